Source: an optimization exercise on an open RTL-to-GDS flow (aim: small area). Production flows keep margins and buffers that such runs may drop.
Where RTL was checked, it was by simulation tests only, not by an equivalence proof against the original.
Order is by start time. A run may have started before the one above it ended, and the first run may already hold edits.
The series may have gaps, and a smaller design here may also do less where the tests do not look.
Function not checked in run 1: the RTL went through the layout flow alone.

`design/flow/design.v`:
```
package rcm_pkg;
    localparam int ADC_WIDTH_DEFAULT = 12;
    localparam int FRAC_W            = 16;
    localparam int CAL_W             = 24;
    localparam int WIN_W             = 12;
    localparam int SAMPLE_W          = 12;
    localparam int IN_DATA_W         = 16;
    localparam int RESULT_W          = 32;
    localparam int CFG_ADDR_W        = 1;
    localparam int CFG_DATA_W        = 24;
    localparam int MUL_W             = 32;
    localparam logic [WIN_W-1:0] WIN_RESET = 12'd1480;
    localparam logic [CFG_ADDR_W-1:0] REG_CALIBRATION  = 1'b0;
    localparam logic [CFG_ADDR_W-1:0] REG_SAMPLE_COUNT = 1'b1;
    localparam int               SCALE_SHIFT     = 5;
    localparam logic [MUL_W-1:0] SCALE_RCP       = 32'd858993460;
    localparam int               SCALE_RCP_SHIFT = 33;
endpackage
module rcm_sub #(
    parameter int WIDTH = 31
) (
    input  logic [WIDTH-1:0] a,
    input  logic [WIDTH-1:0] b,
    output logic [WIDTH-1:0] diff,
    output logic             ge
);
    logic [WIDTH:0] full;
    assign full = {1'b0, a} - {1'b0, b};
    assign diff = full[WIDTH-1:0];
    assign ge   = ~full[WIDTH];
endmodule
module rcm_mul #(
    parameter int WIDTH = 28
) (
    input  logic               clk,
    input  logic [WIDTH-1:0]   a,
    input  logic [WIDTH-1:0]   b,
    output logic [2*WIDTH-1:0] prod
);
    logic [2*WIDTH-1:0] prod_reg;
    always_ff @(posedge clk)
    begin
        prod_reg <= a * b;
    end
    assign prod = prod_reg;
endmodule
module rms_current_meter #(
    parameter int ADC_WIDTH = rcm_pkg::ADC_WIDTH_DEFAULT
) (
    input  logic                             clk,
    input  logic                             rst_n,
    input  logic [rcm_pkg::IN_DATA_W-1:0]    s_axis_tdata,
    input  logic                             s_axis_tvalid,
    output logic                             s_axis_tready,
    output logic [rcm_pkg::RESULT_W-1:0]     m_axis_tdata,
    output logic                             m_axis_tvalid,
    input  logic                             m_axis_tready,
    input  logic                             cfg_we,
    input  logic [rcm_pkg::CFG_ADDR_W-1:0]   cfg_addr,
    input  logic [rcm_pkg::CFG_DATA_W-1:0]   cfg_data
);
    localparam logic [3:0] S_IDLE = 4'd0;
    localparam logic [3:0] S_UPDP = 4'd1;
    localparam logic [3:0] S_UPDM = 4'd2;
    localparam logic [3:0] S_MUL  = 4'd3;
    localparam logic [3:0] S_WACC = 4'd4;
    localparam logic [3:0] S_ACC  = 4'd5;
    localparam logic [3:0] S_DIV  = 4'd6;
    localparam logic [3:0] S_SQRT = 4'd7;
    localparam logic [3:0] S_CMUL = 4'd8;
    localparam logic [3:0] S_WR5  = 4'd9;
    localparam logic [3:0] S_R5   = 4'd10;
    localparam logic [3:0] S_WQ5  = 4'd11;
    localparam logic [3:0] S_Q5   = 4'd12;
    localparam logic [3:0] S_OUT  = 4'd13;
    logic [7:0] o [4];
    logic [7:0] p [4];
    logic [7:0] a [8];
    logic [7:0] d8;
    logic [7:0] o_in, p_in, a_in;
    logic       p_en, d8_en;
    logic [7:0] d8_in;
    logic [3:0] state, state_n;
    logic [2:0] t;
    logic [5:0] k, k_n;
    logic       ofs_init, ofs_init_n;
    logic       acc_clr, acc_clr_n;
    logic       out_valid, out_valid_n;
    logic       div_tail, div_tail_n;
    logic       sq_tail, sq_tail_n;
    logic       sq_tail_rd, sq_tail_rd_n;
    logic       sq_tail_wr, sq_tail_wr_n;
    logic       cm_tail, cm_tail_n;
    logic [23:0] cal_reg;
    logic [11:0] win_reg;
    logic        cal_def, win_def;
    logic       s_neg, s_neg_n;           
    logic [3:0] dnib, dnib_n;
    logic       dbor, dbor_n;
    logic       ocar, ocar_n;
    logic       mbor, mbor_n;
    logic [3:0] mnib, mnib_n;
    logic       acar, acar_n;
    logic       mcur, mcur_n;
    logic       mnext, mnext_n;
    logic       minit, minit_n;
    logic       sh7, sh7_n;
    logic       rprev, rprev_n;
    logic       dcar, dcar_n;
    logic       rsign, rsign_n;
    logic [1:0] pairr, pairr_n;
    logic       sq_neg, sq_neg_n;
    logic       sq_q, sq_q_n;
    logic       sprev7, sprev7_n;
    logic [2:0] sprev3, sprev3_n;
    logic [1:0] rprev2, rprev2_n;
    logic       scar, scar_n;
    logic [4:0] qprev5, qprev5_n;
    logic       ycar, ycar_n;
    logic [6:0] yprev7, yprev7_n;
    logic [2:0] r5, r5_n;
    logic       wbor, wbor_n;
    logic [1:0] qp67, qp67_n;
    logic       qbor, qbor_n;
    logic [1:0]  tm4;
    logic [11:0] x;
    logic [23:0] cal_eff;
    logic [11:0] win_eff, lmax;
    assign tm4     = t[1:0];
    assign x       = s_axis_tdata[11:0];
    assign cal_eff = cal_def ? 24'd0 : cal_reg;
    assign win_eff = win_def ? 12'd1480 : win_reg;
    assign lmax    = (win_eff == 12'd0) ? 12'd1 : win_eff;
    function automatic logic [7:0] rrow(input logic [1:0] row, input logic [11:0] xv);
        case (row)
            2'd2:    rrow = xv[7:0];
            2'd3:    rrow = {4'h0, xv[11:8]};
            default: rrow = 8'h00;
        endcase
    endfunction
    function automatic logic [7:0] orow(input logic init, input logic [1:0] row, input logic [7:0] v);
        if (init)
            orow = (row == 2'd3) ? 8'h08 : 8'h00;
        else
            orow = v;
    endfunction
    logic       mul_act;
    logic [1:0] mc;
    logic [7:0] mrow;
    logic [7:0] m16, pin, madd;
    logic [8:0] msum;
    logic       mlook;
    always_comb
    begin
        state_n      = state;
        k_n          = k;
        ofs_init_n   = ofs_init;
        acc_clr_n    = acc_clr;
        out_valid_n  = out_valid;
        div_tail_n   = 1'b0;
        sq_tail_n    = 1'b0;
        sq_tail_rd_n = 1'b0;
        sq_tail_wr_n = 1'b0;
        cm_tail_n    = 1'b0;
        s_neg_n      = s_neg;
        dnib_n       = dnib;
        dbor_n       = dbor;
        ocar_n       = ocar;
        mbor_n       = mbor;
        mnib_n       = mnib;
        acar_n       = acar;
        mcur_n       = mcur;
        mnext_n      = mnext;
        minit_n      = minit;
        sh7_n        = sh7;
        rprev_n      = rprev;
        dcar_n       = dcar;
        rsign_n      = rsign;
        pairr_n      = pairr;
        sq_neg_n     = sq_neg;
        sq_q_n       = sq_q;
        sprev7_n     = sprev7;
        sprev3_n     = sprev3;
        rprev2_n     = rprev2;
        scar_n       = scar;
        qprev5_n     = qprev5;
        ycar_n       = ycar;
        yprev7_n     = yprev7;
        r5_n         = r5;
        wbor_n       = wbor;
        qp67_n       = qp67;
        qbor_n       = qbor;
        o_in  = o[0];
        p_in  = p[0];
        a_in  = a[0];
        p_en  = 1'b1;
        d8_en = 1'b0;
        d8_in = d8;
        s_axis_tready = 1'b0;
        mul_act = 1'b0;
        mc      = tm4;
        mrow    = 8'h00;
        if (state == S_UPDP || state == S_UPDM)
        begin
            logic [7:0] tap, drow, dsh, orw;
            logic [8:0] dd, os;
            logic       bin;
            dsh = 8'h00; orw = 8'h00; os = '0;
            tap = orow(ofs_init, tm4 + 2'd2, o[2]);
            bin = (state == S_UPDP && tm4 == 2'd2) ? 1'b0 : dbor;
            dd  = {1'b0, rrow(tm4 + 2'd2, x)} - {1'b0, tap} - {8'd0, bin};
            if (state == S_UPDM && tm4[1])
                drow = {8{s_neg}};
            else
                drow = dd[7:0];
            dnib_n = drow[7:4];
            dbor_n = dd[8];
            if (state == S_UPDM)
            begin
                dsh = {drow[3:0], dnib};
                orw = orow(ofs_init, tm4, o[0]);
                os  = {1'b0, orw} + {1'b0, dsh} + {8'd0, (tm4 == 2'd0) ? 1'b0 : ocar};
                ocar_n = os[8];
                o_in   = os[7:0];
                if (tm4 == 2'd1)
                    s_neg_n = dd[7];
            end
            if (state == S_UPDP && tm4 == 2'd3)
                state_n = S_UPDM;
            if (state == S_UPDM && tm4 == 2'd3)
            begin
                ofs_init_n = 1'b0;
                state_n    = S_MUL;
                k_n        = '0;
                minit_n    = 1'b1;
            end
        end
        if (state == S_MUL)
        begin
            logic [7:0] rr, am, bm;
            logic [8:0] md;
            rr = rrow(tm4, x);
            am = s_neg ? o[0] : rr;
            bm = s_neg ? rr : o[0];
            md = {1'b0, am} - {1'b0, bm} - {8'd0, (tm4 == 2'd0) ? 1'b0 : mbor};
            mbor_n  = md[8];
            mrow    = md[7:0];
            mul_act = 1'b1;
            mc      = tm4;
            if (tm4 == k[4:3])
                mnext_n = mrow[k[2:0]];
            if (tm4 == 2'd0 && k >= 6'd21)
                d8_en = 1'b1;
            if (tm4 == 2'd3)
            begin
                mcur_n  = (k[4:3] == 2'd3) ? mrow[k[2:0]] : mnext;
                minit_n = 1'b0;
                k_n     = k + 6'd1;
                if (k == 6'd28)
                begin
                    s_axis_tready = 1'b1;
                    state_n       = (t == 3'd7) ? S_ACC : S_WACC;
                end
            end
        end
        if (state == S_WACC && t == 3'd7)
            state_n = S_ACC;
        if (state == S_CMUL)
        begin
            if (t == 3'd4)
            begin
                mcur_n  = (k == 6'd0) ? 1'b0 : cal_eff[k[4:0] - 5'd1];
                minit_n = (k == 6'd0);
            end
            if (t >= 3'd5)
            begin
                mul_act = 1'b1;
                mc      = t[1:0] - 2'd1;
                mrow    = a[0];
                if (t == 3'd5 && k >= 6'd17)
                    d8_en = 1'b1;
                if (t == 3'd7)
                begin
                    cm_tail_n = 1'b1;
                    k_n       = k + 6'd1;
                    if (k == 6'd24)
                    begin
                        state_n = S_WR5;
                        k_n     = '0;
                    end
                end
            end
        end
        if (cm_tail)
        begin
            mul_act = 1'b1;
            mc      = 2'd3;
            mrow    = {4'h0, a[0][3:0]};
        end
        m16  = {mrow[3:0], (mc == 2'd0) ? 4'h0 : mnib};
        pin  = minit ? 8'h00 : p[0];
        madd = (mcur && !minit) ? m16 : 8'h00;
        msum = {1'b0, pin} + {1'b0, madd} + {8'd0, (mc == 2'd0) ? 1'b0 : acar};
        if (mc == 2'd3)
            mlook = msum[8];
        else
            mlook = (p[1][0] & !minit) ^ (mcur & !minit & mrow[4]) ^ msum[8];
        if (mul_act)
        begin
            mnib_n = mrow[7:4];
            acar_n = msum[8];
            p_in   = {mlook, msum[7:1]};
            d8_in  = {msum[0], d8[7:1]};
        end
        if (state == S_ACC)
        begin
            logic [7:0] av, ad;
            logic [4:0] lo, hi;
            logic [11:0] n_new;
            av = acc_clr ? 8'h00 : a[0];
            if (t == 3'd0)
                ad = d8;
            else if (t <= 3'd4)
                ad = p[3];
            else
                ad = 8'h00;
            lo = {1'b0, av[3:0]} + {1'b0, ad[3:0]} + {4'd0, (t == 3'd0) ? 1'b0 : acar};
            hi = {1'b0, av[7:4]} + {1'b0, ad[7:4]} + {4'd0, (t == 3'd6) ? 1'b1 : lo[4]};
            acar_n = hi[4];
            a_in   = {hi[3:0], lo[3:0]};
            n_new  = {a_in, a[7][7:4]};
            if (t == 3'd7)
            begin
                acc_clr_n = 1'b0;
                if (n_new >= lmax)
                begin
                    state_n = S_DIV;
                    k_n     = '0;
                    rsign_n = 1'b0;
                end
                else
                    state_n = S_IDLE;
            end
        end
        if (state == S_DIV || div_tail)
        begin
            logic       sub, qbit;
            logic [7:0] ain, bin;
            logic [8:0] ds;
            logic       cin;
            sub  = !rsign;
            ain  = 8'h00;
            bin  = 8'h00;
            cin  = 1'b0;
            qbit = 1'b0;
            ds   = '0;
            if (div_tail)
            begin
                ain     = {6'd0, p[0][0], rprev};
                bin     = {8{sub}};
                cin     = dcar;
                ds      = {1'b0, ain} + {1'b0, bin} + {8'd0, cin};
                rsign_n = ds[1];
                qbit    = !ds[1];
                p_in    = {p[0][7:2], ds[1:0]};
            end
            if (state == S_DIV)
            begin
                if (t <= 3'd5)
                    a_in = {a[0][6:0], (t == 3'd0) ? qbit : sh7};
                else if (t == 3'd6)
                    a_in = {a[0][7:4], a[0][2:0], sh7};
                sh7_n = a[0][7];
                if (k != 6'd52 && t == 3'd6)
                begin
                    ain    = {p[0][6:4], a[0][3], 4'h0};
                    bin    = {a[0][7:4] ^ {4{sub}}, {4{sub}}};
                    ds     = {1'b0, ain} + {1'b0, bin} + {8'd0, sub};
                    p_in   = {ds[7:4], p[0][3:0]};
                    rprev_n = p[0][7];
                    dcar_n = ds[8];
                end
                if (k != 6'd52 && t == 3'd7)
                begin
                    ain    = {p[0][6:0], rprev};
                    bin    = a[0] ^ {8{sub}};
                    ds     = {1'b0, ain} + {1'b0, bin} + {8'd0, dcar};
                    p_in   = ds[7:0];
                    rprev_n = p[0][7];
                    dcar_n = ds[8];
                    div_tail_n = 1'b1;
                end
                if ((k == 6'd0 && t <= 3'd3) || k == 6'd52)
                    p_in = 8'h00;
                if (t == 3'd7)
                begin
                    k_n = k + 6'd1;
                    if (k == 6'd52)
                    begin
                        state_n  = S_SQRT;
                        k_n      = '0;
                        sq_neg_n = 1'b0;
                        sq_q_n   = 1'b0;
                    end
                end
            end
        end
        if (state == S_SQRT || sq_tail)
        begin
            logic [1:0] c;
            logic [7:0] srow, root, v, r4, rn;
            logic [8:0] rs;
            logic       sub;
            logic       win;
            root = 8'h00; v = 8'h00; r4 = 8'h00; rn = 8'h00; rs = '0; sub = 1'b0;
            win = 1'b0;
            c   = 2'd0;
            if (sq_tail)
            begin
                win  = 1'b1;
                c    = 2'd3;
                srow = sq_tail_rd ? {4'h0, a[0][3:0]} : 8'h00;
            end
            else
                srow = (k == 6'd0) ? 8'h00 : a[0];
            if (state == S_SQRT)
            begin
                logic [5:0] idx;
                idx = 6'd39 - {k[4:0], 1'b0};
                if (k < 6'd20)
                begin
                    if (t == idx[5:3])
                        pairr_n = a[0][{idx[2:1], 1'b1} -: 2];
                end
                else if (t == 3'd0)
                    pairr_n = 2'b00;
                if (t >= 3'd5)
                begin
                    win = 1'b1;
                    c   = t[1:0] - 2'd1;
                end
            end
            if (win)
            begin
                sub  = !sq_neg;
                root = {srow[6:0], (c == 2'd0) ? sq_q : sprev7};
                v    = {srow[4:0], (c == 2'd0) ? {sq_q, sq_neg, 1'b1} : sprev3};
                r4   = {p[0][5:0], (c == 2'd0) ? pairr : rprev2};
                rs   = {1'b0, r4} + {1'b0, v ^ {8{sub}}} + {8'd0, (c == 2'd0) ? sub : scar};
                rn   = rs[7:0];
                sprev7_n = srow[7];
                sprev3_n = srow[7:5];
                rprev2_n = p[0][7:6];
                scar_n   = rs[8];
                p_in     = rn;
                if (c == 2'd3)
                begin
                    sq_neg_n = rn[7];
                    sq_q_n   = !rn[7];
                    if (sq_tail_wr)
                        a_in = {a[0][7:4], root[3:0]};
                end
                else
                    a_in = root;
            end
            if (state == S_SQRT && t == 3'd7)
            begin
                sq_tail_n    = 1'b1;
                sq_tail_rd_n = (k >= 6'd21);
                sq_tail_wr_n = (k >= 6'd20);
                k_n          = k + 6'd1;
                if (k == 6'd28)
                begin
                    state_n = S_CMUL;
                    k_n     = '0;
                end
            end
        end
        if (state == S_WR5 && t == 3'd1)
        begin
            state_n = S_R5;
            k_n     = '0;
        end
        if (state == S_WQ5 && t == 3'd1)
        begin
            state_n = S_Q5;
            k_n     = '0;
        end
        if (state == S_R5 || state == S_Q5)
        begin
            logic [7:0] qr, q5, zr, wr, qo;
            logic [8:0] ys, ws;
            logic [9:0] rsum;
            logic [2:0] tau;
            logic       br;
            logic [9:0] qq;
            wr = 8'h00; ws = '0; qo = 8'h00; rsum = '0; br = 1'b0; qq = '0;
            tau = k[2:0];
            if (tau == 3'd0)
                qr = d8;
            else if (tau <= 3'd4)
                qr = p[2];
            else
                qr = 8'h00;
            q5 = {qr[2:0], (tau == 3'd0) ? 5'd0 : qprev5};
            ys = {1'b0, qr} + {1'b0, q5} + {8'd0, (tau == 3'd0) ? 1'b0 : ycar};
            qprev5_n = qr[7:3];
            ycar_n   = ys[8];
            yprev7_n = ys[7:1];
            zr = {ys[0], yprev7};
            if (state == S_R5)
            begin
                rsum = {2'b00, zr} + {7'd0, (tau == 3'd0) ? 3'd0 : r5};
                if (tau == 3'd0)
                    r5_n = 3'd0;
                else if (tau >= 3'd3)
                    r5_n = 3'(rsum % 10'd5);
            end
            else
            begin
                ws = {1'b0, zr} - {6'd0, (tau == 3'd3) ? r5 : 3'd0}
                                - {8'd0, (tau == 3'd3) ? 1'b0 : wbor};
                wr = ws[7:0];
                qq[1:0] = (tau == 3'd3) ? 2'b00 : qp67;
                br = (tau == 3'd3) ? 1'b0 : qbor;
                for (int b = 0; b < 8; b++)
                begin
                    logic [1:0] fs;
                    fs = {1'b0, wr[b]} - {1'b0, qq[b]} - {1'b0, br};
                    qq[b + 2] = fs[0];
                    br        = fs[1];
                end
                qo = qq[9:2];
                if (tau >= 3'd3)
                begin
                    wbor_n = ws[8];
                    qp67_n = qo[7:6];
                    qbor_n = br;
                    p_in   = qo;
                end
            end
            k_n = k + 6'd1;
            if (tau == 3'd6)
            begin
                if (state == S_R5)
                    state_n = S_WQ5;
                else
                begin
                    state_n     = S_OUT;
                    out_valid_n = 1'b1;
                    acc_clr_n   = 1'b1;
                end
            end
        end
        if (state == S_OUT)
        begin
            p_en = 1'b0;
            if (m_axis_tready)
            begin
                out_valid_n = 1'b0;
                state_n     = S_IDLE;
            end
        end
        if (state == S_IDLE && s_axis_tvalid && tm4 == 2'd1)
            state_n = S_UPDP;
    end
    always_ff @(posedge clk or negedge rst_n)
    begin
        if (!rst_n)
        begin
            state      <= S_IDLE;
            t          <= '0;
            k          <= '0;
            ofs_init   <= 1'b1;
            acc_clr    <= 1'b1;
            out_valid  <= 1'b0;
            div_tail   <= 1'b0;
            sq_tail    <= 1'b0;
            sq_tail_rd <= 1'b0;
            sq_tail_wr <= 1'b0;
            cm_tail    <= 1'b0;
            cal_def    <= 1'b1;
            win_def    <= 1'b1;
        end
        else
        begin
            state      <= state_n;
            t          <= t + 3'd1;
            k          <= k_n;
            ofs_init   <= ofs_init_n;
            acc_clr    <= acc_clr_n;
            out_valid  <= out_valid_n;
            div_tail   <= div_tail_n;
            sq_tail    <= sq_tail_n;
            sq_tail_rd <= sq_tail_rd_n;
            sq_tail_wr <= sq_tail_wr_n;
            cm_tail    <= cm_tail_n;
            if (cfg_we && cfg_addr == rcm_pkg::REG_CALIBRATION)
                cal_def <= 1'b0;
            if (cfg_we && cfg_addr == rcm_pkg::REG_SAMPLE_COUNT)
                win_def <= 1'b0;
        end
    end
    always_ff @(posedge clk)
    begin
        if (cfg_we && cfg_addr == rcm_pkg::REG_CALIBRATION)
            cal_reg <= cfg_data[23:0];
        if (cfg_we && cfg_addr == rcm_pkg::REG_SAMPLE_COUNT)
            win_reg <= cfg_data[11:0];
        o[0] <= o[1];
        o[1] <= o[2];
        o[2] <= o[3];
        o[3] <= o_in;
        if (p_en)
        begin
            p[0] <= p[1];
            p[1] <= p[2];
            p[2] <= p[3];
            p[3] <= p_in;
        end
        for (int i = 0; i < 7; i++)
            a[i] <= a[i + 1];
        a[7] <= a_in;
        if (d8_en)
            d8 <= d8_in;
        s_neg  <= s_neg_n;
        dnib   <= dnib_n;
        dbor   <= dbor_n;
        ocar   <= ocar_n;
        mbor   <= mbor_n;
        mnib   <= mnib_n;
        acar   <= acar_n;
        mcur   <= mcur_n;
        mnext  <= mnext_n;
        minit  <= minit_n;
        sh7    <= sh7_n;
        rprev  <= rprev_n;
        dcar   <= dcar_n;
        rsign  <= rsign_n;
        pairr  <= pairr_n;
        sq_neg <= sq_neg_n;
        sq_q   <= sq_q_n;
        sprev7 <= sprev7_n;
        sprev3 <= sprev3_n;
        rprev2 <= rprev2_n;
        scar   <= scar_n;
        qprev5 <= qprev5_n;
        ycar   <= ycar_n;
        yprev7 <= yprev7_n;
        r5     <= r5_n;
        wbor   <= wbor_n;
        qp67   <= qp67_n;
        qbor   <= qbor_n;
    end
    assign m_axis_tdata  = {p[3], p[2], p[1], p[0]};
    assign m_axis_tvalid = out_valid;
endmodule
```
`design/flow/run.sh`:
```
#!/bin/bash
# synth_recipe.tcl (not shown) runs the flow's synth.tcl, then flattens the netlist and writes it again
# the make line also repeats each setting of config.mk as NAME=value (left out here)
make -C /OpenROAD-flow-scripts/flow DESIGN_CONFIG=/design/flow/config.mk WORK_HOME=/design/flow/orfs CLKGATE_MAP_FILE= SYNTH_SCRIPT=/design/flow/synth_recipe.tcl finish
```
`design/flow/config.mk`:
```
export PLATFORM = sky130hd
export DESIGN_NAME = rms_current_meter
export DESIGN_NICKNAME = rms_current_meter
export VERILOG_FILES = /design/flow/design.v
export SDC_FILE = /design/flow/constraint.sdc
export NUM_CORES = 4
export LEC_CHECK = 0
export CAP_MARGIN = 20
export CORE_MARGIN = 2
export CORE_UTILIZATION = 40
export SLEW_MARGIN = 20
```
`design/flow/constraint.sdc`:
```
create_clock -name core_clock -period 11.0 [get_ports {clk}]
set_input_delay 2.2000 -clock core_clock [delete_from_list [all_inputs] [get_ports {clk}]]
set_output_delay 2.2000 -clock core_clock [all_outputs]
set_load 0.01 [all_outputs]
```
==> reports/qor.csv, run 1 <==
stage,metric,value,unit
place,routability cong.,0.907,
finish,top flop regs,"a (64), o (32), p (32)",
route,top sig layer,met4,
die,I/O pins,80,
synthesis,Synth Area per Inst,9.62,sq um
route,met3 wire length,2570,um
sta,RSZ-0062 raised after global routing,false,
clocking,Clock Tree Root,clkbuf_16,
route,overall routed net length,42800,um
global_routing,largest net degree at the start of global routing,33,
run,Maximum Capacitance Violations,0,
die,Die Area,0.0405,sq mm
critical_path,CP max stage delay,0.61,ns
finish,area added between synthesis and finish,14.3,%
status,status,"complete, no violations",
synthesis,Post-synth EDFFs,121,
clocking,H-tree depth,1,
route,met1 WL,19400,um
die,die extent in y,201,um
route,Vias/cell,5.56,
critical_path,Reg2Reg Setup Slack,0.85,ns
synthesis,fraction of registers with async set/reset,0.0939,
clocking,CTS Buf Count,29,
clocking,post-CTS resize count,0,
global_routing,first-pass GRT wire length,67500,um
sta,max-slew violations,0,
synthesis,Yosys reg bits,245,
critical_path,"Data required, critical path",11.32,ns
die,die width,201,um
place,DP HPWL,32400,um
synthesis,Synth cell types,93,
route,vias,12297,
die,Initial Util,0.404,
finish,Final nets,1853,
critical_path,Worst Path Arrival,10.47,ns
sta,clk_skew,0.0262,ns
route,met2 routed WL,19500,um
critical_path,most used cell along the critical path,ha_1,
sta,Final Hold Vio Count,0,
critical_path,Setup crit start,k[0],
clocking,CTS tree,built,
route,drt wl/cell,19.3,um
finish,Biggest register,a,
critical_path,Crit-path slowest cell,a211oi_2,
die,row cnt,72,
die,core area,0.0386,sq mm
clocking,Clock Tree Buf Depth,3,
global_routing,antenna violations before repair,0,
finish,Largest register FFs,64,
sta,final setup violation count,0,
synthesis,share of the yosys chip area belonging to registers,0.400,
critical_path,Crit. End Element,flip-flop,
finish,share of layout cells above drive strength 1,0.0679,
critical_path,CP max FO,19,
global_routing,vias in the first global route,11910,
clocking,clock-pin slew on the worst setup and hold paths,0.06,ns
clocking,worst-skew pair later-pin latency,0.59,ns
synthesis,ys flop type,edfxtp_1,
critical_path,CP startpoint kind,flip-flop,
place,Port Buffers,75,
critical_path,CP endpoint,r5[2],
critical_path,CP Class,reg -> reg,
synthesis,Syn Inst Count,1619,
clocking,CTS Sinks,245,
route,Initial DRC Count,1012,
worst_hold_path,hold depth,0,
synthesis,Ys Warns,4,
sta,Fin Setup TNS,0,ns
critical_path,FF-to-FF End,r5[2],
synthesis,Mapped Area,0.0156,sq mm
sta,Slew @ Worst Pin,1.05,ns
route,DRC violations left,0,
global_routing,GR Util All Layers,0.210,
critical_path,worst r2r src,k[0],
clocking,"Setup Fix Bufs, Post-CTS",0,
global_routing,"Remaining Overflow, GRT",0,
sta,Max Clock Freq,98.5,MHz
route,Post-DRT Antenna Nets,0,
sta,fin crit share,0.923,
critical_path,reg2reg path depth,35,
worst_hold_path,worst min path class,reg -> reg,
sta,Slew HR,0.298,
sta,Tmin final,10.15,ns
worst_hold_path,worst hold start,a[2][4],
route,drt pass-1 iters,5,
finish,ANT cells,0,
clocking,cts hold-fix bufs,0,
-- critical path, delay by kind of cell, from the launching register on --
family                     cells  cell delay (ns)
AOI/OAI and AO/OA             12             3.25
and+or+nand+nor               11             2.95
adders and majority gates      5             1.65
xor gates and xnor gates       3             0.73
buffers and inverters          3             0.58
DFF                            1             0.38
muxes                          1             0.29
-- cell type report --
type / count / area [sq um]
inverters: 110 / 413
fillers: 3729 / 20800
repair buffers: 91 / 871
flip-flops and latches: 245 / 6240
multi-input cells: 1193 / 8640
well taps: 518 / 648
clock inverters: 20 / 165
clock buffers: 34 / 818
-- how the worst min path moves through the flow --
stage / endpoint / slack [ns]
2_1_floorplan: a[0][0] / 0.31
3_3_place_gp: a[3][3] / 0.31
3_5_place_dp: a[0][1] / 0.31
4_1_cts: a[2][6] / 0.32
5_1_grt: a[5][3] / 0.33
6_report: a[1][4] / 0.32
-- routing by layer --
metal,vias up,global-route usage
met1,5899,0.294
met3,73,0.0279
met5,-,0
met2,414,0.340
met4,0,0.0614
li1,5911,-
-- cells in the mapped netlist (19+ instances only) --
library cell / instances / area share
nand2_1: 137 / 0.033
edfxtp_1: 121 / 0.23
nor2_1: 112 / 0.027
ha_1: 108 / 0.087
inv_1: 106 / 0.026
o21ai_0: 106 / 0.034
dfxtp_1: 101 / 0.13
a21oi_1: 100 / 0.032
xnor2_1: 66 / 0.037
nor2b_1: 53 / 0.021
clkbuf_1: 52 / 0.013
nand2b_1: 39 / 0.016
nand3_1: 34 / 0.011
a21o_1: 33 / 0.016
xor2_1: 32 / 0.018
mux2i_1: 30 / 0.019
fa_1: 29 / 0.037
and2_1: 24 / 0.0096
nor3_1: 23 / 0.0074
a22oi_1: 21 / 0.010
dfrtp_1: 19 / 0.031
-- cell usage in the layout (no fill, tap or decap), drive strengths merged, types with 9 or more instances in the layout --
| cell | instances |
|---|---|
| inv | 118 |
| o21ai | 110 |
| nor2 | 113 |
| nor3 | 24 |
| a22oi | 21 |
| mux4 | 10 |
| xor2 | 32 |
| o22ai | 14 |
| mux2i | 30 |
| ha | 108 |
| o21a | 17 |
| clkinv | 11 |
| fa | 29 |
| a31oi | 14 |
| a21o | 34 |
| mux2 | 9 |
| nand4 | 12 |
| nand3 | 34 |
| nand2 | 137 |
| clkdlybuf4s50 | 75 |
| edfxtp | 121 |
| dfxtp | 101 |
| nor2b | 53 |
| o211ai | 13 |
| a211oi | 11 |
| clkbuf | 34 |
| dfrtp | 19 |
| and2 | 25 |
| nand2b | 39 |
| a21oi | 101 |
| xnor2 | 66 |
| o31ai | 9 |
| buf | 16 |
-- cells by family (layout without fill, tap and decap cells) --
logic type,Yosys count,count (layout),synth area share
flip-flops,245,245,0.400
adder cells (fa/ha/maj),138,138,0.125
XOR/XNOR,98,98,0.0551
multiplexers,49,49,0.0403
AO/OA/AOI/OAI,428,428,0.183
buffers and inverters,181,255,0.0456
AND/OR/NAND/NOR,480,480,0.151
-- through the flow --
step / hold WS [ns] / util / area, sq um / std cells / worst slack [ns]
floorplan: 0.310 / - / 15600 / 1619 / 2.02
global placement: 0.310 / 0.436 / 16800 / 2157 / 1.13
detailed placement: 0.312 / 0.436 / 16800 / 2157 / 1.01
CTS: 0.324 / 0.461 / 17800 / 2211 / 0.933
global route: 0.326 / 0.462 / 17800 / 2211 / 0.187
finish: 0.323 / 0.462 / 17800 / 2211 / 0.848
Power of run 1 is not shown: the default activity estimate is doubtful for this run.
==> run 2: changes to the inputs <==
==> design/flow/design.v (replaced) <==
package rcm_pkg;
    localparam int ADC_WIDTH_DEFAULT = 12;
    localparam int FRAC_W            = 16;
    localparam int CAL_W             = 24;
    localparam int WIN_W             = 12;
    localparam int SAMPLE_W          = 12;
    localparam int IN_DATA_W         = 16;
    localparam int RESULT_W          = 32;
    localparam int CFG_ADDR_W        = 1;
    localparam int CFG_DATA_W        = 24;
    localparam int MUL_W             = 32;
    localparam logic [WIN_W-1:0] WIN_RESET = 12'd1480;
    localparam logic [CFG_ADDR_W-1:0] REG_CALIBRATION  = 1'b0;
    localparam logic [CFG_ADDR_W-1:0] REG_SAMPLE_COUNT = 1'b1;
    localparam int               SCALE_SHIFT     = 5;
    localparam logic [MUL_W-1:0] SCALE_RCP       = 32'd858993460;
    localparam int               SCALE_RCP_SHIFT = 33;
endpackage
module rcm_sub #(
    parameter int WIDTH = 31
) (
    input  logic [WIDTH-1:0] a,
    input  logic [WIDTH-1:0] b,
    output logic [WIDTH-1:0] diff,
    output logic             ge
);
    logic [WIDTH:0] full;
    assign full = {1'b0, a} - {1'b0, b};
    assign diff = full[WIDTH-1:0];
    assign ge   = ~full[WIDTH];
endmodule
module rcm_mul #(
    parameter int WIDTH = 28
) (
    input  logic               clk,
    input  logic [WIDTH-1:0]   a,
    input  logic [WIDTH-1:0]   b,
    output logic [2*WIDTH-1:0] prod
);
    logic [2*WIDTH-1:0] prod_reg;
    always_ff @(posedge clk)
    begin
        prod_reg <= a * b;
    end
    assign prod = prod_reg;
endmodule
module rms_current_meter #(
    parameter int ADC_WIDTH = rcm_pkg::ADC_WIDTH_DEFAULT
) (
    input  logic                             clk,
    input  logic                             rst_n,
    input  logic [rcm_pkg::IN_DATA_W-1:0]    s_axis_tdata,
    input  logic                             s_axis_tvalid,
    output logic                             s_axis_tready,
    output logic [rcm_pkg::RESULT_W-1:0]     m_axis_tdata,
    output logic                             m_axis_tvalid,
    input  logic                             m_axis_tready,
    input  logic                             cfg_we,
    input  logic [rcm_pkg::CFG_ADDR_W-1:0]   cfg_addr,
    input  logic [rcm_pkg::CFG_DATA_W-1:0]   cfg_data
);
    localparam logic [3:0] S_IDLE = 4'd0;
    localparam logic [3:0] S_UPDP = 4'd1;
    localparam logic [3:0] S_UPDM = 4'd2;
    localparam logic [3:0] S_MUL  = 4'd3;
    localparam logic [3:0] S_WACC = 4'd4;
    localparam logic [3:0] S_ACC  = 4'd5;
    localparam logic [3:0] S_DIV  = 4'd6;
    localparam logic [3:0] S_SQRT = 4'd7;
    localparam logic [3:0] S_CMUL = 4'd8;
    localparam logic [3:0] S_WR5  = 4'd9;
    localparam logic [3:0] S_R5   = 4'd10;
    localparam logic [3:0] S_WQ5  = 4'd11;
    localparam logic [3:0] S_Q5   = 4'd12;
    localparam logic [3:0] S_OUT  = 4'd13;
    logic [7:0] o [4];
    logic [7:0] p [4];
    logic [7:0] a [8];
    logic [7:0] d8;
    logic [7:0] o_in, p_in, a_in;
    logic       p_en, d8_en;
    logic [3:0] state, state_n;
    logic [2:0] t;
    logic [5:0] k, k_n;
    logic       ofs_init, ofs_init_n;
    logic       acc_clr, acc_clr_n;
    logic       out_valid, out_valid_n;
    logic       div_tail, div_tail_n;
    logic       sq_tail, sq_tail_n;
    logic       sq_tail_rd, sq_tail_rd_n;
    logic       sq_tail_wr, sq_tail_wr_n;
    logic       cm_tail, cm_tail_n;
    logic [23:0] cal_reg;
    logic [11:0] win_reg;
    logic        cal_def, win_def;
    logic       s_neg, s_neg_n;           
    logic       mcur, mcur_n;             
    logic       mnext, mnext_n;           
    logic       minit, minit_n;           
    logic       rsign, rsign_n;           
    logic       sq_q, sq_q_n;             
    logic [1:0] pairr, pairr_n;           
    logic [2:0] r5, r5_n;                 
    logic       xcar, ybor;
    logic [3:0] nib;
    logic       sh7;
    logic [1:0] rprev;                    
    logic [2:0] sprev;                    
    logic [4:0] qprev5;
    logic [6:0] yprev7;
    logic [1:0] qp67;
    logic       qbor;
    logic [1:0]  tm4;
    logic [11:0] x;
    logic [23:0] cal_eff;
    logic [11:0] win_eff, lmax;
    assign tm4     = t[1:0];
    assign x       = s_axis_tdata[11:0];
    assign cal_eff = cal_def ? 24'd0 : cal_reg;
    assign win_eff = win_def ? 12'd1480 : win_reg;
    assign lmax    = (win_eff == 12'd0) ? 12'd1 : win_eff;
    function automatic logic [7:0] rrow(input logic [1:0] row, input logic [11:0] xv);
        case (row)
            2'd2:    rrow = xv[7:0];
            2'd3:    rrow = {4'h0, xv[11:8]};
            default: rrow = 8'h00;
        endcase
    endfunction
    function automatic logic [7:0] orow(input logic init, input logic [1:0] row, input logic [7:0] v);
        if (init)
            orow = (row == 2'd3) ? 8'h08 : 8'h00;
        else
            orow = v;
    endfunction
    logic m_upd, m_updm, m_mul, m_acc, m_divw, m_div, m_sqw, m_sq, m_y, m_q5;
    logic [1:0] mc;      
    logic [1:0] sc;      
    logic [2:0] tau;
    logic [7:0] xa, xb, ya, yb;
    logic       xc, yc;
    logic [8:0] xs, ys;
    logic [7:0] tap, drow, dsh, orw;
    logic [7:0] rr, am, bm, mrow, m16, pin, madd;
    logic       mlook;
    logic [7:0] av, ad;
    logic [11:0] n_new;
    logic       dsub, qbit;
    logic [7:0] dain, dbin;
    logic [7:0] srow, root, sv, r4;
    logic       ssub;
    logic [7:0] qr, q5, zr, qo;
    logic [5:0] rsum;
    logic [9:0] qq;
    logic       br;
    logic [5:0] idx;
    always_comb
    begin
        tau    = k[2:0];
        m_upd  = (state == S_UPDP) || (state == S_UPDM);
        m_updm = (state == S_UPDM);
        m_mul  = (state == S_MUL) || (state == S_CMUL && t >= 3'd5) || cm_tail;
        m_acc  = (state == S_ACC);
        m_divw = (state == S_DIV) && (k != 6'd52) && (t >= 3'd6);
        m_div  = m_divw || div_tail;
        m_sqw  = (state == S_SQRT) && (t >= 3'd5);
        m_sq   = m_sqw || sq_tail;
        m_y    = (state == S_R5) || (state == S_Q5);
        m_q5   = (state == S_Q5) && (tau >= 3'd3);
        if (state == S_MUL)
            mc = tm4;
        else if (cm_tail)
            mc = 2'd3;
        else
            mc = t[1:0] - 2'd1;
        sc = sq_tail ? 2'd3 : (t[1:0] - 2'd1);
        tap  = orow(ofs_init, tm4 + 2'd2, o[2]);
        orw  = orow(ofs_init, tm4, o[0]);
        rr   = rrow(tm4, x);
        am   = s_neg ? o[0] : rr;
        bm   = s_neg ? rr : o[0];
        if (m_upd)
        begin
            ya = rrow(tm4 + 2'd2, x);
            yb = tap;
            yc = (state == S_UPDP && tm4 == 2'd2) ? 1'b0 : ybor;
        end
        else if (m_y)
        begin
            ya = zr;
            yb = (tau == 3'd3) ? {5'd0, r5} : 8'h00;
            yc = (tau == 3'd3) ? 1'b0 : ybor;
        end
        else
        begin
            ya = am;
            yb = bm;
            yc = (tm4 == 2'd0) ? 1'b0 : ybor;
        end
        ys = {1'b0, ya} - {1'b0, yb} - {8'd0, yc};
        drow = (m_updm && tm4[1]) ? {8{s_neg}} : ys[7:0];
        dsh  = {drow[3:0], nib};
        if (state == S_MUL)
            mrow = ys[7:0];
        else if (mc == 2'd3)
            mrow = {4'h0, a[0][3:0]};
        else
            mrow = a[0];
        m16  = {mrow[3:0], (mc == 2'd0) ? 4'h0 : nib};
        pin  = minit ? 8'h00 : p[0];
        madd = (mcur && !minit) ? m16 : 8'h00;
        av = acc_clr ? 8'h00 : a[0];
        if (t == 3'd0)
            ad = d8;
        else if (t <= 3'd4)
            ad = p[3];
        else if (t == 3'd6)
            ad = 8'h10;
        else
            ad = 8'h00;
        dsub = !rsign;
        if (div_tail)
        begin
            dain = {6'd0, p[0][0], rprev[1]};
            dbin = {8{dsub}};
        end
        else if (t == 3'd6)
        begin
            dain = {p[0][6:4], a[0][3], 4'h0};
            dbin = {a[0][7:4] ^ {4{dsub}}, {4{dsub}}};
        end
        else
        begin
            dain = {p[0][6:0], rprev[1]};
            dbin = a[0] ^ {8{dsub}};
        end
        if (sq_tail)
            srow = sq_tail_rd ? {4'h0, a[0][3:0]} : 8'h00;
        else
            srow = (k == 6'd0) ? 8'h00 : a[0];
        ssub = !rsign;
        root = {srow[6:0], (sc == 2'd0) ? sq_q : sprev[2]};
        sv   = {srow[4:0], (sc == 2'd0) ? {sq_q, rsign, 1'b1} : sprev};
        r4   = {p[0][5:0], (sc == 2'd0) ? pairr : rprev};
        if (tau == 3'd0)
            qr = d8;
        else if (tau <= 3'd4)
            qr = p[2];
        else
            qr = 8'h00;
        q5 = {qr[2:0], (tau == 3'd0) ? 5'd0 : qprev5};
        xa = ({8{m_updm}} & orw)
           | ({8{m_mul}}  & pin)
           | ({8{m_acc}}  & av)
           | ({8{m_div}}  & dain)
           | ({8{m_sq}}   & r4)
           | ({8{m_y}}    & qr);
        xb = ({8{m_updm}} & dsh)
           | ({8{m_mul}}  & madd)
           | ({8{m_acc}}  & ad)
           | ({8{m_div}}  & dbin)
           | ({8{m_sq}}   & (sv ^ {8{ssub}}))
           | ({8{m_y}}    & q5);
        if (m_updm)
            xc = (tm4 == 2'd0) ? 1'b0 : xcar;
        else if (m_mul)
            xc = (mc == 2'd0) ? 1'b0 : xcar;
        else if (m_acc)
            xc = (t == 3'd0) ? 1'b0 : xcar;
        else if (m_div)
            xc = (t == 3'd6) ? dsub : xcar;
        else if (m_sq)
            xc = (sc == 2'd0) ? ssub : xcar;
        else
            xc = (tau == 3'd0) ? 1'b0 : xcar;
        xs = {1'b0, xa} + {1'b0, xb} + {8'd0, xc};
        if (mc == 2'd3)
            mlook = xs[8];
        else
            mlook = (p[1][0] & !minit) ^ (mcur & !minit & mrow[4]) ^ xs[8];
        n_new = {xs[7:0], a[7][7:4]};
        qbit  = div_tail & !xs[1];
        zr   = {xs[0], yprev7};
        rsum = {3'd0, r5} + {2'd0, zr[7:4]} + {2'd0, zr[3:0]};
        qq[1:0] = (tau == 3'd3) ? 2'b00 : qp67;
        br      = (tau == 3'd3) ? 1'b0 : qbor;
        for (int b = 0; b < 8; b++)
        begin
            qq[b + 2] = ys[b] ^ qq[b] ^ br;
            br        = (!ys[b] & (qq[b] | br)) | (qq[b] & br);
        end
        qo = qq[9:2];
        idx = 6'd39 - {k[4:0], 1'b0};
    end
    always_comb
    begin
        state_n      = state;
        k_n          = k;
        ofs_init_n   = ofs_init;
        acc_clr_n    = acc_clr;
        out_valid_n  = out_valid;
        div_tail_n   = 1'b0;
        sq_tail_n    = 1'b0;
        sq_tail_rd_n = 1'b0;
        sq_tail_wr_n = 1'b0;
        cm_tail_n    = 1'b0;
        s_neg_n      = s_neg;
        mcur_n       = mcur;
        mnext_n      = mnext;
        minit_n      = minit;
        rsign_n      = rsign;
        sq_q_n       = sq_q;
        pairr_n      = pairr;
        r5_n         = r5;
        o_in  = o[0];
        p_in  = p[0];
        a_in  = a[0];
        p_en  = 1'b1;
        d8_en = 1'b0;
        s_axis_tready = 1'b0;
        if (m_updm)
        begin
            o_in = xs[7:0];
            if (tm4 == 2'd1)
                s_neg_n = ys[7];
        end
        if (state == S_UPDP && tm4 == 2'd3)
            state_n = S_UPDM;
        if (state == S_UPDM && tm4 == 2'd3)
        begin
            ofs_init_n = 1'b0;
            state_n    = S_MUL;
            k_n        = '0;
            minit_n    = 1'b1;
        end
        if (m_mul)
            p_in = {mlook, xs[7:1]};
        if (state == S_MUL)
        begin
            if (tm4 == k[4:3])
                mnext_n = mrow[k[2:0]];
            if (tm4 == 2'd0 && k >= 6'd21)
                d8_en = 1'b1;
            if (tm4 == 2'd3)
            begin
                mcur_n  = (k[4:3] == 2'd3) ? mrow[k[2:0]] : mnext;
                minit_n = 1'b0;
                k_n     = k + 6'd1;
                if (k == 6'd28)
                begin
                    s_axis_tready = 1'b1;
                    state_n       = (t == 3'd7) ? S_ACC : S_WACC;
                end
            end
        end
        if (state == S_WACC && t == 3'd7)
            state_n = S_ACC;
        if (state == S_CMUL)
        begin
            if (t == 3'd4)
            begin
                mcur_n  = (k == 6'd0) ? 1'b0 : cal_eff[k[4:0] - 5'd1];
                minit_n = (k == 6'd0);
            end
            if (t == 3'd5 && k >= 6'd17)
                d8_en = 1'b1;
            if (t == 3'd7)
            begin
                cm_tail_n = 1'b1;
                k_n       = k + 6'd1;
                if (k == 6'd24)
                begin
                    state_n = S_WR5;
                    k_n     = '0;
                end
            end
        end
        if (m_acc)
        begin
            a_in = xs[7:0];
            if (t == 3'd7)
            begin
                acc_clr_n = 1'b0;
                if (n_new >= lmax)
                begin
                    state_n = S_DIV;
                    k_n     = '0;
                    rsign_n = 1'b0;
                end
                else
                    state_n = S_IDLE;
            end
        end
        if (div_tail)
        begin
            rsign_n = xs[1];
            p_in    = {p[0][7:2], xs[1:0]};
        end
        if (m_divw)
        begin
            if (t == 3'd6)
                p_in = {xs[7:4], p[0][3:0]};
            else
            begin
                p_in       = xs[7:0];
                div_tail_n = 1'b1;
            end
        end
        if (state == S_DIV)
        begin
            if (t <= 3'd5)
                a_in = {a[0][6:0], (t == 3'd0) ? qbit : sh7};
            else if (t == 3'd6)
                a_in = {a[0][7:4], a[0][2:0], sh7};
            if ((k == 6'd0 && t <= 3'd3) || k == 6'd52)
                p_in = 8'h00;
            if (t == 3'd7)
            begin
                k_n = k + 6'd1;
                if (k == 6'd52)
                begin
                    state_n = S_SQRT;
                    k_n     = '0;
                    rsign_n = 1'b0;
                    sq_q_n  = 1'b0;
                end
            end
        end
        if (state == S_SQRT)
        begin
            if (k < 6'd20)
            begin
                if (t == idx[5:3])
                    pairr_n = a[0][{idx[2:1], 1'b1} -: 2];
            end
            else if (t == 3'd0)
                pairr_n = 2'b00;
        end
        if (m_sq)
        begin
            p_in = xs[7:0];
            if (sc == 2'd3)
            begin
                rsign_n = xs[7];
                sq_q_n  = !xs[7];
                if (sq_tail_wr)
                    a_in = {a[0][7:4], root[3:0]};
            end
            else
                a_in = root;
        end
        if (state == S_SQRT && t == 3'd7)
        begin
            sq_tail_n    = 1'b1;
            sq_tail_rd_n = (k >= 6'd21);
            sq_tail_wr_n = (k >= 6'd20);
            k_n          = k + 6'd1;
            if (k == 6'd28)
            begin
                state_n = S_CMUL;
                k_n     = '0;
            end
        end
        if (state == S_WR5 && t == 3'd1)
        begin
            state_n = S_R5;
            k_n     = '0;
        end
        if (state == S_WQ5 && t == 3'd1)
        begin
            state_n = S_Q5;
            k_n     = '0;
        end
        if (state == S_R5)
        begin
            if (tau == 3'd0)
                r5_n = 3'd0;
            else if (tau >= 3'd3)
                r5_n = 3'(rsum % 6'd5);
        end
        if (m_q5)
            p_in = qo;
        if (m_y)
        begin
            k_n = k + 6'd1;
            if (tau == 3'd6)
            begin
                if (state == S_R5)
                    state_n = S_WQ5;
                else
                begin
                    state_n     = S_OUT;
                    out_valid_n = 1'b1;
                    acc_clr_n   = 1'b1;
                end
            end
        end
        if (state == S_OUT)
        begin
            p_en = 1'b0;
            if (m_axis_tready)
            begin
                out_valid_n = 1'b0;
                state_n     = S_IDLE;
            end
        end
        if (state == S_IDLE && s_axis_tvalid && tm4 == 2'd1)
            state_n = S_UPDP;
    end
    always_ff @(posedge clk or negedge rst_n)
    begin
        if (!rst_n)
        begin
            state     <= S_IDLE;
            t         <= '0;
            ofs_init  <= 1'b1;
            acc_clr   <= 1'b1;
            out_valid <= 1'b0;
            cal_def   <= 1'b1;
            win_def   <= 1'b1;
        end
        else
        begin
            state     <= state_n;
            t         <= t + 3'd1;
            ofs_init  <= ofs_init_n;
            acc_clr   <= acc_clr_n;
            out_valid <= out_valid_n;
            if (cfg_we && cfg_addr == rcm_pkg::REG_CALIBRATION)
                cal_def <= 1'b0;
            if (cfg_we && cfg_addr == rcm_pkg::REG_SAMPLE_COUNT)
                win_def <= 1'b0;
        end
    end
    always_ff @(posedge clk)
    begin
        if (cfg_we && cfg_addr == rcm_pkg::REG_CALIBRATION)
            cal_reg <= cfg_data[23:0];
        if (cfg_we && cfg_addr == rcm_pkg::REG_SAMPLE_COUNT)
            win_reg <= cfg_data[11:0];
        o[0] <= o[1];
        o[1] <= o[2];
        o[2] <= o[3];
        o[3] <= o_in;
        if (p_en)
        begin
            p[0] <= p[1];
            p[1] <= p[2];
            p[2] <= p[3];
            p[3] <= p_in;
        end
        for (int i = 0; i < 7; i++)
            a[i] <= a[i + 1];
        a[7] <= a_in;
        if (d8_en)
            d8 <= {xs[0], d8[7:1]};
        k          <= k_n;
        div_tail   <= div_tail_n;
        sq_tail    <= sq_tail_n;
        sq_tail_rd <= sq_tail_rd_n;
        sq_tail_wr <= sq_tail_wr_n;
        cm_tail    <= cm_tail_n;
        s_neg <= s_neg_n;
        mcur  <= mcur_n;
        mnext <= mnext_n;
        minit <= minit_n;
        rsign <= rsign_n;
        sq_q  <= sq_q_n;
        pairr <= pairr_n;
        r5    <= r5_n;
        xcar   <= xs[8];
        ybor   <= ys[8];
        nib    <= m_upd ? drow[7:4] : mrow[7:4];
        sh7    <= a[0][7];
        rprev  <= p[0][7:6];
        sprev  <= srow[7:5];
        qprev5 <= qr[7:3];
        yprev7 <= xs[7:1];
        qp67   <= qo[7:6];
        qbor   <= br;
    end
    assign m_axis_tdata  = {p[3], p[2], p[1], p[0]};
    assign m_axis_tvalid = out_valid;
endmodule
==> reports/qor.csv, run 2 <==
stage,metric,value,unit,change
status,status,"complete, no violations",,unchanged
global_routing,antenna violations before repair,0,,unchanged
critical_path,CP startpoint kind,flip-flop,,unchanged
clocking,clock-pin slew on the worst setup and hold paths,0.07,ns,was 0.06 ns
finish,ANT cells,0,,unchanged
critical_path,Crit. End Element,flip-flop,,unchanged
synthesis,Synth Area per Inst,9.74,sq um,was 9.62 sq um
synthesis,Mapped Area,0.0121,sq mm,was 0.0156 sq mm
route,Initial DRC Count,989,,was 1012
critical_path,"Data required, critical path",11.25,ns,was 11.32 ns
clocking,cts hold-fix bufs,0,,unchanged
synthesis,"top cells by area, synth","dfxtp_1 23%, edfxtp_1 21%, ha_1 5.7%",,"was edfxtp_1 23%, dfxtp_1 13%, ha_1 8.7%"
synthesis,Synth cell types,80,,was 93
die,die extent in y,178,um,was 201 um
die,I/O pins,80,,unchanged
synthesis,Synth top cells by count,"138 x dfxtp_1, 122 x nand2_1, 91 x nor2_1",,"was 137 x nand2_1, 121 x edfxtp_1, 112 x nor2_1"
global_routing,"Remaining Overflow, GRT",0,,unchanged
sta,final setup violation count,0,,unchanged
worst_hold_path,hold depth,0,,unchanged
global_routing,first-pass GRT wire length,56900,um,was 67500 um
clocking,CTS Buf Count,25,,was 29
route,Vias/cell,5.85,,was 5.56
die,Die Area,0.0317,sq mm,was 0.0405 sq mm
sta,Final Hold Vio Count,0,,unchanged
critical_path,WP depth,32,,was 35
global_routing,largest net degree at the start of global routing,34,,was 33
clocking,post-CTS resize count,0,,unchanged
worst_hold_path,Worst Hold End,a[1][7],,was a[1][4]
finish,Biggest register,a,,unchanged
critical_path,worst r2r src,t[1],,was k[0]
critical_path,Crit-path slowest cell,dfrtp_1,,was a211oi_2
critical_path,reg2reg path depth,32,,was 35
sta,RSZ-0062 raised after global routing,false,,unchanged
sta,Slew HR,0.351,,was 0.298
clocking,"Setup Fix Bufs, Post-CTS",0,,unchanged
critical_path,CP max FO,15,,was 19
finish,share of layout cells above drive strength 1,0.0825,,was 0.0679
place,routability cong.,0.984,,was 0.907
route,drt pass-1 iters,6,,was 5
die,die width,178,um,was 201 um
die,core area,0.0297,sq mm,was 0.0386 sq mm
clocking,Clock Tree Buf Depth,3,,unchanged
finish,Final nets,1419,,was 1853
clocking,CTS Sinks,233,,was 245
sta,fin crit share,0.872,,was 0.923
synthesis,top-count cell post-synth,dfxtp_1,,was nand2_1
worst_hold_path,worst hold start,a[2][7],,was a[2][4]
route,Post-DRT Antenna Nets,0,,unchanged
global_routing,GR Util All Layers,0.234,,was 0.210
finish,"commonest non-fill, non-tap cell in the layout",dfxtp_1,,was nand2_1
finish,most frequent cells in the layout,"138 x dfxtp_1, 122 x nand2_1, 91 x nor2_1",,"was 137 x nand2_1, 121 x edfxtp_1, 112 x nor2_1"
critical_path,CP bufs+invs,3,,unchanged
clocking,worst-skew pair later-pin latency,0.55,ns,was 0.59 ns
finish,top flop regs,"a (64), o (32), p (32)",,unchanged
finish,area added between synthesis and finish,16.8,%,was 14.3%
synthesis,Post-synth EDFFs,83,,was 121
global_routing,vias in the first global route,9758,,was 11910
critical_path,CP max stage delay,0.73,ns,was 0.61 ns
synthesis,ys flop type,dfxtp_1,,was edfxtp_1
place,Port Buffers,75,,unchanged
clocking,H-tree depth,1,,unchanged
worst_hold_path,worst min path class,reg -> reg,,unchanged
die,row cnt,63,,was 72
synthesis,top cell type's share of synthesized area,0.228,,was 0.233
critical_path,"CP delay by family, top",compound AO/OA/AOI/OAI gates,,unchanged
die,Initial Util,0.408,,was 0.404
critical_path,FF-to-FF End,r5[0],,was r5[2]
synthesis,Ys Warns,4,,unchanged
clocking,CTS tree,built,,unchanged
critical_path,Worst Path Arrival,9.84,ns,was 10.47 ns
place,DP HPWL,26400,um,was 32400 um
critical_path,most used cell along the critical path,ha_1,,unchanged
run,Maximum Capacitance Violations,0,,unchanged
route,overall routed net length,36300,um,was 42800 um
finish,Largest register FFs,64,,unchanged
synthesis,Synth area leader,dfxtp_1,,was edfxtp_1
critical_path,Reg2Reg Setup Slack,1.41,ns,was 0.85 ns
route,vias,10009,,was 12297
synthesis,share of the yosys chip area belonging to registers,0.458,,was 0.400
sta,Tmin final,9.59,ns,was 10.15 ns
synthesis,Yosys reg bits,233,,was 245
critical_path,CP Class,reg -> reg,,unchanged
synthesis,Syn Inst Count,1246,,was 1619
sta,max-slew violations,0,,unchanged
clocking,Clock Tree Root,clkbuf_16,,unchanged
sta,Max Clock Freq,104,MHz,was 98.5 MHz
sta,Fin Setup TNS,0,ns,unchanged
sta,Slew @ Worst Pin,0.974,ns,was 1.05 ns
synthesis,fraction of registers with async set/reset,0.0515,,was 0.0939
route,DRC violations left,0,,unchanged
sta,clk_skew,0.0213,ns,was 0.0262 ns
route,drt wl/cell,21.2,um,was 19.3 um
run 2: final cells by class:
class | instances | area, sq um
fillers | 2754 | 15500
multi-input cells | 884 | 6110
clock inverters | 17 | 211
flip-flops and latches | 233 | 5560
well taps | 390 | 488
clock buffers | 29 | 651
repair buffers | 99 | 931
inverters | 59 | 221
run 2: worst register-to-register path: cells and delay by family (launching register included):
family | cells | cell delay, ns
fa+ha+maj | 7 | 2.42
compound gates | 12 | 3.48
xor+xnor | 2 | 0.36
flops | 1 | 0.73
simple gates | 7 | 1.38
buf+inv | 3 | 0.75
mux | 1 | 0.19
run 2: stage by stage:
stage	instance area [sq um]	setup WS (ns)	util	cells	hold slack [ns]
detailed placement	13300	1.61	0.448	1665	0.312
global route	14200	0.705	0.477	1711	0.329
CTS	14200	1.56	0.477	1711	0.325
finish	14200	1.41	0.477	1711	0.322
floorplan	12100	3.30	-	1246	0.310
global placement	13300	1.65	0.448	1665	0.310
run 2: cells by family (layout without fill, tap and decap cells):
family | count (synthesis) | after routing | synth area share
AOI/OAI and AO/OA | 341 | 341 | 0.186
buffers and inverters | 129 | 204 | 0.0409
muxes | 46 | 46 | 0.0489
adders and majority gates | 71 | 71 | 0.0831
xor gates and xnor gates | 38 | 38 | 0.0287
DFF | 233 | 233 | 0.458
and+or+nand+nor | 388 | 388 | 0.154
run 2: worst max path at each step:
stage / from / end / slack [ns]
final: t[1] / r5[0] / 1.41
after global placement: t[1] / r5[0] / 1.65
after detailed placement: t[1] / r5[0] / 1.61
after floorplan: t[1] / r5[0] / 3.30
after global routing: t[1] / r5[0] / 0.71
after CTS: t[1] / r5[0] / 1.56
run 2: metal layers:
metal,up-vias,global-route usage,wire length (um)
met5,-,0,0
met4,0,0.0994,1610
met3,92,0.0309,2630
met2,442,0.373,16400
met1,4808,0.319,15700
li1,4667,-,-
Power of run 2 is left out: the tool's default activity adds up to more than one toggle a clock period on the data nets, which glitch-free logic cannot reach.
==> run 3: changes to the inputs <==
--- a/design/flow/config.mk
+++ b/design/flow/config.mk
@@ -6,6 +6,8 @@
 export NUM_CORES = 4
 export LEC_CHECK = 0
+export ABC_AREA = 1
 export CAP_MARGIN = 20
 export CORE_MARGIN = 2
-export CORE_UTILIZATION = 40
+export CORE_UTILIZATION = 60
+export CTS_BUF_LIST = sky130_fd_sc_hd__clkbuf_4
 export SLEW_MARGIN = 20
==> reports/qor.csv, run 3 <==
stage,metric,value,unit,change
critical_path,"CP delay by family, top",adder cells,,was compound AO/OA/AOI/OAI gates
critical_path,WP depth,41,,was 32
clocking,post-CTS resize count,0,,unchanged
critical_path,reg2reg path depth,41,,was 32
sta,Final Hold Vio Count,0,,unchanged
sta,RSZ-0062 raised after global routing,false,,unchanged
sta,Max Clock Freq,120,MHz,was 104 MHz
route,Post-DRT Antenna Nets,0,,unchanged
synthesis,Synth cell types,66,,was 80
synthesis,Ys Warns,4,,unchanged
finish,Biggest register,a,,unchanged
critical_path,CP Class,reg -> reg,,unchanged
synthesis,share of the yosys chip area belonging to registers,0.462,,was 0.458
die,row cnt,51,,was 63
finish,top flop regs,"a (64), o (32), p (32)",,unchanged
route,Initial DRC Count,1320,,was 989
worst_hold_path,worst min path class,reg -> reg,,unchanged
clocking,CTS tree,built,,unchanged
run,Maximum Capacitance Violations,0,,unchanged
synthesis,ys flop type,dfxtp_1,,unchanged
clocking,CTS Sinks,233,,unchanged
clocking,Clock Tree Buf Depth,3,,unchanged
finish,most frequent cells in the layout,"285 x nand2_1, 179 x inv_1, 155 x nor2_1",,"was 138 x dfxtp_1, 122 x nand2_1, 91 x nor2_1"
synthesis,Syn Inst Count,1452,,was 1246
global_routing,GR Util All Layers,0.364,,was 0.234
critical_path,Crit-path slowest cell,fa_1,,was dfrtp_1
synthesis,Synth top cells by count,"285 x nand2_1, 179 x inv_1, 156 x nor2_1",,"was 138 x dfxtp_1, 122 x nand2_1, 91 x nor2_1"
critical_path,Setup crit start,k[0],,was t[1]
route,drt pass-1 iters,8,,was 6
critical_path,most used cell along the critical path,nand2_1,,was ha_1
synthesis,top-count cell post-synth,nand2_1,,was dfxtp_1
die,die width,146,um,was 178 um
sta,max-slew violations,0,,unchanged
die,die extent in y,146,um,was 178 um
route,overall routed net length,38700,um,was 36300 um
critical_path,Reg2Reg Setup Slack,2.70,ns,was 1.41 ns
clocking,clock-pin slew on the worst setup and hold paths,0.07,ns,about the same
clocking,Clock Tree Root,clkbuf_4,,was clkbuf_16
synthesis,Mapped Area,0.0120,sq mm,was 0.0121 sq mm
sta,Fin Setup TNS,0,ns,unchanged
synthesis,Synth area leader,dfxtp_1,,unchanged
synthesis,Yosys reg bits,233,,unchanged
critical_path,CP startpoint kind,flip-flop,,unchanged
clocking,CTS Buf Count,57,,was 25
finish,Largest register FFs,64,,unchanged
critical_path,Crit. End Element,flip-flop,,unchanged
clocking,H-tree depth,2,,was 1
sta,Tmin final,8.30,ns,was 9.59 ns
global_routing,largest net degree at the start of global routing,36,,was 34
clocking,"Setup Fix Bufs, Post-CTS",0,,unchanged
place,Port Buffers,75,,unchanged
place,routability cong.,1.04,,was 0.984
synthesis,fraction of registers with async set/reset,0.0515,,unchanged
critical_path,CP max stage delay,0.64,ns,was 0.73 ns
synthesis,Post-synth EDFFs,83,,unchanged
critical_path,FF-to-FF End,r5[0],,unchanged
critical_path,worst r2r src,k[0],,was t[1]
critical_path,CP endpoint,r5[0],,unchanged
sta,clk_skew,0.0516,ns,was 0.0213 ns
sta,Slew HR,0.172,,was 0.351
route,DRC violations left,0,,unchanged
die,Initial Util,0.615,,was 0.408
finish,Final nets,1676,,was 1419
critical_path,CP max FO,30,,was 15
die,Die Area,0.0212,sq mm,was 0.0317 sq mm
sta,fin crit share,0.755,,was 0.872
route,vias,11173,,was 10009
critical_path,"Data required, critical path",11.46,ns,was 11.25 ns
clocking,cts hold-fix bufs,0,,unchanged
die,I/O pins,80,,unchanged
place,DP HPWL,28600,um,was 26400 um
sta,Slew @ Worst Pin,1.23,ns,was 0.974 ns
sta,final setup violation count,0,,unchanged
global_routing,first-pass GRT wire length,59600,um,was 56900 um
synthesis,top cell type's share of synthesized area,0.229,,was 0.228
critical_path,CP bufs+invs,7,,was 3
clocking,worst-skew pair later-pin latency,0.72,ns,was 0.55 ns
synthesis,Synth Area per Inst,8.30,sq um,was 9.74 sq um
status,status,"complete, no violations",,unchanged
route,drt wl/cell,20.7,um,was 21.2 um
global_routing,antenna violations before repair,2,,was 0
worst_hold_path,hold depth,0,,unchanged
route,Vias/cell,5.98,,was 5.85
finish,share of layout cells above drive strength 1,0.0976,,was 0.0825
global_routing,"Remaining Overflow, GRT",0,,unchanged
die,core area,0.0196,sq mm,was 0.0297 sq mm
synthesis,"top cells by area, synth","dfxtp_1 23%, edfxtp_1 21%, nand2_1 8.9%",,"was dfxtp_1 23%, edfxtp_1 21%, ha_1 5.7%"
finish,"commonest non-fill, non-tap cell in the layout",nand2_1,,was dfxtp_1
critical_path,Worst Path Arrival,8.76,ns,was 9.84 ns
finish,area added between synthesis and finish,14.7,%,was 16.8%
global_routing,vias in the first global route,10801,,was 9758
[run 3: changes by cell type in the layout (fill, tap and decap cells not counted), sizes merged, moves of 19 or more]
cell    change
nand2     +174
inv       +134
nor2       +73
clkbuf     +53
nand3      +42
o21ai      +31
mux2i      -30
nor2b      -25
nand2b     -21
xnor2      -19
[run 3: kinds of logic (layout without fill, tap and decap cells)]
logic type | count (synthesis) | after routing | share of synthesized area
simple gates | 565 | 565 | 0.198
compound gates | 329 | 329 | 0.166
flops | 233 | 233 | 0.462
buf+inv | 229 | 376 | 0.0720
fa+ha+maj | 71 | 71 | 0.0837
xor+xnor | 24 | 24 | 0.0181
mux | 1 | 1 | 0.000935
other cells | 0 | 3 | 0
[run 3: worst min-delay path by stage]
stage / startpoint / endpoint / slack [ns]
finish: o[1][3] / o[0][3] / 0.31
global route: o[1][5] / o[0][5] / 0.32
CTS: o[1][3] / o[0][3] / 0.32
detailed placement: a[3][1] / a[2][1] / 0.31
global placement: a[5][2] / a[4][2] / 0.31
floorplan: a[1][0] / a[0][0] / 0.31
[run 3: cell type report]
type / count / area (sq um)
tap: 265 / 332
inverter: 194 / 728
antenna: 3 / 7.51
sequential: 233 / 5560
clock inverter: 17 / 125
timing repair buffer: 83 / 811
multi-input combinational: 990 / 5640
clock buffer: 82 / 616
fill: 1569 / 5780
[run 3: per-stage QoR]
step           setup slack, ns  instances  utilization  hold slack [ns]  area, sq um
2_1_floorplan             4.25       1452            -            0.310        12000
3_3_place_gp              2.62       1765        0.667            0.309        13100
3_5_place_dp              2.63       1765        0.667            0.312        13100
4_1_cts                   2.82       1864        0.705            0.316        13800
5_1_grt                   2.00       1865        0.705            0.316        13800
6_report                  2.70       1867        0.705            0.314        13800
[run 3: worst reg2reg max path, delay by kind of cell, from the launching register on]
family	cells	cell delay (ns)
AND/OR/NAND/NOR	19	1.79
flip-flops	1	0.31
XOR/XNOR	1	0.19
buffers and inverters	7	1.50
adder cells (fa/ha/maj)	8	2.84
AO/OA/AOI/OAI	6	1.41
[run 3: layer usage]
layer  GRT usage  up-vias  wire length (um)
met3      0.0730      137              3730
met4       0.196        0              2060
met2       0.587      656             17500
li1            -     5162                 -
met1       0.466     5218             15400
met5           0        -                 0
Power of run 3 is left out for the same reason.
==> run 4: changes to the inputs <==
--- a/design/flow/design.v
+++ b/design/flow/design.v
@@ -69,8 +69,7 @@
     localparam logic [3:0] S_SQRT = 4'd7;
     localparam logic [3:0] S_CMUL = 4'd8;
-    localparam logic [3:0] S_WR5  = 4'd9;
-    localparam logic [3:0] S_R5   = 4'd10;
-    localparam logic [3:0] S_WQ5  = 4'd11;
-    localparam logic [3:0] S_Q5   = 4'd12;
+    localparam logic [3:0] S_WQ5  = 4'd9;
+    localparam logic [3:0] S_Q5   = 4'd10;
+    localparam logic [3:0] S_FIX  = 4'd11;
     localparam logic [3:0] S_OUT  = 4'd13;
     logic [7:0] o [4];
@@ -100,24 +99,47 @@
     logic       rsign, rsign_n;           
     logic       sq_q, sq_q_n;             
-    logic [1:0] pairr, pairr_n;           
     logic [2:0] r5, r5_n;                 
     logic       xcar, ybor;
     logic [3:0] nib;
-    logic       sh7;
+    logic [1:0] sh2;                      
     logic [1:0] rprev;                    
     logic [2:0] sprev;                    
-    logic [4:0] qprev5;
-    logic [6:0] yprev7;
     logic [1:0] qp67;
     logic       qbor;
     logic [1:0]  tm4;
     logic [11:0] x;
-    logic [23:0] cal_eff;
-    logic [11:0] win_eff, lmax;
+    logic [31:0] calx;
+    logic [11:0] win_eff;
     assign tm4     = t[1:0];
     assign x       = s_axis_tdata[11:0];
-    assign cal_eff = cal_def ? 24'd0 : cal_reg;
+    assign calx    = {7'd0, cal_reg, 1'b0};
     assign win_eff = win_def ? 12'd1480 : win_reg;
-    assign lmax    = (win_eff == 12'd0) ? 12'd1 : win_eff;
+    function automatic logic [8:0] add8(input logic [7:0] fa, input logic [7:0] fb, input logic fc);
+        logic c;
+        c = fc;
+        for (int i = 0; i < 8; i++)
+        begin
+            add8[i] = fa[i] ^ fb[i] ^ c;
+            c       = (fa[i] & fb[i]) | (fa[i] & c) | (fb[i] & c);
+        end
+        add8[8] = c;
+    endfunction
+    function automatic logic [8:0] sub8(input logic [7:0] fa, input logic [7:0] fb, input logic fc);
+        logic c;
+        c = fc;
+        for (int i = 0; i < 8; i++)
+        begin
+            sub8[i] = fa[i] ^ fb[i] ^ c;
+            c       = (!fa[i] & fb[i]) | (!fa[i] & c) | (fb[i] & c);
+        end
+        sub8[8] = c;
+    endfunction
+    function automatic logic geq12(input logic [11:0] fa, input logic [11:0] fb);
+        logic c;
+        c = 1'b1;
+        for (int i = 0; i < 12; i++)
+            c = (fa[i] & !fb[i]) | (fa[i] & c) | (!fb[i] & c);
+        geq12 = c;
+    endfunction
     function automatic logic [7:0] rrow(input logic [1:0] row, input logic [11:0] xv);
         case (row)
@@ -133,5 +155,6 @@
             orow = v;
     endfunction
-    logic m_upd, m_updm, m_mul, m_acc, m_divw, m_div, m_sqw, m_sq, m_y, m_q5;
+    logic m_upd, m_updm, m_mul, m_acc, m_divw, m_div, m_sqw, m_sq, m_y, m_q5, m_fix;
+    logic [7:0] krow;
     logic [1:0] mc;      
     logic [1:0] sc;      
@@ -149,9 +172,7 @@
     logic [7:0] srow, root, sv, r4;
     logic       ssub;
-    logic [7:0] qr, q5, zr, qo;
-    logic [5:0] rsum;
+    logic [7:0] qm, q0, qp, qr, q5, zr, qo;
     logic [9:0] qq;
     logic       br;
-    logic [5:0] idx;
     always_comb
     begin
@@ -165,6 +186,7 @@
         m_sqw  = (state == S_SQRT) && (t >= 3'd5);
         m_sq   = m_sqw || sq_tail;
-        m_y    = (state == S_R5) || (state == S_Q5);
-        m_q5   = (state == S_Q5) && (tau >= 3'd3);
+        m_y    = (state == S_Q5);
+        m_fix  = (state == S_FIX);
+        m_q5   = (state == S_Q5) && (tau >= 3'd2);
         if (state == S_MUL)
             mc = tm4;
@@ -185,10 +207,4 @@
             yc = (state == S_UPDP && tm4 == 2'd2) ? 1'b0 : ybor;
         end
-        else if (m_y)
-        begin
-            ya = zr;
-            yb = (tau == 3'd3) ? {5'd0, r5} : 8'h00;
-            yc = (tau == 3'd3) ? 1'b0 : ybor;
-        end
         else
         begin
@@ -197,5 +213,5 @@
             yc = (tm4 == 2'd0) ? 1'b0 : ybor;
         end
-        ys = {1'b0, ya} - {1'b0, yb} - {8'd0, yc};
+        ys = sub8(ya, yb, yc);
         drow = (m_updm && tm4[1]) ? {8{s_neg}} : ys[7:0];
         dsh  = {drow[3:0], nib};
@@ -208,5 +224,5 @@
         m16  = {mrow[3:0], (mc == 2'd0) ? 4'h0 : nib};
         pin  = minit ? 8'h00 : p[0];
-        madd = (mcur && !minit) ? m16 : 8'h00;
+        madd = mcur ? m16 : 8'h00;
         av = acc_clr ? 8'h00 : a[0];
         if (t == 3'd0)
@@ -241,12 +257,16 @@
         root = {srow[6:0], (sc == 2'd0) ? sq_q : sprev[2]};
         sv   = {srow[4:0], (sc == 2'd0) ? {sq_q, rsign, 1'b1} : sprev};
-        r4   = {p[0][5:0], (sc == 2'd0) ? pairr : rprev};
-        if (tau == 3'd0)
-            qr = d8;
-        else if (tau <= 3'd4)
-            qr = p[2];
-        else
-            qr = 8'h00;
-        q5 = {qr[2:0], (tau == 3'd0) ? 5'd0 : qprev5};
+        r4   = {p[0][5:0], (sc == 2'd0) ? sh2 : rprev};
+        case (tau)
+            3'd0:    begin qm = 8'h00; q0 = d8;     qp = p[2];  end
+            3'd1:    begin qm = d8;    q0 = p[1];   qp = p[2];  end
+            3'd2,
+            3'd3:    begin qm = p[0];  q0 = p[1];   qp = p[2];  end
+            3'd4:    begin qm = p[0];  q0 = p[1];   qp = 8'h00; end
+            3'd5:    begin qm = p[0];  q0 = 8'h00;  qp = 8'h00; end
+            default: begin qm = 8'h00; q0 = 8'h00;  qp = 8'h00; end
+        endcase
+        qr = {qp[0], q0[7:1]};
+        q5 = {q0[3:0], qm[7:4]};
         xa = ({8{m_updm}} & orw)
            | ({8{m_mul}}  & pin)
@@ -254,5 +274,6 @@
            | ({8{m_div}}  & dain)
            | ({8{m_sq}}   & r4)
-           | ({8{m_y}}    & qr);
+           | ({8{m_y}}    & qr)
+           | ({8{m_fix}}  & p[0]);
         xb = ({8{m_updm}} & dsh)
            | ({8{m_mul}}  & madd)
@@ -260,5 +281,6 @@
            | ({8{m_div}}  & dbin)
            | ({8{m_sq}}   & (sv ^ {8{ssub}}))
-           | ({8{m_y}}    & q5);
+           | ({8{m_y}}    & q5)
+           | ({8{m_fix}}  & ~krow);
         if (m_updm)
             xc = (tm4 == 2'd0) ? 1'b0 : xcar;
@@ -271,24 +293,31 @@
         else if (m_sq)
             xc = (sc == 2'd0) ? ssub : xcar;
-        else
+        else if (m_y)
             xc = (tau == 3'd0) ? 1'b0 : xcar;
-        xs = {1'b0, xa} + {1'b0, xb} + {8'd0, xc};
+        else
+            xc = (tm4 == 2'd1) ? 1'b1 : xcar;
+        xs = add8(xa, xb, xc);
         if (mc == 2'd3)
             mlook = xs[8];
         else
-            mlook = (p[1][0] & !minit) ^ (mcur & !minit & mrow[4]) ^ xs[8];
+            mlook = (p[1][0] & !minit) ^ (mcur & mrow[4]) ^ xs[8];
         n_new = {xs[7:0], a[7][7:4]};
         qbit  = div_tail & !xs[1];
-        zr   = {xs[0], yprev7};
-        rsum = {3'd0, r5} + {2'd0, zr[7:4]} + {2'd0, zr[3:0]};
-        qq[1:0] = (tau == 3'd3) ? 2'b00 : qp67;
-        br      = (tau == 3'd3) ? 1'b0 : qbor;
+        zr = xs[7:0];
+        case (r5)
+            3'b110:  krow = (tm4 == 2'd1) ? 8'hcd : 8'hcc;
+            3'b100:  krow = (tm4 == 2'd1) ? 8'h9a : 8'h99;
+            3'b011:  krow = (tm4 == 2'd1) ? 8'h67 : 8'h66;
+            3'b001:  krow = (tm4 == 2'd1) ? 8'h34 : 8'h33;
+            default: krow = 8'h00;
+        endcase
+        qq[1:0] = (tau == 3'd2) ? 2'b00 : qp67;
+        br      = (tau == 3'd2) ? 1'b0 : qbor;
         for (int b = 0; b < 8; b++)
         begin
-            qq[b + 2] = ys[b] ^ qq[b] ^ br;
-            br        = (!ys[b] & (qq[b] | br)) | (qq[b] & br);
+            qq[b + 2] = zr[b] ^ qq[b] ^ br;
+            br        = (!zr[b] & (qq[b] | br)) | (qq[b] & br);
         end
         qo = qq[9:2];
-        idx = 6'd39 - {k[4:0], 1'b0};
     end
     always_comb
@@ -310,5 +339,4 @@
         rsign_n      = rsign;
         sq_q_n       = sq_q;
-        pairr_n      = pairr;
         r5_n         = r5;
         o_in  = o[0];
@@ -332,4 +360,5 @@
             k_n        = '0;
             minit_n    = 1'b1;
+            mcur_n     = 1'b0;
         end
         if (m_mul)
@@ -359,5 +388,5 @@
             if (t == 3'd4)
             begin
-                mcur_n  = (k == 6'd0) ? 1'b0 : cal_eff[k[4:0] - 5'd1];
+                mcur_n  = calx[k[4:0]] & !cal_def;
                 minit_n = (k == 6'd0);
             end
@@ -370,5 +399,5 @@
                 if (k == 6'd24)
                 begin
-                    state_n = S_WR5;
+                    state_n = S_WQ5;
                     k_n     = '0;
                 end
@@ -381,5 +410,5 @@
             begin
                 acc_clr_n = 1'b0;
-                if (n_new >= lmax)
+                if (geq12(n_new, win_eff))
                 begin
                     state_n = S_DIV;
@@ -394,22 +423,18 @@
         begin
             rsign_n = xs[1];
-            p_in    = {p[0][7:2], xs[1:0]};
+            p_in    = xs[7:0];
         end
         if (m_divw)
         begin
-            if (t == 3'd6)
-                p_in = {xs[7:4], p[0][3:0]};
-            else
-            begin
-                p_in       = xs[7:0];
+            p_in = xs[7:0];
+            if (t == 3'd7)
                 div_tail_n = 1'b1;
-            end
         end
         if (state == S_DIV)
         begin
             if (t <= 3'd5)
-                a_in = {a[0][6:0], (t == 3'd0) ? qbit : sh7};
+                a_in = {a[0][6:0], (t == 3'd0) ? qbit : sh2[1]};
             else if (t == 3'd6)
-                a_in = {a[0][7:4], a[0][2:0], sh7};
+                a_in = {a[0][7:4], a[0][2:0], sh2[1]};
             if ((k == 6'd0 && t <= 3'd3) || k == 6'd52)
                 p_in = 8'h00;
@@ -426,14 +451,6 @@
             end
         end
-        if (state == S_SQRT)
-        begin
-            if (k < 6'd20)
-            begin
-                if (t == idx[5:3])
-                    pairr_n = a[0][{idx[2:1], 1'b1} -: 2];
-            end
-            else if (t == 3'd0)
-                pairr_n = 2'b00;
-        end
+        if (state == S_SQRT && k < 6'd20 && t <= 3'd4)
+            a_in = {a[0][5:0], (t == 3'd0) ? 2'b00 : sh2};
         if (m_sq)
         begin
@@ -461,21 +478,9 @@
             end
         end
-        if (state == S_WR5 && t == 3'd1)
-        begin
-            state_n = S_R5;
-            k_n     = '0;
-        end
-        if (state == S_WQ5 && t == 3'd1)
+        if (state == S_WQ5 && t == 3'd2)
         begin
             state_n = S_Q5;
             k_n     = '0;
         end
-        if (state == S_R5)
-        begin
-            if (tau == 3'd0)
-                r5_n = 3'd0;
-            else if (tau >= 3'd3)
-                r5_n = 3'(rsum % 6'd5);
-        end
         if (m_q5)
             p_in = qo;
@@ -483,14 +488,18 @@
         begin
             k_n = k + 6'd1;
-            if (tau == 3'd6)
+            if (tau == 3'd5)
             begin
-                if (state == S_R5)
-                    state_n = S_WQ5;
-                else
-                begin
-                    state_n     = S_OUT;
-                    out_valid_n = 1'b1;
-                    acc_clr_n   = 1'b1;
-                end
+                r5_n    = qo[7:5];
+                state_n = S_FIX;
+            end
+        end
+        if (m_fix)
+        begin
+            p_in = xs[7:0];
+            if (tm4 == 2'd0)
+            begin
+                state_n     = S_OUT;
+                out_valid_n = 1'b1;
+                acc_clr_n   = 1'b1;
             end
         end
@@ -547,6 +556,7 @@
             p[1] <= p[2];
             p[2] <= p[3];
-            p[3] <= p_in;
+            p[3][1:0] <= p_in[1:0];
         end
+        p[3][7:2] <= p_in[7:2];
         for (int i = 0; i < 7; i++)
             a[i] <= a[i + 1];
@@ -566,18 +576,15 @@
         rsign <= rsign_n;
         sq_q  <= sq_q_n;
-        pairr <= pairr_n;
         r5    <= r5_n;
         xcar   <= xs[8];
         ybor   <= ys[8];
         nib    <= m_upd ? drow[7:4] : mrow[7:4];
-        sh7    <= a[0][7];
+        sh2    <= a[0][7:6];
         rprev  <= p[0][7:6];
         sprev  <= srow[7:5];
-        qprev5 <= qr[7:3];
-        yprev7 <= xs[7:1];
         qp67   <= qo[7:6];
         qbor   <= br;
     end
-    assign m_axis_tdata  = {p[3], p[2], p[1], p[0]};
+    assign m_axis_tdata  = {6'd0, p[3][1:0], p[2], p[1], p[0]};
     assign m_axis_tvalid = out_valid;
 endmodule
==> reports/qor.csv, run 4 <==
stage,metric,value,unit,change
global_routing,first-pass GRT wire length,50400,um,was 59600 um
finish,share of layout cells above drive strength 1,0.106,,was 0.0976
clocking,"Setup Fix Bufs, Post-CTS",0,,unchanged
synthesis,Synth area leader,dfxtp_1,,unchanged
clocking,clock-pin slew on the worst setup and hold paths,0.07,ns,about the same
route,Post-DRT Antenna Nets,0,,unchanged
synthesis,Post-synth EDFFs,75,,was 83
route,DRC violations left,0,,unchanged
route,Initial DRC Count,1169,,was 1320
global_routing,"Remaining Overflow, GRT",0,,unchanged
clocking,Clock Tree Root,clkbuf_4,,unchanged
route,vias,9651,,was 11173
synthesis,Yosys reg bits,220,,was 233
sta,clk_skew,0.0391,ns,was 0.0516 ns
sta,max-slew violations,0,,unchanged
place,Post-Place Cells,1515,,was 1765
clocking,worst-skew pair later-pin latency,0.68,ns,was 0.72 ns
sta,Max Clock Freq,121,MHz,was 120 MHz
die,die width,137,um,was 146 um
die,core area,0.0174,sq mm,was 0.0196 sq mm
finish,"commonest non-fill, non-tap cell in the layout",nand2_1,,unchanged
clocking,CTS Sinks,220,,was 233
global_routing,vias in the first global route,9085,,was 10801
critical_path,Worst Path Arrival,8.80,ns,was 8.76 ns
place,Port Buffers,69,,was 75
sta,Slew @ Worst Pin,1.06,ns,was 1.23 ns
run,Maximum Capacitance Violations,0,,unchanged
critical_path,Reg2Reg Setup Slack,2.76,ns,was 2.70 ns
route,drt wl/cell,20.5,um,was 20.7 um
sta,Tmin final,8.24,ns,was 8.30 ns
die,die extent in y,137,um,was 146 um
global_routing,antenna violations before repair,1,,was 2
clocking,cts hold-fix bufs,0,,unchanged
synthesis,ys flop type,dfxtp_1,,unchanged
die,I/O pins,80,,unchanged
finish,top flop regs,"a (64), o (32), p (32)",,unchanged
synthesis,Synth top cells by count,"237 x nand2_1, 164 x inv_1, 133 x dfxtp_1",,"was 285 x nand2_1, 179 x inv_1, 156 x nor2_1"
status,status,"complete, no violations",,unchanged
finish,Final nets,1428,,was 1676
worst_hold_path,worst min path class,reg -> reg,,unchanged
finish,area added between synthesis and finish,13.9,%,was 14.7%
synthesis,top-count cell post-synth,nand2_1,,unchanged
critical_path,CP Class,reg -> reg,,unchanged
sta,fin crit share,0.749,,was 0.755
place,routability cong.,1.00,,was 1.04
die,row cnt,48,,was 51
critical_path,CP startpoint kind,flip-flop,,unchanged
sta,Final Hold Vio Count,0,,unchanged
die,Die Area,0.0189,sq mm,was 0.0212 sq mm
finish,fin cells,1615,,was 1867
synthesis,"top cells by area, synth","dfxtp_1 25%, edfxtp_1 21%, nand2_1 8.3%",,"was dfxtp_1 23%, edfxtp_1 21%, nand2_1 8.9%"
synthesis,share of the yosys chip area belonging to registers,0.489,,was 0.462
clocking,CTS Buf Count,55,,was 57
synthesis,Mapped Area,0.0107,sq mm,was 0.0120 sq mm
critical_path,"Data required, critical path",11.55,ns,was 11.46 ns
sta,Slew HR,0.291,,was 0.172
synthesis,Ys Warns,4,,unchanged
finish,Largest register FFs,64,,unchanged
finish,most frequent cells in the layout,"237 x nand2_1, 164 x inv_1, 133 x dfxtp_1",,"was 285 x nand2_1, 179 x inv_1, 155 x nor2_1"
synthesis,Synth Area per Inst,8.48,sq um,was 8.30 sq um
synthesis,Syn Inst Count,1260,,was 1452
route,drt pass-1 iters,5,,was 8
global_routing,GR Util All Layers,0.360,,was 0.364
sta,RSZ-0062 raised after global routing,false,,unchanged
clocking,Clock Tree Buf Depth,3,,unchanged
critical_path,Crit. End Element,flip-flop,,unchanged
clocking,H-tree depth,2,,unchanged
synthesis,top cell type's share of synthesized area,0.249,,was 0.229
sta,Fin Setup TNS,0,ns,unchanged
route,Vias/cell,5.98,,about the same
global_routing,largest net degree at the start of global routing,31,,was 36
die,Initial Util,0.615,,about the same
synthesis,Synth cell types,57,,was 66
sta,final setup violation count,0,,unchanged
finish,Biggest register,a,,unchanged
clocking,post-CTS resize count,0,,unchanged
synthesis,fraction of registers with async set/reset,0.0545,,was 0.0515
route,overall routed net length,33000,um,was 38700 um
place,DP HPWL,24400,um,was 28600 um
critical_path,CP max FO,17,,was 30
clocking,CTS tree,built,,unchanged
run 4: per-layer routing:
metal / global-route usage / share of wire / routed length (um) / vias to the layer above
met2: 0.571 / 0.45 / 15000 / 625
met1: 0.460 / 0.38 / 12700 / 4456
li1: - / - / - / 4443
met3: 0.0762 / 0.10 / 3420 / 125
met5: 0.0250 / 0.0019 / 63 / -
met4: 0.195 / 0.057 / 1900 / 2
run 4: final timing paths:
kind	startpoint	end	cells after the start
worst max-delay path	t[0]	p[3][7]	25
worst min-delay path	a[5][3]	a[4][3]	0
worst max register to register	t[0]	p[3][7]	25
worst min register to register	a[5][3]	a[4][3]	0
max in group asynchronous	rst_n	state[0]	1
min in group asynchronous	rst_n	state[1]	1
run 4: area by class of cell:
| class | instances | area (sq um) |
|---|---|---|
| diodes | 1 | 2.50 |
| clock buffers | 88 | 661 |
| clock inverters | 11 | 52.6 |
| fillers | 1414 | 5190 |
| inverters | 176 | 661 |
| multi-input cells | 824 | 4590 |
| flip-flops and latches | 220 | 5220 |
| well taps | 225 | 282 |
| repair buffers | 70 | 698 |
run 4: worst max-delay path, stage by stage (launching register included):
cell and delay (ns):
dfrtp_1 0.50, inv_1 0.22, ha_1 0.53, inv_1 0.29, a21oi_1 0.23, nand3_2 0.20, nand2_2 0.19, inv_2 0.17
nand2_1 0.11, nand3_1 0.07, o311ai_1 0.10, a31oi_1 0.22, fa_1 0.52, fa_1 0.47, fa_1 0.49, fa_1 0.47
fa_1 0.47, fa_1 0.85, inv_1 0.25, fa_1 0.44, fa_1 0.42, fa_1 0.52, o21ai_0 0.20, inv_1 0.07
nand2_1 0.06, nand2_1 0.04
run 4: per-stage QoR:
stage               area, sq um  setup slack (ns)   util  hold WS, ns
detailed placement        11400              3.02  0.659        0.312
floorplan                 10700              4.39      -        0.310
CTS                       12200              2.95  0.700        0.324
global placement          11400              3.01  0.659        0.310
global route              12200              2.50  0.701        0.328
finish                    12200              2.76  0.701        0.321
run 4: cell families after synthesis:
kind of cell,after synthesis,synth area share
AOI/OAI and AO/OA,313,0.177
DFF,220,0.489
xor gates and xnor gates,13,0.0107
buffers and inverters,221,0.0842
and+or+nand+nor,457,0.181
other,1,0.000351
adders and majority gates,35,0.0579
Power of run 4 is not shown: the default activity estimate is doubtful for this run.
==> run 5: changes to the inputs <==
==> design/flow/design.v (replaced) <==
package rcm_pkg;
    localparam int ADC_WIDTH_DEFAULT = 12;
    localparam int FRAC_W            = 16;
    localparam int CAL_W             = 24;
    localparam int WIN_W             = 12;
    localparam int SAMPLE_W          = 12;
    localparam int IN_DATA_W         = 16;
    localparam int RESULT_W          = 32;
    localparam int CFG_ADDR_W        = 1;
    localparam int CFG_DATA_W        = 24;
    localparam int MUL_W             = 32;
    localparam logic [WIN_W-1:0] WIN_RESET = 12'd1480;
    localparam logic [CFG_ADDR_W-1:0] REG_CALIBRATION  = 1'b0;
    localparam logic [CFG_ADDR_W-1:0] REG_SAMPLE_COUNT = 1'b1;
    localparam int               SCALE_SHIFT     = 5;
    localparam logic [MUL_W-1:0] SCALE_RCP       = 32'd858993460;
    localparam int               SCALE_RCP_SHIFT = 33;
endpackage
module rcm_sub #(
    parameter int WIDTH = 31
) (
    input  logic [WIDTH-1:0] a,
    input  logic [WIDTH-1:0] b,
    output logic [WIDTH-1:0] diff,
    output logic             ge
);
    logic [WIDTH:0] full;
    assign full = {1'b0, a} - {1'b0, b};
    assign diff = full[WIDTH-1:0];
    assign ge   = ~full[WIDTH];
endmodule
module rcm_mul #(
    parameter int WIDTH = 28
) (
    input  logic               clk,
    input  logic [WIDTH-1:0]   a,
    input  logic [WIDTH-1:0]   b,
    output logic [2*WIDTH-1:0] prod
);
    logic [2*WIDTH-1:0] prod_reg;
    always_ff @(posedge clk)
    begin
        prod_reg <= a * b;
    end
    assign prod = prod_reg;
endmodule
module rms_current_meter #(
    parameter int ADC_WIDTH = rcm_pkg::ADC_WIDTH_DEFAULT
) (
    input  logic                             clk,
    input  logic                             rst_n,
    input  logic [rcm_pkg::IN_DATA_W-1:0]    s_axis_tdata,
    input  logic                             s_axis_tvalid,
    output logic                             s_axis_tready,
    output logic [rcm_pkg::RESULT_W-1:0]     m_axis_tdata,
    output logic                             m_axis_tvalid,
    input  logic                             m_axis_tready,
    input  logic                             cfg_we,
    input  logic [rcm_pkg::CFG_ADDR_W-1:0]   cfg_addr,
    input  logic [rcm_pkg::CFG_DATA_W-1:0]   cfg_data
);
    localparam logic [3:0] S_IDLE = 4'd0;
    localparam logic [3:0] S_UPDP = 4'd1;
    localparam logic [3:0] S_UPDM = 4'd2;
    localparam logic [3:0] S_MUL  = 4'd3;
    localparam logic [3:0] S_WACC = 4'd4;
    localparam logic [3:0] S_ACC  = 4'd5;
    localparam logic [3:0] S_DIV  = 4'd6;
    localparam logic [3:0] S_SQRT = 4'd7;
    localparam logic [3:0] S_CMUL = 4'd8;
    localparam logic [3:0] S_WQ5  = 4'd9;
    localparam logic [3:0] S_Q5   = 4'd10;
    localparam logic [3:0] S_FIX  = 4'd11;
    localparam logic [3:0] S_OUT  = 4'd12;
    logic [3:0] o [8];
    logic [3:0] p [8];
    logic [3:0] a [16];
    logic [7:0] d8;
    logic [3:0] o_in, p_in, a_in;
    logic       p_en, d8_en;
    logic [3:0] state, state_n;
    logic [3:0] t;
    logic [5:0] k, k_n;
    logic       ofs_init, ofs_init_n;
    logic       acc_clr, acc_clr_n;
    logic       out_valid, out_valid_n;
    logic       div_tail, div_tail_n;
    logic       sq_tail0, sq_tail0_n, sq_tail1;
    logic       sq_rd, sq_rd_n;
    logic       sq_wr, sq_wr_n;
    logic       cm_tail0, cm_tail0_n, cm_tail1;
    logic [23:0] cal_reg;
    logic [11:0] win_reg;
    logic        cal_def, win_def;
    logic       s_neg, s_neg_n;           
    logic [1:0] mcur, mcur_n;             
    logic [1:0] mnext, mnext_n;           
    logic       minit, minit_n;           
    logic       rsign, rsign_n;           
    logic       sq_q, sq_q_n;             
    logic [2:0] r5, r5_n;                 
    logic       xcar, ybor, cyc;
    logic [3:0] mp;                       
    logic       mq;                       
    logic [1:0] sh2;                      
    logic [1:0] rprev;                    
    logic [2:0] sprev;                    
    logic [1:0] qp;                       
    logic       qbor;
    logic [2:0]  tm8;
    logic [11:0] x;
    logic [11:0] win_eff;
    logic [25:0] calx;
    assign tm8     = t[2:0];
    assign x       = s_axis_tdata[11:0];
    assign win_eff = win_def ? 12'd1480 : win_reg;
    assign calx    = {cal_reg, 2'b00};
    function automatic logic [4:0] add4(input logic [3:0] fa, input logic [3:0] fb, input logic fc);
        logic c;
        c = fc;
        for (int i = 0; i < 4; i++)
        begin
            add4[i] = fa[i] ^ fb[i] ^ c;
            c       = (fa[i] & fb[i]) | (fa[i] & c) | (fb[i] & c);
        end
        add4[4] = c;
    endfunction
    function automatic logic [4:0] sub4(input logic [3:0] fa, input logic [3:0] fb, input logic fc);
        logic c;
        c = fc;
        for (int i = 0; i < 4; i++)
        begin
            sub4[i] = fa[i] ^ fb[i] ^ c;
            c       = (!fa[i] & fb[i]) | (!fa[i] & c) | (fb[i] & c);
        end
        sub4[4] = c;
    endfunction
    function automatic logic geq12(input logic [11:0] fa, input logic [11:0] fb);
        logic c;
        c = 1'b1;
        for (int i = 0; i < 12; i++)
            c = (fa[i] & !fb[i]) | (fa[i] & c) | (!fb[i] & c);
        geq12 = c;
    endfunction
    function automatic logic [3:0] rrow(input logic [2:0] row, input logic [11:0] xv);
        case (row)
            3'd4:    rrow = xv[3:0];
            3'd5:    rrow = xv[7:4];
            3'd6:    rrow = xv[11:8];
            default: rrow = 4'h0;
        endcase
    endfunction
    function automatic logic [3:0] orow(input logic init, input logic [2:0] row, input logic [3:0] v);
        if (init)
            orow = (row == 3'd6) ? 4'h8 : 4'h0;
        else
            orow = v;
    endfunction
    logic m_upd, m_updm, m_mul, m_mulw, m_acc, m_divw, m_div, m_sqw, m_sq, m_y, m_q5, m_fix;
    logic [2:0] mc;      
    logic [2:0] sc;      
    logic [3:0] tau;
    logic [2:0] fc;
    logic [3:0] xa, xb, ya, yb;
    logic       xc, yc;
    logic [4:0] xs, ys;
    logic [3:0] drow, orw;
    logic [3:0] rr, am, bm, mrow, mpe, m16, m32, pin, a1, a2, s1, cy, csh;
    logic [1:0] pin1, a1n, a2n, s1n, cyn, cshn, sumn;
    logic       cn1;
    logic [3:0] av, ad;
    logic [11:0] n_new;
    logic       dsub, qbit;
    logic [3:0] dain, dbin;
    logic [3:0] srow, root, sv, r4;
    logic       ssub;
    logic [3:0] qm, q0, qn, qr, zr, qo, krow;
    logic [5:0] qq;
    logic       br;
    always_comb
    begin
        tau    = k[3:0];
        fc     = k[2:0] - 3'd4;
        m_upd  = (state == S_UPDP) || (state == S_UPDM);
        m_updm = (state == S_UPDM);
        m_mulw = (state == S_CMUL) && (t >= 4'd10);
        m_mul  = (state == S_MUL) || m_mulw || cm_tail0 || cm_tail1;
        m_acc  = (state == S_ACC);
        m_divw = (state == S_DIV) && (k != 6'd52) && (t >= 4'd13);
        m_div  = m_divw || div_tail;
        m_sqw  = (state == S_SQRT) && (t >= 4'd10);
        m_sq   = m_sqw || sq_tail0 || sq_tail1;
        m_y    = (state == S_Q5);
        m_q5   = (state == S_Q5) && (tau >= 4'd4);
        m_fix  = (state == S_FIX);
        if (state == S_MUL)
            mc = tm8;
        else if (cm_tail0)
            mc = 3'd6;
        else if (cm_tail1)
            mc = 3'd7;
        else
            mc = tm8 - 3'd2;
        if (sq_tail0)
            sc = 3'd6;
        else if (sq_tail1)
            sc = 3'd7;
        else
            sc = tm8 - 3'd2;
        orw = orow(ofs_init, tm8, o[0]);
        rr  = rrow(tm8, x);
        am  = s_neg ? o[0] : rr;
        bm  = s_neg ? rr : o[0];
        if (m_upd)
        begin
            ya = rrow(tm8 + 3'd3, x);
            yb = orow(ofs_init, tm8 + 3'd3, o[3]);
            yc = (state == S_UPDP && tm8 == 3'd5) ? 1'b0 : ybor;
        end
        else
        begin
            ya = am;
            yb = bm;
            yc = (tm8 == 3'd0) ? 1'b0 : ybor;
        end
        ys = sub4(ya, yb, yc);
        drow = (m_updm && tm8 >= 3'd5) ? {4{s_neg}} : ys[3:0];
        if (state == S_MUL)
            mrow = ys[3:0];
        else if (mc == 3'd7)
            mrow = 4'h0;
        else
            mrow = a[0];
        mpe  = (mc == 3'd0) ? 4'h0 : mp;
        m16  = mpe;
        m32  = {mpe[2:0], (mc <= 3'd1) ? 1'b0 : mq};
        pin  = minit ? 4'h0 : p[0];
        a1   = mcur[0] ? m16 : 4'h0;
        a2   = mcur[1] ? m32 : 4'h0;
        s1   = pin ^ a1 ^ a2;
        cy   = (pin & a1) | (pin & a2) | (a1 & a2);
        csh  = {cy[2:0], (mc == 3'd0) ? 1'b0 : cyc};
        pin1 = (minit || mc == 3'd7) ? 2'b00 : p[1][1:0];
        a1n  = mcur[0] ? mrow[1:0] : 2'b00;
        a2n  = mcur[1] ? {mrow[0], mpe[3]} : 2'b00;
        s1n  = pin1 ^ a1n ^ a2n;
        cyn  = (pin1 & a1n) | (pin1 & a2n) | (a1n & a2n);
        cshn = {cyn[0], cy[3]};
        av = acc_clr ? 4'h0 : a[0];
        if (t == 4'd0)
            ad = d8[3:0];
        else if (t == 4'd1)
            ad = d8[7:4];
        else if (t <= 4'd9)
            ad = p[6];
        else if (t == 4'd13)
            ad = 4'h1;
        else
            ad = 4'h0;
        dsub = !rsign;
        if (div_tail)
        begin
            dain = {2'b00, p[0][0], rprev[1]};
            dbin = {4{dsub}};
        end
        else
        begin
            dain = {p[0][2:0], (t == 4'd13) ? sh2[1] : rprev[1]};
            dbin = a[0] ^ {4{dsub}};
        end
        if (sq_tail0)
            srow = sq_rd ? a[0] : 4'h0;
        else if (sq_tail1)
            srow = 4'h0;
        else
            srow = (k == 6'd0) ? 4'h0 : a[0];
        ssub = !rsign;
        root = {srow[2:0], (sc == 3'd0) ? sq_q : sprev[2]};
        sv   = (sc == 3'd0) ? {srow[0], sq_q, rsign, 1'b1} : {srow[0], sprev};
        r4   = {p[0][1:0], (sc == 3'd0) ? sh2 : rprev};
        case (tau)
            4'd0:    begin qm = 4'h0;     q0 = d8[3:0];  qn = d8[7:4]; end
            4'd1:    begin qm = d8[3:0];  q0 = d8[7:4];  qn = p[3];    end
            4'd2:    begin qm = d8[7:4];  q0 = p[2];     qn = p[3];    end
            4'd9:    begin qm = p[1];     q0 = p[2];     qn = 4'h0;    end
            4'd10:   begin qm = p[1];     q0 = 4'h0;     qn = 4'h0;    end
            4'd11:   begin qm = 4'h0;     q0 = 4'h0;     qn = 4'h0;    end
            default: begin qm = p[1];     q0 = p[2];     qn = p[3];    end
        endcase
        qr = {qn[0], q0[3:1]};
        case (r5)
            3'b110:  krow = (fc == 3'd0) ? 4'hd : 4'hc;
            3'b100:  krow = (fc == 3'd0) ? 4'ha : 4'h9;
            3'b011:  krow = (fc == 3'd0) ? 4'h7 : 4'h6;
            3'b001:  krow = (fc == 3'd0) ? 4'h4 : 4'h3;
            default: krow = 4'h0;
        endcase
        xa = ({4{m_updm}} & orw)
           | ({4{m_mul}}  & s1)
           | ({4{m_acc}}  & av)
           | ({4{m_div}}  & dain)
           | ({4{m_sq}}   & r4)
           | ({4{m_y}}    & qr)
           | ({4{m_fix}}  & p[0]);
        xb = ({4{m_updm}} & drow)
           | ({4{m_mul}}  & csh)
           | ({4{m_acc}}  & ad)
           | ({4{m_div}}  & dbin)
           | ({4{m_sq}}   & (sv ^ {4{ssub}}))
           | ({4{m_y}}    & qm)
           | ({4{m_fix}}  & ~krow);
        if (m_updm)
            xc = (tm8 == 3'd0) ? 1'b0 : xcar;
        else if (m_mul)
            xc = (mc == 3'd0) ? 1'b0 : xcar;
        else if (m_acc)
            xc = (t == 4'd0) ? 1'b0 : xcar;
        else if (m_div)
            xc = (t == 4'd13) ? dsub : xcar;
        else if (m_sq)
            xc = (sc == 3'd0) ? ssub : xcar;
        else if (m_y)
            xc = (tau == 4'd0) ? 1'b0 : xcar;
        else
            xc = (fc == 3'd0) ? 1'b1 : xcar;
        xs = add4(xa, xb, xc);
        sumn[0] = s1n[0] ^ cshn[0] ^ xs[4];
        cn1     = (s1n[0] & cshn[0]) | (s1n[0] & xs[4]) | (cshn[0] & xs[4]);
        sumn[1] = s1n[1] ^ cshn[1] ^ cn1;
        n_new = {xs[3:0], a[15], a[14]};
        qbit  = div_tail & !xs[1];
        zr = xs[3:0];
        qq[1:0] = (tau == 4'd4) ? 2'b00 : qp;
        br      = (tau == 4'd4) ? 1'b0 : qbor;
        for (int b = 0; b < 4; b++)
        begin
            qq[b + 2] = zr[b] ^ qq[b] ^ br;
            br        = (!zr[b] & (qq[b] | br)) | (qq[b] & br);
        end
        qo = qq[5:2];
    end
    always_comb
    begin
        state_n     = state;
        k_n         = k;
        ofs_init_n  = ofs_init;
        acc_clr_n   = acc_clr;
        out_valid_n = out_valid;
        div_tail_n  = 1'b0;
        sq_tail0_n  = 1'b0;
        sq_rd_n     = sq_rd;
        sq_wr_n     = sq_wr;
        cm_tail0_n  = 1'b0;
        s_neg_n     = s_neg;
        mcur_n      = mcur;
        mnext_n     = mnext;
        minit_n     = minit;
        rsign_n     = rsign;
        sq_q_n      = sq_q;
        r5_n        = r5;
        o_in  = o[0];
        p_in  = p[0];
        a_in  = a[0];
        p_en  = 1'b1;
        d8_en = 1'b0;
        s_axis_tready = 1'b0;
        if (m_updm)
        begin
            o_in = xs[3:0];
            if (tm8 == 3'd4)
                s_neg_n = ys[3];
        end
        if (state == S_UPDP && tm8 == 3'd7)
            state_n = S_UPDM;
        if (state == S_UPDM && tm8 == 3'd7)
        begin
            ofs_init_n = 1'b0;
            state_n    = S_MUL;
            k_n        = '0;
            minit_n    = 1'b1;
            mcur_n     = 2'b00;
        end
        if (m_mul)
            p_in = {sumn, xs[3:2]};
        if (state == S_MUL)
        begin
            if (tm8 == k[3:1])
                mnext_n = k[0] ? mrow[3:2] : mrow[1:0];
            if (tm8 == 3'd0 && k >= 6'd11)
                d8_en = 1'b1;
            if (tm8 == 3'd7)
            begin
                mcur_n  = mnext;
                minit_n = 1'b0;
                k_n     = k + 6'd1;
                if (k == 6'd14)
                begin
                    s_axis_tready = 1'b1;
                    state_n       = (t == 4'd15) ? S_ACC : S_WACC;
                end
            end
        end
        if (state == S_WACC && t == 4'd15)
            state_n = S_ACC;
        if (state == S_CMUL)
        begin
            if (t == 4'd9)
            begin
                mcur_n  = calx[{k[3:0], 1'b0} +: 2] & {2{!cal_def}};
                minit_n = (k == 6'd0);
            end
            if (t == 4'd10 && k >= 6'd9)
                d8_en = 1'b1;
            if (t == 4'd15)
            begin
                cm_tail0_n = 1'b1;
                k_n        = k + 6'd1;
                if (k == 6'd12)
                begin
                    state_n = S_WQ5;
                    k_n     = '0;
                end
            end
        end
        if (m_acc)
        begin
            a_in = xs[3:0];
            if (t == 4'd15)
            begin
                acc_clr_n = 1'b0;
                if (geq12(n_new, win_eff))
                begin
                    state_n = S_DIV;
                    k_n     = '0;
                    rsign_n = 1'b0;
                end
                else
                    state_n = S_IDLE;
            end
        end
        if (div_tail)
            rsign_n = xs[1];
        if (m_div)
            p_in = xs[3:0];
        if (m_divw && t == 4'd15)
            div_tail_n = 1'b1;
        if (state == S_DIV)
        begin
            if (t <= 4'd12)
                a_in = {a[0][2:0], (t == 4'd0) ? qbit : sh2[1]};
            if ((k == 6'd0 && t <= 4'd7) || k == 6'd52)
                p_in = 4'h0;
            if (t == 4'd15)
            begin
                k_n = k + 6'd1;
                if (k == 6'd52)
                begin
                    state_n = S_SQRT;
                    k_n     = '0;
                    rsign_n = 1'b0;
                    sq_q_n  = 1'b0;
                end
            end
        end
        if (state == S_SQRT && k < 6'd20 && t <= 4'd9)
            a_in = {a[0][1:0], (t == 4'd0) ? 2'b00 : sh2};
        if (m_sq)
        begin
            p_in = xs[3:0];
            if (sc == 3'd7)
            begin
                rsign_n = xs[3];
                sq_q_n  = !xs[3];
            end
            else if (sc != 3'd6 || sq_wr)
                a_in = root;
        end
        if (state == S_SQRT && t == 4'd15)
        begin
            sq_tail0_n = 1'b1;
            sq_rd_n    = (k >= 6'd21);
            sq_wr_n    = (k >= 6'd20);
            k_n        = k + 6'd1;
            if (k == 6'd28)
            begin
                state_n = S_CMUL;
                k_n     = '0;
            end
        end
        if (state == S_WQ5 && tm8 == 3'd5)
        begin
            state_n = S_Q5;
            k_n     = '0;
        end
        if (m_q5)
            p_in = qo;
        if (m_y)
        begin
            k_n = k + 6'd1;
            if (tau == 4'd11)
            begin
                r5_n    = qo[3:1];
                state_n = S_FIX;
            end
        end
        if (m_fix)
        begin
            p_in = xs[3:0];
            k_n  = k + 6'd1;
            if (fc == 3'd7)
            begin
                state_n     = S_OUT;
                out_valid_n = 1'b1;
                acc_clr_n   = 1'b1;
            end
        end
        if (state == S_OUT)
        begin
            p_en = 1'b0;
            if (m_axis_tready)
            begin
                out_valid_n = 1'b0;
                state_n     = S_IDLE;
            end
        end
        if (state == S_IDLE && s_axis_tvalid && tm8 == 3'd4)
            state_n = S_UPDP;
    end
    always_ff @(posedge clk or negedge rst_n)
    begin
        if (!rst_n)
        begin
            state     <= S_IDLE;
            t         <= '0;
            ofs_init  <= 1'b1;
            acc_clr   <= 1'b1;
            out_valid <= 1'b0;
            cal_def   <= 1'b1;
            win_def   <= 1'b1;
        end
        else
        begin
            state     <= state_n;
            t         <= t + 4'd1;
            ofs_init  <= ofs_init_n;
            acc_clr   <= acc_clr_n;
            out_valid <= out_valid_n;
            if (cfg_we && cfg_addr == rcm_pkg::REG_CALIBRATION)
                cal_def <= 1'b0;
            if (cfg_we && cfg_addr == rcm_pkg::REG_SAMPLE_COUNT)
                win_def <= 1'b0;
        end
    end
    always_ff @(posedge clk)
    begin
        if (cfg_we && cfg_addr == rcm_pkg::REG_CALIBRATION)
            cal_reg <= cfg_data[23:0];
        if (cfg_we && cfg_addr == rcm_pkg::REG_SAMPLE_COUNT)
            win_reg <= cfg_data[11:0];
        for (int i = 0; i < 7; i++)
            o[i] <= o[i + 1];
        o[7] <= o_in;
        if (p_en)
        begin
            for (int i = 0; i < 6; i++)
                p[i] <= p[i + 1];
            p[6][1:0] <= p[7][1:0];
        end
        p[6][3:2] <= p[7][3:2];
        p[7]      <= p_in;
        for (int i = 0; i < 15; i++)
            a[i] <= a[i + 1];
        a[15] <= a_in;
        if (d8_en)
            d8 <= {xs[1:0], d8[7:2]};
        k        <= k_n;
        div_tail <= div_tail_n;
        sq_tail0 <= sq_tail0_n;
        sq_tail1 <= sq_tail0;
        sq_rd    <= sq_rd_n;
        sq_wr    <= sq_wr_n;
        cm_tail0 <= cm_tail0_n;
        cm_tail1 <= cm_tail0;
        s_neg <= s_neg_n;
        mcur  <= mcur_n;
        mnext <= mnext_n;
        minit <= minit_n;
        rsign <= rsign_n;
        sq_q  <= sq_q_n;
        r5    <= r5_n;
        xcar  <= xs[4];
        cyc   <= cy[3];
        ybor  <= ys[4];
        mp    <= mrow;
        mq    <= mp[3];
        sh2   <= a[0][3:2];
        rprev <= p[0][3:2];
        sprev <= srow[3:1];
        qp    <= qo[3:2];
        qbor  <= br;
    end
    assign m_axis_tdata  = {6'd0, p[6][1:0], p[5], p[4], p[3], p[2], p[1], p[0]};
    assign m_axis_tvalid = out_valid;
endmodule
==> reports/qor.csv, run 5 <==
stage,metric,value,unit,change
critical_path,"CP delay by family, top",adder cells,,unchanged
synthesis,top cell type's share of synthesized area,0.276,,was 0.249
place,routability cong.,0.985,,was 1.00
die,I/O pins,80,,unchanged
finish,top flop regs,"a (64), o (32), p (32)",,unchanged
die,Initial Util,0.616,,was 0.615
global_routing,vias in the first global route,7845,,was 9085
synthesis,ys flop type,dfxtp_1,,unchanged
sta,Slew HR,0.312,,was 0.291
clocking,"Setup Fix Bufs, Post-CTS",0,,unchanged
finish,Largest register FFs,64,,unchanged
run,Maximum Capacitance Violations,0,,unchanged
sta,Final Hold Vio Count,0,,unchanged
clocking,H-tree depth,2,,unchanged
worst_hold_path,hold depth,0,,unchanged
synthesis,"top cells by area, synth","dfxtp_1 28%, edfxtp_1 24%, nand2_1 8.8%",,"was dfxtp_1 25%, edfxtp_1 21%, nand2_1 8.3%"
sta,max-slew violations,0,,unchanged
critical_path,reg2reg path depth,33,,was 25
finish,share of layout cells above drive strength 1,0.103,,was 0.106
route,DRC violations left,0,,unchanged
sta,clk_skew,0.0690,ns,was 0.0391 ns
worst_hold_path,worst hold start,a[4][3],,was a[5][3]
clocking,CTS Sinks,227,,was 220
critical_path,CP max stage delay,0.58,ns,was 0.85 ns
critical_path,Reg2Reg Setup Slack,4.58,ns,was 2.76 ns
sta,Slew @ Worst Pin,1.03,ns,was 1.06 ns
clocking,Clock Tree Root,clkbuf_4,,unchanged
die,row cnt,46,,was 48
synthesis,top-count cell post-synth,nand2_1,,unchanged
synthesis,Yosys reg bits,227,,was 220
sta,final setup violation count,0,,unchanged
die,die width,132,um,was 137 um
synthesis,share of the yosys chip area belonging to registers,0.547,,was 0.489
finish,Final nets,1282,,was 1428
sta,Fin Setup TNS,0,ns,unchanged
global_routing,"Remaining Overflow, GRT",0,,unchanged
worst_hold_path,Worst Hold End,a[3][3],,was a[4][3]
clocking,clock-pin slew on the worst setup and hold paths,0.07,ns,about the same
clocking,CTS tree,built,,unchanged
critical_path,CP bufs+invs,6,,was 5
die,core area,0.0160,sq mm,was 0.0174 sq mm
route,vias,8051,,was 9651
synthesis,Synth top cells by count,"231 x nand2_1, 136 x dfxtp_1, 136 x inv_1",,"was 237 x nand2_1, 164 x inv_1, 133 x dfxtp_1"
clocking,CTS Buf Count,54,,was 55
synthesis,Synth cell types,52,,was 57
critical_path,worst r2r src,t[0],,unchanged
route,overall routed net length,25500,um,was 33000 um
finish,most frequent cells in the layout,"231 x nand2_1, 136 x dfxtp_1, 135 x inv_1",,"was 237 x nand2_1, 164 x inv_1, 133 x dfxtp_1"
die,Die Area,0.0175,sq mm,was 0.0189 sq mm
global_routing,GR Util All Layers,0.297,,was 0.360
critical_path,most used cell along the critical path,nand2_1,,was fa_1
sta,RSZ-0062 raised after global routing,false,,unchanged
clocking,worst-skew pair later-pin latency,0.71,ns,was 0.68 ns
synthesis,Post-synth EDFFs,78,,was 75
synthesis,Synth area leader,dfxtp_1,,unchanged
critical_path,CP startpoint kind,input port,,was flip-flop
critical_path,CP max FO,9,,was 17
finish,Biggest register,a,,unchanged
sta,worst hold slack,0.324,ns,was 0.321 ns
route,Post-DRT Antenna Nets,0,,unchanged
route,drt wl/cell,17.4,um,was 20.5 um
route,Vias/cell,5.50,,was 5.98
critical_path,CP Class,in -> reg,,was reg -> reg
synthesis,Ys Warns,4,,unchanged
die,die extent in y,132,um,was 137 um
place,DP HPWL,19200,um,was 24400 um
worst_hold_path,worst min path class,reg -> reg,,unchanged
critical_path,Worst Path Arrival,7.34,ns,was 8.80 ns
synthesis,Mapped Area,0.00986,sq mm,was 0.0107 sq mm
global_routing,largest net degree at the start of global routing,27,,was 31
global_routing,antenna violations before repair,1,,unchanged
critical_path,Crit-path slowest cell,fa_1,,unchanged
finish,"commonest non-fill, non-tap cell in the layout",nand2_1,,unchanged
critical_path,Crit. End Element,flip-flop,,unchanged
synthesis,Synth Area per Inst,8.99,sq um,was 8.48 sq um
sta,fin crit share,0.615,,was 0.749
clocking,cts hold-fix bufs,0,,unchanged
route,drt pass-1 iters,5,,unchanged
global_routing,first-pass GRT wire length,40600,um,was 50400 um
clocking,post-CTS resize count,0,,unchanged
critical_path,FF-to-FF End,k[1],,was p[3][7]
synthesis,fraction of registers with async set/reset,0.0573,,was 0.0545
clocking,Clock Tree Buf Depth,3,,unchanged
place,Port Buffers,69,,unchanged
sta,Tmin final,6.76,ns,was 8.24 ns
finish,fillers,1292,,was 1414
synthesis,Syn Inst Count,1096,,was 1260
critical_path,"Data required, critical path",11.57,ns,was 11.55 ns
route,Initial DRC Count,880,,was 1169
finish,area added between synthesis and finish,16.0,%,was 13.9%
sta,Max Clock Freq,148,MHz,was 121 MHz
status,status,"complete, no violations",,unchanged
[run 5: changes by cell type after synthesis, moves of 6 or more]
cell | before | now
buf_2 | 17 | 6
fa_1 | 24 | 18
clkbuf_1 | 16 | 8
a211oi_1 | 7 | 1
nand3_1 | 54 | 67
inv_1 | 164 | 136
nand2_1 | 237 | 231
o22ai_1 | 16 | 6
a21oi_1 | 78 | 48
a31oi_1 | 22 | 13
o21ai_0 | 111 | 63
[run 5: worst max-delay path by stage]
stage                        to  depth (start not counted)  slack [ns]            start
after detailed placement   k[1]                         28        3.59  s_axis_tdata[8]
after CTS                  k[5]                         28        4.28  s_axis_tdata[8]
after floorplan           r5[2]                         19        4.88  s_axis_tdata[8]
after global placement     k[1]                         28        3.69  s_axis_tdata[0]
final                      k[1]                         28        4.24  s_axis_tdata[8]
after global routing       k[1]                         28        3.79  s_axis_tdata[8]
[run 5: logic make-up after synthesis]
kind of cell / after synthesis / share of synthesized area
other: 1 / 0.000380
AOI/OAI and AO/OA: 197 / 0.124
adders and majority gates: 32 / 0.0543
buffers and inverters: 174 / 0.0712
muxes: 1 / 0.00114
and+or+nand+nor: 455 / 0.194
DFF: 227 / 0.547
xor gates and xnor gates: 9 / 0.00800
[run 5: metrics by stage]
stage          std cells  utilization  cell area [sq um]  setup slack [ns]
6_report            1464        0.715              11400              4.24
5_1_grt             1464        0.715              11400              3.79
4_1_cts             1463        0.714              11400              4.28
3_5_place_dp        1364        0.670              10700              3.59
3_3_place_gp        1364        0.670              10700              3.69
2_1_floorplan       1101            -               9880              4.88
[run 5: layer usage]
layer | GRT usage | vias to the layer above | wire length, um
li1 | - | 3892 | -
met1 | 0.390 | 3737 | 10600
met2 | 0.477 | 366 | 11900
met3 | 0.0715 | 56 | 2230
met4 | 0.116 | 0 | 768
met5 | 0.0167 | - | 0
[run 5: area by class of cell]
cell class | count | area (sq um) | area share
diodes | 1 | 2.50 | 0.000219
inverters | 150 | 563 | 0.0492
multi-input cells | 700 | 3790 | 0.331
clock buffers | 72 | 541 | 0.0473
repair buffers | 71 | 706 | 0.0617
flip-flops and latches | 227 | 5400 | 0.472
well taps | 216 | 270 | 0.0236
clock inverters | 27 | 173 | 0.0151
Power of run 5 is not shown: the default activity estimate is doubtful for this run.
==> run 6: changes to the inputs <==
==> design/flow/flow/run.sh (new file) <==
#!/bin/bash
# The standard layout (bash standard.sh: the standard flow's synthesis and ORFS flow, unchanged steps)
# with two settings passed to ORFS through its environment:
#  - ports are buffered with the smallest buffer, sky130_fd_sc_hd__buf_1;
#  - clock tree synthesis clusters sinks more widely, uses clkbuf_4 and adds no dummy loads.
# Everything make prints goes to standard_make.log; ORFS keeps each step's log in orfs/logs.
set -euo pipefail
export BUFFER_PORTS_ARGS="-buffer_cell sky130_fd_sc_hd__buf_1"
export CTS_ARGS="-sink_clustering_enable -sink_clustering_size 8 -sink_clustering_max_diameter 60 -repair_clock_nets -dont_use_dummy_load -buf_list sky130_fd_sc_hd__clkbuf_4"
bash standard.sh > standard_make.log 2>&1
==> design/flow/standard.sh (new file) <==
#!/bin/bash
# synth_recipe.tcl (not shown) runs the flow's synth.tcl, then flattens the netlist and writes it again
# the make line also repeats each setting of config.mk as NAME=value (left out here)
make -C /OpenROAD-flow-scripts/flow DESIGN_CONFIG=/design/flow/config.mk WORK_HOME=/design/flow/orfs CLKGATE_MAP_FILE= SYNTH_SCRIPT=/design/flow/synth_recipe.tcl "${@:-finish}"
--- a/design/flow/config.mk
+++ b/design/flow/config.mk
@@ -10,4 +10,3 @@
 export CORE_MARGIN = 2
 export CORE_UTILIZATION = 60
-export CTS_BUF_LIST = sky130_fd_sc_hd__clkbuf_4
 export SLEW_MARGIN = 20
removed: design/flow/run.sh
==> reports/qor.csv, run 6 <==
stage,metric,value,unit,change
critical_path,reg2reg path depth,33,,unchanged
clocking,post-CTS resize count,0,,unchanged
synthesis,Syn Inst Count,1096,,unchanged
clocking,Clock Tree Root,clkbuf_4,,unchanged
sta,Tmin final,6.43,ns,was 6.76 ns
sta,RSZ-0062 raised after global routing,false,,unchanged
route,drt pass-1 iters,6,,was 5
global_routing,largest net degree at the start of global routing,27,,unchanged
die,I/O pins,80,,unchanged
synthesis,Ys Warns,4,,unchanged
clocking,CTS tree,built,,unchanged
global_routing,GR Util All Layers,0.286,,was 0.297
clocking,Clock Tree Buf Depth,3,,unchanged
clocking,"Setup Fix Bufs, Post-CTS",0,,unchanged
critical_path,CP Class,in -> reg,,unchanged
finish,most frequent cells in the layout,"231 x nand2_1, 136 x inv_1, 136 x dfxtp_1",,"was 231 x nand2_1, 136 x dfxtp_1, 135 x inv_1"
synthesis,Post-synth EDFFs,78,,unchanged
sta,clk_skew,0.0586,ns,was 0.0690 ns
synthesis,top cell type's share of synthesized area,0.276,,unchanged
critical_path,FF-to-FF End,k[1],,unchanged
run,Maximum Capacitance Violations,0,,unchanged
synthesis,post-synthesis mux area share,0.00114,,unchanged
synthesis,ys flop type,dfxtp_1,,unchanged
synthesis,Synth Area per Inst,8.99,sq um,unchanged
place,Port Buffers,69,,unchanged
route,Vias/cell,5.69,,was 5.50
critical_path,CP startpoint kind,input port,,unchanged
clocking,CTS Buf Count,34,,was 54
place,DP HPWL,18600,um,was 19200 um
critical_path,Reg2Reg Setup Slack,4.69,ns,was 4.58 ns
sta,max-slew violations,0,,unchanged
route,vias,7959,,was 8051
route,drt wl/cell,17.7,um,was 17.4 um
critical_path,CP endpoint,k[1],,unchanged
synthesis,top-count cell post-synth,nand2_1,,unchanged
sta,Slew @ Worst Pin,1.05,ns,was 1.03 ns
synthesis,Mapped Area,0.00986,sq mm,unchanged
synthesis,Synth top cells by count,"231 x nand2_1, 136 x dfxtp_1, 136 x inv_1",,unchanged
die,row cnt,46,,unchanged
die,die width,132,um,unchanged
die,Initial Util,0.616,,unchanged
sta,Fin Setup TNS,0,ns,unchanged
synthesis,Synth cell types,52,,unchanged
synthesis,adder-cell share of the synthesized area,0.0543,,unchanged
worst_hold_path,worst min path class,reg -> reg,,unchanged
synthesis,share of the yosys chip area belonging to registers,0.547,,unchanged
synthesis,share of the synthesized area in compound gates (AO/OA/AOI/OAI),0.124,,unchanged
finish,Final nets,1263,,was 1282
synthesis,Yosys reg bits,227,,unchanged
clocking,H-tree depth,2,,unchanged
sta,Final Hold Vio Count,0,,unchanged
clocking,clock-pin slew on the worst setup and hold paths,0.09,ns,was 0.07 ns
critical_path,CP max FO,9,,unchanged
finish,area added between synthesis and finish,7.07,%,was 16.0%
finish,"commonest non-fill, non-tap cell in the layout",nand2_1,,unchanged
synthesis,fraction of the mapped netlist area in simple logic gates,0.194,,unchanged
clocking,CTS Sinks,227,,unchanged
place,routability cong.,0.972,,was 0.985
synthesis,"top cells by area, synth","dfxtp_1 28%, edfxtp_1 24%, nand2_1 8.8%",,unchanged
sta,Slew HR,0.290,,was 0.312
global_routing,vias in the first global route,7302,,was 7845
route,DRC violations left,0,,unchanged
finish,fillers,1393,,was 1292
sta,final setup violation count,0,,unchanged
status,status,"complete, no violations",,unchanged
route,Post-DRT Antenna Nets,0,,unchanged
finish,Largest register FFs,64,,unchanged
die,core area,0.0160,sq mm,unchanged
critical_path,"Data required, critical path",11.51,ns,was 11.57 ns
finish,share of layout cells above drive strength 1,0.0702,,was 0.103
global_routing,first-pass GRT wire length,38700,um,was 40600 um
finish,Biggest register,a,,unchanged
finish,top flop regs,"a (64), o (32), p (32)",,unchanged
critical_path,Setup crit start,s_axis_tdata[8],,unchanged
die,die extent in y,132,um,unchanged
clocking,cts hold-fix bufs,0,,unchanged
global_routing,antenna violations before repair,1,,unchanged
critical_path,Worst Path Arrival,6.93,ns,was 7.34 ns
critical_path,worst r2r src,t[0],,unchanged
clocking,worst-skew pair later-pin latency,0.62,ns,was 0.71 ns
route,overall routed net length,24800,um,was 25500 um
critical_path,Crit. End Element,flip-flop,,unchanged
sta,fin crit share,0.584,,was 0.615
synthesis,Synth area leader,dfxtp_1,,unchanged
route,Initial DRC Count,865,,was 880
sta,Max Clock Freq,156,MHz,was 148 MHz
synthesis,xor/xnor cell area share of the yosys netlist,0.00800,,unchanged
synthesis,fraction of registers with async set/reset,0.0573,,unchanged
synthesis,main combinational cell family by area after synthesis,simple AND/OR/NAND/NOR gates,,unchanged
global_routing,"Remaining Overflow, GRT",0,,unchanged
die,Die Area,0.0175,sq mm,unchanged
## run 6: cell counts after synthesis
Identical to the previous run, type by type.
## run 6: how the worst min path moves through the flow
stage | start | endpoint | slack (ns) | cells past startpoint
final | a[5][3] | a[4][3] | 0.31 | 0
after global routing | a[5][3] | a[4][3] | 0.30 | 0
after CTS | a[5][3] | a[4][3] | 0.31 | 0
after detailed placement | o[1][1] | o[0][1] | 0.31 | 0
after global placement | a[1][0] | a[0][0] | 0.31 | 0
after floorplan | a[1][0] | a[0][0] | 0.31 | 0
## run 6: cell type report
type                       count  area (sq um)  area share
antenna                        1          2.50    0.000237
tap                          216           270      0.0256
multi-input combinational    700          3790       0.359
timing repair buffer          72           282      0.0267
inverter                     150           563      0.0533
sequential                   227          5400       0.511
clock buffer                  34           255      0.0242
## run 6: metal layers
metal  part of all wire  vias up  wire, um  global-route usage
met5                  0        -         0                   0
met4              0.040        0       981               0.126
met3              0.089       73      2210              0.0507
met2               0.45      397     11100               0.440
met1               0.42     3677     10500               0.402
li1                   -     3812         -                   -
## run 6: critical path, stage by stage
cell       delay (ns)
buf_1            0.09
nand2_1          0.06
nand3_1          0.09
nor2_1           0.10
nor2_1           0.06
a31oi_1          0.20
fa_1             0.20
inv_1            0.05
fa_1             0.35
inv_1            0.07
fa_1             0.41
inv_1            0.09
a21oi_1          0.10
a2111oi_2        0.37
o2111ai_1        0.23
fa_1             0.43
inv_1            0.07
fa_1             0.60
inv_1            0.28
nor2_1           0.08
a21oi_1          0.11
nand2_1          0.06
nand2_1          0.07
nand2_1          0.25
nand3_1          0.15
nand2_1          0.06
nand3_1          0.06
nand2_1          0.05
## run 6: kinds of logic (layout without fill, tap and decap cells)
logic type / count (synthesis) / count (layout)
muxes: 1 / 1
and+or+nand+nor: 455 / 455
AOI/OAI and AO/OA: 197 / 197
xor gates and xnor gates: 9 / 9
other: 1 / 7
buffers and inverters: 174 / 256
adders and majority gates: 32 / 32
DFF: 227 / 227
## run 6: through the flow
stage               setup slack (ns)  std cells  area (sq um)  hold slack [ns]  utilization
floorplan                       4.88       1101          9880            0.310            -
global placement                4.04       1365         10300            0.310        0.643
detailed placement              4.03       1365         10300            0.312        0.643
CTS                             4.68       1399         10500            0.311        0.659
global route                    4.19       1400         10600            0.302        0.660
finish                          4.57       1400         10600            0.309        0.660
Power of run 6 is not shown: the default activity estimate is doubtful for this run.
==> run 7: changes to the inputs <==
==> design/flow/flow/run.sh (replaced) <==
#!/bin/bash
# The standard layout (bash standard.sh: the standard flow's synthesis script and the ORFS flow) with
# three changes passed to ORFS through its environment:
#  - synthesis maps logic with flow/abc_area.script (a deeper area-oriented ABC script);
#    ORFS's scripts are copied to scripts_area/ and only abc_area.script is replaced, so
#    every other step, and the flip-flop mapping, are the standard ones;
#  - ports are buffered with the smallest buffer, sky130_fd_sc_hd__buf_1;
#  - clock tree synthesis uses clkbuf_4 in clusters of at most 8 sinks, no dummy loads.
# Everything make prints goes to standard_make.log; ORFS keeps each step's log in orfs/logs.
set -euo pipefail
rm -rf scripts_area
cp -r "$FLOW_HOME/scripts" scripts_area
cp flow/abc_area.script scripts_area/abc_area.script
export SCRIPTS_DIR="$PWD/scripts_area"
export BUFFER_PORTS_ARGS="-buffer_cell sky130_fd_sc_hd__buf_1"
export CTS_ARGS="-sink_clustering_enable -sink_clustering_size 8 -sink_clustering_max_diameter 60 -repair_clock_nets -dont_use_dummy_load -buf_list sky130_fd_sc_hd__clkbuf_4"
bash standard.sh > standard_make.log 2>&1
==> design/flow/flow/abc_area.script (new file) <==
strash
&get -n
&deepsyn -T 90
&dch -f
&nf -R 1000
&put
topo
==> reports/qor.csv, run 7 <==
stage,metric,value,unit,change
finish,"commonest non-fill, non-tap cell in the layout",dfxtp_1,,was nand2_1
finish,most frequent cells in the layout,"136 x dfxtp_1, 81 x nand2_1, 78 x edfxtp_1",,"was 231 x nand2_1, 136 x inv_1, 136 x dfxtp_1"
clocking,CTS Sinks,227,,unchanged
route,vias,6843,,was 7959
synthesis,Post-synth EDFFs,78,,unchanged
clocking,Clock Tree Root,clkbuf_4,,unchanged
clocking,Clock Tree Buf Depth,3,,unchanged
global_routing,largest net degree at the start of global routing,27,,unchanged
place,DP HPWL,17800,um,was 18600 um
sta,RSZ-0062 raised after global routing,false,,unchanged
route,DRC violations left,0,,unchanged
sta,Slew @ Worst Pin,0.920,ns,was 1.05 ns
route,drt pass-1 iters,6,,unchanged
critical_path,CP max stage delay,0.79,ns,was 0.60 ns
finish,Biggest register,a,,unchanged
critical_path,Crit-path slowest cell,fa_1,,unchanged
finish,fillers,1128,,was 1393
place,Port Buffers,69,,unchanged
sta,Final Hold Vio Count,0,,unchanged
synthesis,Yosys reg bits,227,,unchanged
global_routing,first-pass GRT wire length,37300,um,was 38700 um
critical_path,"Data required, critical path",11.45,ns,was 11.51 ns
clocking,clock-pin slew on the worst setup and hold paths,0.10,ns,was 0.09 ns
critical_path,Crit. End Element,flip-flop,,unchanged
critical_path,CP max FO,10,,was 9
sta,Tmin final,7.97,ns,was 6.43 ns
global_routing,GR Util All Layers,0.307,,was 0.286
clocking,H-tree depth,2,,unchanged
synthesis,fraction of registers with async set/reset,0.0573,,unchanged
finish,multi-input logic area,0.00334,sq mm,was 0.00379 sq mm
die,die width,126,um,was 132 um
sta,Slew HR,0.378,,was 0.290
status,status,"complete, no violations",,unchanged
synthesis,Synth cell types,56,,was 52
route,Initial DRC Count,812,,was 865
synthesis,Syn Inst Count,787,,was 1096
global_routing,antenna violations before repair,1,,unchanged
synthesis,ys flop type,dfxtp_1,,unchanged
synthesis,Synth top cells by count,"136 x dfxtp_1, 81 x nand2_1, 78 x edfxtp_1",,"was 231 x nand2_1, 136 x dfxtp_1, 136 x inv_1"
clocking,CTS tree,built,,unchanged
clocking,post-CTS resize count,0,,unchanged
critical_path,CP Class,reg -> reg,,was in -> reg
clocking,cts hold-fix bufs,0,,unchanged
route,Vias/cell,6.35,,was 5.69
sta,Max Clock Freq,126,MHz,was 156 MHz
finish,Largest register FFs,64,,unchanged
die,row cnt,44,,was 46
sta,Fin Setup TNS,0,ns,unchanged
finish,Reg area,0.00540,sq mm,unchanged
finish,share of layout cells above drive strength 1,0.0515,,was 0.0702
synthesis,top-count cell post-synth,dfxtp_1,,was nand2_1
sta,final setup violation count,0,,unchanged
route,overall routed net length,23900,um,was 24800 um
global_routing,vias in the first global route,6821,,was 7302
die,I/O pins,80,,unchanged
finish,area added between synthesis and finish,8.57,%,was 7.07%
critical_path,Worst Path Arrival,8.41,ns,was 6.93 ns
sta,max-slew violations,0,,unchanged
synthesis,Mapped Area,0.00891,sq mm,was 0.00986 sq mm
run,Maximum Capacitance Violations,0,,unchanged
place,routability cong.,0.963,,was 0.972
synthesis,top cell type's share of synthesized area,0.306,,was 0.276
die,core area,0.0145,sq mm,was 0.0160 sq mm
global_routing,"Remaining Overflow, GRT",0,,unchanged
route,Post-DRT Antenna Nets,0,,unchanged
clocking,worst-skew pair later-pin latency,0.62,ns,about the same
die,Initial Util,0.613,,was 0.616
synthesis,Synth Area per Inst,11.3,sq um,was 8.99 sq um
sta,fin crit share,0.724,,was 0.584
synthesis,share of the yosys chip area belonging to registers,0.606,,was 0.547
critical_path,CP startpoint kind,flip-flop,,was input port
sta,clk_skew,0.0723,ns,was 0.0586 ns
synthesis,Synth area leader,dfxtp_1,,unchanged
synthesis,"top cells by area, synth","dfxtp_1 31%, edfxtp_1 26%, fa_1 4.0%",,"was dfxtp_1 28%, edfxtp_1 24%, nand2_1 8.8%"
finish,ANT cells,0,,was 1
worst_hold_path,worst min path class,reg -> reg,,unchanged
synthesis,Ys Warns,4,,unchanged
route,drt wl/cell,22.2,um,was 17.7 um
finish,Final nets,974,,was 1263
clocking,"Setup Fix Bufs, Post-CTS",0,,unchanged
clocking,CTS Buf Count,34,,unchanged
finish,top flop regs,"a (64), o (32), p (32)",,unchanged
die,Die Area,0.0158,sq mm,was 0.0175 sq mm
die,die extent in y,126,um,was 132 um
==> run 7: changes by cell type in the layout (fill, tap and decap cells not counted), sizes merged, moves of 10 or more <==
| cell | delta |
|---|---|
| o211ai | -17 |
| o21ai | -36 |
| inv | -148 |
| nand2 | -159 |
| nor2 | -52 |
| and3 | +13 |
| a22oi | +10 |
| and2 | +23 |
| clkinv | +34 |
| a222oi | +18 |
| nand3 | -41 |
| nor2b | +19 |
==> run 7: kinds of logic after synthesis <==
kind of cell	share of synthesized area
buf+inv	0.0219
compound gates	0.143
fa+ha+maj	0.0613
simple gates	0.149
xor+xnor	0.0148
other cells	0.000421
flops	0.606
mux	0.00365
==> run 7: per-layer routing <==
metal	global-route usage	part of all wire
met2	0.507	0.48
met4	0.125	0.039
met1	0.410	0.39
met3	0.0467	0.089
met5	0	0
==> run 7: cell type report <==
type                    instances  share of cell area
flip-flops and latches        227               0.558
inverters                      36              0.0140
repair buffers                 76              0.0322
clock buffers                  34              0.0264
well taps                     184              0.0238
multi-input cells             521               0.346
==> run 7: critical path, delay by kind of cell (launching register included) <==
kind	cells	cell delay (ns)
adder cells (fa/ha/maj)	7	3.33
AO/OA/AOI/OAI	9	2.03
buffers and inverters	6	1.03
AND/OR/NAND/NOR	4	0.79
flip-flops	1	0.62
==> run 7: stage by stage <==
stage	instance area (sq um)	setup slack (ns)	util	hold slack [ns]	std cells
6_report	9670	3.03	0.665	0.325	1078
5_1_grt	9670	2.64	0.665	0.329	1078
4_1_cts	9660	3.19	0.665	0.326	1078
3_5_place_dp	9410	2.77	0.647	0.312	1044
3_3_place_gp	9410	2.92	0.647	0.310	1044
2_1_floorplan	8920	3.98	-	0.310	792
==> run 7: worst paths after layout <==
kind / from / endpoint / slack [ns] / depth (start not counted)
max in group asynchronous: rst_n / state[3] / 8.86 / 1
hold reg to reg: a[12][2] / a[11][2] / 0.32 / 0
setup reg to reg: t[1] / p[7][3] / 3.03 / 26
hold / removal: a[12][2] / a[11][2] / 0.32 / 0
min in group asynchronous: rst_n / state[1] / 1.63 / 1
setup / recovery: t[1] / p[7][3] / 3.03 / 26
Power of run 7 is not shown: the default activity estimate is doubtful for this run.
==> run 8: changes to the inputs <==
--- a/design/flow/design.v
+++ b/design/flow/design.v
@@ -85,9 +85,5 @@
     logic       acc_clr, acc_clr_n;
     logic       out_valid, out_valid_n;
-    logic       div_tail, div_tail_n;
-    logic       sq_tail0, sq_tail0_n, sq_tail1;
-    logic       sq_rd, sq_rd_n;
-    logic       sq_wr, sq_wr_n;
-    logic       cm_tail0, cm_tail0_n, cm_tail1;
+    logic       div_tail, sq_tail0, sq_tail1, sq_rd, sq_wr, cm_tail0, cm_tail1;
     logic [23:0] cal_reg;
     logic [11:0] win_reg;
@@ -96,5 +92,5 @@
     logic [1:0] mcur, mcur_n;             
     logic [1:0] mnext, mnext_n;           
-    logic       minit, minit_n;           
+    logic       minit;                    
     logic       rsign, rsign_n;           
     logic       sq_q, sq_q_n;             
@@ -181,4 +177,13 @@
     begin
         tau    = k[3:0];
+        div_tail = (t == 4'd0) && (state == S_DIV) && (k != 6'd0);
+        sq_tail0 = (t == 4'd0) && (((state == S_SQRT) && (k != 6'd0)) || ((state == S_CMUL) && (k == 6'd0)));
+        sq_tail1 = (t == 4'd1) && (((state == S_SQRT) && (k != 6'd0)) || ((state == S_CMUL) && (k == 6'd0)));
+        cm_tail0 = (t == 4'd0) && (((state == S_CMUL) && (k != 6'd0)) || (state == S_WQ5));
+        cm_tail1 = (t == 4'd1) && (((state == S_CMUL) && (k != 6'd0)) || (state == S_WQ5));
+        sq_rd    = (state != S_SQRT) || (k >= 6'd22);
+        sq_wr    = (state != S_SQRT) || (k >= 6'd21);
+        minit    = ((state == S_MUL) && (k == 6'd0))
+                || ((state == S_CMUL) && (((t >= 4'd10) && (k == 6'd0)) || ((t <= 4'd1) && (k == 6'd1))));
         fc     = k[2:0] - 3'd4;
         m_upd  = (state == S_UPDP) || (state == S_UPDM);
@@ -347,13 +352,7 @@
         acc_clr_n   = acc_clr;
         out_valid_n = out_valid;
-        div_tail_n  = 1'b0;
-        sq_tail0_n  = 1'b0;
-        sq_rd_n     = sq_rd;
-        sq_wr_n     = sq_wr;
-        cm_tail0_n  = 1'b0;
         s_neg_n     = s_neg;
         mcur_n      = mcur;
         mnext_n     = mnext;
-        minit_n     = minit;
         rsign_n     = rsign;
         sq_q_n      = sq_q;
@@ -378,5 +377,4 @@
             state_n    = S_MUL;
             k_n        = '0;
-            minit_n    = 1'b1;
             mcur_n     = 2'b00;
         end
@@ -392,5 +390,4 @@
             begin
                 mcur_n  = mnext;
-                minit_n = 1'b0;
                 k_n     = k + 6'd1;
                 if (k == 6'd14)
@@ -408,5 +405,4 @@
             begin
                 mcur_n  = calx[{k[3:0], 1'b0} +: 2] & {2{!cal_def}};
-                minit_n = (k == 6'd0);
             end
             if (t == 4'd10 && k >= 6'd9)
@@ -414,5 +410,4 @@
             if (t == 4'd15)
             begin
-                cm_tail0_n = 1'b1;
                 k_n        = k + 6'd1;
                 if (k == 6'd12)
@@ -443,6 +438,4 @@
         if (m_div)
             p_in = xs[3:0];
-        if (m_divw && t == 4'd15)
-            div_tail_n = 1'b1;
         if (state == S_DIV)
         begin
@@ -478,7 +471,4 @@
         if (state == S_SQRT && t == 4'd15)
         begin
-            sq_tail0_n = 1'b1;
-            sq_rd_n    = (k >= 6'd21);
-            sq_wr_n    = (k >= 6'd20);
             k_n        = k + 6'd1;
             if (k == 6'd28)
@@ -575,15 +565,7 @@
             d8 <= {xs[1:0], d8[7:2]};
         k        <= k_n;
-        div_tail <= div_tail_n;
-        sq_tail0 <= sq_tail0_n;
-        sq_tail1 <= sq_tail0;
-        sq_rd    <= sq_rd_n;
-        sq_wr    <= sq_wr_n;
-        cm_tail0 <= cm_tail0_n;
-        cm_tail1 <= cm_tail0;
         s_neg <= s_neg_n;
         mcur  <= mcur_n;
         mnext <= mnext_n;
-        minit <= minit_n;
         rsign <= rsign_n;
         sq_q  <= sq_q_n;
==> reports/qor.csv, run 8 <==
stage,metric,value,unit,change
sta,Tmin final,7.65,ns,was 7.97 ns
clocking,cts hold-fix bufs,0,,unchanged
finish,Largest register FFs,64,,unchanged
sta,max-slew violations,0,,unchanged
synthesis,Synth cell types,57,,was 56
global_routing,vias in the first global route,6798,,was 6821
synthesis,top-count cell post-synth,dfxtp_1,,unchanged
synthesis,Yosys reg bits,219,,was 227
clocking,H-tree depth,1,,was 2
die,Initial Util,0.609,,was 0.613
route,overall routed net length,24600,um,was 23900 um
critical_path,crit-path cells,"clkinv_1, ha_1, xor2_1, nor2_1, and2_0, a22oi_1, o21ai_0, a221oi_1, fa_1, o211ai_1, a2111oi_0, o2111ai_1, a31oi_1, fa_1, fa_1, fa_1, fa_1, o32ai_1, a21oi_1, a211oi_1, nor4_1, clkinv_1, o22ai_1",,
sta,Fin Setup TNS,0,ns,unchanged
finish,top flop regs,"a (64), o (32), p (32)",,unchanged
critical_path,CP max FO,12,,was 10
synthesis,ys flop type,dfxtp_1,,unchanged
finish,Final nets,969,,was 974
route,drt wl/cell,23.0,um,was 22.2 um
global_routing,antenna violations before repair,0,,was 1
route,Initial DRC Count,906,,was 812
sta,Slew @ Worst Pin,0.920,ns,about the same
die,die extent in y,125,um,was 126 um
clocking,worst-skew pair later-pin latency,0.67,ns,was 0.62 ns
worst_hold_path,worst min path class,reg -> reg,,unchanged
sta,Final Hold Vio Count,0,,unchanged
run,Maximum Capacitance Violations,0,,unchanged
critical_path,CP max stage delay,0.87,ns,was 0.79 ns
die,I/O pins,80,,unchanged
route,DRC violations left,0,,unchanged
clocking,Clock Tree Buf Depth,3,,unchanged
global_routing,GR Util All Layers,0.315,,was 0.307
critical_path,CP startpoint kind,flip-flop,,unchanged
clocking,Clock Tree Root,clkbuf_4,,unchanged
synthesis,Synth top cells by count,"130 x dfxtp_1, 90 x nand2_1, 76 x edfxtp_1",,"was 136 x dfxtp_1, 81 x nand2_1, 78 x edfxtp_1"
synthesis,Mapped Area,0.00876,sq mm,was 0.00891 sq mm
die,die width,125,um,was 126 um
place,Port Buffers,69,,unchanged
place,routability cong.,0.987,,was 0.963
synthesis,Syn Inst Count,782,,was 787
clocking,"Setup Fix Bufs, Post-CTS",0,,unchanged
die,row cnt,44,,unchanged
synthesis,share of the yosys chip area belonging to registers,0.596,,was 0.606
sta,clk_skew,0.0653,ns,was 0.0723 ns
clocking,clock-pin slew on the worst setup and hold paths,0.10,ns,about the same
synthesis,top cell type's share of synthesized area,0.297,,was 0.306
global_routing,largest net degree at the start of global routing,27,,unchanged
finish,most frequent cells in the layout,"130 x dfxtp_1, 90 x nand2_1, 76 x edfxtp_1",,"was 136 x dfxtp_1, 81 x nand2_1, 78 x edfxtp_1"
critical_path,"Data required, critical path",11.59,ns,was 11.45 ns
route,drt pass-1 iters,9,,was 6
synthesis,Synth area leader,dfxtp_1,,unchanged
finish,area added between synthesis and finish,8.64,%,was 8.57%
global_routing,first-pass GRT wire length,38000,um,was 37300 um
sta,Max Clock Freq,131,MHz,was 126 MHz
finish,share of layout cells above drive strength 1,0.0507,,was 0.0515
sta,fin crit share,0.696,,was 0.724
synthesis,Synth Area per Inst,11.2,sq um,was 11.3 sq um
route,vias,6945,,was 6843
sta,final setup violation count,0,,unchanged
status,status,"complete, no violations",,unchanged
clocking,post-CTS resize count,0,,unchanged
synthesis,"top cells by area, synth","dfxtp_1 30%, edfxtp_1 26%, fa_1 4.1%",,"was dfxtp_1 31%, edfxtp_1 26%, fa_1 4.0%"
sta,Slew HR,0.382,,was 0.378
synthesis,Ys Warns,4,,unchanged
die,core area,0.0144,sq mm,was 0.0145 sq mm
finish,"commonest non-fill, non-tap cell in the layout",dfxtp_1,,unchanged
route,Post-DRT Antenna Nets,0,,unchanged
clocking,CTS tree,built,,unchanged
synthesis,Post-synth EDFFs,76,,was 78
place,DP HPWL,18200,um,was 17800 um
global_routing,"Remaining Overflow, GRT",0,,unchanged
critical_path,CP Class,reg -> reg,,unchanged
route,Vias/cell,6.48,,was 6.35
synthesis,fraction of registers with async set/reset,0.0594,,was 0.0573
finish,Biggest register,a,,unchanged
critical_path,Crit-path slowest cell,fa_1,,unchanged
critical_path,Worst Path Arrival,8.25,ns,was 8.41 ns
die,Die Area,0.0156,sq mm,was 0.0158 sq mm
sta,RSZ-0062 raised after global routing,false,,unchanged
critical_path,Crit. End Element,flip-flop,,unchanged
clocking,CTS Sinks,219,,was 227
clocking,CTS Buf Count,31,,was 34
critical_path,most used cell along the critical path,fa_1,,
[run 8: path summary, 6_finish.rpt]
check	from	end	slack, ns	cells after the start
max reg2reg	t[1]	k[2]	3.35	23
min	a[8][3]	a[7][3]	0.32	0
min reg2reg	a[8][3]	a[7][3]	0.32	0
min in group asynchronous	rst_n	t[1]	1.61	1
max in group asynchronous	rst_n	t[0]	8.81	1
max	t[1]	k[2]	3.35	23
[run 8: layout make-up]
type	instances	area (sq um)
antenna	1	2.50
tap	184	230
fill	1118	4850
clock buffer	31	233
sequential	219	5220
inverter	40	150
multi-input combinational	520	3360
timing repair buffer	77	319
[run 8: worst max-delay path, delay by kind of cell, from the launching register on]
kind / cells / cell delay [ns]
xor+xnor: 1 / 0.25
flops: 1 / 0.64
simple gates: 3 / 1.11
fa+ha+maj: 6 / 2.95
buf+inv: 2 / 0.55
compound gates: 11 / 2.06
[run 8: metrics by stage]
step,instances,area (sq um),utilization,hold WS [ns],worst slack (ns)
2_1_floorplan,787,8780,-,0.310,4.16
3_3_place_gp,1040,9270,0.645,0.311,3.14
3_5_place_dp,1040,9270,0.645,0.312,2.97
4_1_cts,1071,9510,0.662,0.319,3.59
5_1_grt,1071,9510,0.662,0.324,2.99
6_report,1072,9510,0.662,0.321,3.35
[run 8: metal layers]
layer | up-vias | global-route usage | wire, um
met5 | - | 0 | 0
met1 | 3343 | 0.403 | 9690
met2 | 436 | 0.525 | 11900
li1 | 3090 | - | -
met3 | 76 | 0.0777 | 2260
met4 | 0 | 0.109 | 776
[run 8: cell families (layout without fill, tap and decap cells)]
group                    after synthesis  after routing  synth area share
AND/OR/NAND/NOR                      262            262             0.141
AO/OA/AOI/OAI                        205            205             0.161
adder cells (fa/ha/maj)               34             34            0.0640
XOR/XNOR                               9              9           0.00900
other                                  1              7          0.000428
buffers and inverters                 48            148            0.0240
multiplexers                           4              4           0.00500
flip-flops                           219            219             0.596
Power of run 8 is not shown: the default activity estimate is doubtful for this run.
==> run 9: changes to the inputs <==
--- a/design/flow/design.v
+++ b/design/flow/design.v
@@ -158,4 +158,5 @@
     logic [3:0] tau;
     logic [2:0] fc;
+    logic [2:0] tm8m2, tm8p3;
     logic [3:0] xa, xb, ya, yb;
     logic       xc, yc;
@@ -177,4 +178,6 @@
     begin
         tau    = k[3:0];
+        tm8m2  = {tm8[2] ^ !tm8[1], !tm8[1], tm8[0]};
+        tm8p3  = {tm8[2] ^ (tm8[1] | tm8[0]), !(tm8[1] ^ tm8[0]), !tm8[0]};
         div_tail = (t == 4'd0) && (state == S_DIV) && (k != 6'd0);
         sq_tail0 = (t == 4'd0) && (((state == S_SQRT) && (k != 6'd0)) || ((state == S_CMUL) && (k == 6'd0)));
@@ -186,5 +189,5 @@
         minit    = ((state == S_MUL) && (k == 6'd0))
                 || ((state == S_CMUL) && (((t >= 4'd10) && (k == 6'd0)) || ((t <= 4'd1) && (k == 6'd1))));
-        fc     = k[2:0] - 3'd4;
+        fc     = {!k[2], k[1:0]};
         m_upd  = (state == S_UPDP) || (state == S_UPDM);
         m_updm = (state == S_UPDM);
@@ -206,5 +209,5 @@
             mc = 3'd7;
         else
-            mc = tm8 - 3'd2;
+            mc = tm8m2;
         if (sq_tail0)
             sc = 3'd6;
@@ -212,5 +215,5 @@
             sc = 3'd7;
         else
-            sc = tm8 - 3'd2;
+            sc = tm8m2;
         orw = orow(ofs_init, tm8, o[0]);
         rr  = rrow(tm8, x);
@@ -219,6 +222,6 @@
         if (m_upd)
         begin
-            ya = rrow(tm8 + 3'd3, x);
-            yb = orow(ofs_init, tm8 + 3'd3, o[3]);
+            ya = rrow(tm8p3, x);
+            yb = orow(ofs_init, tm8p3, o[3]);
             yc = (state == S_UPDP && tm8 == 3'd5) ? 1'b0 : ybor;
         end
@@ -295,8 +298,8 @@
         qr = {qn[0], q0[3:1]};
         case (r5)
-            3'b110:  krow = (fc == 3'd0) ? 4'hd : 4'hc;
-            3'b100:  krow = (fc == 3'd0) ? 4'ha : 4'h9;
-            3'b011:  krow = (fc == 3'd0) ? 4'h7 : 4'h6;
-            3'b001:  krow = (fc == 3'd0) ? 4'h4 : 4'h3;
+            3'b110:  krow = 4'h3;
+            3'b100:  krow = 4'h6;
+            3'b011:  krow = 4'h9;
+            3'b001:  krow = 4'hc;
             default: krow = 4'h0;
         endcase
@@ -314,5 +317,5 @@
            | ({4{m_sq}}   & (sv ^ {4{ssub}}))
            | ({4{m_y}}    & qm)
-           | ({4{m_fix}}  & ~krow);
+           | ({4{m_fix}}  & krow);
         if (m_updm)
             xc = (tm8 == 3'd0) ? 1'b0 : xcar;
@@ -328,5 +331,5 @@
             xc = (tau == 4'd0) ? 1'b0 : xcar;
         else
-            xc = (fc == 3'd0) ? 1'b1 : xcar;
+            xc = (fc == 3'd0) ? 1'b0 : xcar;
         xs = add4(xa, xb, xc);
         sumn[0] = s1n[0] ^ cshn[0] ^ xs[4];
--- a/design/flow/flow/run.sh
+++ b/design/flow/flow/run.sh
@@ -1,8 +1,9 @@
 #!/bin/bash
 # The standard layout (bash standard.sh: the standard flow's synthesis script and the ORFS flow) with
-# three changes passed to ORFS through its environment:
+# these changes passed to ORFS through its environment:
 #  - synthesis maps logic with flow/abc_area.script (a deeper area-oriented ABC script);
 #    ORFS's scripts are copied to scripts_area/ and only abc_area.script is replaced, so
 #    every other step, and the flip-flop mapping, are the standard ones;
+#  - no adder cells are pre-mapped (ADDER_MAP_FILE empty), so ABC maps all logic;
 #  - ports are buffered with the smallest buffer, sky130_fd_sc_hd__buf_1;
 #  - clock tree synthesis uses clkbuf_4 in clusters of at most 8 sinks, no dummy loads.
@@ -13,4 +14,5 @@
 cp flow/abc_area.script scripts_area/abc_area.script
 export SCRIPTS_DIR="$PWD/scripts_area"
+export ADDER_MAP_FILE=
 export BUFFER_PORTS_ARGS="-buffer_cell sky130_fd_sc_hd__buf_1"
 export CTS_ARGS="-sink_clustering_enable -sink_clustering_size 8 -sink_clustering_max_diameter 60 -repair_clock_nets -dont_use_dummy_load -buf_list sky130_fd_sc_hd__clkbuf_4"
==> design/flow/flow/abc_area.script (replaced) <==
strash
&get -n
&deepsyn -T 60
&dch -f
&nf -R 1000
&put
strash
&get -n
&deepsyn -T 30
&dch -f
&nf -R 1000
&put
topo
--- a/design/flow/config.mk
+++ b/design/flow/config.mk
@@ -9,4 +9,4 @@
 export CAP_MARGIN = 20
 export CORE_MARGIN = 2
-export CORE_UTILIZATION = 60
+export CORE_UTILIZATION = 65
 export SLEW_MARGIN = 20
==> reports/qor.csv, run 9 <==
stage,metric,value,unit,change
clocking,CTS tree,built,,unchanged
route,drt wl/cell,22.9,um,was 23.0 um
synthesis,Mapped Area,0.00858,sq mm,was 0.00876 sq mm
global_routing,first-pass GRT wire length,38400,um,was 38000 um
sta,final setup violation count,0,,unchanged
finish,Biggest register,a,,unchanged
global_routing,largest net degree at the start of global routing,27,,unchanged
sta,Max Clock Freq,136,MHz,was 131 MHz
synthesis,Ys Warns,4,,unchanged
die,die width,119,um,was 125 um
finish,share of layout cells above drive strength 1,0.0485,,was 0.0507
synthesis,Syn Inst Count,804,,was 782
sta,Fin Setup TNS,0,ns,unchanged
synthesis,xor/xnor cell area share of the yosys netlist,0.0337,,was 0.00900
synthesis,fraction of registers with async set/reset,0.0594,,unchanged
finish,most frequent cells in the layout,"130 x dfxtp_1, 89 x nand2_1, 76 x edfxtp_1",,"was 130 x dfxtp_1, 90 x nand2_1, 76 x edfxtp_1"
place,Port Buffers,69,,unchanged
run,Maximum Capacitance Violations,0,,unchanged
clocking,H-tree depth,1,,unchanged
finish,Largest register FFs,64,,unchanged
die,die extent in y,119,um,was 125 um
sta,clk_skew,0.0854,ns,was 0.0653 ns
clocking,CTS Buf Count,31,,unchanged
synthesis,Synth cell types,55,,was 57
finish,top flop regs,"a (64), o (32), p (32)",,unchanged
die,core area,0.0128,sq mm,was 0.0144 sq mm
global_routing,vias in the first global route,7101,,was 6798
critical_path,CP max FO,12,,unchanged
finish,"commonest non-fill, non-tap cell in the layout",dfxtp_1,,unchanged
synthesis,main combinational cell family by area after synthesis,compound AO/OA/AOI/OAI gates,,unchanged
place,routability cong.,1.03,,was 0.987
clocking,CTS Sinks,219,,unchanged
synthesis,top cell type's share of synthesized area,0.303,,was 0.297
sta,fin crit share,0.667,,was 0.696
sta,Slew HR,0.356,,was 0.382
sta,Tmin final,7.33,ns,was 7.65 ns
route,Vias/cell,6.62,,was 6.48
global_routing,antenna violations before repair,1,,was 0
synthesis,"top cells by area, synth","dfxtp_1 30%, edfxtp_1 27%, nand2_1 3.9%",,"was dfxtp_1 30%, edfxtp_1 26%, fa_1 4.1%"
clocking,Clock Tree Root,clkbuf_4,,unchanged
critical_path,CP startpoint kind,flip-flop,,unchanged
clocking,clock-pin slew on the worst setup and hold paths,0.11,ns,was 0.10 ns
synthesis,post-synthesis mux area share,0.00758,,was 0.00500
critical_path,Crit. End Element,flip-flop,,unchanged
synthesis,Yosys reg bits,219,,unchanged
route,DRC violations left,0,,unchanged
route,Initial DRC Count,846,,was 906
route,overall routed net length,24700,um,was 24600 um
synthesis,Post-synth EDFFs,76,,unchanged
global_routing,"Remaining Overflow, GRT",0,,unchanged
die,Die Area,0.0141,sq mm,was 0.0156 sq mm
sta,Slew @ Worst Pin,0.958,ns,was 0.920 ns
die,Initial Util,0.672,,was 0.609
synthesis,Synth Area per Inst,10.7,sq um,was 11.2 sq um
synthesis,Synth area leader,dfxtp_1,,unchanged
route,vias,7152,,was 6945
sta,max-slew violations,0,,unchanged
synthesis,share of the synthesized area in compound gates (AO/OA/AOI/OAI),0.164,,was 0.161
clocking,"Setup Fix Bufs, Post-CTS",0,,unchanged
critical_path,CP Class,reg -> reg,,unchanged
worst_hold_path,worst min path class,reg -> reg,,unchanged
place,DP HPWL,18400,um,was 18200 um
route,drt pass-1 iters,6,,was 9
clocking,Clock Tree Buf Depth,3,,unchanged
clocking,post-CTS resize count,0,,unchanged
finish,Final nets,955,,was 969
synthesis,share of the yosys chip area belonging to registers,0.608,,was 0.596
status,status,"complete, no violations",,unchanged
synthesis,top-count cell post-synth,dfxtp_1,,unchanged
clocking,cts hold-fix bufs,0,,unchanged
synthesis,adder-cell share of the synthesized area,0.0105,,was 0.0640
die,row cnt,41,,was 44
finish,area added between synthesis and finish,8.49,%,was 8.64%
sta,RSZ-0062 raised after global routing,false,,unchanged
die,I/O pins,80,,unchanged
route,Post-DRT Antenna Nets,0,,unchanged
global_routing,GR Util All Layers,0.354,,was 0.315
critical_path,reg2reg path depth,25,,was 23
worst_hold_path,hold depth,0,,unchanged
critical_path,Worst Path Arrival,7.97,ns,was 8.25 ns
synthesis,ys flop type,dfxtp_1,,unchanged
clocking,worst-skew pair later-pin latency,0.71,ns,was 0.67 ns
critical_path,"Data required, critical path",11.64,ns,was 11.59 ns
synthesis,fraction of the mapped netlist area in simple logic gates,0.161,,was 0.141
synthesis,Synth top cells by count,"130 x dfxtp_1, 90 x nand2_1, 76 x edfxtp_1",,unchanged
sta,Final Hold Vio Count,0,,unchanged
==> run 9: worst max-delay path, cell delays in order (launching register included) <==
cell	delay, ns
dfrtp_1	0.68
clkinv_1	0.42
nor2_1	0.80
a21oi_1	0.22
a21oi_1	0.24
clkinv_1	0.09
o22ai_1	0.21
nand2b_1	0.08
a31oi_1	0.15
a221oi_1	0.09
mux2_1	0.35
nor2b_1	0.15
a221oi_1	0.36
xor2_1	0.38
a21oi_1	0.18
xnor2_1	0.18
xnor2_1	0.74
a21oi_1	0.08
o21ai_0	0.58
nand3_1	0.33
nand3_1	0.26
nand3_1	0.15
nor2_1	0.22
and2_0	0.22
o21bai_1	0.08
a21oi_1	0.11
==> run 9: per-layer routing <==
metal	GRT usage	part of all wire
met3	0.0680	0.11
met4	0.161	0.051
met1	0.449	0.37
met2	0.590	0.47
met5	0	0
==> run 9: metrics by stage <==
stage	hold slack (ns)	utilization	instances	setup WS (ns)	area, sq um
finish	0.313	0.729	1080	3.67	9310
global route	0.292	0.729	1080	3.28	9310
CTS	0.326	0.728	1079	3.98	9300
detailed placement	0.312	0.709	1048	3.49	9060
global placement	0.310	0.709	1048	3.71	9060
floorplan	0.310	-	809	5.07	8600
==> run 9: final timing paths <==
check | from | to | slack (ns)
max | t[0] | k[5] | 3.67
min | o[5][3] | o[4][3] | 0.31
max reg2reg | t[0] | k[5] | 3.67
min reg2reg | o[5][3] | o[4][3] | 0.31
max in group asynchronous | rst_n | t[1] | 8.88
min in group asynchronous | rst_n | out_valid | 1.56
==> run 9: layout make-up <==
class	count	area [sq um]
sequential	219	5220
timing repair buffer	75	304
tap	172	215
clock buffer	31	233
fill	930	3460
multi-input combinational	563	3270
inverter	19	71.3
antenna	1	2.50
==> run 9: kinds of logic (layout without fill, tap and decap cells) <==
| kind of cell | Yosys count | in the layout |
|---|---|---|
| buffers and inverters | 27 | 125 |
| AO/OA/AOI/OAI | 215 | 215 |
| XOR/XNOR | 33 | 33 |
| flip-flops | 219 | 219 |
| AND/OR/NAND/NOR | 294 | 294 |
| other | 1 | 7 |
| adder cells (fa/ha/maj) | 9 | 9 |
| multiplexers | 6 | 6 |
Power of run 9 is not shown: the default activity estimate is doubtful for this run.

==> port drivers added, routing unchanged <==
How much do the figures lean on ideal ports? The routed layouts below were timed once more, with nothing changed but the port constraints.
Step 1 assumes that a clkbuf_16 drives the clock port and a buf_2 every other input.
Step 2 moves the port delays by t, midway between the first and last clock arrival at a register: inputs arrive t later, outputs are due t later. That takes back most of the time a late clock gives input paths.
a / b / c = ideal ports / drivers / drivers and shift; a / b = the first two.
run	t (ns)	setup WS [ns]	hold slack, ns	clock arrival spread, ns	worst data-port slew with drivers (ns)
run 1	0.625	0.848 / 0.848 / 0.848	0.323 / 0.323 / 0.323	0.027 / 0.027	0.04
run 2	0.585	1.412 / 1.412 / 1.412	0.322 / 0.322 / 0.322	0.021 / 0.022	0.04
run 3	0.736	2.696 / 2.696 / 2.497	0.314 / 0.314 / 0.314	0.051 / 0.052	0.05
run 4	0.699	2.758 / 2.758 / 2.758	0.321 / 0.321 / 0.321	0.039 / 0.039	0.05
run 5	0.709	4.236 / 4.250 / 3.542	0.324 / 0.324 / 0.324	0.071 / 0.071	0.04
run 6	0.629	4.573 / 4.593 / 3.963	0.309 / 0.309 / 0.309	0.058 / 0.059	0.04
run 7	0.621	3.034 / 3.034 / 2.588	0.325 / 0.325 / 0.325	0.076 / 0.077	0.04
run 8	0.679	3.345 / 3.345 / 2.838	0.321 / 0.321 / 0.321	0.066 / 0.065	0.04
run 9	0.710	3.667 / 3.667 / 3.215	0.313 / 0.313 / 0.313	0.085 / 0.085	0.04
After both steps every run listed still meets setup and hold. The setup slack of run 5, which loses most, moves by +0.014 ns with the drivers and by -0.694 ns with both steps.
